What follows belongs to an exercise in optimizing a design on an open flow for small area, a short achievable clock period and few clock cycles per item; a production flow would make more cautious choices.
Where RTL was checked, it was by simulation tests only, not by an equivalence proof against the original.
Runs are listed by start time; runs that overlapped did not see each other's results, and the first one shown may already differ from the original design.
The series may have gaps, and a smaller design here may also do less where the tests do not look.
Function not checked in runs 2 to 6, 10 to 13 and 16 to 19: the RTL went through the layout flow alone.
The clock port is modelled as an ideal driver, which makes a skipped or thinned clock tree look cheaper than it is; a real chip needs a root buffer or a tree.
Power and IR drop assume default switching activity.

==> design/flow/design.v <==
`timescale 1ns/1ps
`default_nettype none
package iot_data_pkg;
    typedef logic [8-1:0] iot_byte_t;
    typedef logic [128-1:0] iot_word_t;
    typedef logic [3-1:0] crc_t;
    typedef logic [$clog2(16)-1:0] byte_idx_t;
    typedef logic [$clog2(8)-1:0] word_cnt_t;
endpackage
`default_nettype wire
`timescale 1ns/1ps
`default_nettype none
package iot_ctrl_pkg;
    typedef enum logic [2:0] {
        FN_ENCRYPT  = 3'd1,
        FN_DECRYPT  = 3'd2,
        FN_CRC      = 3'd3,
        FN_TOP2MAX  = 3'd4,
        FN_LAST2MIN = 3'd5
    } fn_sel_t;
    typedef enum logic [1:0] {REL_EQUAL, REL_BIGGER, REL_SMALLER} relation_t;
    typedef enum logic [1:0] {OUT_IDLE, OUT_FIRST, OUT_SECOND} out_state_t;
endpackage
`default_nettype wire
`timescale 1ns/1ps
`default_nettype none
module byte_collector
(
    input  logic      clk,
    input  logic      rst,
    input  logic      in_en,
    input  logic      busy,
    input  iot_data_pkg::iot_byte_t iot_in,
    output logic      byte_strobe,
    output logic      first_byte,
    output logic      word_done,
    output iot_data_pkg::iot_byte_t cur_byte,
    output iot_data_pkg::iot_word_t word
);
    iot_data_pkg::byte_idx_t byte_idx;
    logic      accept;
    assign accept = in_en & ~busy;
    always_ff @(posedge clk or posedge rst) begin
        if (rst) begin
            byte_idx    <= '0;
            byte_strobe <= 1'b0;
            first_byte  <= 1'b0;
            word_done   <= 1'b0;
        end else begin
            byte_strobe <= accept;
            first_byte  <= accept && (byte_idx == '0);
            word_done   <= byte_strobe && (byte_idx == '0);
            if (accept) begin
                byte_idx <= byte_idx + 1'b1;
            end
        end
    end
    always_ff @(posedge clk) begin
        if (accept) begin
            cur_byte <= iot_in;
        end
        if (byte_strobe) begin
            word <= {word[128-8-1:0], cur_byte};
        end
    end
endmodule
`default_nettype wire
`timescale 1ns/1ps
`default_nettype none
module crc3_engine
(
    input  logic      clk,
    input  logic      rst,
    input  logic      byte_strobe,
    input  logic      first_byte,
    input  logic      word_done,
    input  iot_data_pkg::iot_byte_t cur_byte,
    input  iot_ctrl_pkg::fn_sel_t   fn_sel,
    output logic      crc_ready,
    output iot_data_pkg::crc_t      crc_value
);
    iot_data_pkg::crc_t crc_r;
    function automatic iot_data_pkg::crc_t crc_fold(iot_data_pkg::crc_t seed, iot_data_pkg::iot_byte_t data);
        iot_data_pkg::crc_t c;
        logic fb;
        c = seed;
        for (int i = 8 - 1; i >= 0; i--) begin
            fb = c[3-1] ^ data[i];
            c  = {c[3-2:0], 1'b0} ^ (fb ? 3'b011 : {3{1'b0}});
        end
        crc_fold = c;
    endfunction
    always_ff @(posedge clk or posedge rst) begin
        if (rst) begin
            crc_r     <= '0;
            crc_ready <= 1'b0;
        end else begin
            if (byte_strobe) begin
                crc_r <= crc_fold(first_byte ? {3{1'b0}} : crc_r, cur_byte);
            end
            crc_ready <= word_done && (fn_sel == iot_ctrl_pkg::FN_CRC);
        end
    end
    always_ff @(posedge clk) begin
        if (word_done) begin
            crc_value <= crc_r;
        end
    end
endmodule
`default_nettype wire
`timescale 1ns/1ps
`default_nettype none
module extreme_tracker
(
    input  logic      clk,
    input  logic      rst,
    input  logic      byte_strobe,
    input  logic      first_byte,
    input  logic      word_done,
    input  iot_data_pkg::iot_byte_t cur_byte,
    input  iot_data_pkg::iot_word_t word,
    input  iot_ctrl_pkg::fn_sel_t   fn_sel,
    output logic      round_ready,
    output iot_data_pkg::iot_word_t rank_first,
    output iot_data_pkg::iot_word_t rank_second
);
    iot_data_pkg::byte_idx_t byte_idx;
    iot_data_pkg::word_cnt_t word_cnt;
    iot_ctrl_pkg::relation_t rel_first, rel_second;
    iot_ctrl_pkg::relation_t rel_first_nxt, rel_second_nxt;
    iot_ctrl_pkg::relation_t win_rel;
    iot_data_pkg::iot_word_t cand_first_nxt, cand_second_nxt;
    logic      is_top;
    logic      beats_first, beats_second;
    function automatic iot_data_pkg::iot_byte_t pick_byte(iot_data_pkg::iot_word_t w, iot_data_pkg::byte_idx_t idx);
        pick_byte = w[(16 - 1 - idx) * 8 +: 8];
    endfunction
    function automatic iot_ctrl_pkg::relation_t byte_rel(iot_data_pkg::iot_byte_t a, iot_data_pkg::iot_byte_t b);
        if (a > b) begin
            byte_rel = iot_ctrl_pkg::REL_BIGGER;
        end else if (a == b) begin
            byte_rel = iot_ctrl_pkg::REL_EQUAL;
        end else begin
            byte_rel = iot_ctrl_pkg::REL_SMALLER;
        end
    endfunction
    assign is_top       = (fn_sel == iot_ctrl_pkg::FN_TOP2MAX);
    assign win_rel      = is_top ? iot_ctrl_pkg::REL_BIGGER : iot_ctrl_pkg::REL_SMALLER;
    assign beats_first  = (rel_first == win_rel);
    assign beats_second = (rel_second == win_rel);
    always_comb begin
        cand_first_nxt  = rank_first;
        cand_second_nxt = rank_second;
        if (word_done) begin
            if (word_cnt == '0) begin
                cand_first_nxt  = word;
                cand_second_nxt = word;
            end else if (beats_first) begin
                cand_first_nxt  = word;
                cand_second_nxt = rank_first;
            end else if (beats_second || word_cnt == 1) begin
                cand_second_nxt = word;
            end
        end
        rel_first_nxt  = rel_first;
        rel_second_nxt = rel_second;
        if (first_byte || rel_first == iot_ctrl_pkg::REL_EQUAL) begin
            rel_first_nxt = byte_rel(cur_byte, pick_byte(cand_first_nxt, byte_idx));
        end
        if (first_byte || rel_second == iot_ctrl_pkg::REL_EQUAL) begin
            rel_second_nxt = byte_rel(cur_byte, pick_byte(cand_second_nxt, byte_idx));
        end
    end
    always_ff @(posedge clk or posedge rst) begin
        if (rst) begin
            byte_idx    <= '0;
            word_cnt    <= '0;
            rel_first   <= iot_ctrl_pkg::REL_EQUAL;
            rel_second  <= iot_ctrl_pkg::REL_EQUAL;
            round_ready <= 1'b0;
        end else begin
            if (byte_strobe) begin
                byte_idx   <= byte_idx + 1'b1;
                rel_first  <= rel_first_nxt;
                rel_second <= rel_second_nxt;
            end
            if (word_done) begin
                word_cnt <= word_cnt + 1'b1;
            end
            round_ready <= word_done && (word_cnt == (8 - 1))
                           && (is_top || fn_sel == iot_ctrl_pkg::FN_LAST2MIN);
        end
    end
    always_ff @(posedge clk) begin
        rank_first  <= cand_first_nxt;
        rank_second <= cand_second_nxt;
    end
endmodule
`default_nettype wire
`timescale 1ns/1ps
`default_nettype none
module result_sequencer
(
    input  logic      clk,
    input  logic      rst,
    input  logic      word_done,
    input  logic      crc_ready,
    input  logic      round_ready,
    input  iot_data_pkg::crc_t      crc_value,
    input  iot_data_pkg::iot_word_t rank_first,
    input  iot_data_pkg::iot_word_t rank_second,
    output logic      busy,
    output logic      valid,
    output iot_data_pkg::iot_word_t iot_out
);
    iot_ctrl_pkg::out_state_t state;
    logic       busy_r;
    assign busy = word_done | busy_r;
    always_ff @(posedge clk or posedge rst) begin
        if (rst) begin
            state   <= iot_ctrl_pkg::OUT_IDLE;
            busy_r  <= 1'b0;
            valid   <= 1'b0;
            iot_out <= '0;
        end else begin
            case (state)
                iot_ctrl_pkg::OUT_IDLE: begin
                    busy_r <= word_done;
                    if (crc_ready) begin
                        busy_r  <= 1'b1;
                        valid   <= 1'b1;
                        iot_out <= {{(128 - 3){1'b0}}, crc_value};
                        state   <= iot_ctrl_pkg::OUT_SECOND;
                    end else if (round_ready) begin
                        busy_r  <= 1'b1;
                        valid   <= 1'b1;
                        iot_out <= rank_first;
                        state   <= iot_ctrl_pkg::OUT_FIRST;
                    end
                end
                iot_ctrl_pkg::OUT_FIRST: begin
                    iot_out <= rank_second;
                    state   <= iot_ctrl_pkg::OUT_SECOND;
                end
                iot_ctrl_pkg::OUT_SECOND: begin
                    valid  <= 1'b0;
                    busy_r <= 1'b0;
                    state  <= iot_ctrl_pkg::OUT_IDLE;
                end
                default: begin
                    state <= iot_ctrl_pkg::OUT_IDLE;
                end
            endcase
        end
    end
endmodule
`default_nettype wire
`timescale 1ns/1ps
`default_nettype none
module iot_filter_top
(
    input  logic      clk,
    input  logic      rst,
    input  logic      in_en,
    input  iot_data_pkg::iot_byte_t iot_in,
    input  iot_ctrl_pkg::fn_sel_t   fn_sel,
    output logic      busy,
    output logic      valid,
    output iot_data_pkg::iot_word_t iot_out
);
    logic      byte_strobe, first_byte, word_done;
    iot_data_pkg::iot_byte_t cur_byte;
    iot_data_pkg::iot_word_t word;
    logic      crc_ready, round_ready;
    iot_data_pkg::crc_t      crc_value;
    iot_data_pkg::iot_word_t rank_first, rank_second;
    byte_collector u_collector (
        .clk         (clk),
        .rst         (rst),
        .in_en       (in_en),
        .busy        (busy),
        .iot_in      (iot_in),
        .byte_strobe (byte_strobe),
        .first_byte  (first_byte),
        .word_done   (word_done),
        .cur_byte    (cur_byte),
        .word        (word)
    );
    crc3_engine u_crc (
        .clk         (clk),
        .rst         (rst),
        .byte_strobe (byte_strobe),
        .first_byte  (first_byte),
        .word_done   (word_done),
        .cur_byte    (cur_byte),
        .fn_sel      (fn_sel),
        .crc_ready   (crc_ready),
        .crc_value   (crc_value)
    );
    extreme_tracker u_tracker (
        .clk         (clk),
        .rst         (rst),
        .byte_strobe (byte_strobe),
        .first_byte  (first_byte),
        .word_done   (word_done),
        .cur_byte    (cur_byte),
        .word        (word),
        .fn_sel      (fn_sel),
        .round_ready (round_ready),
        .rank_first  (rank_first),
        .rank_second (rank_second)
    );
    result_sequencer u_sequencer (
        .clk         (clk),
        .rst         (rst),
        .word_done   (word_done),
        .crc_ready   (crc_ready),
        .round_ready (round_ready),
        .crc_value   (crc_value),
        .rank_first  (rank_first),
        .rank_second (rank_second),
        .busy        (busy),
        .valid       (valid),
        .iot_out     (iot_out)
    );
endmodule
`default_nettype wire
==> design/flow/run.sh <==
#!/bin/bash
# synth_recipe.tcl (not shown) runs the flow's synth.tcl, then flattens the netlist and writes it again
# the make line also repeats each setting of config.mk as NAME=value (left out here)
make -C /OpenROAD-flow-scripts/flow DESIGN_CONFIG=/design/flow/config.mk WORK_HOME=/design/flow/orfs CLKGATE_MAP_FILE= SYNTH_SCRIPT=/design/flow/synth_recipe.tcl finish
==> design/flow/config.mk <==
export PLATFORM = sky130hd
export DESIGN_NAME = iot_filter_top
export DESIGN_NICKNAME = iot_filter_top
export VERILOG_FILES = /design/flow/design.v
export SDC_FILE = /design/flow/constraint.sdc
export NUM_CORES = 4
export LEC_CHECK = 0
export CAP_MARGIN = 20
export CORE_MARGIN = 2
export CORE_UTILIZATION = 40
export SLEW_MARGIN = 20
==> design/flow/constraint.sdc <==
create_clock -name core_clock -period 7.0 [get_ports {clk}]
set_input_delay 1.4000 -clock core_clock [delete_from_list [all_inputs] [get_ports {clk}]]
set_output_delay 1.4000 -clock core_clock [all_outputs]
set_load 0.01 [all_outputs]
==> flow_metrics.tcl, run 1 <==
set metrics [dict create \
    crit_path_frequent_cell "a211o_1" \
    required_ps 7540 \
    p_leak_uw 0.01106 \
    maxSlewViolCount 0 \
    worstPathMaxFanout 26 \
    yosys_warnings 4 \
    antenna_found_initial 1 \
    timing.final.hold_violations 0 \
    fp.dieH_um 257.0 \
    syn-num-nets 2629 \
    cts-root-buf "clkbuf_16" \
    crit_slowest_cell "o32ai_1" \
    clock-sinks 550 \
    dr.pass1.iters 5 \
    fin_skew_ps 38.91 \
    placementRows 92 \
    netlist_top_cells_area "dfxtp_1 20%, edfxtp_1 16%, dfrtp_1 15%, mux2_2 7.7%, a21oi_1 5.0%" \
    pre_cts_slack_ps 537.5 \
    insertion_delay_ps 650 \
    rr_worst_depth 20 \
    drv_cap 0 \
    rsz0062_at_grt "no" \
    synth_area_um2 25590 \
    ys_ff_latch 550 \
    core_um2 63200 \
    htreeDepth 2 \
    cts_tree "built" \
    cts_setup_buffers 0 \
    cts_buffer_depth 3 \
    place_inst 3456 \
    grt_overflow_total 0 \
    ir_drop_mv 0.2770 \
    post-route-min-period_ps 5894 \
    area_growth_pct 17.23 \
    grt_pass1_wl_mm 145.9 \
    portBuffers 143 \
    drtIter0Drc 2630 \
    synth_area_per_cell_um2 9.874 \
    synthCells 2592 \
    min_period_over_period 0.8421 \
    synth_most_common_cell "nand2_1" \
    dp_hpwl_mm 67.50 \
    final.setup.tns_ps 0 \
    cp.buffers_inverters 2 \
    die_x_um 257.0 \
    ys.flop_type "dfxtp_1" \
    fmax_ghz 0.1697 \
    cts_resized 0 \
    cp-start-kind "input port" \
    timing.critical_path.slowest_cell_delay_ps 690 \
    end_kind "flop" \
    critPathTopFamily "compound AO/OA/AOI/OAI gates" \
    clkTransAtPathRegs_ps 70 \
    hp-class "flop to flop" \
    viasPerCell 6.289 \
    start_util 0.4050 \
    synth_area_leader_cell "dfxtp_1" \
    dieArea_um2 66020 \
    vias 22451 \
    path_class "input port to flop" \
    pin_count 144 \
    hold_buffers 0 \
    cp_data_arrival_time_ps 6430 \
    synthTopCellsByCount "304 x nand2_1, 256 x dfxtp_1, 254 x a21oi_1" \
    async_flop_share 0.2818 \
    gp_congestion 0.9817 \
    synth_edf_count 139 \
    ys_seq_area_frac 0.5149 \
    synth_top_area_frac 0.2002 \
    hold_depth 2 \
    fin_cells 3570 \
    track_usage 0.2934 \
    status "finished clean" \
    setup_viol 0 \
    relSlewSlack 0.3210 \
    wl_mm 99.89 \
    worst_pin_slew_ps 1015 \
    drive_above_1_share 0.1447 \
    drcViolationCount 0 \
    final_net_count 2709 \
    power_density_nw_per_um2 532.7 \
    detail-route-antenna-nets 0 \
    cts_buffers 60 \
    setup_slack_ps 1106 \
    grt_pass1_vias 21462 \
    synth_cell_types 85 \
    grt_max_degree 217 \
    wire_per_inst_um 27.98 \
    path_depth 18 \
    cp_cell_sequence "clkdlybuf4s50_1, or3b_1, a221o_2, nand2_4, buf_4, mux2_2, mux2i_1, o32ai_1, a211o_1, ha_1, nor2b_1, o21a_1, o21ai_0, nand2b_1, a21oi_1, nor2_1, a211o_1, a22o_1" \
]
## final cells by class
cell class / count / area (um^2)
Antenna cell: 1 / 2.502
Fill cell: 5822 / 33190
Inverter: 20 / 80.08
Clock buffer: 93 / 1778
Multi-Input combinational cell: 1815 / 11580
Timing Repair Buffer: 225 / 2160
Clock inverter: 20 / 150.1
Tap cell: 846 / 1059
Sequential cell: 550 / 13200
## state kept, by name, summed over array words and instances (netlist names)
signal / count
u_crc.crc_r: 3
u_sequencer.valid: 1
u_tracker.rank_first: 128
u_tracker.word_cnt: 3
u_collector.byte_idx: 4
u_tracker.rel_second: 2
u_collector.cur_byte: 8
u_tracker.rel_first: 2
u_collector.first_byte: 1
u_tracker.round_ready: 1
u_tracker.rank_second: 128
u_sequencer.state: 2
u_crc.crc_value: 3
u_collector.word_done: 1
u_collector.word: 128
u_sequencer.busy_r: 1
u_tracker.byte_idx: 4
u_crc.crc_ready: 1
u_sequencer.iot_out: 128
u_collector.byte_strobe: 1
## cells by family (layout without fill, tap and decap cells)
logic type / Yosys count / after routing / share of synthesized area
AO/OA/AOI/OAI: 840 / 840 / 0.2020
XOR/XNOR: 19 / 19 / 0.006502
adder cells (fa/ha/maj): 23 / 23 / 0.01124
buffers and inverters: 227 / 358 / 0.03549
flip-flops: 550 / 550 / 0.5149
multiplexers: 199 / 199 / 0.08795
other: 0 / 1 / 0
AND/OR/NAND/NOR: 734 / 734 / 0.1419
## power by group
part	leakage [uW]	internal (uW)	switching, uW
combinational	0.00459	2790	4130
clock	0.000947	1780	1370
sequential	0.00552	4610	1300
total	0.0111	9180	6800
## per-layer routing
| layer | GRT usage | routed length [um] |
|---|---|---|
| met5 | 0 | 0 |
| met4 | 0.1384 | 5255 |
| met2 | 0.4547 | 44320 |
| met1 | 0.3953 | 40700 |
| met3 | 0.05674 | 9619 |
## placed cells by master (no fill, tap or decap), types with 9 or more instances in the layout
master	netlist	layout
a221o_1	15	15
nand2_1	304	303
clkbuf_16	0	62
clkbuf_8	0	11
dfxtp_1	256	256
a31oi_1	24	24
o211ai_1	46	46
a22o_1	15	15
and3_1	14	14
edfxtp_1	139	139
nor2_1	121	120
o22ai_1	71	71
inv_1	18	16
o31ai_1	9	9
dfrtp_1	155	148
nor3_1	32	30
o21a_1	11	11
or3_1	39	39
a21oi_1	254	254
a221oi_1	9	9
mux2_2	176	176
xnor2_1	15	15
clkbuf_1	160	20
a211o_1	11	11
nand3_1	51	51
nor3b_1	125	125
ha_1	23	23
clkdlybuf4s50_1	0	143
mux2i_1	19	19
clkinv_2	0	11
a211oi_1	18	18
a22oi_1	36	36
o21ai_0	244	244
buf_4	2	73
buf_12	0	9
## path summary, 6_finish.rpt
kind	from	to	slack, ps
max	fn_sel[1]	u_tracker.rel_first[0]$_DFFE_PP0P_	1110
min	u_tracker.rank_second[35]$_DFF_P_	u_sequencer.iot_out[35]$_DFFE_PP0P_	450
max reg2reg	u_tracker.word_cnt[0]$_DFFE_PP0P_	u_tracker.rel_second[1]$_DFFE_PP0P_	1930
min reg2reg	u_tracker.rank_second[35]$_DFF_P_	u_sequencer.iot_out[35]$_DFFE_PP0P_	450
max in group asynchronous	rst	u_sequencer.iot_out[29]$_DFFE_PP0P_	4480
min in group asynchronous	rst	u_sequencer.iot_out[6]$_DFFE_PP0P_	1320
## per-stage QoR
step                      hold slack, ps  utilization  power (uW)  area (um^2)
after global routing               478.8       0.4747       16620        30000
after global placement             442.1       0.4442       12570        28070
after CTS                          461.3       0.4747       15820        30000
final                              450.6       0.4748       15980        30000
after detailed placement           452.8       0.4442       12650        28070
after floorplan                    426.9            -        9333        25590
## worst min-delay path, delay by kind of cell, from the launching register on
family | cells | cell delay, ps
flops | 1 | 310
compound gates | 1 | 70
simple gates | 1 | 50
Testbench counts, summed over its fixed seeds: cycles 39,801, items 2,157.
==> run 2: changes to the inputs <==
==> design/flow/design.v (replaced) <==
`timescale 1ns/1ps
`default_nettype none
package iot_data_pkg;
    typedef logic [8-1:0] iot_byte_t;
    typedef logic [128-1:0] iot_word_t;
    typedef logic [3-1:0] crc_t;
    typedef logic [$clog2(16)-1:0] byte_idx_t;
    typedef logic [$clog2(8)-1:0] word_cnt_t;
endpackage
`default_nettype wire
`timescale 1ns/1ps
`default_nettype none
package iot_ctrl_pkg;
    typedef enum logic [2:0] {
        FN_ENCRYPT  = 3'd1,
        FN_DECRYPT  = 3'd2,
        FN_CRC      = 3'd3,
        FN_TOP2MAX  = 3'd4,
        FN_LAST2MIN = 3'd5
    } fn_sel_t;
    typedef enum logic [1:0] {REL_EQUAL, REL_BIGGER, REL_SMALLER} relation_t;
    typedef enum logic [1:0] {OUT_IDLE, OUT_FIRST, OUT_SECOND} out_state_t;
endpackage
`default_nettype wire
`timescale 1ns/1ps
`default_nettype none
module iot_filter_top
(
    input  logic         clk,
    input  logic         rst,
    input  logic         in_en,
    input  logic [7:0]   iot_in,
    input  logic [2:0]   fn_sel,
    output logic         busy,
    output logic         valid,
    output logic [127:0] iot_out
);
    logic is_crc, is_top, is_rank;
    always_ff @(posedge clk) begin
        is_crc  <= (fn_sel == 3'd3);
        is_top  <= (fn_sel == 3'd4);
        is_rank <= (fn_sel == 3'd4) || (fn_sel == 3'd5);
    end
    logic       in_v;
    logic [7:0] cur;
    always_ff @(posedge clk) cur <= iot_in;
    logic [3:0]   bi;              
    logic [3:0]   rc;              
    logic [2:0]   wc;              
    logic         mv;              
    logic         dA, wA, dB, wB;  
    logic [127:0] r0, r1;
    wire [7:0] tA = r0[127:120];
    wire [7:0] tB = r1[127:120];
    wire first_byte = (bi == 4'd0);
    wire last_byte  = (bi == 4'd15);
    wire keepA      = dA && !first_byte;
    wire keepB      = dB && !first_byte;
    wire dA_n = keepA || (cur != tA);
    wire wA_n = keepA ? wA : (is_top ? (cur > tA) : (cur < tA));
    wire dB_n = keepB || (cur != tB);
    wire wB_n = keepB ? wB : (is_top ? (cur > tB) : (cur < tB));
    wire winA  = dA_n && wA_n;
    wire winB  = dB_n && wB_n;
    wire loseB = dB_n && !wB_n;
    wire rot = in_v || mv || (rc != bi);
    logic [7:0] b0, b1;
    always_comb begin
        b0 = mv ? tB : tA;
        b1 = tB;
        if (in_v) begin
            if (wc == 3'd0) begin
                b1 = cur;
            end else if (wc == 3'd1) begin
                b0 = winB ? cur : tB;
                b1 = winB ? tB : cur;
            end else begin
                b0 = winA ? cur : tA;
                b1 = winA ? tA : (loseB ? tB : cur);
            end
        end
    end
    function automatic logic [2:0] crc_fold(logic [2:0] seed, logic [7:0] data);
        logic [2:0] c;
        logic       fb;
        c = seed;
        for (int i = 7; i >= 0; i--) begin
            fb = c[2] ^ data[i];
            c  = {c[1:0], 1'b0} ^ (fb ? 3'b011 : 3'b000);
        end
        crc_fold = c;
    endfunction
    wire [2:0] crc_n = crc_fold(first_byte ? 3'd0 : r0[2:0], cur);
    always_ff @(posedge clk) begin
        if (rot) begin
            r0[127:16] <= r0[119:8];
            r0[15:8]   <= is_crc ? 8'd0 : r0[7:0];
            r0[7:0]    <= is_crc ? {5'd0, crc_n} : b0;
            r1         <= {r1[119:0], b1};
        end
    end
    wire       end_word = in_v && last_byte;
    wire [3:0] bi_n  = in_v ? bi + 4'd1 : bi;
    wire [3:0] rc_n  = rot ? rc + 4'd1 : rc;
    wire       mv_n  = (end_word && is_rank && wc == 3'd7) || (mv && !(rc == 4'd15));
    wire       in_v_n = in_en && !busy;
    wire       busy_n = !in_v_n && (mv_n || rc_n != bi_n) && (rc_n + 4'd1 != bi_n);
    always_ff @(posedge clk or posedge rst) begin
        if (rst) begin
            in_v  <= 1'b0;
            bi    <= 4'd0;
            rc    <= 4'd0;
            wc    <= 3'd0;
            mv    <= 1'b0;
            busy  <= 1'b0;
            valid <= 1'b0;
            dA    <= 1'b0;
            wA    <= 1'b0;
            dB    <= 1'b0;
            wB    <= 1'b0;
        end else begin
            in_v <= in_v_n;
            bi   <= bi_n;
            rc   <= rc_n;
            mv   <= mv_n;
            busy <= busy_n;
            if (in_v) begin
                dA <= dA_n;
                wA <= wA_n;
                dB <= dB_n;
                wB <= wB_n;
            end
            if (end_word) wc <= wc + 3'd1;
            valid <= (end_word && (is_crc || (is_rank && wc == 3'd7)))
                     || (mv && rc == 4'd15);
        end
    end
    assign iot_out = r0;
endmodule
`default_nettype wire
--- a/design/flow/config.mk
+++ b/design/flow/config.mk
@@ -10,2 +10,3 @@
 export CORE_UTILIZATION = 40
+export SETUP_SLACK_MARGIN = 4
 export SLEW_MARGIN = 20
==> flow_metrics.tcl, run 2 <==
set metrics [dict create \
    synth_most_common_cell "edfxtp_1" \
    viasPerCell 4.949 \
    ys_seq_area_frac 0.8160 \
    grt_pass1_vias 5562 \
    dp_hpwl_mm 11.99 \
    clkTransAtPathRegs_ps 60 \
    track_usage 0.1432 \
    diodes 0 \
    synth_area_per_cell_um2 18.15 \
    setup_viol 0 \
    synth_edf_count 256 \
    drv_cap 0 \
    rsz0062_at_grt "no" \
    area_growth_pct 29.58 \
    layout_commonest_cell "edfxtp_1" \
    cp_cell_sequence "clkdlybuf4s50_1" \
    required_ps 5600 \
    vias 5449 \
    portBuffers 143 \
    synth_top_area_frac 0.7483 \
    start_util 0.4080 \
    power_density_nw_per_um2 541.8 \
    syn-num-nets 604 \
    cts_buffer_depth 3 \
    p_leak_uw 0.004987 \
    final_net_count 786 \
    met2_usage 0.2065 \
    wl_mm 19.35 \
    maxSlewViolCount 0 \
    finalInstanceArea_um2 13310 \
    cp-start-kind "flop" \
    hp-class "flop to flop" \
    timing.critical_path.slowest_cell_delay_ps 580 \
    core_um2 25180 \
    fin_cells 1101 \
    async_flop_share 0.06643 \
    holdWs_ps 416.2 \
    worst_pin_slew_ps 994.7 \
    place_inst 1032 \
    drive_above_1_share 0.1141 \
    cts_buffers 29 \
    grt_util_met1 0.2142 \
    grt_pass1_wl_mm 30.07 \
    grt.busiest_layer "met1" \
    dr.pass1.iters 4 \
    final_cell_mix "256 x edfxtp_1, 142 x clkdlybuf4s50_1, 34 x inv_1, 29 x clkbuf_16, 24 x ha_1" \
    reg2reg_from "r0[125]$_DFFE_PN_" \
    crit_slowest_cell "clkdlybuf4s50_1" \
    n_fill_cell 2013 \
    fin_skew_ps 13.20 \
    insertion_delay_ps 530 \
    cp_data_arrival_time_ps 1550 \
    die_x_um 164.3 \
    drtIter0Drc 459 \
    synth_area_leader_cell "edfxtp_1" \
    end_kind "output port" \
    place_area_um2 12110 \
    timing.final.hold_violations 0 \
    detail-route-antenna-nets 0 \
    grt_max_degree 98 \
    ir_drop_mv 0.2833 \
    reg.largest.list "r0 (128), r1 (128), cur (8)" \
    fmax_ghz 0.3390 \
    htreeDepth 1 \
    ys.flop_type "edfxtp_1" \
    path_class "flop to output port" \
    antenna_found_initial 1 \
    synthTopCellsByCount "256 x edfxtp_1, 36 x inv_1, 24 x ha_1" \
    clock-sinks 286 \
    relSlewSlack 0.3359 \
    pin_count 144 \
    status "finished clean" \
    setup_slack_ps 4050 \
    yosys_warnings 1 \
    synth_area_um2 10270 \
    cp.buffers_inverters 1 \
    placementRows 58 \
    drcViolationCount 0 \
    worstPathMaxFanout 4 \
    cts_tree "built" \
    synth_cell_types 51 \
    netlist_top_cells_area "edfxtp_1 75%, dfrtp_1 4.6%, ha_1 2.9%, dfxtp_1 2.1%, xnor2_1 1.9%" \
    cts-root-buf "clkbuf_16" \
    post-route-min-period_ps 2950 \
    use_met3 0.03535 \
    wire_per_inst_um 17.57 \
    final.setup.tns_ps 0 \
    holdCritStartpoint "r1[46]$_DFFE_PN_" \
    min_period_over_period 0.4214 \
    fp.dieH_um 164.3 \
    synthCells 566 \
    ys_ff_latch 286 \
    gp_congestion 0.8165 \
    cp-startpoint "r0[0]$_DFFE_PN_" \
    critPathTopFamily "buffers and inverters" \
    pre_cts_slack_ps 3138 \
    dieArea_um2 26980 \
    grt_overflow_total 0 \
]
==> run 2: cell count changes after synthesis, moves of 98 or more <==
cell | previous run | this run
nor2_1 | 121 | 23
dfrtp_1 | 155 | 19
mux2_2 | 176 | 4
o21ai_0 | 244 | 9
edfxtp_1 | 139 | 256
clkbuf_1 | 160 | 6
nor3b_1 | 125 | 0
nand2_1 | 304 | 23
dfxtp_1 | 256 | 11
a21oi_1 | 254 | 16
==> run 2: cell families after synthesis <==
family,share of synthesized area
AO/OA/AOI/OAI,0.05225
buffers and inverters,0.01705
adder cells (fa/ha/maj),0.02923
flip-flops,0.8160
multiplexers,0.01327
XOR/XNOR,0.02558
AND/OR/NAND/NOR,0.04664
==> run 2: worst paths after layout <==
check | cells past startpoint | slack (ps) | end
min reg2reg | 0 | 420 | r1[54]$_DFFE_PN_
max | 1 | 4050 | iot_out[0]
max reg2reg | 9 | 4180 | r1[7]$_DFFE_PN_
min | 0 | 420 | r1[54]$_DFFE_PN_
max in group asynchronous | 2 | 5250 | wc[1]$_DFFE_PP0P_
min in group asynchronous | 2 | 1280 | valid$_DFF_PP0_
==> run 2: cell type report <==
cell class	count	area, um^2	share of cell area
timing repair buffer	159	1574	0.1182
clock buffer	34	754.5	0.05667
inverter	36	138.9	0.01043
clock inverter	20	226.5	0.01701
timing repair inverter	2	12.51	0.0009398
sequential	286	8383	0.6297
tap	330	412.9	0.03101
multi-input combinational	234	1810	0.1360
==> run 2: power by group <==
group / internal, uW / total, uW / leakage [uW] / switching, uW
sequential: 3110 / 3550 / 0.00302 / 436
combinational: 1040 / 2100 / 0.00148 / 1070
clock: 953 / 1560 / 0.000488 / 607
total: 5100 / 7210 / 0.00499 / 2110
==> run 2: layer usage <==
metal / share of wire / up-vias
met5: 0 / -
met4: 0.027 / 0
met3: 0.061 / 41
met2: 0.43 / 202
met1: 0.48 / 2685
li1: - / 2521
==> run 2: through the flow <==
step / utilization / power, uW
floorplan: - / 4504
finish: 0.5287 / 7212
CTS: 0.5233 / 7248
detailed placement: 0.4809 / 5564
global placement: 0.4809 / 5516
global route: 0.5287 / 7626
==> run 2: what timing repair did <==
action	in CTS	in global routing
gates cloned	2	0
gates resized for setup	3	15
hold buffers	0	0
pin swaps	1	5
endpoints found under the setup margin	228	70
setup buffers	8	5
==> run 3: changes to the inputs <==
--- a/design/flow/config.mk
+++ b/design/flow/config.mk
@@ -10,3 +10,2 @@
 export CORE_UTILIZATION = 40
-export SETUP_SLACK_MARGIN = 4
 export SLEW_MARGIN = 20
==> flow_metrics.tcl, run 3 <==
set metrics [dict create \
    yosys_warnings 1 \
    dieArea_um2 26980 \
    cts_buffers 29 \
    wl_mm 19.70 \
    reg2reg_from "r1[121]$_DFFE_PN_" \
    hold_buffers 0 \
    cp_data_arrival_time_ps 3490 \
    cts-root-buf "clkbuf_16" \
    placementRows 58 \
    portBuffers 143 \
    top_layer_used "met4" \
    cp-endpoint "r0[3]$_SDFFCE_PP0N_" \
    synth_most_common_cell "edfxtp_1" \
    cp-startpoint "r1[121]$_DFFE_PN_" \
    maxSlewViolCount 0 \
    clockPowerShare 0.213 \
    wl_met3_mm 1.517 \
    r2r_end "r0[3]$_SDFFCE_PP0N_" \
    final.setup.tns_ps 0 \
    synth_top_area_frac 0.7483 \
    cts_tree "built" \
    drcViolationCount 0 \
    power_switching_uw 2083 \
    worstPathMaxFanout 6 \
    synth_area_um2 10270 \
    gp_congestion 0.8485 \
    synth_area_leader_cell "edfxtp_1" \
    rsz0062_at_grt "no" \
    worst_pin_slew_ps 1004 \
    syn-num-nets 604 \
    wl_met1_mm 9.222 \
    insertion_delay_ps 540 \
    cp_cell_sequence "inv_1, ha_1, nor2b_1, o211ai_1, a21boi_0, o211ai_2, a221oi_1, a21oi_1, o221a_2" \
    path_class "flop to flop" \
    netlist_top_cells_area "edfxtp_1 75%, dfrtp_1 4.6%, ha_1 2.9%, dfxtp_1 2.1%, xnor2_1 1.9%" \
    synth_area_per_cell_um2 18.15 \
    fp.dieH_um 164.3 \
    ys_ff_latch 286 \
    ir_drop_mv 0.2883 \
    rr_worst_depth 9 \
    drive_above_1_share 0.08069 \
    reg.largest.list "r0 (128), r1 (128), cur (8)" \
    final_cell_mix "256 x edfxtp_1, 143 x clkdlybuf4s50_1, 35 x inv_1, 29 x clkbuf_16, 24 x ha_1" \
    detail-route-antenna-nets 0 \
    p_comb_frac 0.280 \
    p_int_uw 4953 \
    grt_pass1_wl_mm 30.72 \
    final_net_count 771 \
    power_density_nw_per_um2 539.4 \
    synth_cell_types 51 \
    viasPerCell 4.986 \
    cts_buffer_depth 3 \
    ys_seq_area_frac 0.8160 \
    grt_overflow_total 0 \
    clock-sinks 286 \
    area_growth_pct 26.96 \
    antenna_found_initial 0 \
    core_um2 25180 \
    die_x_um 164.3 \
    post-route-min-period_ps 3207 \
    async_flop_share 0.06643 \
    fmax_ghz 0.3118 \
    crit_slowest_cell "a221oi_1" \
    wl_met2_mm 8.378 \
    layout_commonest_cell "edfxtp_1" \
    min_period_over_period 0.4582 \
    synth_edf_count 256 \
    rrSetupSlack_ps 3790 \
    track_usage 0.1466 \
    cts_resized 0 \
    start_util 0.4080 \
    fin_skew_ps 15.80 \
    swShare 0.2961 \
    ys.flop_type "edfxtp_1" \
    cp-start-kind "flop" \
    grt_max_degree 108 \
    required_ps 7280 \
    dr.pass1.iters 5 \
    p_leak_uw 0.004864 \
    clkTransAtPathRegs_ps 60 \
    vias 5415 \
    status "finished clean" \
    pin_count 144 \
    relSlewSlack 0.3304 \
    timing.critical_path.slowest_cell_delay_ps 590 \
    drtIter0Drc 505 \
    grt_pass1_vias 5517 \
    cts_setup_buffers 0 \
    setup_viol 0 \
    seqPwrFrac 0.507 \
    synthCells 566 \
    hp-class "flop to flop" \
    end_kind "flop" \
    drv_cap 0 \
    wire_per_inst_um 18.14 \
    diodes 0 \
    synthTopCellsByCount "256 x edfxtp_1, 36 x inv_1, 24 x ha_1" \
    p_total_uw 7036 \
    timing.final.hold_violations 0 \
    dp_hpwl_mm 12.67 \
    htreeDepth 1 \
]
==> run 3: cell counts after synthesis <==
No cell type changed its count.
==> run 3: worst min path at each step <==
stage | from | endpoint | slack (ps) | cells past startpoint
3_5_place_dp | r1[47]$_DFFE_PN_ | r1[55]$_DFFE_PN_ | 400 | 0
5_1_grt | r1[105]$_DFFE_PN_ | r1[113]$_DFFE_PN_ | 420 | 0
2_1_floorplan | r1[92]$_DFFE_PN_ | r1[100]$_DFFE_PN_ | 400 | 0
3_3_place_gp | r1[112]$_DFFE_PN_ | r1[120]$_DFFE_PN_ | 400 | 0
4_1_cts | r1[47]$_DFFE_PN_ | r1[55]$_DFFE_PN_ | 410 | 0
6_report | r1[47]$_DFFE_PN_ | r1[55]$_DFFE_PN_ | 410 | 0
==> run 3: cell families after synthesis <==
logic type,count (synthesis),share of synthesized area
buffers and inverters,46,0.01705
DFF,286,0.8160
AOI/OAI and AO/OA,73,0.05225
muxes,13,0.01327
and+or+nand+nor,94,0.04664
xor gates and xnor gates,30,0.02558
adders and majority gates,24,0.02923
==> run 3: routing by layer <==
metal / vias up / track usage
met5: - / 0
met4: 0 / 0.04904
met3: 44 / 0.04192
met2: 200 / 0.2166
met1: 2683 / 0.2093
li1: 2488 / -
==> run 3: power by group through the flow <==
stage / Combinational, uW / Sequential (uW) / Clock [uW]
after floorplan: 798 / 3750 / 0
after global placement: 1990 / 3560 / 0
after detailed placement: 2000 / 3570 / 0
after CTS: 2000 / 3580 / 1550
after global routing: 2170 / 3670 / 1610
final: 1970 / 3570 / 1500
==> run 3: through the flow <==
step / worst slack, ps / utilization / hold slack [ps] / cell area (um^2) / instances
6_report: 3793 / 0.5180 / 411.2 / 13040 / 1086
5_1_grt: 3559 / 0.5180 / 421.2 / 13040 / 1086
4_1_cts: 3799 / 0.5180 / 411.2 / 13040 / 1086
3_5_place_dp: 3776 / 0.4808 / 404.5 / 12110 / 1032
3_3_place_gp: 3836 / 0.4808 / 402.7 / 12110 / 1032
2_1_floorplan: 503.1 / - / 400.3 / 10270 / 566
==> run 3: cell type report <==
| type | count | area [um^2] |
|---|---|---|
| multi-input combinational | 234 | 1715 |
| clock buffer | 32 | 737.0 |
| sequential | 286 | 8383 |
| clock inverter | 22 | 198.9 |
| fill | 2052 | 12140 |
| timing repair buffer | 146 | 1454 |
| tap | 330 | 412.9 |
| inverter | 36 | 142.6 |
==> run 3: worst max-delay path: cells and delay by family, from the launching register on <==
kind,cells,cell delay [ps]
buffers and inverters,1,90
AO/OA/AOI/OAI,6,2070
flip-flops,1,390
adder cells (fa/ha/maj),1,290
AND/OR/NAND/NOR,1,120
==> run 4: changes to the inputs <==
==> design/flow/flow/run.sh (new file) <==
#!/bin/bash
# Standard ORFS layout, with the port buffers made from plain buffers
# (sky130_fd_sc_hd__buf_1, resized by timing repair) instead of the slow
# delay cells buffer_ports picks by default.
set -euo pipefail
bash standard.sh "BUFFER_PORTS_ARGS=-buffer_cell sky130_fd_sc_hd__buf_1" finish > standard_flow.log 2>&1
==> design/flow/standard.sh (new file) <==
#!/bin/bash
# synth_recipe.tcl (not shown) runs the flow's synth.tcl, then flattens the netlist and writes it again
# the make line also repeats each setting of config.mk as NAME=value (left out here)
make -C /OpenROAD-flow-scripts/flow DESIGN_CONFIG=/design/flow/config.mk WORK_HOME=/design/flow/orfs CLKGATE_MAP_FILE= SYNTH_SCRIPT=/design/flow/synth_recipe.tcl "${@:-finish}"
--- a/design/flow/config.mk
+++ b/design/flow/config.mk
@@ -10,2 +10,5 @@
 export CORE_UTILIZATION = 40
+export CTS_CLUSTER_DIAMETER = 100
+export CTS_CLUSTER_SIZE = 30
+export SETUP_SLACK_MARGIN = 4
 export SLEW_MARGIN = 20
removed: design/flow/run.sh
==> flow_metrics.tcl, run 4 <==
set metrics [dict create \
    status "finished clean" \
    track_usage 0.1357 \
    cp_cell_sequence "inv_1, ha_1, a21oi_1, a21boi_0, or3_1, o211ai_2, a221o_1, nand3_2, o221a_2" \
    start_util 0.4080 \
    wl_mm 18.45 \
    synth_top_area_frac 0.7483 \
    synth_cell_types 51 \
    grt_pass1_vias 5033 \
    hold_depth 0 \
    synth_edf_count 256 \
    crit_slowest_cell "edfxtp_1" \
    final_cell_mix "256 x edfxtp_1, 143 x buf_1, 34 x inv_1, 24 x ha_1" \
    timing.final.hold_violations 0 \
    insertion_delay_ps 500 \
    setup_viol 0 \
    hold_buffers 0 \
    final.setup.tns_ps 0 \
    end_kind "flop" \
    relSlewSlack 0.5135 \
    wire_per_inst_um 17.44 \
    cts_buffer_depth 3 \
    portBuffers 143 \
    reg.largest.list "r0 (128), r1 (128), cur (8)" \
    pin_count 144 \
    maxSlewViolCount 0 \
    viasPerCell 4.972 \
    syn-num-nets 604 \
    p_leak_uw 0.004249 \
    synth_area_per_cell_um2 18.15 \
    dr.pass1.iters 5 \
    vias 5260 \
    ys.flop_type "edfxtp_1" \
    pre_cts_slack_ps 3844 \
    reg2reg_from "r1[126]$_DFFE_PN_" \
    rr_worst_depth 9 \
    grt_max_degree 73 \
    final_net_count 759 \
    grt_overflow_total 0 \
    cts_tree "built" \
    min_period_over_period 0.4062 \
    r2r_end "r0[4]$_SDFFCE_PP0N_" \
    clkTransAtPathRegs_ps 110 \
    placementRows 58 \
    swShare 0.3267 \
    drtIter0Drc 416 \
    cp.buffers_inverters 1 \
    synthTopCellsByCount "256 x edfxtp_1, 36 x inv_1, 24 x ha_1" \
    clockPowerShare 0.144 \
    gp_congestion 0.8888 \
    drive_above_1_share 0.06044 \
    p_int_uw 3987 \
    synth_most_common_cell "edfxtp_1" \
    synthCells 566 \
    required_ps 7260 \
    grt_pass1_wl_mm 28.56 \
    ir_drop_mv 0.3001 \
    drcViolationCount 0 \
    critPathTopFamily "compound AO/OA/AOI/OAI gates" \
    setup_slack_ps 4156 \
    timing.critical_path.slowest_cell_delay_ps 430 \
    place_area_um2 11230 \
    rsz0062_at_grt "yes" \
    finalInstanceArea_um2 11710 \
    fp.dieH_um 164.3 \
    n_fill_cell 2169 \
    die_x_um 164.3 \
    synth_area_um2 10270 \
    htreeDepth 1 \
    power_density_nw_per_um2 505.8 \
    dieArea_um2 26980 \
    post-route-min-period_ps 2844 \
    rrSetupSlack_ps 4160 \
    yosys_warnings 1 \
    antenna_found_initial 1 \
    min_to "r1[123]$_DFFE_PN_" \
    diodes 0 \
    path_class "flop to flop" \
    fmax_ghz 0.3517 \
    fin_skew_ps 32.31 \
    ys_seq_area_frac 0.8160 \
    dp_hpwl_mm 12.12 \
    hp-class "flop to flop" \
    cts_buffers 13 \
    cts-root-buf "clkbuf_16" \
    netlist_top_cells_area "edfxtp_1 75%, dfrtp_1 4.6%, ha_1 2.9%, dfxtp_1 2.1%, xnor2_1 1.9%" \
    p_comb_frac 0.257 \
    ys_ff_latch 286 \
    worst_pin_slew_ps 729.0 \
    holdCritStartpoint "r1[115]$_DFFE_PN_" \
    async_flop_share 0.06643 \
    power_switching_uw 1935 \
    detail-route-antenna-nets 0 \
    cp_data_arrival_time_ps 3100 \
    clock-sinks 286 \
    synth_area_leader_cell "edfxtp_1" \
    layout_commonest_cell "edfxtp_1" \
    holdWs_ps 421.5 \
    cp-start-kind "flop" \
    seqPwrFrac 0.599 \
    worstPathMaxFanout 6 \
    core_um2 25180 \
    drv_cap 0 \
    area_growth_pct 13.94 \
]
-- run 4: cell counts after synthesis --
Identical to the previous run, type by type.
-- run 4: power groups by stage --
stage          logic, uW  clock network (uW)  registers, uW
2_1_floorplan        804                   0           3700
3_3_place_gp        1500                   0           3550
3_5_place_dp        1520                   0           3570
4_1_cts             1530                 898           3570
5_1_grt             1700                 950           3660
6_report            1520                 854           3550
-- run 4: how the worst max path moves through the flow --
stage / slack [ps] / to / cells after the start / from
after global placement: 3940 / r1[4]$_DFFE_PN_ / 8 / bi[0]$_DFF_PP0_
after floorplan: 1500 / r0[0]$_DFFE_PN_ / 4 / bi[2]$_DFF_PP0_
final: 4160 / r0[4]$_SDFFCE_PP0N_ / 9 / r1[126]$_DFFE_PN_
after detailed placement: 3840 / r1[3]$_DFFE_PN_ / 8 / bi[0]$_DFF_PP0_
after CTS: 4020 / r0[4]$_SDFFCE_PP0N_ / 9 / r1[126]$_DFFE_PN_
after global routing: 3990 / r1[2]$_DFFE_PN_ / 9 / r0[126]$_DFFE_PN_
-- run 4: through the flow --
step / total power [uW] / utilization / std cells
5_1_grt: 6314 / 0.4649 / 1058
3_5_place_dp: 5087 / 0.4460 / 1034
2_1_floorplan: 4504 / - / 566
6_report: 5921 / 0.4649 / 1058
3_3_place_gp: 5049 / 0.4460 / 1034
4_1_cts: 5994 / 0.4623 / 1056
-- run 4: per-layer routing --
layer / wire, um / vias up / global-route usage
li1: - / 2443 / -
met1: 8683 / 2636 / 0.1958
met2: 8291 / 156 / 0.2115
met3: 1103 / 25 / 0.02727
met4: 372 / 0 / 0.03509
met5: 0 / - / 0
-- run 4: cell families after synthesis --
group	after synthesis	synth area share
AOI/OAI and AO/OA	73	0.05225
xor gates and xnor gates	30	0.02558
adders and majority gates	24	0.02923
buffers and inverters	46	0.01705
DFF	286	0.8160
muxes	13	0.01327
and+or+nand+nor	94	0.04664
-- run 4: final cells by class --
type | instances | area [um^2] | area share
multi-input combinational | 234 | 1768 | 0.1510
clock inverter | 2 | 25.02 | 0.002138
inverter | 36 | 138.9 | 0.01186
tap | 330 | 412.9 | 0.03527
timing repair buffer | 150 | 616.8 | 0.05269
clock buffer | 20 | 361.6 | 0.03089
sequential | 286 | 8383 | 0.7161
-- run 4: what timing repair did --
action | 4_1_cts | 5_1_grt
endpoints found under the hold margin | 0 | 0
resized for setup | 5 | 9
setup endpoints to repair | 143 | 144
setup buffers | 0 | 2
pin swaps | 0 | 3
cloned | 0 | 0
-- run 4: worst register-to-register path: cells and delay by family, from the launching register on --
kind | cells | cell delay (ps)
buffers and inverters | 1 | 100
AO/OA/AOI/OAI | 5 | 1270
adder cells (fa/ha/maj) | 1 | 260
AND/OR/NAND/NOR | 2 | 540
flip-flops | 1 | 430
==> run 5: changes to the inputs <==
--- a/design/flow/config.mk
+++ b/design/flow/config.mk
@@ -10,4 +10,2 @@
 export CORE_UTILIZATION = 40
-export CTS_CLUSTER_DIAMETER = 100
-export CTS_CLUSTER_SIZE = 30
 export SETUP_SLACK_MARGIN = 4
==> flow_metrics.tcl, run 5 <==
set metrics [dict create \
    rsz0062_at_grt "no" \
    fin_cells 1090 \
    fp.dieH_um 164.3 \
    synth_area_um2 10270 \
    path_class "flop to flop" \
    regArea_um2 8383 \
    p_leak_uw 0.004577 \
    cts-root-buf "clkbuf_16" \
    diodes 0 \
    ys.flop_type "edfxtp_1" \
    rr_worst_depth 9 \
    dp_hpwl_mm 12.12 \
    post-route-min-period_ps 2839 \
    antenna_found_initial 1 \
    cts_tree "built" \
    place_area_um2 11230 \
    top_layer_used "met4" \
    maxSlewViolCount 0 \
    p_int_uw 4646 \
    rrSetupSlack_ps 4160 \
    power_switching_uw 2081 \
    fin_skew_ps 17.23 \
    grt_pass1_vias 5247 \
    syn-num-nets 604 \
    clockPowerShare 0.244 \
    place_inst 1034 \
    wl_met3_mm 1.434 \
    end_kind "flop" \
    cts_buffer_depth 3 \
    ir_drop_mv 0.3313 \
    final_cell_mix "256 x edfxtp_1, 143 x buf_1, 34 x inv_1, 29 x clkbuf_16, 24 x ha_1" \
    wl_met1_mm 8.809 \
    dr.pass1.iters 5 \
    synth_area_leader_cell "edfxtp_1" \
    finalInstanceArea_um2 12360 \
    min_period_over_period 0.4055 \
    htreeDepth 1 \
    start_util 0.4080 \
    timing.final.hold_violations 0 \
    seqPwrFrac 0.529 \
    die_x_um 164.3 \
    timing.critical_path.slowest_cell_delay_ps 410 \
    synth_area_per_cell_um2 18.15 \
    drive_above_1_share 0.1013 \
    yosys_warnings 1 \
    cp-startpoint "r1[126]$_DFFE_PN_" \
    insertion_delay_ps 550 \
    final_util 0.4909 \
    wl_mm 19.18 \
    grt_pass1_wl_mm 29.55 \
    cp_cell_sequence "inv_1, ha_1, a21oi_1, a21boi_0, or3_1, o211ai_2, a221o_1, nand3_2, o221a_2" \
    pin_count 144 \
    setup_viol 0 \
    synth_cell_types 51 \
    area_growth_pct 20.31 \
    grt_overflow_total 0 \
    drtIter0Drc 447 \
    cp-endpoint "r0[4]$_SDFFCE_PP0N_" \
    wl_met2_mm 8.496 \
    hp-class "flop to flop" \
    synth_top_area_frac 0.7483 \
    netlist_top_cells_area "edfxtp_1 75%, dfrtp_1 4.6%, ha_1 2.9%, dfxtp_1 2.1%, xnor2_1 1.9%" \
    detail-route-antenna-nets 0 \
    crit_slowest_cell "edfxtp_1" \
    r2r_end "r0[4]$_SDFFCE_PP0N_" \
    core_um2 25180 \
    portBuffers 143 \
    status "finished clean" \
    synthCells 566 \
    dieArea_um2 26980 \
    required_ps 7290 \
    track_usage 0.1407 \
    gp_congestion 0.8888 \
    p_comb_frac 0.227 \
    ys_seq_area_frac 0.8160 \
    drv_cap 0 \
    grt_max_degree 73 \
    vias 5427 \
    fmax_ghz 0.3523 \
    reg2reg_from "r1[126]$_DFFE_PN_" \
    final.setup.tns_ps 0 \
    n_fill_cell 2109 \
    swShare 0.3094 \
    relSlewSlack 0.5172 \
    synth_edf_count 256 \
    worstPathMaxFanout 6 \
    reg.largest.list "r0 (128), r1 (128), cur (8)" \
    cp_data_arrival_time_ps 3130 \
    clkTransAtPathRegs_ps 60 \
    power_density_nw_per_um2 544.3 \
    cts_buffers 29 \
    synthTopCellsByCount "256 x edfxtp_1, 36 x inv_1, 24 x ha_1" \
    drcViolationCount 0 \
    multi_input_area_um2 1768 \
    viasPerCell 4.979 \
    async_flop_share 0.06643 \
    clock-sinks 286 \
    worst_pin_slew_ps 723.4 \
    hold_buffers 0 \
    wire_per_inst_um 17.60 \
    final_net_count 775 \
    synth_most_common_cell "edfxtp_1" \
    cp-start-kind "flop" \
    placementRows 58 \
    ys_ff_latch 286 \
    layout_commonest_cell "edfxtp_1" \
]
run 5: cells by family (layout without fill, tap and decap cells):
group,count (synthesis),in the layout,synth area share
AND/OR/NAND/NOR,94,94,0.04664
buffers and inverters,46,240,0.01705
multiplexers,13,13,0.01327
flip-flops,286,286,0.8160
XOR/XNOR,30,30,0.02558
AO/OA/AOI/OAI,73,73,0.05225
adder cells (fa/ha/maj),24,24,0.02923
run 5: through the flow:
stage / power (uW) / hold WS [ps] / worst slack [ps]
2_1_floorplan: 4504 / 400.3 / 1500
3_3_place_gp: 5049 / 402.9 / 3944
3_5_place_dp: 5087 / 404.5 / 3844
4_1_cts: 6809 / 414.9 / 4030
5_1_grt: 7134 / 420.9 / 4001
6_report: 6728 / 413.6 / 4161
run 5: cell type report:
cell class | instances | area share
Multi-Input combinational cell | 234 | 0.1430
Sequential cell | 286 | 0.6782
Tap cell | 330 | 0.03340
Timing Repair Buffer | 150 | 0.04990
Clock buffer | 40 | 0.06772
Clock inverter | 14 | 0.01650
Inverter | 36 | 0.01124
run 5: power by group through the flow:
stage          logic (uW)  registers, uW  clock network (uW)
2_1_floorplan         804           3700                   0
3_3_place_gp         1500           3550                   0
3_5_place_dp         1520           3570                   0
4_1_cts              1530           3580                1700
5_1_grt              1710           3670                1750
6_report             1520           3560                1640
run 5: repair_timing:
action / in CTS / in global routing
endpoints found under the setup margin: 143 / 144
gates resized for setup: 5 / 9
setup buffers: 0 / 2
cloned: 0 / 0
pin swaps: 0 / 3
run 5: how the worst min path moves through the flow:
stage                           startpoint                end  slack [ps]  depth (start not counted)
final                     r1[73]$_DFFE_PN_   r1[81]$_DFFE_PN_         410                          0
after CTS                 r1[94]$_DFFE_PN_  r1[102]$_DFFE_PN_         410                          0
after global routing      r1[73]$_DFFE_PN_   r1[81]$_DFFE_PN_         420                          0
after global placement     r1[5]$_DFFE_PN_   r1[13]$_DFFE_PN_         400                          0
after detailed placement  r1[17]$_DFFE_PN_   r1[25]$_DFFE_PN_         400                          0
after floorplan           r1[92]$_DFFE_PN_  r1[100]$_DFFE_PN_         400                          0
run 5: critical path, delay by kind of cell (launching register included):
| kind | cells | cell delay [ps] |
|---|---|---|
| AOI/OAI and AO/OA | 5 | 1270 |
| and+or+nand+nor | 2 | 540 |
| DFF | 1 | 410 |
| adders and majority gates | 1 | 260 |
| buffers and inverters | 1 | 110 |
run 5: metal layers:
metal / track usage / vias to the layer above
met5: 0 / -
met4: 0.04346 / 0
met3: 0.03182 / 37
met2: 0.2136 / 225
met1: 0.2027 / 2672
li1: - / 2493
==> run 6: changes to the inputs <==
--- a/design/flow/config.mk
+++ b/design/flow/config.mk
@@ -10,3 +10,5 @@
 export CORE_UTILIZATION = 40
-export SETUP_SLACK_MARGIN = 4
+export CTS_CLUSTER_DIAMETER = 100
+export CTS_CLUSTER_SIZE = 30
+export SETUP_SLACK_MARGIN = 5
 export SLEW_MARGIN = 20
==> flow_metrics.tcl, run 6 <==
set metrics [dict create \
    synth_most_common_cell "edfxtp_1" \
    rsz0062_at_grt "yes" \
    pin_count 144 \
    layout_commonest_cell "edfxtp_1" \
    viasPerCell 4.987 \
    detail-route-antenna-nets 0 \
    relSlewSlack 0.2707 \
    area_growth_pct 43.16 \
    timing.critical_path.slowest_cell_delay_ps 550 \
    track_usage 0.1697 \
    cp_data_arrival_time_ps 3050 \
    core_um2 25180 \
    synth_area_um2 10270 \
    cp-startpoint "cur[7]$_DFF_P_" \
    diodes 0 \
    holdCritStartpoint "r1[67]$_DFFE_PN_" \
    cp_cell_sequence "ha_1, a21boi_2, or3_4, o211ai_4, a221o_1, o221ai_4, buf_6, a221oi_4" \
    place_area_um2 11370 \
    fp.dieH_um 164.3 \
    placementRows 58 \
    grt_pass1_vias 6105 \
    worst_pin_slew_ps 1093 \
    reg.largest.list "r0 (128), r1 (128), cur (8)" \
    met2_usage 0.2731 \
    dp_hpwl_mm 11.85 \
    use_met3 0.03939 \
    htreeDepth 1 \
    grt_overflow_total 0 \
    holdWs_ps 421.0 \
    hp-class "flop to flop" \
    async_flop_share 0.06643 \
    synthTopCellsByCount "256 x edfxtp_1, 36 x inv_1, 24 x ha_1" \
    post-route-min-period_ps 2756 \
    insertion_delay_ps 490 \
    grt_pass1_wl_mm 34.73 \
    clkTransAtPathRegs_ps 110 \
    ys_seq_area_frac 0.8160 \
    drtIter0Drc 411 \
    drive_above_1_share 0.4460 \
    worstPathMaxFanout 6 \
    end_kind "flop" \
    hold_buffers 0 \
    timing.final.hold_violations 0 \
    crit_slowest_cell "dfxtp_1" \
    gp_congestion 0.8147 \
    drcViolationCount 0 \
    cts-root-buf "clkbuf_16" \
    drv_cap 0 \
    min_period_over_period 0.3937 \
    p_leak_uw 0.005971 \
    setup_viol 0 \
    netlist_top_cells_area "edfxtp_1 75%, dfrtp_1 4.6%, ha_1 2.9%, dfxtp_1 2.1%, xnor2_1 1.9%" \
    clock-sinks 286 \
    start_util 0.4080 \
    ys_ff_latch 286 \
    cts_buffers 13 \
    vias 6219 \
    cp-start-kind "flop" \
    portBuffers 143 \
    ir_drop_mv 0.2987 \
    die_x_um 164.3 \
    power_density_nw_per_um2 536.8 \
    required_ps 7300 \
    wire_per_inst_um 18.94 \
    antenna_found_initial 0 \
    synth_area_per_cell_um2 18.15 \
    n_fill_cell 1868 \
    synth_edf_count 256 \
    dr.pass1.iters 5 \
    yosys_warnings 1 \
    fin_skew_ps 22.62 \
    synthCells 566 \
    fmax_ghz 0.3629 \
    dieArea_um2 26980 \
    wl_mm 23.62 \
    syn-num-nets 604 \
    final_net_count 948 \
    ys.flop_type "edfxtp_1" \
    grt_max_degree 32 \
    final_cell_mix "256 x edfxtp_1, 123 x buf_4, 99 x clkbuf_2, 35 x buf_16, 34 x buf_1" \
    synth_cell_types 51 \
    cts_tree "built" \
    final.setup.tns_ps 0 \
    status "finished clean" \
    grt_util_met1 0.2306 \
    cts_buffer_depth 3 \
    maxSlewViolCount 0 \
    synth_area_leader_cell "edfxtp_1" \
    grt.busiest_layer "met2" \
    finalInstanceArea_um2 14710 \
    path_class "flop to flop" \
    reg2reg_from "cur[7]$_DFF_P_" \
    synth_top_area_frac 0.7483 \
]
==> run 6: path summary, 6_finish.rpt <==
path	slack [ps]	endpoint	cells past startpoint
min in group asynchronous	1040	bi[3]$_DFF_PP0_	2
worst max register to register	4240	r1[2]$_DFFE_PN_	8
max in group asynchronous	5380	in_v$_DFF_PP0_	2
worst min-delay path	420	r1[75]$_DFFE_PN_	0
worst min register to register	420	r1[75]$_DFFE_PN_	0
worst max-delay path	4240	r1[2]$_DFFE_PN_	8
==> run 6: timing repair <==
action | in CTS | in global routing
endpoints found under the setup margin | 405 | 405
cloned | 40 | 0
gates resized for setup | 125 | 152
pin swaps | 22 | 14
setup buffers | 114 | 41
==> run 6: logic make-up after synthesis <==
logic type | after synthesis | synth area share
DFF | 286 | 0.8160
and+or+nand+nor | 94 | 0.04664
AOI/OAI and AO/OA | 73 | 0.05225
buffers and inverters | 46 | 0.01705
xor gates and xnor gates | 30 | 0.02558
adders and majority gates | 24 | 0.02923
muxes | 13 | 0.01327
==> run 6: per-stage QoR <==
stage	std cells	utilization	setup WS [ps]	power, uW
finish	1247	0.5841	4244	7895
global route	1247	0.5841	4174	8303
CTS	1206	0.5583	4381	7493
detailed placement	1030	0.4515	3530	5143
global placement	1030	0.4515	3641	5117
floorplan	566	-	1500	4577
==> run 6: critical path, delay by kind of cell (launching register included) <==
kind	cells	cell delay, ps
buffers and inverters	1	160
DFF	1	550
AOI/OAI and AO/OA	5	1160
and+or+nand+nor	1	360
adders and majority gates	1	340
==> run 6: power breakdown <==
group          switching, uW  internal (uW)  leakage (uW)  total, uW
sequential               446           3100       0.00301       3540
combinational           1570           1930       0.00278       3490
clock                    490            370      0.000186        860
==> run 6: layout make-up <==
| cell class | instances | area, um^2 | area share |
|---|---|---|---|
| Clock buffer | 20 | 361.6 | 0.02459 |
| Sequential cell | 286 | 8397 | 0.5709 |
| Clock inverter | 2 | 25.02 | 0.001701 |
| Multi-Input combinational cell | 234 | 2245 | 0.1526 |
| Timing Repair inverter | 6 | 45.04 | 0.003063 |
| Tap cell | 330 | 412.9 | 0.02807 |
| Timing Repair Buffer | 333 | 3083 | 0.2096 |
| Inverter | 36 | 138.9 | 0.009443 |
==> run 6: per-layer routing <==
layer	vias up	wire (um)	share of wire
met3	39	1604	0.068
met5	-	0	0
met4	0	675	0.029
li1	2842	-	-
met1	3098	10270	0.43
met2	240	11070	0.47
==> run 7: changes to the inputs <==
--- a/design/flow/design.v
+++ b/design/flow/design.v
@@ -58,6 +58,16 @@
     wire keepB      = dB && !first_byte;
-    wire dA_n = keepA || (cur != tA);
-    wire wA_n = keepA ? wA : (is_top ? (cur > tA) : (cur < tA));
-    wire dB_n = keepB || (cur != tB);
-    wire wB_n = keepB ? wB : (is_top ? (cur > tB) : (cur < tB));
+    logic rot;
+    logic eqA, gtA, eqB, gtB;
+    wire [7:0] nA = rot ? r0[119:112] : r0[127:120];
+    wire [7:0] nB = rot ? r1[119:112] : r1[127:120];
+    always_ff @(posedge clk) begin
+        eqA <= (iot_in == nA);
+        gtA <= is_top ? (iot_in > nA) : (iot_in < nA);
+        eqB <= (iot_in == nB);
+        gtB <= is_top ? (iot_in > nB) : (iot_in < nB);
+    end
+    wire dA_n  = keepA || !eqA;
+    wire wA_n  = keepA ? wA : gtA;
+    wire dB_n  = keepB || !eqB;
+    wire wB_n  = keepB ? wB : gtB;
     wire winA  = dA_n && wA_n;
@@ -65,3 +75,2 @@
     wire loseB = dB_n && !wB_n;
-    wire rot = in_v || mv || (rc != bi);
     logic [7:0] b0, b1;
@@ -107,2 +116,3 @@
     wire       busy_n = !in_v_n && (mv_n || rc_n != bi_n) && (rc_n + 4'd1 != bi_n);
+    wire       rot_n  = in_v_n || mv_n || (rc_n != bi_n);
     always_ff @(posedge clk or posedge rst) begin
@@ -115,2 +125,3 @@
             busy  <= 1'b0;
+            rot   <= 1'b0;
             valid <= 1'b0;
@@ -126,2 +137,3 @@
             busy <= busy_n;
+            rot  <= rot_n;
             if (in_v) begin
==> flow_metrics.tcl, run 7 <==
set metrics [dict create \
    drtIter0Drc 421 \
    wire_per_inst_um 19.32 \
    timing.critical_path.slowest_cell_delay_ps 470 \
    dieArea_um2 27850 \
    worst_pin_slew_ps 1061 \
    clock-sinks 291 \
    critPathTopFamily "flip-flops" \
    viasPerCell 5.051 \
    holdWs_ps 412.3 \
    rr_worst_depth 9 \
    dr.pass1.iters 4 \
    cp_data_arrival_time_ps 1140 \
    wl_mm 22.24 \
    synth_area_um2 10610 \
    die_x_um 166.9 \
    fin_skew_ps 43.61 \
    rrSetupSlack_ps 4570 \
    clkTransAtPathRegs_ps 120 \
    post-route-min-period_ps 2537 \
    grt_max_degree 85 \
    cts_tree "built" \
    reg.largest.list "r0 (128), r1 (128), cur (8)" \
    timing.final.hold_violations 0 \
    hold_depth 0 \
    hold_buffers 0 \
    p_int_uw 4517 \
    p_leak_uw 0.005307 \
    synth_edf_count 256 \
    synth_area_leader_cell "edfxtp_1" \
    syn-num-nets 611 \
    synthCells 573 \
    gp_congestion 0.8104 \
    p_comb_frac 0.356 \
    track_usage 0.1533 \
    grt_overflow_total 0 \
    place_inst 1041 \
    core_um2 26060 \
    drive_above_1_share 0.3811 \
    cp_cell_sequence "buf_6" \
    pin_count 144 \
    area_growth_pct 25.37 \
    synthTopCellsByCount "256 x edfxtp_1, 24 x ha_1, 24 x nor2b_1" \
    end_kind "output port" \
    crit_slowest_cell "edfxtp_1" \
    synth_area_per_cell_um2 18.52 \
    required_ps 5600 \
    status "finished clean" \
    cp.buffers_inverters 1 \
    cts-root-buf "clkbuf_16" \
    reg2reg_from "bi[1]$_DFF_PP0_" \
    ir_drop_mv 0.2999 \
    fmax_ghz 0.3941 \
    maxSlewViolCount 0 \
    async_flop_share 0.06873 \
    synth_most_common_cell "edfxtp_1" \
    final_cell_mix "256 x edfxtp_1, 108 x clkbuf_2, 75 x buf_4, 25 x buf_1, 22 x nor2b_1" \
    dp_hpwl_mm 13.53 \
    power_switching_uw 2194 \
    detail-route-antenna-nets 0 \
    swShare 0.3269 \
    final_net_count 847 \
    cp-start-kind "flop" \
    insertion_delay_ps 510 \
    htreeDepth 1 \
    netlist_top_cells_area "edfxtp_1 72%, dfrtp_1 4.7%, dfxtp_1 2.8%, ha_1 2.8%, mux2_2 2.2%" \
    hp-class "flop to flop" \
    ys_seq_area_frac 0.7999 \
    synth_top_area_frac 0.7244 \
    min_period_over_period 0.3625 \
    fin_cells 1151 \
    drv_cap 0 \
    placementRows 59 \
    final.setup.tns_ps 0 \
    cts_buffer_depth 3 \
    setup_viol 0 \
    grt_pass1_vias 5718 \
    portBuffers 143 \
    layout_commonest_cell "edfxtp_1" \
    ys_ff_latch 291 \
    seqPwrFrac 0.516 \
    clockPowerShare 0.128 \
    relSlewSlack 0.2916 \
    fp.dieH_um 166.9 \
    yosys_warnings 1 \
    holdCritStartpoint "r1[0]$_DFFE_PP_" \
    power_density_nw_per_um2 504.4 \
    diodes 0 \
    grt_pass1_wl_mm 33.42 \
    start_util 0.4072 \
    synth_cell_types 48 \
    antenna_found_initial 0 \
    path_class "flop to output port" \
    worstPathMaxFanout 3 \
    ys.flop_type "edfxtp_1" \
    drcViolationCount 0 \
    cts_buffers 13 \
    r2r_end "r1[0]$_DFFE_PP_" \
    rsz0062_at_grt "yes" \
    vias 5814 \
    min_to "r1[8]$_DFFE_PP_" \
]
==> run 7: changes by cell type in the layout (fill, tap and decap cells not counted), sizes merged, moves of 9 or more <==
cell   change
nor2b      +9
o21ai     +12
buf      -109
inv       -26
mux2i     +11
mux2      +19
==> run 7: metrics by stage <==
| step | area [um^2] | total power, uW | utilization | worst slack, ps |
|---|---|---|---|---|
| final | 13300 | 6711 | 0.5105 | 4463 |
| after floorplan | 10750 | 4467 | - | 3066 |
| after detailed placement | 11650 | 5155 | 0.4473 | 3746 |
| after global placement | 11650 | 5125 | 0.4473 | 3962 |
| after global routing | 13300 | 7073 | 0.5105 | 4409 |
| after CTS | 12760 | 6453 | 0.4897 | 4432 |
==> run 7: worst max path at each step <==
stage	startpoint	endpoint	slack (ps)	cells past startpoint
floorplan	rot$_DFF_PP0_	gtA$_DFF_P_	3070	9
detailed placement	rot$_DFF_PP0_	gtA$_DFF_P_	3750	8
global route	r0[1]$_DFFE_PP_	iot_out[1]	4410	1
global placement	rot$_DFF_PP0_	gtB$_DFF_P_	3960	8
CTS	r0[1]$_DFFE_PP_	iot_out[1]	4430	1
finish	r0[1]$_DFFE_PP_	iot_out[1]	4460	1
==> run 7: cell families after synthesis <==
group                    after synthesis  synth area share
flip-flops                           291            0.7999
XOR/XNOR                              26           0.02146
buffers and inverters                 24          0.009787
AND/OR/NAND/NOR                       87           0.04375
AO/OA/AOI/OAI                         78           0.05153
adder cells (fa/ha/maj)               24           0.02830
multiplexers                          43           0.04528
==> run 7: final cells by class <==
type,instances,area [um^2]
Fill cell,2094,12750
Sequential cell,291,8496
Multi-Input combinational cell,258,2396
Timing Repair Buffer,235,1582
Tap cell,335,419.2
Clock buffer,19,347.8
Inverter,10,41.29
Clock inverter,3,22.52
==> run 7: worst reg2reg max path: cells and delay by family (launching register included) <==
kind / cells / cell delay [ps]
multiplexers: 2 / 550
flip-flops: 1 / 410
buffers and inverters: 2 / 230
AO/OA/AOI/OAI: 2 / 240
AND/OR/NAND/NOR: 2 / 590
adder cells (fa/ha/maj): 1 / 150
==> run 7: repair_timing <==
item                       in CTS  in global routing
pin swaps                       9                 13
setup buffers                  57                 29
resized for setup              50                145
setup endpoints to repair     367                149
cloned                          2                  0
==> run 7: power by group through the flow <==
stage	Clock, uW	Combinational, uW	Sequential (uW)
4_1_cts	886	2110	3460
3_5_place_dp	0	1610	3540
2_1_floorplan	0	888	3580
5_1_grt	944	2570	3560
3_3_place_gp	0	1600	3520
6_report	859	2390	3460
==> run 7: metal layers <==
layer / wire (um) / GRT usage / vias to the layer above
met4: 448 / 0.03636 / 0
met5: 0 / 0 / -
li1: - / - / 2677
met3: 1298 / 0.03066 / 24
met2: 10130 / 0.2297 / 164
met1: 10360 / 0.2318 / 2949
Testbench counts for the RTL of run 7, summed over its fixed seeds: cycles 36,192, items 2,157.
==> run 8: changes to the inputs <==
--- a/design/flow/config.mk
+++ b/design/flow/config.mk
@@ -9,6 +9,6 @@
 export CORE_MARGIN = 2
-export CORE_UTILIZATION = 40
+export CORE_UTILIZATION = 60
 export CTS_CLUSTER_DIAMETER = 100
 export CTS_CLUSTER_SIZE = 30
-export SETUP_SLACK_MARGIN = 5
+export SETUP_SLACK_MARGIN = 4.35
 export SLEW_MARGIN = 20
==> flow_metrics.tcl, run 8 <==
set metrics [dict create \
    status "finished clean" \
    start_util 0.6135 \
    synthCells 573 \
    cts_buffer_depth 3 \
    grt_util_met1 0.3235 \
    synth_area_um2 10610 \
    dp_hpwl_mm 12.61 \
    rrSetupSlack_ps 4420 \
    hp-class "flop to flop" \
    drv_cap 0 \
    met2_usage 0.3156 \
    post-route-min-period_ps 2587 \
    cts_buffers 13 \
    yosys_warnings 1 \
    syn-num-nets 611 \
    viasPerCell 5.727 \
    synth_xor_area_frac 0.02146 \
    cp-start-kind "flop" \
    ys.flop_type "edfxtp_1" \
    grt_pass1_vias 5273 \
    drive_above_1_share 0.08571 \
    crit_slowest_cell "edfxtp_1" \
    synth_edf_count 256 \
    final_net_count 766 \
    wl_mm 19.76 \
    netlist_top_cells_area "edfxtp_1 72%, dfrtp_1 4.7%, dfxtp_1 2.8%, ha_1 2.8%, mux2_2 2.2%" \
    synth_top_area_frac 0.7244 \
    drtIter0Drc 548 \
    ir_drop_mv 0.2998 \
    placementRows 48 \
    grt_pass1_wl_mm 29.65 \
    synth_area_leader_cell "edfxtp_1" \
    htreeDepth 1 \
    diodes 0 \
    p_comb_frac 0.268 \
    min_period_over_period 0.3696 \
    ys_ff_latch 291 \
    grt.busiest_layer "met1" \
    grt_max_degree 90 \
    swShare 0.3235 \
    clkTransAtPathRegs_ps 110 \
    place_inst 931 \
    cp_cell_sequence "buf_1" \
    synthMuxAreaShare 0.04528 \
    required_ps 5600 \
    area_growth_pct 12.43 \
    synth_comb_area_leader "compound AO/OA/AOI/OAI gates" \
    p_total_uw 5917 \
    dieArea_um2 18760 \
    die_x_um 137.0 \
    portBuffers 143 \
    cp_data_arrival_time_ps 1190 \
    cts-root-buf "clkbuf_16" \
    timing.critical_path.slowest_cell_delay_ps 520 \
    clock-sinks 291 \
    worst_pin_slew_ps 928.4 \
    hold_buffers 0 \
    async_flop_share 0.06873 \
    path_depth 1 \
    power_density_nw_per_um2 496.0 \
    track_usage 0.2107 \
    final.setup.tns_ps 0 \
    synth_most_common_cell "edfxtp_1" \
    timing.final.hold_violations 0 \
    hold_depth 0 \
    pre_cts_slack_ps 3848 \
    critPathTopFamily "flip-flops" \
    layout_commonest_cell "edfxtp_1" \
    reg.largest.list "r0 (128), r1 (128), cur (8)" \
    pin_count 144 \
    use_met3 0.04037 \
    synth_compound_area_frac 0.05153 \
    antenna_found_initial 0 \
    fmax_ghz 0.3865 \
    p_int_uw 4003 \
    fin_cells 960 \
    power_switching_uw 1914 \
    vias 5498 \
    detail-route-antenna-nets 0 \
    synth-simple-area-share 0.04374 \
    final_cell_mix "256 x edfxtp_1, 143 x buf_1, 24 x nor2b_1, 24 x ha_1" \
    ys_seq_area_frac 0.7999 \
    cp.buffers_inverters 1 \
    setup_viol 0 \
    grt_overflow_total 0 \
    relSlewSlack 0.3802 \
    synth-adder-area-share 0.02830 \
    seqPwrFrac 0.589 \
    synthTopCellsByCount "256 x edfxtp_1, 24 x ha_1, 24 x nor2b_1" \
    synth_cell_types 48 \
    cts_tree "built" \
    path_class "flop to output port" \
    p_leak_uw 0.004435 \
    insertion_delay_ps 490 \
    synth_area_per_cell_um2 18.52 \
    rr_worst_depth 9 \
    worstPathMaxFanout 5 \
    end_kind "output port" \
    drcViolationCount 0 \
    rsz0062_at_grt "yes" \
    dr.pass1.iters 5 \
    setup_slack_ps 4413 \
    core_um2 17300 \
    wire_per_inst_um 20.58 \
    gp_congestion 0.8517 \
    clockPowerShare 0.142 \
    maxSlewViolCount 0 \
    fin_skew_ps 19.55 \
    fp.dieH_um 137.0 \
]
[run 8: cell counts after synthesis]
No cell type changed its count.
[run 8: cell families (layout without fill, tap and decap cells)]
logic type,after synthesis,count (layout)
AO/OA/AOI/OAI,78,78
XOR/XNOR,26,26
adder cells (fa/ha/maj),24,24
buffers and inverters,24,186
flip-flops,291,291
multiplexers,43,43
AND/OR/NAND/NOR,87,87
[run 8: power by group through the flow]
stage / registers [uW] / clock network [uW] / logic, uW
floorplan: 3570 / 0 / 804
CTS: 3500 / 869 / 1590
global placement: 3480 / 0 / 1490
global route: 3580 / 921 / 1740
detailed placement: 3510 / 0 / 1530
finish: 3490 / 843 / 1590
[run 8: worst paths after layout]
path                              startpoint               end
setup reg to reg             bi[0]$_DFF_PP0_   r0[2]$_DFFE_PP_
setup / recovery           r0[126]$_DFFE_PP_      iot_out[126]
hold / removal              r1[28]$_DFFE_PP_  r1[36]$_DFFE_PP_
max in group asynchronous                rst     rot$_DFF_PP0_
hold reg to reg             r1[28]$_DFFE_PP_  r1[36]$_DFFE_PP_
min in group asynchronous                rst    dA$_DFFE_PP0P_
[run 8: repair_timing]
item                                   4_1_cts  5_1_grt
gates resized for setup                      4        2
endpoints found under the hold margin        0        0
setup buffers                                3        3
cloned                                       1        0
setup endpoints to repair                   19        9
[run 8: area by class of cell]
cell class                      instances  area [um^2]
Fill cell                            1182         5366
Multi-Input combinational cell        258         2041
Clock inverter                          2        20.02
Tap cell                              225        281.5
Inverter                               10        37.54
Clock buffer                           20        351.6
Sequential cell                       291         8493
Timing Repair Buffer                  154        705.7
[run 8: per-stage QoR]
step / util / cell area, um^2 / hold WS, ps
floorplan: - / 10640 / 400.3
global placement: 0.6607 / 11430 / 400.3
detailed placement: 0.6607 / 11430 / 404.5
CTS: 0.6881 / 11900 / 422.3
global route: 0.6897 / 11930 / 430.4
finish: 0.6897 / 11930 / 415.7
[run 8: per-layer routing]
layer	vias to the layer above	share of wire
li1	2510	-
met1	2771	0.46
met2	194	0.46
met3	23	0.067
met4	0	0.018
met5	-	0
==> run 9: changes to the inputs <==
--- a/design/flow/config.mk
+++ b/design/flow/config.mk
@@ -9,3 +9,3 @@
 export CORE_MARGIN = 2
-export CORE_UTILIZATION = 60
+export CORE_UTILIZATION = 40
 export CTS_CLUSTER_DIAMETER = 100
==> flow_metrics.tcl, run 9 <==
set metrics [dict create \
    wire_per_inst_um 19.25 \
    insertion_delay_ps 480 \
    cts_buffer_depth 3 \
    area_growth_pct 13.39 \
    use_met3 0.03375 \
    cp-start-kind "flop" \
    final.setup.tns_ps 0 \
    diodes 0 \
    synth_area_um2 10610 \
    reg.largest.list "r0 (128), r1 (128), cur (8)" \
    antenna_found_initial 0 \
    detail-route-antenna-nets 0 \
    ir_drop_mv 0.2914 \
    timing.final.hold_violations 0 \
    gp_congestion 0.7862 \
    worstPathMaxFanout 5 \
    dp_hpwl_mm 13.32 \
    synth_top_area_frac 0.7244 \
    htreeDepth 1 \
    hp-class "flop to flop" \
    cp.buffers_inverters 1 \
    dr.pass1.iters 4 \
    start_util 0.4072 \
    rsz0062_at_grt "yes" \
    fin_skew_ps 15.31 \
    async_flop_share 0.06873 \
    drive_above_1_share 0.08583 \
    crit_slowest_cell "edfxtp_1" \
    synth_area_leader_cell "edfxtp_1" \
    grt_overflow_total 0 \
    core_um2 26060 \
    netlist_top_cells_area "edfxtp_1 72%, dfrtp_1 4.7%, dfxtp_1 2.8%, ha_1 2.8%, mux2_2 2.2%" \
    cts_tree "built" \
    die_x_um 166.9 \
    synth_cell_types 48 \
    track_usage 0.1446 \
    met2_usage 0.2154 \
    multi_input_area_um2 2057 \
    regArea_um2 8492 \
    relSlewSlack 0.4049 \
    ys_ff_latch 291 \
    min_period_over_period 0.3700 \
    grt_pass1_vias 5531 \
    synth_most_common_cell "edfxtp_1" \
    power_density_nw_per_um2 493.4 \
    cp_cell_sequence "buf_1" \
    pin_count 144 \
    end_kind "output port" \
    critPathTopFamily "flip-flops" \
    drv_cap 0 \
    grt.busiest_layer "met1" \
    p_total_uw 5938 \
    p_leak_uw 0.004409 \
    grt_util_met1 0.2202 \
    syn-num-nets 611 \
    final_net_count 767 \
    synth_edf_count 256 \
    drcViolationCount 0 \
    cts-root-buf "clkbuf_16" \
    path_class "flop to output port" \
    final_cell_mix "256 x edfxtp_1, 143 x buf_1, 24 x nor2b_1, 24 x ha_1, 21 x mux2_2" \
    post-route-min-period_ps 2590 \
    synth_area_per_cell_um2 18.52 \
    status "finished clean" \
    ys_seq_area_frac 0.7999 \
    wl_mm 20.58 \
    layout_commonest_cell "edfxtp_1" \
    maxSlewViolCount 0 \
    fp.dieH_um 166.9 \
    yosys_warnings 1 \
    timing.critical_path.slowest_cell_delay_ps 530 \
    placementRows 59 \
    grt_max_degree 92 \
    portBuffers 143 \
    worst_pin_slew_ps 891.5 \
    dieArea_um2 27850 \
    synthCells 573 \
    fmax_ghz 0.3861 \
    cp_data_arrival_time_ps 1190 \
    ys.flop_type "edfxtp_1" \
    clkTransAtPathRegs_ps 110 \
    drtIter0Drc 480 \
    required_ps 5600 \
    clock-sinks 291 \
    n_fill_cell 2226 \
    setup_viol 0 \
    synthTopCellsByCount "256 x edfxtp_1, 24 x ha_1, 24 x nor2b_1" \
    viasPerCell 5.127 \
    vias 5481 \
    grt_pass1_wl_mm 32.02 \
    rrSetupSlack_ps 4490 \
    cts_buffers 13 \
]
-- run 9: final timing paths --
check / from / end / cells past startpoint
max in group asynchronous: rst / rot$_DFF_PP0_ / 2
min in group asynchronous: rst / busy$_DFF_PP0_ / 2
worst min register to register: r1[84]$_DFFE_PP_ / r1[92]$_DFFE_PP_ / 0
worst min-delay path: r1[84]$_DFFE_PP_ / r1[92]$_DFFE_PP_ / 0
worst max-delay path: r0[123]$_DFFE_PP_ / iot_out[123] / 1
worst max register to register: bi[0]$_DFF_PP0_ / r1[3]$_DFFE_PP_ / 9
-- run 9: layout make-up --
class                      instances  area share
tap                              335     0.03483
multi-input combinational        258      0.1709
inverter                          10    0.003119
timing repair buffer             155     0.05573
clock inverter                     1   0.0007279
clock buffer                      19     0.02891
sequential                       291      0.7057
-- run 9: kinds of logic (layout without fill, tap and decap cells) --
logic type,Yosys count,after routing,share of synthesized area
buffers and inverters,24,185,0.009787
flip-flops,291,291,0.7999
AND/OR/NAND/NOR,87,87,0.04375
adder cells (fa/ha/maj),24,24,0.02830
XOR/XNOR,26,26,0.02146
AO/OA/AOI/OAI,78,78,0.05153
multiplexers,43,43,0.04528
-- run 9: power breakdown --
part           leakage, uW  internal, uW  switching (uW)
Clock             0.000172           354             486
Sequential         0.00309          2990             505
Combinational      0.00114           657             942
-- run 9: repair_timing --
item	CTS	global route
setup endpoints to repair	19	20
hold buffers	0	0
resized for setup	4	5
setup buffers	7	2
-- run 9: stage by stage --
stage               instances  setup WS [ps]  hold slack, ps  utilization  area, um^2
floorplan                 573           3066           400.3            -       10640
global placement         1040           3874           400.5       0.4431       11550
detailed placement       1040           3755           404.5       0.4432       11550
CTS                      1067           4354           430.7       0.4604       12000
global route             1069           4344           437.8       0.4618       12030
finish                   1069           4410           425.9       0.4618       12030
-- run 9: per-layer routing --
layer  part of all wire  wire (um)  vias to the layer above
met3              0.067       1373                       21
met4              0.015        314                        0
met2               0.44       9000                      181
met5                  0          0                        -
li1                   -          -                     2505
met1               0.48       9887                     2774
==> run 10: changes to the inputs <==
--- a/design/flow/design.v
+++ b/design/flow/design.v
@@ -49,2 +49,11 @@
     logic [2:0]   wc;              
+    function automatic logic [3:0] step4(logic [3:0] x);
+        step4 = {x[2:0], x[3] ^ x[0] ^ (x[2:0] == 3'd0)};
+    endfunction
+    function automatic logic [2:0] step3(logic [2:0] x);
+        step3 = {x[1:0], x[2] ^ x[0] ^ (x[1:0] == 2'd0)};
+    endfunction
+    localparam logic [3:0] LAST4 = 4'b1000;
+    localparam logic [2:0] WC1   = 3'b001;
+    localparam logic [2:0] WC7   = 3'b100;
     logic         mv;              
@@ -55,3 +64,3 @@
     wire first_byte = (bi == 4'd0);
-    wire last_byte  = (bi == 4'd15);
+    wire last_byte  = (bi == LAST4);
     wire keepA      = dA && !first_byte;
@@ -82,3 +91,3 @@
                 b1 = cur;
-            end else if (wc == 3'd1) begin
+            end else if (wc == WC1) begin
                 b0 = winB ? cur : tB;
@@ -103,2 +112,10 @@
     always_ff @(posedge clk) begin
+        if (in_v) begin
+            dA <= dA_n;
+            wA <= wA_n;
+            dB <= dB_n;
+            wB <= wB_n;
+        end
+    end
+    always_ff @(posedge clk) begin
         if (rot) begin
@@ -111,7 +128,7 @@
     wire       end_word = in_v && last_byte;
-    wire [3:0] bi_n  = in_v ? bi + 4'd1 : bi;
-    wire [3:0] rc_n  = rot ? rc + 4'd1 : rc;
-    wire       mv_n  = (end_word && is_rank && wc == 3'd7) || (mv && !(rc == 4'd15));
+    wire [3:0] bi_n  = in_v ? step4(bi) : bi;
+    wire [3:0] rc_n  = rot ? step4(rc) : rc;
+    wire       mv_n  = (end_word && is_rank && wc == WC7) || (mv && !(rc == LAST4));
     wire       in_v_n = in_en && !busy;
-    wire       busy_n = !in_v_n && (mv_n || rc_n != bi_n) && (rc_n + 4'd1 != bi_n);
+    wire       busy_n = !in_v_n && (mv_n || rc_n != bi_n) && (step4(rc_n) != bi_n);
     wire       rot_n  = in_v_n || mv_n || (rc_n != bi_n);
@@ -127,6 +144,2 @@
             valid <= 1'b0;
-            dA    <= 1'b0;
-            wA    <= 1'b0;
-            dB    <= 1'b0;
-            wB    <= 1'b0;
         end else begin
@@ -138,11 +151,5 @@
             rot  <= rot_n;
-            if (in_v) begin
-                dA <= dA_n;
-                wA <= wA_n;
-                dB <= dB_n;
-                wB <= wB_n;
-            end
-            if (end_word) wc <= wc + 3'd1;
-            valid <= (end_word && (is_crc || (is_rank && wc == 3'd7)))
-                     || (mv && rc == 4'd15);
+            if (end_word) wc <= step3(wc);
+            valid <= (end_word && (is_crc || (is_rank && wc == WC7)))
+                     || (mv && rc == LAST4);
         end
==> flow_metrics.tcl, run 10 <==
set metrics [dict create \
    status "finished clean" \
    crit_slowest_cell "edfxtp_1" \
    setup_viol 0 \
    end_kind "output port" \
    insertion_delay_ps 500 \
    power_density_nw_per_um2 466.3 \
    cp_data_arrival_time_ps 1190 \
    swShare 0.3168 \
    syn-num-nets 613 \
    p_leak_uw 0.004500 \
    clock-sinks 291 \
    cp-endpoint "iot_out[125]" \
    diodes 0 \
    area_growth_pct 14.04 \
    reg.largest.list "r0 (128), r1 (128), cur (8)" \
    wire_per_inst_um 19.13 \
    rrSetupSlack_ps 4450 \
    min_period_over_period 0.3706 \
    grt_max_degree 89 \
    cts_tree "built" \
    netlist_top_cells_area "edfxtp_1 74%, dfrtp_1 3.8%, mux2i_1 2.9%, dfxtp_1 2.8%, ha_1 1.9%" \
    wl_mm 20.78 \
    p_comb_frac 0.229 \
    cts_buffers 13 \
    start_util 0.4070 \
    pre_cts_slack_ps 3972 \
    drcViolationCount 0 \
    cts_buffer_depth 3 \
    synth_cell_types 52 \
    fmax_ghz 0.3855 \
    reg2reg_from "bi[2]$_DFF_PP0_" \
    critPathTopFamily "flip-flops" \
    relSlewSlack 0.2871 \
    cp_cell_sequence "buf_1" \
    ys_seq_area_frac 0.8045 \
    cts-root-buf "clkbuf_16" \
    core_um2 25980 \
    rsz0062_at_grt "yes" \
    path_class "flop to output port" \
    synthTopCellsByCount "260 x edfxtp_1, 35 x nand2_1, 31 x mux2i_1" \
    detail-route-antenna-nets 0 \
    timing.final.hold_violations 0 \
    drv_cap 0 \
    required_ps 5600 \
    post-route-min-period_ps 2594 \
    path_depth 1 \
    synth_most_common_cell "edfxtp_1" \
    grt_pass1_vias 5387 \
    power_switching_uw 1782 \
    layout_commonest_cell "edfxtp_1" \
    synth_edf_count 260 \
    rr_worst_depth 7 \
    pin_count 144 \
    place_inst 1053 \
    cp-start-kind "flop" \
    p_int_uw 3842 \
    final_net_count 774 \
    timing.critical_path.slowest_cell_delay_ps 520 \
    synth_area_per_cell_um2 18.14 \
    htreeDepth 1 \
    drive_above_1_share 0.06791 \
    dr.pass1.iters 5 \
    ys.flop_type "edfxtp_1" \
    cp-startpoint "r0[125]$_DFFE_PP_" \
    worst_pin_slew_ps 1069 \
    final_util 0.4641 \
    clockPowerShare 0.153 \
    n_fill_cell 2267 \
    fin_skew_ps 15.95 \
    async_flop_share 0.05498 \
    maxSlewViolCount 0 \
    dp_hpwl_mm 13.31 \
    ir_drop_mv 0.2150 \
    multi_input_area_um2 2006 \
    vias 5555 \
    worstPathMaxFanout 5 \
    synthCells 583 \
    drtIter0Drc 616 \
    die_x_um 166.6 \
    hold_buffers 0 \
    portBuffers 143 \
    synth_area_um2 10580 \
    gp_congestion 0.8446 \
    final_cell_mix "260 x edfxtp_1, 143 x buf_1, 35 x nand2_1, 31 x mux2i_1, 21 x nor2b_1" \
    synth_top_area_frac 0.7383 \
    seqPwrFrac 0.618 \
    r2r_end "r1[1]$_DFFE_PP_" \
    antenna_found_initial 0 \
    viasPerCell 5.115 \
    track_usage 0.1447 \
    ys_ff_latch 291 \
    yosys_warnings 1 \
    fp.dieH_um 166.6 \
    placementRows 59 \
    grt_overflow_total 0 \
    hp-class "flop to flop" \
    grt_pass1_wl_mm 31.66 \
    synth_area_leader_cell "edfxtp_1" \
    clkTransAtPathRegs_ps 110 \
    regArea_um2 8512 \
    final.setup.tns_ps 0 \
    dieArea_um2 27750 \
    fin_cells 1086 \
    setup_slack_ps 4406 \
    cp.buffers_inverters 1 \
]
==> run 10: metal layers <==
| metal | vias to the layer above | track usage | share of wire |
|---|---|---|---|
| met4 | 0 | 0.03148 | 0.013 |
| met3 | 19 | 0.02804 | 0.054 |
| met5 | - | 0 | 0 |
| met2 | 145 | 0.2170 | 0.45 |
| li1 | 2569 | - | - |
| met1 | 2822 | 0.2204 | 0.49 |
==> run 10: cell type report <==
cell class,count,share of cell area
Inverter,12,0.003735
Clock buffer,20,0.02915
Multi-Input combinational cell,269,0.1663
Clock inverter,2,0.001660
Tap cell,335,0.03475
Timing Repair Buffer,157,0.05862
Sequential cell,291,0.7058
==> run 10: stage by stage <==
stage	total power, uW	instance area (um^2)	hold WS, ps
floorplan	4118	10590	400.3
global placement	4719	11530	401.3
detailed placement	4765	11530	404.5
CTS	5674	11990	428.5
global route	5959	12060	435.0
finish	5623	12060	424.4
==> run 10: kinds of logic (layout without fill, tap and decap cells) <==
logic type                 Yosys count  in the layout  share of synthesized area
xor gates and xnor gates            22             22                    0.01822
adders and majority gates           16             16                    0.01893
muxes                               42             42                    0.04165
and+or+nand+nor                    112            112                    0.05443
buffers and inverters               23            191                   0.008401
AOI/OAI and AO/OA                   77             77                    0.05384
DFF                                291            291                     0.8045
==> run 10: power by group through the flow <==
stage | sequential (uW) | combinational (uW) | clock (uW)
2_1_floorplan | 3560 | 553 | 0
3_3_place_gp | 3500 | 1220 | 0
3_5_place_dp | 3540 | 1230 | 0
4_1_cts | 3510 | 1270 | 900
5_1_grt | 3580 | 1430 | 955
6_report | 3480 | 1290 | 859
==> run 10: worst register-to-register path: stages, from the launching register on <==
cell	delay [ps]
dfrtp_1	510
o41ai_4	370
buf_4	190
mux2_4	370
mux2_1	330
o221ai_1	180
a21oi_1	60
a221o_1	290
==> run 10: worst min-delay path by stage <==
stage,start,to,depth (start not counted)
CTS,r1[56]$_DFFE_PP_,r1[64]$_DFFE_PP_,0
floorplan,r1[92]$_DFFE_PP_,r1[100]$_DFFE_PP_,0
global placement,r1[63]$_DFFE_PP_,r1[71]$_DFFE_PP_,0
detailed placement,r1[2]$_DFFE_PP_,r1[10]$_DFFE_PP_,0
finish,r1[56]$_DFFE_PP_,r1[64]$_DFFE_PP_,0
global route,r1[68]$_DFFE_PP_,r1[76]$_DFFE_PP_,0
==> run 10: repair_timing <==
item / in CTS / in global routing
endpoints found under the setup margin: 16 / 8
pin swaps: 1 / 0
cloned: 1 / 0
setup buffers: 4 / 6
resized for setup: 2 / 2
==> run 11: changes to the inputs <==
--- a/design/flow/config.mk
+++ b/design/flow/config.mk
@@ -12,3 +12,3 @@
 export CTS_CLUSTER_SIZE = 30
-export SETUP_SLACK_MARGIN = 4.35
+export SETUP_SLACK_MARGIN = 4.45
 export SLEW_MARGIN = 20
==> flow_metrics.tcl, run 11 <==
set metrics [dict create \
    viasPerCell 5.054 \
    synthCells 583 \
    fp.dieH_um 166.6 \
    drtIter0Drc 537 \
    drcViolationCount 0 \
    final_net_count 793 \
    ir_drop_mv 0.2149 \
    end_kind "output port" \
    rsz0062_at_grt "yes" \
    setup_viol 0 \
    cp_cell_sequence "clkbuf_2" \
    synth-adder-area-share 0.01893 \
    synth_area_leader_cell "edfxtp_1" \
    area_growth_pct 15.77 \
    cp_data_arrival_time_ps 1130 \
    async_flop_share 0.05498 \
    synth_xor_area_frac 0.01822 \
    fin_skew_ps 14.75 \
    synth_top_area_frac 0.7383 \
    clock-sinks 291 \
    min_period_over_period 0.3609 \
    grt_pass1_vias 5429 \
    track_usage 0.1458 \
    synth_area_per_cell_um2 18.14 \
    cp.buffers_inverters 1 \
    synth_area_um2 10580 \
    synth-simple-area-share 0.05442 \
    grt_overflow_total 0 \
    holdCritStartpoint "r1[56]$_DFFE_PP_" \
    rrSetupSlack_ps 4530 \
    vias 5585 \
    maxSlewViolCount 0 \
    cp-startpoint "r0[5]$_SDFFCE_PP0P_" \
    hp-class "flop to flop" \
    reg.largest.list "r0 (128), r1 (128), cur (8)" \
    worstPathMaxFanout 2 \
    placementRows 59 \
    r2r_end "r0[6]$_SDFFCE_PP0P_" \
    clockPowerShare 0.150 \
    insertion_delay_ps 500 \
    synth_cell_types 52 \
    place_area_um2 11530 \
    fmax_ghz 0.3959 \
    dp_hpwl_mm 13.31 \
    required_ps 5600 \
    synthMuxAreaShare 0.04165 \
    cts-root-buf "clkbuf_16" \
    drv_cap 0 \
    cts_tree "built" \
    syn-num-nets 613 \
    start_util 0.4070 \
    pre_cts_slack_ps 3972 \
    final_cell_mix "260 x edfxtp_1, 138 x buf_1, 35 x nand2_1, 31 x mux2i_1, 28 x buf_4" \
    grt_pass1_wl_mm 31.90 \
    gp_congestion 0.8446 \
    yosys_warnings 1 \
    status "finished clean" \
    rr_worst_depth 6 \
    synth_comb_area_leader "simple AND/OR/NAND/NOR gates" \
    synth_compound_area_frac 0.05383 \
    final_util 0.4712 \
    timing.critical_path.slowest_cell_delay_ps 460 \
    die_x_um 166.6 \
    synthTopCellsByCount "260 x edfxtp_1, 35 x nand2_1, 31 x mux2i_1" \
    p_leak_uw 0.004617 \
    ys.flop_type "edfxtp_1" \
    detail-route-antenna-nets 0 \
    seqPwrFrac 0.603 \
    setup_slack_ps 4474 \
    reg2reg_from "bi[1]$_DFF_PP0_" \
    synth_most_common_cell "edfxtp_1" \
    swShare 0.3154 \
    htreeDepth 1 \
    worst_pin_slew_ps 846.7 \
    p_int_uw 3911 \
    hold_depth 0 \
    wire_per_inst_um 19.01 \
    cts_buffers 13 \
    synth_edf_count 260 \
    clkTransAtPathRegs_ps 110 \
    power_switching_uw 1801 \
    layout_commonest_cell "edfxtp_1" \
    ys_seq_area_frac 0.8045 \
    cts_buffer_depth 3 \
    critPathTopFamily "flip-flops" \
    pin_count 144 \
    portBuffers 143 \
    antenna_found_initial 0 \
    ys_ff_latch 291 \
    diodes 0 \
    netlist_top_cells_area "edfxtp_1 74%, dfrtp_1 3.8%, mux2i_1 2.9%, dfxtp_1 2.8%, ha_1 1.9%" \
    dieArea_um2 27750 \
    p_comb_frac 0.246 \
    final.setup.tns_ps 0 \
    dr.pass1.iters 5 \
    crit_slowest_cell "edfxtp_1" \
    power_density_nw_per_um2 466.6 \
    path_class "flop to output port" \
    hold_buffers 0 \
    cp-start-kind "flop" \
    timing.final.hold_violations 0 \
    finalInstanceArea_um2 12240 \
    min_to "r1[64]$_DFFE_PP_" \
    wl_mm 21.01 \
    drive_above_1_share 0.1000 \
    p_total_uw 5712 \
    relSlewSlack 0.4347 \
    core_um2 25980 \
    grt_max_degree 89 \
    post-route-min-period_ps 2526 \
]
run 11: cell counts after synthesis:
Identical to the previous run, type by type.
run 11: per-layer routing:
metal,wire [um],vias to the layer above,GRT usage
met4,246,0,0.02999
li1,-,2605,-
met1,10260,2812,0.2231
met2,9339,151,0.2185
met5,0,-,0
met3,1158,17,0.02804
run 11: cell families after synthesis:
kind of cell,Yosys count
AO/OA/AOI/OAI,77
AND/OR/NAND/NOR,112
XOR/XNOR,22
buffers and inverters,23
multiplexers,42
flip-flops,291
adder cells (fa/ha/maj),16
run 11: area by class of cell:
type	instances	area, um^2
clock inverters	2	20.02
flip-flops and latches	291	8514
inverters	12	45.04
repair buffers	176	882.1
multi-input cells	269	2011
well taps	335	419.2
fillers	2258	13740
clock buffers	20	351.6
run 11: stage by stage:
stage          cells  hold slack [ps]
2_1_floorplan    583            400.3
3_3_place_gp    1053            401.3
3_5_place_dp    1053            404.5
4_1_cts         1093            428.5
5_1_grt         1105            435.0
6_report        1105            427.2
run 11: how the worst max path moves through the flow:
stage / cells after the start / end
after floorplan: 10 / gtA$_DFF_P_
after global placement: 8 / gtB$_DFF_P_
after detailed placement: 8 / gtB$_DFF_P_
after CTS: 1 / iot_out[114]
after global routing: 6 / r0[6]$_SDFFCE_PP0P_
final: 1 / iot_out[5]
run 11: power by group through the flow:
stage	sequential [uW]	combinational (uW)	clock [uW]
2_1_floorplan	3560	553	0
3_3_place_gp	3500	1220	0
3_5_place_dp	3540	1230	0
4_1_cts	3470	1370	900
5_1_grt	3550	1550	956
6_report	3450	1410	858
run 11: timing repair:
| item | CTS | global route |
|---|---|---|
| pin swaps | 1 | 0 |
| setup endpoints to repair | 36 | 23 |
| cloned | 1 | 0 |
| setup buffers | 17 | 11 |
| resized for setup | 5 | 10 |
==> run 12: changes to the inputs <==
==> design/flow/flow/run.sh (replaced) <==
#!/bin/bash
# Standard ORFS layout, with the port buffers made from plain buffers
# (sky130_fd_sc_hd__buf_1, resized by timing repair) instead of the slow
# delay cells buffer_ports picks by default, and clock tree synthesis
# without dummy loads.
set -euo pipefail
bash standard.sh "BUFFER_PORTS_ARGS=-buffer_cell sky130_fd_sc_hd__buf_1" \
  "CTS_ARGS=-sink_clustering_enable -repair_clock_nets -sink_clustering_size 30 -sink_clustering_max_diameter 100 -dont_use_dummy_load -balance_levels" \
  finish > standard_flow.log 2>&1
--- a/design/flow/config.mk
+++ b/design/flow/config.mk
@@ -10,4 +10,2 @@
 export CORE_UTILIZATION = 40
-export CTS_CLUSTER_DIAMETER = 100
-export CTS_CLUSTER_SIZE = 30
 export SETUP_SLACK_MARGIN = 4.45
==> flow_metrics.tcl, run 12 <==
set metrics [dict create \
    htreeDepth 1 \
    ys.flop_type "edfxtp_1" \
    p_comb_frac 0.246 \
    synth-adder-area-share 0.01893 \
    critPathTopFamily "flip-flops" \
    diodes 0 \
    end_kind "output port" \
    synth_xor_area_frac 0.01822 \
    maxSlewViolCount 0 \
    dr.pass1.iters 5 \
    clock-sinks 291 \
    swShare 0.3144 \
    vias 5553 \
    holdWs_ps 427.8 \
    clockPowerShare 0.144 \
    die_x_um 166.6 \
    pre_cts_slack_ps 3972 \
    wl_mm 20.86 \
    detail-route-antenna-nets 0 \
    required_ps 5600 \
    track_usage 0.1452 \
    synth_most_common_cell "edfxtp_1" \
    insertion_delay_ps 490 \
    fin_cells 1093 \
    start_util 0.4070 \
    cp_cell_sequence "clkbuf_2" \
    p_leak_uw 0.004578 \
    worst_pin_slew_ps 872.3 \
    reg.largest.list "r0 (128), r1 (128), cur (8)" \
    seqPwrFrac 0.611 \
    synthTopCellsByCount "260 x edfxtp_1, 35 x nand2_1, 31 x mux2i_1" \
    min_period_over_period 0.3620 \
    placementRows 59 \
    synth_top_area_frac 0.7383 \
    fmax_ghz 0.3946 \
    setup_slack_ps 4466 \
    ys_seq_area_frac 0.8045 \
    synth_area_per_cell_um2 18.14 \
    worstPathMaxFanout 2 \
    antenna_found_initial 0 \
    clkTransAtPathRegs_ps 100 \
    final_cell_mix "260 x edfxtp_1, 139 x buf_1, 35 x nand2_1, 31 x mux2i_1, 25 x buf_4" \
    portBuffers 143 \
    synth_edf_count 260 \
    netlist_top_cells_area "edfxtp_1 74%, dfrtp_1 3.8%, mux2i_1 2.9%, dfxtp_1 2.8%, ha_1 1.9%" \
    hp-class "flop to flop" \
    ys_ff_latch 291 \
    async_flop_share 0.05498 \
    fin_skew_ps 36.72 \
    cts_tree "built" \
    timing.critical_path.slowest_cell_delay_ps 470 \
    path_class "flop to output port" \
    synth_comb_area_leader "simple AND/OR/NAND/NOR gates" \
    drcViolationCount 0 \
    rsz0062_at_grt "yes" \
    synth_compound_area_frac 0.05383 \
    fp.dieH_um 166.6 \
    cp.buffers_inverters 1 \
    hold_buffers 0 \
    grt_overflow_total 0 \
    status "finished clean" \
    syn-num-nets 613 \
    setup_viol 0 \
    synth_cell_types 52 \
    wire_per_inst_um 19.09 \
    n_fill_cell 2258 \
    power_density_nw_per_um2 464.3 \
    place_inst 1053 \
    relSlewSlack 0.4177 \
    post-route-min-period_ps 2534 \
    drv_cap 0 \
    synth_area_leader_cell "edfxtp_1" \
    synthCells 583 \
    drtIter0Drc 555 \
    cp-start-kind "flop" \
    synth-simple-area-share 0.05442 \
    dieArea_um2 27750 \
    layout_commonest_cell "edfxtp_1" \
    viasPerCell 5.081 \
    grt_pass1_vias 5422 \
    crit_slowest_cell "edfxtp_1" \
    cts_buffer_depth 3 \
    drive_above_1_share 0.09499 \
    gp_congestion 0.8446 \
    pin_count 144 \
    cts_buffers 13 \
    core_um2 25980 \
    grt_pass1_wl_mm 31.80 \
    cts-root-buf "clkbuf_16" \
    dp_hpwl_mm 13.31 \
    timing.final.hold_violations 0 \
    power_switching_uw 1777 \
    ir_drop_mv 0.2153 \
    final_net_count 790 \
    p_int_uw 3873 \
    yosys_warnings 1 \
    grt_max_degree 89 \
    final_util 0.4683 \
    synthMuxAreaShare 0.04165 \
    final.setup.tns_ps 0 \
    cp_data_arrival_time_ps 1130 \
    area_growth_pct 15.07 \
    synth_area_um2 10580 \
]
[run 12: cell type report]
cell class,instances,area [um^2],share of cell area
sequential,291,8516,0.6998
clock buffer,13,325.3,0.02673
inverter,12,45.04,0.003701
timing repair buffer,173,848.3,0.06971
multi-input combinational,269,2016,0.1656
tap,335,419.2,0.03444
[run 12: per-stage QoR]
step | instance area (um^2) | power [uW]
6_report | 12170 | 5650
5_1_grt | 12170 | 5986
4_1_cts | 12030 | 5681
3_5_place_dp | 11530 | 4765
3_3_place_gp | 11530 | 4719
2_1_floorplan | 10590 | 4118
[run 12: what timing repair did]
item | 4_1_cts | 5_1_grt
gates resized for setup | 3 | 10
pin swaps | 1 | 0
gates cloned | 1 | 0
endpoints found under the setup margin | 35 | 22
setup buffers | 16 | 9
[run 12: worst paths after layout]
kind	startpoint	end	slack [ps]	cells after the start
max	r0[5]$_SDFFCE_PP0P_	iot_out[5]	4470	1
min	r1[68]$_DFFE_PP_	r1[76]$_DFFE_PP_	430	0
max reg2reg	bi[1]$_DFF_PP0_	r0[2]$_DFFE_PP_	4560	6
min reg2reg	r1[68]$_DFFE_PP_	r1[76]$_DFFE_PP_	430	0
max in group asynchronous	rst	rot$_DFF_PP0_	5580	2
min in group asynchronous	rst	wc[1]$_DFFE_PP0N_	960	2
[run 12: cells by family (layout without fill, tap and decap cells)]
family          Yosys count  count (layout)
compound gates           77              77
xor+xnor                 22              22
fa+ha+maj                16              16
buf+inv                  23             198
flops                   291             291
mux                      42              42
simple gates            112             112
[run 12: per-layer routing]
| metal | part of all wire | vias to the layer above | track usage |
|---|---|---|---|
| met3 | 0.063 | 16 | 0.02804 |
| met2 | 0.44 | 159 | 0.2176 |
| li1 | - | 2589 | - |
| met5 | 0 | - | 0 |
| met1 | 0.48 | 2789 | 0.2222 |
| met4 | 0.012 | 0 | 0.02999 |
[run 12: power groups by stage]
stage	Sequential [uW]	Clock (uW)	Combinational, uW
finish	3450	813	1390
global route	3550	910	1530
CTS	3470	855	1360
global placement	3500	0	1220
detailed placement	3540	0	1230
floorplan	3560	0	553
==> run 13: changes to the inputs <==
==> design/flow/flow/run.sh (replaced) <==
#!/bin/bash
# Standard ORFS layout, with the port buffers made from plain buffers
# (sky130_fd_sc_hd__buf_1, resized by timing repair) instead of the slow
# delay cells buffer_ports picks by default.
set -euo pipefail
bash standard.sh "BUFFER_PORTS_ARGS=-buffer_cell sky130_fd_sc_hd__buf_1" finish > standard_flow.log 2>&1
--- a/design/flow/config.mk
+++ b/design/flow/config.mk
@@ -10,3 +10,5 @@
 export CORE_UTILIZATION = 40
-export SETUP_SLACK_MARGIN = 4.45
+export CTS_CLUSTER_DIAMETER = 100
+export CTS_CLUSTER_SIZE = 30
+export SETUP_SLACK_MARGIN = 4.6
 export SLEW_MARGIN = 20
==> flow_metrics.tcl, run 13 <==
set metrics [dict create \
    status "finished clean" \
    pre_cts_slack_ps 3744 \
    cts_tree "built" \
    cp_cell_sequence "clkbuf_2" \
    cp-start-kind "flop" \
    ys_seq_area_frac 0.8045 \
    min_period_over_period 0.3643 \
    seqPwrFrac 0.571 \
    ys_ff_latch 291 \
    wl_mm 20.79 \
    grt_pass1_vias 5620 \
    layout_commonest_cell "edfxtp_1" \
    drive_above_1_share 0.3092 \
    htreeDepth 1 \
    worstPathMaxFanout 2 \
    synthCells 583 \
    track_usage 0.1415 \
    ys.flop_type "edfxtp_1" \
    diodes 0 \
    insertion_delay_ps 480 \
    swShare 0.3068 \
    antenna_found_initial 0 \
    post-route-min-period_ps 2550 \
    fmax_ghz 0.3921 \
    path_class "flop to output port" \
    netlist_top_cells_area "edfxtp_1 74%, dfrtp_1 3.8%, mux2i_1 2.9%, dfxtp_1 2.8%, ha_1 1.9%" \
    synth_area_per_cell_um2 18.14 \
    power_switching_uw 1849 \
    pin_count 144 \
    grt_max_degree 93 \
    timing.final.hold_violations 0 \
    detail-route-antenna-nets 0 \
    cts-root-buf "clkbuf_16" \
    power_density_nw_per_um2 468.7 \
    clkTransAtPathRegs_ps 100 \
    cts_buffer_depth 3 \
    p_total_uw 6025 \
    core_um2 25980 \
    hp-class "flop to flop" \
    end_kind "output port" \
    viasPerCell 5.040 \
    portBuffers 143 \
    async_flop_share 0.05498 \
    synth_edf_count 260 \
    crit_slowest_cell "edfxtp_1" \
    p_comb_frac 0.291 \
    p_int_uw 4177 \
    hold_buffers 0 \
    final.setup.tns_ps 0 \
    p_leak_uw 0.005225 \
    reg.largest.list "r0 (128), r1 (128), cur (8)" \
    place_area_um2 11520 \
    n_fill_cell 2218 \
    cp_data_arrival_time_ps 1150 \
    gp_congestion 0.8089 \
    required_ps 5600 \
    final_net_count 856 \
    dieArea_um2 27750 \
    regArea_um2 8518 \
    vias 5861 \
    synth_area_leader_cell "edfxtp_1" \
    setup_viol 0 \
    relSlewSlack 0.4126 \
    synth_most_common_cell "edfxtp_1" \
    clockPowerShare 0.138 \
    synthTopCellsByCount "260 x edfxtp_1, 35 x nand2_1, 31 x mux2i_1" \
    dr.pass1.iters 5 \
    start_util 0.4070 \
    fin_skew_ps 12.79 \
    wire_per_inst_um 17.87 \
    area_growth_pct 21.56 \
    rsz0062_at_grt "yes" \
    setup_slack_ps 4450 \
    critPathTopFamily "flip-flops" \
    dp_hpwl_mm 13.03 \
    grt_overflow_total 0 \
    synth_cell_types 52 \
    cts_buffers 13 \
    drv_cap 0 \
    die_x_um 166.6 \
    maxSlewViolCount 0 \
    synth_top_area_frac 0.7383 \
    worst_pin_slew_ps 879.9 \
    cp.buffers_inverters 1 \
    synth_area_um2 10580 \
    fp.dieH_um 166.6 \
    multi_input_area_um2 2061 \
    final_util 0.4947 \
    yosys_warnings 1 \
    finalInstanceArea_um2 12850 \
    final_cell_mix "260 x edfxtp_1, 104 x clkbuf_2, 91 x buf_4, 35 x nand2_1, 33 x buf_1" \
    drcViolationCount 0 \
    drtIter0Drc 482 \
    timing.critical_path.slowest_cell_delay_ps 500 \
    ir_drop_mv 0.2451 \
    placementRows 59 \
    clock-sinks 291 \
    grt_pass1_wl_mm 31.45 \
    syn-num-nets 613 \
]
run 13: area by class of cell:
class	count	share of cell area
inverters	12	0.003504
flip-flops and latches	291	0.6626
multi-input cells	269	0.1603
repair buffers	239	0.1139
clock buffers	16	0.02618
well taps	335	0.03261
clock inverters	1	0.0008760
run 13: routing by layer:
| metal | up-vias | GRT usage | part of all wire |
|---|---|---|---|
| met1 | 2916 | 0.2093 | 0.46 |
| met3 | 21 | 0.03636 | 0.077 |
| li1 | 2724 | - | - |
| met5 | - | 0 | 0 |
| met4 | 0 | 0.02324 | 0.012 |
| met2 | 200 | 0.2165 | 0.45 |
run 13: kinds of logic after synthesis:
kind of cell | share of synthesized area
DFF | 0.8045
and+or+nand+nor | 0.05443
AOI/OAI and AO/OA | 0.05384
muxes | 0.04165
buffers and inverters | 0.008401
xor gates and xnor gates | 0.01822
adders and majority gates | 0.01893
run 13: final timing paths:
kind	start	endpoint	slack, ps	depth (start not counted)
min in group asynchronous	rst	valid$_DFF_PP0_	960	2
min	r1[27]$_DFFE_PP_	r1[35]$_DFFE_PP_	420	0
max	r0[114]$_DFFE_PP_	iot_out[114]	4450	1
max in group asynchronous	rst	rot$_DFF_PP0_	5570	2
max reg2reg	bi[0]$_DFF_PP0_	r1[1]$_DFFE_PP_	4610	7
min reg2reg	r1[27]$_DFFE_PP_	r1[35]$_DFFE_PP_	420	0
run 13: power groups by stage:
stage | Sequential (uW) | Combinational (uW) | Clock (uW)
after floorplan | 3570 | 554 | 0
after global placement | 3500 | 1200 | 0
after detailed placement | 3530 | 1210 | 0
after CTS | 3440 | 1560 | 877
after global routing | 3540 | 1900 | 937
final | 3440 | 1750 | 833
run 13: timing repair:
action                                  in CTS  in global routing
setup buffers                               60                 33
resized for setup                           28                114
pin swaps                                    1                  3
endpoints found under the setup margin     248                142
run 13: metrics by stage:
stage,instances,hold slack [ps]
finish,1163,424.2
CTS,1130,424.7
floorplan,583,400.3
global placement,1053,400.8
detailed placement,1053,404.5
global route,1163,434.1
==> run 14: changes to the inputs <==
--- a/design/flow/design.v
+++ b/design/flow/design.v
@@ -84,18 +84,13 @@
     wire loseB = dB_n && !wB_n;
-    logic [7:0] b0, b1;
-    always_comb begin
-        b0 = mv ? tB : tA;
-        b1 = tB;
-        if (in_v) begin
-            if (wc == 3'd0) begin
-                b1 = cur;
-            end else if (wc == WC1) begin
-                b0 = winB ? cur : tB;
-                b1 = winB ? tB : cur;
-            end else begin
-                b0 = winA ? cur : tA;
-                b1 = winA ? tA : (loseB ? tB : cur);
-            end
-        end
-    end
+    wire rank_w = in_v && (wc != 3'd0);
+    wire w1     = in_v && (wc == WC1);
+    wire wn     = rank_w && (wc != WC1);
+    wire s0_cur = (w1 && winB) || (wn && winA);
+    wire s0_b   = (w1 && !winB) || (!rank_w && mv);
+    wire s0_a   = !s0_cur && !s0_b;
+    wire s1_cur = (in_v && !rank_w) || (w1 && !winB) || (wn && !winA && !loseB);
+    wire s1_a   = wn && winA;
+    wire s1_b   = !s1_cur && !s1_a;
+    wire [7:0] b0 = ({8{s0_cur}} & cur) | ({8{s0_a}} & tA) | ({8{s0_b}} & tB);
+    wire [7:0] b1 = ({8{s1_cur}} & cur) | ({8{s1_a}} & tA) | ({8{s1_b}} & tB);
     function automatic logic [2:0] crc_fold(logic [2:0] seed, logic [7:0] data);
==> design/flow/flow/run.sh (replaced) <==
#!/bin/bash
# Standard ORFS layout, with the port buffers made from plain buffers
# (sky130_fd_sc_hd__buf_1, resized by timing repair) instead of the slow
# delay cells buffer_ports picks by default, and clock tree synthesis
# without dummy loads.
set -euo pipefail
bash standard.sh "BUFFER_PORTS_ARGS=-buffer_cell sky130_fd_sc_hd__buf_1" \
  "CTS_ARGS=-sink_clustering_enable -repair_clock_nets -sink_clustering_size 30 -sink_clustering_max_diameter 100 -dont_use_dummy_load -balance_levels" \
  finish > standard_flow.log 2>&1
--- a/design/flow/config.mk
+++ b/design/flow/config.mk
@@ -10,5 +10,3 @@
 export CORE_UTILIZATION = 40
-export CTS_CLUSTER_DIAMETER = 100
-export CTS_CLUSTER_SIZE = 30
-export SETUP_SLACK_MARGIN = 4.6
+export SETUP_SLACK_MARGIN = 4.35
 export SLEW_MARGIN = 20
==> flow_metrics.tcl, run 14 <==
set metrics [dict create \
    r2r_end "gtB$_DFF_P_" \
    rsz0062_at_grt "yes" \
    wl_mm 18.85 \
    dieArea_um2 26770 \
    synth_most_common_cell "edfxtp_1" \
    min_period_over_period 0.3706 \
    dp_hpwl_mm 12.03 \
    wire_per_inst_um 18.77 \
    synth_xor_area_frac 0.02062 \
    p_leak_uw 0.004311 \
    timing.critical_path.slowest_cell_delay_ps 530 \
    fin_skew_ps 14.54 \
    insertion_delay_ps 490 \
    start_util 0.4059 \
    reg.largest.list "r0 (128), r1 (128), cur (8)" \
    synth_cell_types 47 \
    drtIter0Drc 461 \
    fp.dieH_um 163.6 \
    gp_congestion 0.8361 \
    async_flop_share 0.05498 \
    final_cell_mix "260 x edfxtp_1, 143 x buf_1, 25 x nand2_1, 23 x mux2i_1, 19 x xnor2_1" \
    required_ps 5600 \
    timing.final.hold_violations 0 \
    place_area_um2 11130 \
    vias 5056 \
    path_class "flop to output port" \
    reg2reg_from "rot$_DFF_PP0_" \
    n_fill_cell 2199 \
    clock-sinks 291 \
    setup_viol 0 \
    rrSetupSlack_ps 4510 \
    synth_comb_area_leader "compound AO/OA/AOI/OAI gates" \
    grt_pass1_vias 5012 \
    holdWs_ps 425.1 \
    holdCritStartpoint "r1[108]$_DFFE_PP_" \
    layout_commonest_cell "edfxtp_1" \
    antenna_found_initial 0 \
    final.setup.tns_ps 0 \
    portBuffers 143 \
    synth_area_leader_cell "edfxtp_1" \
    area_growth_pct 13.29 \
    die_x_um 163.6 \
    fin_cells 1004 \
    diodes 0 \
    htreeDepth 1 \
    grt_overflow_total 0 \
    synth-simple-area-share 0.03990 \
    placementRows 58 \
    synth_area_um2 10190 \
    crit_slowest_cell "edfxtp_1" \
    cp.buffers_inverters 1 \
    hold_depth 0 \
    end_kind "output port" \
    grt_pass1_wl_mm 28.44 \
    power_density_nw_per_um2 473.8 \
    clkTransAtPathRegs_ps 110 \
    cp_data_arrival_time_ps 1190 \
    min_to "r1[116]$_DFFE_PP_" \
    detail-route-antenna-nets 0 \
    drive_above_1_share 0.04896 \
    status "finished clean" \
    hp-class "flop to flop" \
    cts-root-buf "clkbuf_16" \
    track_usage 0.1379 \
    synthMuxAreaShare 0.02799 \
    yosys_warnings 1 \
    worstPathMaxFanout 4 \
    ir_drop_mv 0.2878 \
    ys.flop_type "edfxtp_1" \
    synthCells 522 \
    synth-adder-area-share 0.01964 \
    final_net_count 706 \
    finalInstanceArea_um2 11550 \
    cts_tree "built" \
    dr.pass1.iters 5 \
    synth_edf_count 260 \
    syn-num-nets 552 \
    post-route-min-period_ps 2594 \
    netlist_top_cells_area "edfxtp_1 77%, dfrtp_1 3.9%, dfxtp_1 2.9%, mux2i_1 2.4%, ha_1 2.0%" \
    place_inst 988 \
    fmax_ghz 0.3854 \
    cts_buffer_depth 3 \
    pin_count 144 \
    relSlewSlack 0.3424 \
    hold_buffers 0 \
    cp-start-kind "flop" \
    synth_top_area_frac 0.7660 \
    synth_compound_area_frac 0.04886 \
    grt_max_degree 83 \
    drcViolationCount 0 \
    core_um2 25110 \
    synth_area_per_cell_um2 19.53 \
    cts_buffers 13 \
    cp_cell_sequence "buf_1" \
    ys_ff_latch 291 \
    critPathTopFamily "flip-flops" \
    worst_pin_slew_ps 986.3 \
    synthTopCellsByCount "260 x edfxtp_1, 25 x nand2_1, 24 x mux2i_1" \
    rr_worst_depth 8 \
    ys_seq_area_frac 0.8348 \
    maxSlewViolCount 0 \
    viasPerCell 5.036 \
    drv_cap 0 \
]
==> run 14: per-layer routing <==
layer | share of wire | vias up | track usage
met2 | 0.45 | 166 | 0.2162
met5 | 0 | - | 0
met4 | 0.016 | 0 | 0.02911
li1 | - | 2307 | -
met1 | 0.47 | 2558 | 0.1980
met3 | 0.062 | 25 | 0.03174
==> run 14: how the worst max path moves through the flow <==
stage | from | depth (start not counted) | to | slack (ps)
after floorplan | rot$_DFF_PP0_ | 9 | gtA$_DFF_P_ | 3060
after global placement | rot$_DFF_PP0_ | 8 | gtA$_DFF_P_ | 4050
after detailed placement | rot$_DFF_PP0_ | 8 | gtB$_DFF_P_ | 3910
after CTS | bi[2]$_DFF_PP0_ | 5 | r1[1]$_DFFE_PP_ | 4360
after global routing | rot$_DFF_PP0_ | 8 | gtB$_DFF_P_ | 4330
final | r0[120]$_DFFE_PP_ | 1 | iot_out[120] | 4410
==> run 14: report_power, final <==
| part | switching [uW] | internal, uW | leakage [uW] | total (uW) |
|---|---|---|---|---|
| clock network | 476 | 337 | 0.000160 | 813 |
| registers | 495 | 2990 | 0.00310 | 3490 |
| logic | 704 | 465 | 0.00106 | 1170 |
==> run 14: cells by family (layout without fill, tap and decap cells) <==
logic type / count (synthesis) / after routing
flops: 291 / 291
simple gates: 76 / 76
compound gates: 67 / 67
mux: 28 / 28
xor+xnor: 24 / 24
buf+inv: 20 / 172
fa+ha+maj: 16 / 16
==> run 14: stage by stage <==
step	total power, uW	worst slack (ps)	utilization
2_1_floorplan	4080	3062	-
6_report	5471	4406	0.4599
5_1_grt	5789	4335	0.4599
3_5_place_dp	4679	3910	0.4433
3_3_place_gp	4645	4046	0.4433
4_1_cts	5540	4358	0.4588
==> run 14: final cells by class <==
cell class / count / area, um^2 / share of cell area
Tap cell: 330 / 412.9 / 0.03576
Inverter: 11 / 41.29 / 0.003576
Clock buffer: 13 / 325.3 / 0.02817
Sequential cell: 291 / 8512 / 0.7371
Timing Repair Buffer: 148 / 639.4 / 0.05537
Multi-Input combinational cell: 211 / 1617 / 0.1400
==> run 14: what timing repair did <==
item,4_1_cts,5_1_grt
endpoints found under the setup margin,89,8
setup buffers,1,1
cloned,1,0
pin swaps,0,0
resized for setup,2,3
Testbench counts for the RTL of run 14, summed over its fixed seeds: cycles 36,192, items 2,157.
==> run 15: changes to the inputs <==
--- a/design/flow/config.mk
+++ b/design/flow/config.mk
@@ -10,3 +10,3 @@
 export CORE_UTILIZATION = 40
-export SETUP_SLACK_MARGIN = 4.35
+export SETUP_SLACK_MARGIN = 4.45
 export SLEW_MARGIN = 20
==> flow_metrics.tcl, run 15 <==
set metrics [dict create \
    cts_buffer_depth 3 \
    p_leak_uw 0.004436 \
    synth_area_um2 10190 \
    p_total_uw 5555 \
    drive_above_1_share 0.09052 \
    power_density_nw_per_um2 473.3 \
    synth_top_area_frac 0.7660 \
    placementRows 58 \
    synth_edf_count 260 \
    place_inst 988 \
    start_util 0.4059 \
    path_class "flop to output port" \
    min_period_over_period 0.3602 \
    layout_commonest_cell "edfxtp_1" \
    antenna_found_initial 0 \
    synth_cell_types 47 \
    fin_skew_ps 13.70 \
    required_ps 5600 \
    wire_per_inst_um 18.71 \
    timing.critical_path.slowest_cell_delay_ps 470 \
    ys_ff_latch 291 \
    synth_most_common_cell "edfxtp_1" \
    portBuffers 143 \
    drtIter0Drc 447 \
    hp-class "flop to flop" \
    netlist_top_cells_area "edfxtp_1 77%, dfrtp_1 3.9%, dfxtp_1 2.9%, mux2i_1 2.4%, ha_1 2.0%" \
    async_flop_share 0.05498 \
    insertion_delay_ps 490 \
    cts_buffers 13 \
    yosys_warnings 1 \
    cp_cell_sequence "clkbuf_2" \
    cp-start-kind "flop" \
    cp.buffers_inverters 1 \
    pin_count 144 \
    htreeDepth 1 \
    worstPathMaxFanout 2 \
    cts_tree "built" \
    hold_buffers 0 \
    ir_drop_mv 0.2868 \
    dr.pass1.iters 5 \
    critPathTopFamily "flip-flops" \
    area_growth_pct 15.16 \
    status "finished clean" \
    relSlewSlack 0.3557 \
    synth_area_leader_cell "edfxtp_1" \
    fin_cells 1026 \
    core_um2 25110 \
    final_cell_mix "260 x edfxtp_1, 138 x buf_1, 25 x nand2_1, 23 x mux2i_1, 22 x buf_4" \
    fp.dieH_um 163.6 \
    synthTopCellsByCount "260 x edfxtp_1, 25 x nand2_1, 24 x mux2i_1" \
    grt_max_degree 83 \
    vias 5122 \
    dieArea_um2 26770 \
    viasPerCell 4.992 \
    final.setup.tns_ps 0 \
    drcViolationCount 0 \
    reg.largest.list "r0 (128), r1 (128), cur (8)" \
    dp_hpwl_mm 12.03 \
    gp_congestion 0.8361 \
    final_net_count 728 \
    clock-sinks 291 \
    grt_overflow_total 0 \
    setup_viol 0 \
    worst_pin_slew_ps 966.4 \
    rsz0062_at_grt "yes" \
    syn-num-nets 552 \
    maxSlewViolCount 0 \
    detail-route-antenna-nets 0 \
    grt_pass1_wl_mm 28.64 \
    synth_area_per_cell_um2 19.53 \
    die_x_um 163.6 \
    end_kind "output port" \
    clkTransAtPathRegs_ps 110 \
    grt_pass1_vias 5095 \
    synthCells 522 \
    cts-root-buf "clkbuf_16" \
    ys_seq_area_frac 0.8348 \
    fmax_ghz 0.3967 \
    timing.final.hold_violations 0 \
    post-route-min-period_ps 2521 \
    diodes 0 \
    track_usage 0.1388 \
    wl_mm 19.20 \
    ys.flop_type "edfxtp_1" \
    crit_slowest_cell "edfxtp_1" \
    drv_cap 0 \
    cp_data_arrival_time_ps 1120 \
]
[run 15: cell types whose count changed in the layout (fill, tap and decap cells not counted), sizes merged]
cell / before / now
buf: 147 / 164
clkbuf: 13 / 18
[run 15: final cells by class]
class                   instances  area (um^2)
well taps                     330        412.9
repair buffers                170        824.5
flip-flops and latches        291         8514
fillers                      2194        13370
multi-input cells             211         1619
clock buffers                  13        325.3
inverters                      11        41.29
[run 15: worst paths after layout]
path	start	to	slack (ps)	cells after the start
setup / recovery	r0[7]$_SDFFCE_PP0P_	iot_out[7]	4480	1
setup reg to reg	bi[2]$_DFF_PP0_	r1[1]$_DFFE_PP_	4590	5
hold reg to reg	r1[69]$_DFFE_PP_	r1[77]$_DFFE_PP_	430	0
min in group asynchronous	rst	bi[0]$_DFF_PP0_	940	2
hold / removal	r1[69]$_DFFE_PP_	r1[77]$_DFFE_PP_	430	0
max in group asynchronous	rst	rot$_DFF_PP0_	5610	2
[run 15: metrics by stage]
stage                 util  area, um^2  hold slack, ps  worst slack [ps]
global placement    0.4433       11130           400.2              4046
finish              0.4675       11740           425.1              4479
CTS                 0.4631       11630           423.3              4455
floorplan                -       10210           400.3              3062
detailed placement  0.4433       11130           404.5              3910
global route        0.4675       11740           432.3              4442
[run 15: power by group]
group	switching [uW]	leakage, uW	internal [uW]	total, uW
clock network	474	0.000160	337	811
logic	767	0.00118	536	1300
registers	450	0.00309	2990	3440
total	1690	0.00444	3860	5550
[run 15: metal layers]
layer | GRT usage | routed length (um) | share of wire
met3 | 0.03327 | 1184 | 0.062
met5 | 0 | 0 | 0
met2 | 0.2202 | 8829 | 0.46
met1 | 0.1964 | 8900 | 0.46
met4 | 0.02911 | 285 | 0.015
[run 15: kinds of logic after synthesis]
family / after synthesis / share of synthesized area
simple gates: 76 / 0.03990
compound gates: 67 / 0.04886
buf+inv: 20 / 0.008224
mux: 28 / 0.02799
fa+ha+maj: 16 / 0.01964
flops: 291 / 0.8348
xor+xnor: 24 / 0.02062
[run 15: what timing repair did]
action                                  in CTS  in global routing
pin swaps                                    0                  0
setup buffers                               14                  9
cloned                                       1                  1
gates resized for setup                      5                  8
endpoints found under the setup margin     105                 16
==> run 16: changes to the inputs <==
--- a/design/flow/design.v
+++ b/design/flow/design.v
@@ -105,3 +105,7 @@
     endfunction
-    wire [2:0] crc_n = crc_fold(first_byte ? 3'd0 : r0[2:0], cur);
+    logic [2:0] crc;
+    wire  [2:0] crc_n = crc_fold(first_byte ? 3'd0 : crc, cur);
+    always_ff @(posedge clk) begin
+        if (in_v) crc <= crc_n;
+    end
     always_ff @(posedge clk) begin
@@ -116,5 +120,4 @@
         if (rot) begin
-            r0[127:16] <= r0[119:8];
-            r0[15:8]   <= is_crc ? 8'd0 : r0[7:0];
-            r0[7:0]    <= is_crc ? {5'd0, crc_n} : b0;
+            r0[127:8]  <= r0[119:0];
+            r0[7:0]    <= is_crc ? {5'd0, crc_n & {3{last_byte}}} : b0;
             r1         <= {r1[119:0], b1};
==> flow_metrics.tcl, run 16 <==
set metrics [dict create \
    synth_top_area_frac 0.7731 \
    fp.dieH_um 163.8 \
    p_leak_uw 0.004382 \
    cp_cell_sequence "buf_1" \
    detail-route-antenna-nets 0 \
    portBuffers 143 \
    htreeDepth 1 \
    power_density_nw_per_um2 474.1 \
    fin_cells 1008 \
    antenna_found_initial 3 \
    top_layer_used "met5" \
    synth_area_leader_cell "edfxtp_1" \
    finalInstanceArea_um2 11660 \
    clkTransAtPathRegs_ps 100 \
    layout_commonest_cell "edfxtp_1" \
    reg.largest.list "r0 (128), r1 (128), cur (8)" \
    vias 4985 \
    wl_met3_mm 1.015 \
    synth_most_common_cell "edfxtp_1" \
    final_net_count 709 \
    netlist_top_cells_area "edfxtp_1 77%, dfrtp_1 3.9%, dfxtp_1 2.9%, mux2i_1 2.4%, ha_1 2.0%" \
    ys.flop_type "edfxtp_1" \
    ys_seq_area_frac 0.8416 \
    grt_overflow_total 0 \
    grt_pass1_wl_mm 27.51 \
    wl_met1_mm 8.317 \
    cts-root-buf "clkbuf_16" \
    holdWs_ps 403.6 \
    wl_met2_mm 8.209 \
    final.setup.tns_ps 0 \
    cp.buffers_inverters 1 \
    gp_congestion 0.8583 \
    area_growth_pct 14.10 \
    drcViolationCount 0 \
    wire_per_inst_um 17.87 \
    timing.critical_path.slowest_cell_delay_ps 470 \
    synth_cell_types 43 \
    ir_drop_mv 0.3055 \
    cts_buffer_depth 3 \
    synth_area_um2 10220 \
    async_flop_share 0.05442 \
    pre_cts_slack_ps 4212 \
    crit_slowest_cell "edfxtp_1" \
    post-route-min-period_ps 2510 \
    wl_mm 18.02 \
    synthCells 511 \
    status "finished clean" \
    setup_slack_ps 4490 \
    grt_max_degree 70 \
    cts_tree "built" \
    synth_area_per_cell_um2 19.99 \
    start_util 0.4069 \
    worstPathMaxFanout 2 \
    cp-start-kind "flop" \
    dieArea_um2 26830 \
    place_area_um2 11150 \
    min_period_over_period 0.3585 \
    cp_data_arrival_time_ps 1110 \
    critPathTopFamily "flip-flops" \
    dr.pass1.iters 5 \
    maxSlewViolCount 0 \
    grt_pass1_vias 4883 \
    insertion_delay_ps 490 \
    track_usage 0.1316 \
    timing.final.hold_violations 0 \
    setup_viol 0 \
    final_cell_mix "263 x edfxtp_1, 141 x buf_1, 23 x mux2i_1, 22 x nand2_1, 19 x xnor2_1" \
    dp_hpwl_mm 11.60 \
    rsz0062_at_grt "yes" \
    drv_cap 0 \
    pin_count 144 \
    fin_skew_ps 37.10 \
    drive_above_1_share 0.07238 \
    synthTopCellsByCount "263 x edfxtp_1, 25 x mux2i_1, 22 x nand2_1" \
    clock-sinks 294 \
    placementRows 58 \
    n_fill_cell 2215 \
    syn-num-nets 541 \
    hp-class "flop to flop" \
    required_ps 5600 \
    end_kind "output port" \
    place_inst 979 \
    hold_buffers 0 \
    core_um2 25110 \
    ys_ff_latch 294 \
    path_class "flop to output port" \
    viasPerCell 4.945 \
    yosys_warnings 1 \
    relSlewSlack 0.4597 \
    cts_buffers 14 \
    die_x_um 163.8 \
    synth_edf_count 263 \
    worst_pin_slew_ps 810.4 \
    fmax_ghz 0.3985 \
    drtIter0Drc 416 \
]
run 16: changes by cell type after synthesis, sizes merged, moves of 3 or more:
| cell | delta |
|---|---|
| nor2b | -5 |
| nand2 | -3 |
| edfxtp | +3 |
| a22o | +3 |
| a21oi | -9 |
| a222oi | +5 |
run 16: worst register-to-register path, delay by kind of cell, from the launching register on:
family          cells  cell delay (ps)
simple gates        2              300
compound gates      3             1040
mux                 1              350
flops               1              490
run 16: through the flow:
stage,util,power [uW]
after global routing,0.4641,5853
final,0.4642,5526
after global placement,0.4440,4608
after CTS,0.4614,5575
after floorplan,-,4071
after detailed placement,0.4440,4640
run 16: timing repair:
action,4_1_cts,5_1_grt
setup buffers,10,4
gates resized for setup,5,10
cloned,0,0
setup endpoints to repair,19,16
run 16: metal layers:
metal	up-vias	track usage
li1	2302	-
met1	2492	0.1866
met5	-	0
met4	4	0.03549
met3	29	0.02424
met2	158	0.2107
run 16: logic make-up after synthesis:
family,share of synthesized area
adders and majority gates,0.01960
xor gates and xnor gates,0.02058
AOI/OAI and AO/OA,0.04568
and+or+nand+nor,0.03503
DFF,0.8416
muxes,0.02890
buffers and inverters,0.008572
run 16: area by class of cell:
class	count	area (um^2)	area share
diodes	1	2.502	0.0002147
clock buffers	14	350.3	0.03006
inverters	10	37.54	0.003220
multi-input cells	198	1551	0.1331
flip-flops and latches	294	8602	0.7380
well taps	330	412.9	0.03542
repair buffers	161	699.4	0.06000
run 16: worst paths after layout:
kind,from,end,cells after the start,slack [ps]
setup / recovery,r0[118]$_DFFE_PP_,iot_out[118],1,4490
hold / removal,r1[88]$_DFFE_PP_,r1[96]$_DFFE_PP_,0,400
setup reg to reg,bi[2]$_DFF_PP0_,r1[5]$_DFFE_PP_,6,4580
hold reg to reg,r1[88]$_DFFE_PP_,r1[96]$_DFFE_PP_,0,400
max in group asynchronous,rst,rot$_DFF_PP0_,2,5610
min in group asynchronous,rst,valid$_DFF_PP0_,2,940
run 16: power breakdown:
group / internal (uW) / leakage, uW / total (uW) / switching [uW]
Clock: 362 / 0.000173 / 849 / 487
Sequential: 3030 / 0.00311 / 3460 / 438
Combinational: 486 / 0.00110 / 1210 / 728
Total: 3870 / 0.00438 / 5530 / 1650
==> run 17: changes to the inputs <==
--- a/design/flow/config.mk
+++ b/design/flow/config.mk
@@ -10,3 +10,3 @@
 export CORE_UTILIZATION = 40
-export SETUP_SLACK_MARGIN = 4.45
+export SETUP_SLACK_MARGIN = 4.5
 export SLEW_MARGIN = 20
==> flow_metrics.tcl, run 17 <==
set metrics [dict create \
    detail-route-antenna-nets 0 \
    synth_area_leader_cell "edfxtp_1" \
    use_met3 0.02424 \
    p_comb_frac 0.232 \
    synth_comb_area_leader "compound AO/OA/AOI/OAI gates" \
    wire_per_inst_um 17.83 \
    hp-class "flop to flop" \
    grt_pass1_vias 4905 \
    area_growth_pct 15.53 \
    synth_cell_types 43 \
    final.setup.tns_ps 0 \
    netlist_top_cells_area "edfxtp_1 77%, dfrtp_1 3.9%, dfxtp_1 2.9%, mux2i_1 2.4%, ha_1 2.0%" \
    relSlewSlack 0.4605 \
    critPathTopFamily "flip-flops" \
    synth_compound_area_frac 0.04568 \
    grt_overflow_total 0 \
    power_switching_uw 1671 \
    fp.dieH_um 163.8 \
    cp-start-kind "flop" \
    end_kind "output port" \
    syn-num-nets 541 \
    final_net_count 724 \
    ys_ff_latch 294 \
    clock-sinks 294 \
    cp_data_arrival_time_ps 1110 \
    cp-startpoint "r0[118]$_DFFE_PP_" \
    grt_max_degree 70 \
    track_usage 0.1321 \
    dp_hpwl_mm 11.60 \
    grt_util_met1 0.1875 \
    synth_most_common_cell "edfxtp_1" \
    met2_usage 0.2114 \
    cts_tree "built" \
    worstPathMaxFanout 2 \
    synthMuxAreaShare 0.02890 \
    core_um2 25110 \
    clockPowerShare 0.151 \
    grt.busiest_layer "met2" \
    min_period_over_period 0.3586 \
    cp.buffers_inverters 1 \
    fmax_ghz 0.3984 \
    drcViolationCount 0 \
    power_density_nw_per_um2 475.5 \
    clkTransAtPathRegs_ps 100 \
    crit_slowest_cell "edfxtp_1" \
    wl_mm 18.24 \
    fin_skew_ps 36.38 \
    portBuffers 143 \
    synth_xor_area_frac 0.02058 \
    synthCells 511 \
    synth_edf_count 263 \
    pin_count 144 \
    drtIter0Drc 395 \
    pre_cts_slack_ps 4212 \
    reg.largest.list "r0 (128), r1 (128), cur (8)" \
    yosys_warnings 1 \
    holdCritStartpoint "r1[88]$_DFFE_PP_" \
    holdWs_ps 407.9 \
    synth_top_area_frac 0.7731 \
    worst_pin_slew_ps 809.2 \
    p_leak_uw 0.004503 \
    setup_viol 0 \
    drv_cap 0 \
    finalInstanceArea_um2 11800 \
    p_int_uw 3941 \
    gp_congestion 0.8583 \
    vias 5032 \
    dieArea_um2 26830 \
    cts_buffer_depth 3 \
    ir_drop_mv 0.3238 \
    synth_area_um2 10220 \
    path_class "flop to output port" \
    maxSlewViolCount 0 \
    layout_commonest_cell "edfxtp_1" \
    ys.flop_type "edfxtp_1" \
    setup_slack_ps 4490 \
    start_util 0.4069 \
    async_flop_share 0.05442 \
    required_ps 5600 \
    htreeDepth 1 \
    seqPwrFrac 0.617 \
    insertion_delay_ps 490 \
    dr.pass1.iters 5 \
    cts-root-buf "clkbuf_16" \
    status "finished clean" \
    viasPerCell 4.919 \
    antenna_found_initial 3 \
    grt_pass1_wl_mm 27.61 \
    die_x_um 163.8 \
    cts_buffers 14 \
    final_cell_mix "263 x edfxtp_1, 126 x buf_1, 31 x buf_4, 23 x mux2i_1, 22 x nand2_1" \
    place_area_um2 11150 \
    rsz0062_at_grt "yes" \
    drive_above_1_share 0.1142 \
    synthTopCellsByCount "263 x edfxtp_1, 25 x mux2i_1, 22 x nand2_1" \
    ys_seq_area_frac 0.8416 \
    synth-simple-area-share 0.03503 \
    synth_area_per_cell_um2 19.99 \
    swShare 0.2977 \
    reg2reg_from "bi[3]$_DFF_PP0_" \
    post-route-min-period_ps 2510 \
    synth-adder-area-share 0.01960 \
    timing.critical_path.slowest_cell_delay_ps 470 \
    cp_cell_sequence "buf_1" \
    timing.final.hold_violations 0 \
    placementRows 58 \
]
run 17: cell counts after synthesis:
No cell type changed its count.
run 17: power groups by stage:
| stage | clock network (uW) | logic, uW | registers (uW) |
|---|---|---|---|
| after CTS | 888 | 1240 | 3480 |
| after global routing | 934 | 1430 | 3570 |
| final | 848 | 1300 | 3460 |
| after floorplan | 0 | 475 | 3600 |
| after global placement | 0 | 1110 | 3500 |
| after detailed placement | 0 | 1110 | 3530 |
run 17: routing by layer:
layer,part of all wire,vias up
li1,-,2326
met1,0.46,2518
met2,0.46,155
met3,0.052,29
met4,0.025,4
met5,0.0014,-
run 17: cell type report:
class	instances	area, um^2
Fill cell	2206	13310
Sequential cell	294	8602
Multi-Input combinational cell	198	1560
Timing Repair Buffer	176	837.1
Tap cell	330	412.9
Clock buffer	14	350.3
Inverter	10	37.54
Antenna cell	1	2.502
run 17: metrics by stage:
stage	cells	util	power, uW
2_1_floorplan	511	-	4071
3_3_place_gp	979	0.4440	4608
3_5_place_dp	979	0.4440	4640
4_1_cts	1009	0.4639	5608
5_1_grt	1022	0.4700	5939
6_report	1023	0.4701	5612
run 17: path summary, 6_finish.rpt:
path / endpoint / slack [ps] / cells after the start
worst max-delay path: iot_out[118] / 4490 / 1
worst min register to register: r1[96]$_DFFE_PP_ / 410 / 0
max in group asynchronous: rot$_DFF_PP0_ / 5620 / 2
worst min-delay path: r1[96]$_DFFE_PP_ / 410 / 0
worst max register to register: r1[5]$_DFFE_PP_ / 4640 / 6
min in group asynchronous: valid$_DFF_PP0_ / 940 / 2
run 17: kinds of logic after synthesis:
logic type,Yosys count
muxes,29
AOI/OAI and AO/OA,60
xor gates and xnor gates,24
buffers and inverters,19
DFF,294
adders and majority gates,16
and+or+nand+nor,69
run 17: timing repair:
item	4_1_cts	5_1_grt
setup buffers	16	13
hold buffers	0	0
pin swaps	0	2
endpoints found under the setup margin	33	42
resized for setup	10	21
==> run 18: changes to the inputs <==
--- a/design/flow/flow/run.sh
+++ b/design/flow/flow/run.sh
@@ -7,3 +7,3 @@
 bash standard.sh "BUFFER_PORTS_ARGS=-buffer_cell sky130_fd_sc_hd__buf_1" \
-  "CTS_ARGS=-sink_clustering_enable -repair_clock_nets -sink_clustering_size 30 -sink_clustering_max_diameter 100 -dont_use_dummy_load -balance_levels" \
+  "CTS_ARGS=-sink_clustering_enable -repair_clock_nets -sink_clustering_size 30 -sink_clustering_max_diameter 100 -dont_use_dummy_load -balance_levels -distance_between_buffers 1000 -branching_point_buffers_distance 1000" \
   finish > standard_flow.log 2>&1
--- a/design/flow/config.mk
+++ b/design/flow/config.mk
@@ -10,3 +10,3 @@
 export CORE_UTILIZATION = 40
-export SETUP_SLACK_MARGIN = 4.5
+export SETUP_SLACK_MARGIN = 4.45
 export SLEW_MARGIN = 20
==> flow_metrics.tcl, run 18 <==
set metrics [dict create \
    synth_most_common_cell "edfxtp_1" \
    cp_cell_sequence "buf_1" \
    cts_buffer_depth 3 \
    n_fill_cell 2215 \
    worstPathMaxFanout 2 \
    cts-root-buf "clkbuf_16" \
    cp.buffers_inverters 1 \
    synth_area_leader_cell "edfxtp_1" \
    antenna_found_initial 3 \
    p_leak_uw 0.004382 \
    cp-endpoint "iot_out[118]" \
    viasPerCell 4.945 \
    reg2reg_from "bi[2]$_DFF_PP0_" \
    crit_slowest_cell "edfxtp_1" \
    path_depth 1 \
    maxSlewViolCount 0 \
    synth_area_per_cell_um2 19.99 \
    power_density_nw_per_um2 474.1 \
    setup_viol 0 \
    drcViolationCount 0 \
    grt_max_degree 70 \
    place_area_um2 11150 \
    pre_cts_slack_ps 4212 \
    synth_edf_count 263 \
    rsz0062_at_grt "yes" \
    post-route-min-period_ps 2510 \
    cp-startpoint "r0[118]$_DFFE_PP_" \
    final_net_count 709 \
    wire_per_inst_um 17.87 \
    synth_cell_types 43 \
    path_class "flop to output port" \
    synth_top_area_frac 0.7731 \
    async_flop_share 0.05442 \
    reg.largest.list "r0 (128), r1 (128), cur (8)" \
    netlist_top_cells_area "edfxtp_1 77%, dfrtp_1 3.9%, dfxtp_1 2.9%, mux2i_1 2.4%, ha_1 2.0%" \
    drive_above_1_share 0.07238 \
    setup_slack_ps 4490 \
    start_util 0.4069 \
    vias 4985 \
    insertion_delay_ps 490 \
    die_x_um 163.8 \
    grt_pass1_wl_mm 27.51 \
    yosys_warnings 1 \
    worst_pin_slew_ps 810.4 \
    core_um2 25110 \
    required_ps 5600 \
    detail-route-antenna-nets 0 \
    syn-num-nets 541 \
    track_usage 0.1316 \
    grt_overflow_total 0 \
    cp-start-kind "flop" \
    rrSetupSlack_ps 4580 \
    final.setup.tns_ps 0 \
    fp.dieH_um 163.8 \
    synthTopCellsByCount "263 x edfxtp_1, 25 x mux2i_1, 22 x nand2_1" \
    hp-class "flop to flop" \
    relSlewSlack 0.4597 \
    status "finished clean" \
    min_period_over_period 0.3585 \
    wl_mm 18.02 \
    rr_worst_depth 6 \
    dieArea_um2 26830 \
    grt_pass1_vias 4883 \
    timing.critical_path.slowest_cell_delay_ps 470 \
    critPathTopFamily "flip-flops" \
    r2r_end "r1[5]$_DFFE_PP_" \
    ys_seq_area_frac 0.8416 \
    synthCells 511 \
    cp_data_arrival_time_ps 1110 \
    synth_area_um2 10220 \
    cts_tree "built" \
    drtIter0Drc 416 \
    end_kind "output port" \
    gp_congestion 0.8583 \
    layout_commonest_cell "edfxtp_1" \
    fmax_ghz 0.3985 \
    area_growth_pct 14.10 \
    clkTransAtPathRegs_ps 100 \
    htreeDepth 1 \
    pin_count 144 \
    cts_buffers 14 \
    dr.pass1.iters 5 \
    timing.final.hold_violations 0 \
    finalInstanceArea_um2 11660 \
    dp_hpwl_mm 11.60 \
    drv_cap 0 \
    ys_ff_latch 294 \
    ys.flop_type "edfxtp_1" \
    portBuffers 143 \
    ir_drop_mv 0.3055 \
    clock-sinks 294 \
    placementRows 58 \
    fin_skew_ps 37.10 \
    final_cell_mix "263 x edfxtp_1, 141 x buf_1, 23 x mux2i_1, 22 x nand2_1, 19 x xnor2_1" \
]
## run 18: cell count changes in the layout (fill, tap and decap cells not counted), sizes merged
cell and delta:
clkbuf -15
## run 18: routing by layer
layer  track usage  part of all wire
met1        0.1866              0.46
met2        0.2107              0.46
met3       0.02424             0.056
met4       0.03549             0.025
met5             0            0.0013
## run 18: how the worst min path moves through the flow
stage,cells after the start,slack [ps],from,endpoint
finish,0,400,r1[88]$_DFFE_PP_,r1[96]$_DFFE_PP_
global route,0,410,r1[88]$_DFFE_PP_,r1[96]$_DFFE_PP_
floorplan,0,400,r1[92]$_DFFE_PP_,r1[100]$_DFFE_PP_
global placement,0,400,r1[17]$_DFFE_PP_,r1[25]$_DFFE_PP_
detailed placement,0,400,r1[102]$_DFFE_PP_,r1[110]$_DFFE_PP_
CTS,0,410,r1[88]$_DFFE_PP_,r1[96]$_DFFE_PP_
## run 18: layout make-up
type	instances	area [um^2]	area share
diodes	1	2.502	0.0002147
clock buffers	14	350.3	0.03006
inverters	10	37.54	0.003220
multi-input cells	198	1551	0.1331
flip-flops and latches	294	8602	0.7380
well taps	330	412.9	0.03542
repair buffers	161	699.4	0.06000
## run 18: logic make-up after synthesis
group,Yosys count,share of synthesized area
AOI/OAI and AO/OA,60,0.04568
xor gates and xnor gates,24,0.02058
adders and majority gates,16,0.01960
buffers and inverters,19,0.008572
DFF,294,0.8416
muxes,29,0.02890
and+or+nand+nor,69,0.03503
## run 18: where the power goes
group	switching, uW	total [uW]	internal [uW]
clock	487	849	362
combinational	728	1210	486
sequential	438	3460	3030
total	1650	5530	3870
## run 18: metrics by stage
stage          power [uW]  cells    util  hold slack [ps]
3_5_place_dp         4640    979  0.4440            404.5
6_report             5526   1008  0.4642            403.6
2_1_floorplan        4071    511       -            400.3
3_3_place_gp         4608    979  0.4440            404.7
4_1_cts              5575   1003  0.4614            410.6
5_1_grt              5853   1007  0.4641            405.1
## run 18: what timing repair did
| action | CTS | global route |
|---|---|---|
| hold buffers | 0 | 0 |
| resized for setup | 5 | 10 |
| cloned | 0 | 0 |
| setup buffers | 10 | 4 |
| endpoints found under the setup margin | 19 | 16 |
==> run 19: changes to the inputs <==
==> design/flow/flow/run.sh (replaced) <==
#!/bin/bash
# Standard ORFS layout, with the port buffers made from plain buffers
# (sky130_fd_sc_hd__buf_1, resized by timing repair) instead of the slow
# delay cells buffer_ports picks by default, and clock tree synthesis
# without dummy loads.
set -euo pipefail
bash standard.sh "BUFFER_PORTS_ARGS=-buffer_cell sky130_fd_sc_hd__buf_1" \
  "CTS_ARGS=-sink_clustering_enable -repair_clock_nets -sink_clustering_size 30 -sink_clustering_max_diameter 100 -dont_use_dummy_load -balance_levels -branching_point_buffers_distance 1000" \
  finish > standard_flow.log 2>&1
==> flow_metrics.tcl, run 19 <==
set metrics [dict create \
    detail-route-antenna-nets 0 \
    wl_mm 18.02 \
    synth_compound_area_frac 0.04568 \
    synth_edf_count 263 \
    core_um2 25110 \
    setup_viol 0 \
    ys_seq_area_frac 0.8416 \
    yosys_warnings 1 \
    cts-root-buf "clkbuf_16" \
    fp.dieH_um 163.8 \
    path_class "flop to output port" \
    synth_area_um2 10220 \
    hold_buffers 0 \
    final_net_count 709 \
    cts_buffers 14 \
    reg.largest.list "r0 (128), r1 (128), cur (8)" \
    clock-sinks 294 \
    antenna_found_initial 3 \
    fin_cells 1008 \
    synth_area_per_cell_um2 19.99 \
    viasPerCell 4.945 \
    synth-simple-area-share 0.03503 \
    dr.pass1.iters 5 \
    syn-num-nets 541 \
    timing.final.hold_violations 0 \
    die_x_um 163.8 \
    post-route-min-period_ps 2510 \
    place_area_um2 11150 \
    power_density_nw_per_um2 474.1 \
    drv_cap 0 \
    end_kind "output port" \
    cts_tree "built" \
    hp-class "flop to flop" \
    async_flop_share 0.05442 \
    synth_area_leader_cell "edfxtp_1" \
    p_leak_uw 0.004382 \
    ir_drop_mv 0.3055 \
    vias 4985 \
    cp_data_arrival_time_ps 1110 \
    synth_cell_types 43 \
    fin_skew_ps 37.10 \
    gp_congestion 0.8583 \
    status "finished clean" \
    ys.flop_type "edfxtp_1" \
    insertion_delay_ps 490 \
    min_period_over_period 0.3585 \
    pin_count 144 \
    crit_slowest_cell "edfxtp_1" \
    drcViolationCount 0 \
    wire_per_inst_um 17.87 \
    grt_overflow_total 0 \
    worst_pin_slew_ps 810.4 \
    critPathTopFamily "flip-flops" \
    synth-adder-area-share 0.01960 \
    synth_most_common_cell "edfxtp_1" \
    worstPathMaxFanout 2 \
    synthMuxAreaShare 0.02890 \
    portBuffers 143 \
    netlist_top_cells_area "edfxtp_1 77%, dfrtp_1 3.9%, dfxtp_1 2.9%, mux2i_1 2.4%, ha_1 2.0%" \
    place_inst 979 \
    relSlewSlack 0.4597 \
    synth_comb_area_leader "compound AO/OA/AOI/OAI gates" \
    finalInstanceArea_um2 11660 \
    clkTransAtPathRegs_ps 100 \
    timing.critical_path.slowest_cell_delay_ps 470 \
    area_growth_pct 14.10 \
    cp_cell_sequence "buf_1" \
    htreeDepth 1 \
    cts_buffer_depth 3 \
    required_ps 5600 \
    dp_hpwl_mm 11.60 \
    cp-start-kind "flop" \
    final_cell_mix "263 x edfxtp_1, 141 x buf_1, 23 x mux2i_1, 22 x nand2_1, 19 x xnor2_1" \
    dieArea_um2 26830 \
    layout_commonest_cell "edfxtp_1" \
    grt_pass1_vias 4883 \
    ys_ff_latch 294 \
    synthCells 511 \
    grt_pass1_wl_mm 27.51 \
    drive_above_1_share 0.07238 \
    rsz0062_at_grt "yes" \
    holdWs_ps 403.6 \
    synth_xor_area_frac 0.02058 \
    maxSlewViolCount 0 \
    placementRows 58 \
    start_util 0.4069 \
    synthTopCellsByCount "263 x edfxtp_1, 25 x mux2i_1, 22 x nand2_1" \
    fmax_ghz 0.3985 \
    track_usage 0.1316 \
    cp.buffers_inverters 1 \
    synth_top_area_frac 0.7731 \
    final.setup.tns_ps 0 \
    drtIter0Drc 416 \
    grt_max_degree 70 \
]
-- run 19: cell counts after synthesis --
No cell type changed its count.
-- run 19: path summary, 6_finish.rpt --
path / startpoint / endpoint / slack (ps) / cells after the start
hold reg to reg: r1[88]$_DFFE_PP_ / r1[96]$_DFFE_PP_ / 400 / 0
setup reg to reg: bi[2]$_DFF_PP0_ / r1[5]$_DFFE_PP_ / 4580 / 6
max in group asynchronous: rst / rot$_DFF_PP0_ / 5610 / 2
hold / removal: r1[88]$_DFFE_PP_ / r1[96]$_DFFE_PP_ / 400 / 0
setup / recovery: r0[118]$_DFFE_PP_ / iot_out[118] / 4490 / 1
min in group asynchronous: rst / valid$_DFF_PP0_ / 940 / 2
-- run 19: where the power goes --
group	internal [uW]	switching, uW	leakage (uW)
clock	362	487	0.000173
sequential	3030	438	0.00311
combinational	486	728	0.00110
total	3870	1650	0.00438
-- run 19: cell families (layout without fill, tap and decap cells) --
group / after synthesis / in the layout
fa+ha+maj: 16 / 16
xor+xnor: 24 / 24
flops: 294 / 294
simple gates: 69 / 69
other cells: 0 / 1
mux: 29 / 29
compound gates: 60 / 60
buf+inv: 19 / 185
-- run 19: per-layer routing --
layer  vias to the layer above  track usage  routed length (um)
li1                       2302            -                   -
met1                      2492       0.1866                8317
met2                       158       0.2107                8209
met3                        29      0.02424                1015
met4                         4      0.03549                 449
met5                         -            0                  24
-- run 19: what timing repair did --
item / in CTS / in global routing
setup endpoints to repair: 19 / 16
pin swaps: 0 / 0
setup buffers: 10 / 4
gates resized for setup: 5 / 10
gates cloned: 0 / 0
-- run 19: cell type report --
cell class | count | area [um^2]
repair buffers | 161 | 699.4
multi-input cells | 198 | 1551
clock buffers | 14 | 350.3
diodes | 1 | 2.502
flip-flops and latches | 294 | 8602
well taps | 330 | 412.9
inverters | 10 | 37.54
fillers | 2215 | 13450
-- run 19: metrics by stage --
step | total power [uW] | util | worst slack, ps
global placement | 4608 | 0.4440 | 4329
global route | 5853 | 0.4641 | 4395
detailed placement | 4640 | 0.4440 | 4212
floorplan | 4071 | - | 3091
finish | 5526 | 0.4642 | 4490
CTS | 5575 | 0.4614 | 4440
==> run 20: changes to the inputs <==
--- a/design/flow/design.v
+++ b/design/flow/design.v
@@ -59,3 +59,3 @@
     logic         mv;              
-    logic         dA, wA, dB, wB;  
+    logic         kA, wA, kB, wB;
     logic [127:0] r0, r1;
@@ -65,4 +65,2 @@
     wire last_byte  = (bi == LAST4);
-    wire keepA      = dA && !first_byte;
-    wire keepB      = dB && !first_byte;
     logic rot;
@@ -77,6 +75,6 @@
     end
-    wire dA_n  = keepA || !eqA;
-    wire wA_n  = keepA ? wA : gtA;
-    wire dB_n  = keepB || !eqB;
-    wire wB_n  = keepB ? wB : gtB;
+    wire dA_n  = kA || !eqA;
+    wire wA_n  = kA ? wA : gtA;
+    wire dB_n  = kB || !eqB;
+    wire wB_n  = kB ? wB : gtB;
     wire winA  = dA_n && wA_n;
@@ -112,5 +110,5 @@
         if (in_v) begin
-            dA <= dA_n;
+            kA <= dA_n && !last_byte;
             wA <= wA_n;
-            dB <= dB_n;
+            kB <= dB_n && !last_byte;
             wB <= wB_n;
==> design/flow/flow/run.sh (replaced) <==
#!/bin/bash
# Standard ORFS layout with two changes:
#  - the port buffers are plain buffers (sky130_fd_sc_hd__buf_1, resized by
#    timing repair) instead of the slow delay cells buffer_ports picks;
#  - after clock tree synthesis, the H-tree's middle level is removed, so the
#    root buffer drives every leaf buffer directly (all registers still see
#    the same two buffers on their clock path).
set -euo pipefail
ARGS=("BUFFER_PORTS_ARGS=-buffer_cell sky130_fd_sc_hd__buf_1"
      "CTS_ARGS=-sink_clustering_enable -repair_clock_nets -sink_clustering_size 30 -sink_clustering_max_diameter 100 -dont_use_dummy_load -balance_levels")
bash standard.sh "${ARGS[@]}" cts > standard_cts.log 2>&1
RES=orfs/results/sky130hd/iot_filter_top/base
cp $RES/4_cts.odb $RES/4_cts_htree.odb
FLOW_ODB=$RES/4_cts.odb openroad -no_init -exit flow/flatten_clock.tcl > flatten_clock.log 2>&1
bash standard.sh "${ARGS[@]}" finish > standard_finish.log 2>&1
==> design/flow/flow/flatten_clock.tcl (new file) <==
# Bypass every clock buffer that the root clock buffer drives and that itself
# drives clock buffers: its loads move onto the root buffer's net.
read_db $::env(FLOW_ODB)
set block [ord::get_db_block]
proc drv_inst {net} {
  foreach it [$net getITerms] { if {[$it isOutputSignal]} { return [$it getInst] } }
  return ""
}
proc out_net {inst} {
  foreach it [$inst getITerms] { if {[$it isOutputSignal]} { return [$it getNet] } }
  return ""
}
proc is_clkbuf {inst} { return [string match "*clkbuf*" [[$inst getMaster] getName]] }
set clk [$block findNet clk]
set root ""
foreach it [$clk getITerms] { if {[$it isInputSignal] && [is_clkbuf [$it getInst]]} { set root [$it getInst] } }
if {$root eq ""} { puts "no root clock buffer"; exit 1 }
set rnet [out_net $root]
puts "root [$root getName] net [$rnet getName]"
set changed 1
while {$changed} {
  set changed 0
  foreach it [$rnet getITerms] {
    if {![$it isInputSignal]} continue
    set b [$it getInst]
    if {![is_clkbuf $b]} continue
    set bnet [out_net $b]
    set drives_buf 0
    foreach l [$bnet getITerms] { if {[$l isInputSignal] && [is_clkbuf [$l getInst]]} { set drives_buf 1 } }
    if {!$drives_buf} continue
    puts "bypass [$b getName]"
    foreach l [$bnet getITerms] {
      if {[$l isInputSignal]} { $l disconnect; $l connect $rnet }
    }
    odb::dbInst_destroy $b
    odb::dbNet_destroy $bnet
    set changed 1
    break
  }
}
set n 0
foreach it [$rnet getITerms] { if {[$it isInputSignal]} { incr n } }
puts "root drives $n loads"
write_db $::env(FLOW_ODB)
==> flow_metrics.tcl, run 20 <==
set metrics [dict create \
    status "finished clean" \
    portBuffers 143 \
    required_ps 5600 \
    detail-route-antenna-nets 0 \
    fin_cells 1006 \
    min_period_over_period 0.3556 \
    wl_mm 18.67 \
    grt_pass1_wl_mm 28.24 \
    cp-start-kind "flop" \
    grt_max_degree 109 \
    synth_area_um2 10220 \
    synth_most_common_cell "edfxtp_1" \
    hp-class "flop to flop" \
    hold_depth 0 \
    fin_skew_ps 13.06 \
    ir_drop_mv 0.3130 \
    timing.critical_path.slowest_cell_delay_ps 500 \
    pin_count 144 \
    async_flop_share 0.05442 \
    synth_cell_types 53 \
    regArea_um2 8603 \
    dieArea_um2 26840 \
    place_inst 984 \
    ys.flop_type "edfxtp_1" \
    rr_worst_depth 8 \
    r2r_end "gtA$_DFF_P_" \
    setup_viol 0 \
    grt_overflow_total 0 \
    dp_hpwl_mm 11.89 \
    p_leak_uw 0.004362 \
    die_x_um 163.8 \
    wire_per_inst_um 18.56 \
    n_fill_cell 2191 \
    final_net_count 707 \
    clock-sinks 294 \
    cp_cell_sequence "buf_1" \
    ys_seq_area_frac 0.8413 \
    drv_cap 0 \
    synth_edf_count 263 \
    track_usage 0.1398 \
    multi_input_area_um2 1525 \
    drtIter0Drc 371 \
    start_util 0.4070 \
    viasPerCell 5.009 \
    timing.final.hold_violations 0 \
    insertion_delay_ps 420 \
    reg.largest.list "r0 (128), r1 (128), cur (8)" \
    area_growth_pct 13.37 \
    worstPathMaxFanout 2 \
    min_to "r1[27]$_DFFE_PP_" \
    critPathTopFamily "flip-flops" \
    maxSlewViolCount 0 \
    final.setup.tns_ps 0 \
    holdCritStartpoint "r1[19]$_DFFE_PP_" \
    path_depth 1 \
    synthCells 516 \
    synth_area_leader_cell "edfxtp_1" \
    layout_commonest_cell "edfxtp_1" \
    worst_pin_slew_ps 836.8 \
    rsz0062_at_grt "yes" \
    reg2reg_from "rot$_DFF_PP0_" \
    drcViolationCount 0 \
    path_class "flop to output port" \
    drive_above_1_share 0.05778 \
    p_total_uw 5891 \
    final_cell_mix "263 x edfxtp_1, 142 x buf_1, 22 x mux2i_1, 20 x nand2_1" \
    rrSetupSlack_ps 4590 \
    power_density_nw_per_um2 508.4 \
    synth_area_per_cell_um2 19.81 \
    end_kind "output port" \
    placementRows 58 \
    netlist_top_cells_area "edfxtp_1 77%, dfrtp_1 3.9%, dfxtp_1 2.9%, mux2i_1 2.2%, ha_1 2.0%" \
    synth_top_area_frac 0.7728 \
    post-route-min-period_ps 2489 \
    hold_buffers 0 \
    core_um2 25110 \
    vias 5039 \
    grt_pass1_vias 4969 \
    fp.dieH_um 163.8 \
    relSlewSlack 0.4407 \
    dr.pass1.iters 4 \
    crit_slowest_cell "edfxtp_1" \
    clkTransAtPathRegs_ps 110 \
    gp_congestion 0.8325 \
    syn-num-nets 546 \
    fmax_ghz 0.4017 \
    yosys_warnings 1 \
    cp_data_arrival_time_ps 1090 \
    synthTopCellsByCount "263 x edfxtp_1, 22 x mux2i_1, 20 x nand2_1" \
    cp.buffers_inverters 1 \
    antenna_found_initial 1 \
    ys_ff_latch 294 \
    holdWs_ps 422.8 \
]
==> run 20: cells by family after synthesis <==
kind of cell	share of synthesized area
and+or+nand+nor	0.03293
muxes	0.02706
adders and majority gates	0.01959
DFF	0.8413
buffers and inverters	0.009427
AOI/OAI and AO/OA	0.05338
xor gates and xnor gates	0.01628
==> run 20: power by group <==
group	switching, uW	internal [uW]	total (uW)
registers	459	3170	3630
clock network	467	285	752
logic	980	527	1510
==> run 20: worst max path at each step <==
stage                    startpoint              to  slack, ps
floorplan             rot$_DFF_PP0_     gtA$_DFF_P_       3110
detailed placement    rot$_DFF_PP0_  busy$_DFF_PP0_       4140
CTS                 r0[2]$_DFFE_PP_      iot_out[2]       4420
global route          rot$_DFF_PP0_     gtA$_DFF_P_       4400
global placement      rot$_DFF_PP0_  busy$_DFF_PP0_       4260
finish              r0[2]$_DFFE_PP_      iot_out[2]       4510
==> run 20: layer usage <==
metal	GRT usage	wire length [um]	vias up
met2	0.2101	8354	160
li1	-	-	2301
met3	0.03813	1099	23
met4	0.04785	309	0
met1	0.1977	8908	2555
met5	0	0	-
==> run 20: stage by stage <==
stage / instance area [um^2] / setup slack, ps / utilization
CTS: 11600 / 4425 / 0.4621
floorplan: 10240 / 3105 / -
detailed placement: 11170 / 4138 / 0.4448
global placement: 11170 / 4264 / 0.4448
finish: 11590 / 4511 / 0.4614
global route: 11580 / 4397 / 0.4613
==> run 20: what timing repair did <==
item                                    4_1_cts  5_1_grt
setup buffers                                 8        0
resized for setup                             4        2
endpoints found under the setup margin       13        6
gates cloned                                  1        1
==> run 20: layout make-up <==
type                            instances  share of cell area
Sequential cell                       294              0.7425
Timing Repair Buffer                  155             0.06069
Clock buffer                           11             0.02376
Antenna cell                            1           0.0002160
Inverter                               17            0.005508
Multi-Input combinational cell        198              0.1316
Tap cell                              330             0.03564
Testbench counts for the RTL of run 20, summed over its fixed seeds: cycles 36,192, items 2,157.
==> run 21: changes to the inputs <==
--- a/design/flow/config.mk
+++ b/design/flow/config.mk
@@ -10,3 +10,3 @@
 export CORE_UTILIZATION = 40
-export SETUP_SLACK_MARGIN = 4.45
+export SETUP_SLACK_MARGIN = 4.55
 export SLEW_MARGIN = 20
==> flow_metrics.tcl, run 21 <==
set metrics [dict create \
    fin_skew_ps 13.93 \
    detail-route-antenna-nets 0 \
    cp_data_arrival_time_ps 1090 \
    drive_above_1_share 0.1190 \
    pre_cts_slack_ps 4138 \
    dieArea_um2 26840 \
    grt_overflow_total 0 \
    grt_max_degree 109 \
    syn-num-nets 546 \
    grt_pass1_vias 5074 \
    track_usage 0.1411 \
    fmax_ghz 0.4016 \
    power_density_nw_per_um2 510.7 \
    synth_most_common_cell "edfxtp_1" \
    placementRows 58 \
    reg.largest.list "r0 (128), r1 (128), cur (8)" \
    antenna_found_initial 1 \
    critPathTopFamily "flip-flops" \
    cp.buffers_inverters 1 \
    required_ps 5600 \
    final_net_count 746 \
    relSlewSlack 0.4361 \
    die_x_um 163.8 \
    end_kind "output port" \
    cp-start-kind "flop" \
    clkTransAtPathRegs_ps 110 \
    synth_area_per_cell_um2 19.81 \
    maxSlewViolCount 0 \
    hp-class "flop to flop" \
    drv_cap 0 \
    synth_top_area_frac 0.7728 \
    place_inst 984 \
    timing.critical_path.slowest_cell_delay_ps 500 \
    setup_slack_ps 4510 \
    worstPathMaxFanout 2 \
    hold_buffers 0 \
    drcViolationCount 0 \
    dr.pass1.iters 4 \
    worst_pin_slew_ps 843.7 \
    async_flop_share 0.05442 \
    ys_seq_area_frac 0.8413 \
    post-route-min-period_ps 2490 \
    path_class "flop to output port" \
    synthCells 516 \
    n_fill_cell 2176 \
    layout_commonest_cell "edfxtp_1" \
    clock-sinks 294 \
    start_util 0.4070 \
    synth_cell_types 53 \
    cp_cell_sequence "buf_1" \
    gp_congestion 0.8325 \
    setup_viol 0 \
    insertion_delay_ps 420 \
    synth_area_leader_cell "edfxtp_1" \
    synth_area_um2 10220 \
    viasPerCell 4.985 \
    synthTopCellsByCount "263 x edfxtp_1, 22 x mux2i_1, 20 x nand2_1" \
    crit_slowest_cell "edfxtp_1" \
    area_growth_pct 16.71 \
    ir_drop_mv 0.3137 \
    wl_mm 19.02 \
    rsz0062_at_grt "yes" \
    pin_count 144 \
    netlist_top_cells_area "edfxtp_1 77%, dfrtp_1 3.9%, dfxtp_1 2.9%, mux2i_1 2.2%, ha_1 2.0%" \
    status "finished clean" \
    final_cell_mix "263 x edfxtp_1, 136 x buf_1, 46 x buf_4, 21 x mux2i_1, 20 x nand2_1" \
    grt_pass1_wl_mm 28.47 \
    min_period_over_period 0.3557 \
    holdWs_ps 422.4 \
    dp_hpwl_mm 11.89 \
    portBuffers 143 \
    fin_cells 1045 \
    ys_ff_latch 294 \
    ys.flop_type "edfxtp_1" \
    p_leak_uw 0.004580 \
    drtIter0Drc 385 \
    timing.final.hold_violations 0 \
    final.setup.tns_ps 0 \
    vias 5209 \
    synth_edf_count 263 \
    yosys_warnings 1 \
    core_um2 25110 \
    fp.dieH_um 163.8 \
    wire_per_inst_um 18.20 \
]
[run 21: cell families (layout without fill, tap and decap cells)]
kind of cell,Yosys count,count (layout),synth area share
flops,294,294,0.8413
simple gates,62,62,0.03293
mux,27,27,0.02706
buf+inv,24,222,0.009427
compound gates,74,74,0.05338
fa+ha+maj,16,16,0.01959
xor+xnor,19,19,0.01628
other cells,0,1,0
[run 21: final cells by class]
cell class	count	area, um^2	share of cell area
inverters	17	63.81	0.005350
well taps	330	412.9	0.03462
flip-flops and latches	294	8603	0.7213
multi-input cells	198	1529	0.1282
diodes	1	2.502	0.0002098
clock buffers	11	275.3	0.02308
repair buffers	194	1041	0.08728
[run 21: where the power goes]
group          switching (uW)  internal (uW)  total (uW)
clock                     466            285         751
sequential                436           3170        3610
combinational            1050            684        1730
total                    1950           4140        6090
[run 21: metal layers]
| layer | wire, um | up-vias | global-route usage |
|---|---|---|---|
| met4 | 288 | 0 | 0.04785 |
| met5 | 0 | - | 0 |
| met2 | 8628 | 154 | 0.2129 |
| met1 | 8983 | 2657 | 0.1981 |
| li1 | - | 2379 | - |
| met3 | 1114 | 19 | 0.03965 |
[run 21: final timing paths]
check,slack [ps],depth (start not counted),start,end
max in group asynchronous,5500,2,rst,rot$_DFF_PP0_
worst max-delay path,4510,1,r0[2]$_DFFE_PP_,iot_out[2]
min in group asynchronous,1020,2,rst,wc[2]$_DFFE_PP0N_
worst min register to register,420,0,r1[19]$_DFFE_PP_,r1[27]$_DFFE_PP_
worst max register to register,4670,6,kA$_DFFE_PP_,r0[1]$_DFFE_PP_
worst min-delay path,420,0,r1[19]$_DFFE_PP_,r1[27]$_DFFE_PP_
[run 21: per-stage QoR]
| stage | cell area, um^2 | power [uW] | util |
|---|---|---|---|
| finish | 11930 | 6091 | 0.4750 |
| global route | 11930 | 6445 | 0.4749 |
| CTS | 11890 | 6163 | 0.4734 |
| detailed placement | 11170 | 5105 | 0.4448 |
| global placement | 11170 | 5076 | 0.4448 |
| floorplan | 10240 | 4447 | - |
[run 21: timing repair]
item / in CTS / in global routing
endpoints found under the setup margin: 103 / 11
cloned: 1 / 2
gates resized for setup: 12 / 5
setup buffers: 43 / 3
==> run 22: changes to the inputs <==
--- a/design/flow/config.mk
+++ b/design/flow/config.mk
@@ -9,4 +9,4 @@
 export CORE_MARGIN = 2
-export CORE_UTILIZATION = 40
-export SETUP_SLACK_MARGIN = 4.55
+export CORE_UTILIZATION = 55
+export SETUP_SLACK_MARGIN = 4.45
 export SLEW_MARGIN = 20
==> flow_metrics.tcl, run 22 <==
set metrics [dict create \
    status "finished clean" \
    track_usage 0.1830 \
    hp-class "flop to flop" \
    cp_cell_sequence "buf_1" \
    setup_viol 0 \
    final_net_count 707 \
    fin_skew_ps 21.29 \
    cp.buffers_inverters 1 \
    dp_hpwl_mm 11.20 \
    grt_pass1_vias 4896 \
    cp-start-kind "flop" \
    gp_congestion 0.7878 \
    power_density_nw_per_um2 512.2 \
    rrSetupSlack_ps 4660 \
    synth_area_leader_cell "edfxtp_1" \
    synth_top_area_frac 0.7728 \
    ir_drop_mv 0.2790 \
    grt_max_degree 81 \
    maxSlewViolCount 0 \
    reg2reg_from "rot$_DFF_PP0_" \
    final_util 0.6326 \
    diodes 0 \
    drtIter0Drc 343 \
    yosys_warnings 1 \
    setup_slack_ps 4526 \
    final.setup.tns_ps 0 \
    min_to "r1[76]$_DFFE_PP_" \
    drcViolationCount 0 \
    drive_above_1_share 0.05926 \
    pin_count 144 \
    netlist_top_cells_area "edfxtp_1 77%, dfrtp_1 3.9%, dfxtp_1 2.9%, mux2i_1 2.2%, ha_1 2.0%" \
    relSlewSlack 0.3753 \
    clock-sinks 294 \
    reg.largest.list "r0 (128), r1 (128), cur (8)" \
    rsz0062_at_grt "no" \
    timing.critical_path.slowest_cell_delay_ps 480 \
    cp_data_arrival_time_ps 1070 \
    vias 4947 \
    grt_overflow_total 0 \
    core_um2 18090 \
    p_total_uw 5860 \
    ys_seq_area_frac 0.8413 \
    clkTransAtPathRegs_ps 110 \
    post-route-min-period_ps 2474 \
    die_x_um 140.3 \
    insertion_delay_ps 420 \
    dieArea_um2 19690 \
    path_class "flop to output port" \
    synthTopCellsByCount "263 x edfxtp_1, 22 x mux2i_1, 20 x nand2_1" \
    final_cell_mix "263 x edfxtp_1, 141 x buf_1, 22 x mux2i_1, 20 x nand2_1" \
    hold_depth 0 \
    end_kind "output port" \
    place_inst 884 \
    fp.dieH_um 140.3 \
    crit_slowest_cell "edfxtp_1" \
    synth_cell_types 53 \
    r2r_end "gtB$_DFF_P_" \
    wire_per_inst_um 19.62 \
    fmax_ghz 0.4041 \
    worst_pin_slew_ps 937.1 \
    synth_area_um2 10220 \
    syn-num-nets 546 \
    placementRows 49 \
    synth_edf_count 263 \
    grt_pass1_wl_mm 26.99 \
    p_leak_uw 0.004348 \
    rr_worst_depth 9 \
    synth_area_per_cell_um2 19.81 \
    synth_most_common_cell "edfxtp_1" \
    portBuffers 143 \
    worstPathMaxFanout 4 \
    antenna_found_initial 0 \
    ys_ff_latch 294 \
    viasPerCell 5.472 \
    start_util 0.5651 \
    holdCritStartpoint "r1[68]$_DFFE_PP_" \
    synthCells 516 \
    layout_commonest_cell "edfxtp_1" \
    wl_mm 17.74 \
    hold_buffers 0 \
    detail-route-antenna-nets 0 \
    pre_cts_slack_ps 3687 \
    dr.pass1.iters 5 \
    area_growth_pct 11.95 \
    async_flop_share 0.05442 \
    min_period_over_period 0.3535 \
    drv_cap 0 \
    required_ps 5600 \
    critPathTopFamily "flip-flops" \
    timing.final.hold_violations 0 \
    ys.flop_type "edfxtp_1" \
    fin_cells 904 \
]
==> run 22: repair_timing <==
action	CTS	global route
endpoints found under the setup margin	12	1
pin swaps	0	0
setup buffers	8	0
gates cloned	0	1
gates resized for setup	6	1
==> run 22: area by class of cell <==
class | count | area [um^2]
multi-input cells | 198 | 1525
flip-flops and latches | 294 | 8603
repair buffers | 155 | 686.9
fillers | 1302 | 6645
well taps | 229 | 286.5
inverters | 17 | 63.81
clock buffers | 11 | 275.3
==> run 22: worst max-delay path by stage <==
stage               slack, ps      endpoint                start  cells past startpoint
finish                   4530  iot_out[120]    r0[120]$_DFFE_PP_                      1
global route             4470  iot_out[122]    r0[122]$_DFFE_PP_                      1
CTS                      4450    iot_out[7]  r0[7]$_SDFFCE_PP0P_                      1
detailed placement       3690   gtB$_DFF_P_        rot$_DFF_PP0_                      9
global placement         3880   gtB$_DFF_P_        rot$_DFF_PP0_                      9
floorplan                3110   gtA$_DFF_P_        rot$_DFF_PP0_                     10
==> run 22: per-layer routing <==
metal / GRT usage / part of all wire / routed length [um]
met5: 0 / 0 / 0
met3: 0.05504 / 0.051 / 898
met2: 0.2797 / 0.47 / 8368
met4: 0.04838 / 0.011 / 202
met1: 0.2624 / 0.47 / 8266
==> run 22: where the power goes <==
group	internal, uW	leakage (uW)	switching [uW]
Sequential	3180	0.00313	465
Clock	285	0.000136	459
Combinational	512	0.00109	964
==> run 22: kinds of logic (layout without fill, tap and decap cells) <==
logic type,count (synthesis),after routing,share of synthesized area
AOI/OAI and AO/OA,74,74,0.05338
xor gates and xnor gates,19,19,0.01628
adders and majority gates,16,16,0.01959
buffers and inverters,24,183,0.009427
DFF,294,294,0.8413
muxes,27,27,0.02706
and+or+nand+nor,62,62,0.03293
==> run 22: metrics by stage <==
stage,cell area [um^2],hold slack (ps)
2_1_floorplan,10240,400.3
3_3_place_gp,11040,401.9
3_5_place_dp,11040,404.5
4_1_cts,11460,414.1
5_1_grt,11440,435.8
6_report,11440,415.8
==> run 23: changes to the inputs <==
--- a/design/flow/config.mk
+++ b/design/flow/config.mk
@@ -9,3 +9,4 @@
 export CORE_MARGIN = 2
-export CORE_UTILIZATION = 55
+export CORE_UTILIZATION = 40
+export PLACE_DENSITY = 0.8
 export SETUP_SLACK_MARGIN = 4.45
==> flow_metrics.tcl, run 23 <==
set metrics [dict create \
    drv_cap 0 \
    insertion_delay_ps 440 \
    final.setup.tns_ps 0 \
    p_leak_uw 0.004374 \
    path_class "flop to flop" \
    start_util 0.4070 \
    dp_hpwl_mm 12.22 \
    min_period_over_period 0.3573 \
    fp.dieH_um 163.8 \
    grt_pass1_wl_mm 27.72 \
    synth_most_common_cell "edfxtp_1" \
    vias 5136 \
    required_ps 7160 \
    clock-sinks 294 \
    end_kind "flop" \
    cp_data_arrival_time_ps 2660 \
    drtIter0Drc 502 \
    timing.critical_path.slowest_cell_delay_ps 460 \
    grt_max_degree 84 \
    yosys_warnings 1 \
    grt_overflow_total 0 \
    die_x_um 163.8 \
    place_area_um2 11160 \
    final_cell_mix "263 x edfxtp_1, 143 x buf_1, 22 x mux2i_1, 20 x nand2_1" \
    hp-class "flop to flop" \
    synth_edf_count 263 \
    gp_congestion 0.8449 \
    async_flop_share 0.05442 \
    cp_cell_sequence "or3b_1, a21oi_4, a41o_4, nor2_2, a221oi_1, o22ai_1" \
    synth_top_area_frac 0.7728 \
    ys_seq_area_frac 0.8413 \
    ys.flop_type "edfxtp_1" \
    clkTransAtPathRegs_ps 110 \
    syn-num-nets 546 \
    placementRows 58 \
    maxSlewViolCount 0 \
    synth_area_per_cell_um2 19.81 \
    drive_above_1_share 0.06461 \
    crit_slowest_cell "or3b_1" \
    cp-start-kind "flop" \
    fin_skew_ps 37.91 \
    power_density_nw_per_um2 511.5 \
    n_fill_cell 2178 \
    rsz0062_at_grt "no" \
    rrSetupSlack_ps 4500 \
    worstPathMaxFanout 10 \
    grt_pass1_vias 4884 \
    antenna_found_initial 1 \
    ir_drop_mv 0.3371 \
    final_net_count 713 \
    synthTopCellsByCount "263 x edfxtp_1, 22 x mux2i_1, 20 x nand2_1" \
    layout_commonest_cell "edfxtp_1" \
    status "finished clean" \
    synthCells 516 \
    fmax_ghz 0.3998 \
    pin_count 144 \
    synth_area_leader_cell "edfxtp_1" \
    finalInstanceArea_um2 11630 \
    area_growth_pct 13.82 \
    synth_cell_types 53 \
    wire_per_inst_um 18.75 \
    dieArea_um2 26840 \
    core_um2 25110 \
    multi_input_area_um2 1525 \
    drcViolationCount 0 \
    dr.pass1.iters 4 \
    timing.final.hold_violations 0 \
    portBuffers 143 \
    ys_ff_latch 294 \
    detail-route-antenna-nets 0 \
    track_usage 0.1405 \
    synth_area_um2 10220 \
    netlist_top_cells_area "edfxtp_1 77%, dfrtp_1 3.9%, dfxtp_1 2.9%, mux2i_1 2.2%, ha_1 2.0%" \
    post-route-min-period_ps 2501 \
    relSlewSlack 0.4416 \
    reg.largest.list "r0 (128), r1 (128), cur (8)" \
    setup_viol 0 \
    viasPerCell 5.075 \
    worst_pin_slew_ps 835.4 \
    wl_mm 18.98 \
    regArea_um2 8603 \
]
-- run 23: per-stage QoR --
step                std cells  power, uW  utilization  hold WS, ps  setup slack (ps)
floorplan                 516       4447            -        400.3              3105
global placement          985       5043       0.4446        400.5              3798
detailed placement        985       5100       0.4446        404.5              3696
CTS                      1005       6024       0.4623        377.4              4447
global route             1012       6279       0.4633        391.6              4460
finish                   1012       5949       0.4633        399.4              4499
-- run 23: what timing repair did --
item | CTS | global route
gates resized for setup | 5 | 2
setup buffers | 6 | 8
hold buffers | 0 | 0
setup endpoints to repair | 14 | 3
-- run 23: final cells by class --
class                   count  area share
multi-input cells         198      0.1311
repair buffers            160     0.06228
flip-flops and latches    294      0.7396
well taps                 330     0.03550
clock buffers              12     0.02581
diodes                      1   0.0002151
inverters                  17    0.005486
-- run 23: per-layer routing --
layer,vias up,global-route usage,part of all wire
li1,2313,-,-
met1,2585,0.2023,0.45
met2,213,0.2019,0.45
met3,25,0.04621,0.083
met4,0,0.04665,0.017
met5,-,0,0
-- run 23: critical path: cells and delay by family (launching register included) --
family           cells  cell delay (ps)
AND/OR/NAND/NOR      2              590
flip-flops           1              430
AO/OA/AOI/OAI        4             1220
-- run 23: logic make-up (layout without fill, tap and decap cells) --
| group | Yosys count | in the layout | synth area share |
|---|---|---|---|
| AOI/OAI and AO/OA | 74 | 74 | 0.05338 |
| buffers and inverters | 24 | 189 | 0.009427 |
| other | 0 | 1 | 0 |
| adders and majority gates | 16 | 16 | 0.01959 |
| muxes | 27 | 27 | 0.02706 |
| xor gates and xnor gates | 19 | 19 | 0.01628 |
| and+or+nand+nor | 62 | 62 | 0.03293 |
| DFF | 294 | 294 | 0.8413 |
-- run 23: final timing paths --
kind,to,depth (start not counted),startpoint
max,r0[0]$_DFFE_PP_,6,kA$_DFFE_PP_
min,r1[98]$_DFFE_PP_,0,r1[90]$_DFFE_PP_
max reg2reg,r0[0]$_DFFE_PP_,6,kA$_DFFE_PP_
min reg2reg,r1[98]$_DFFE_PP_,0,r1[90]$_DFFE_PP_
max in group asynchronous,in_v$_DFF_PP0_,2,rst
min in group asynchronous,rc[2]$_DFF_PP0_,2,rst
-- run 23: power breakdown --
| part | switching, uW | internal [uW] | leakage (uW) |
|---|---|---|---|
| Sequential | 474 | 3180 | 0.00313 |
| Combinational | 988 | 531 | 0.00110 |
| Clock | 473 | 309 | 0.000148 |
==> run 24: changes to the inputs <==
--- a/design/flow/config.mk
+++ b/design/flow/config.mk
@@ -9,5 +9,4 @@
 export CORE_MARGIN = 2
-export CORE_UTILIZATION = 40
-export PLACE_DENSITY = 0.8
-export SETUP_SLACK_MARGIN = 4.45
+export CORE_UTILIZATION = 55
+export SETUP_SLACK_MARGIN = 4.5
 export SLEW_MARGIN = 20
==> flow_metrics.tcl, run 24 <==
set metrics [dict create \
    cp.buffers_inverters 1 \
    fmax_ghz 0.4064 \
    synth_cell_types 53 \
    final_util 0.6388 \
    pin_count 144 \
    track_usage 0.1841 \
    place_inst 884 \
    synth_top_area_frac 0.7728 \
    drv_cap 0 \
    rsz0062_at_grt "yes" \
    grt.busiest_layer "met2" \
    ys.flop_type "edfxtp_1" \
    grt_max_degree 81 \
    min_period_over_period 0.3515 \
    die_x_um 140.3 \
    post-route-min-period_ps 2461 \
    cp-start-kind "flop" \
    critPathTopFamily "flip-flops" \
    wl_mm 17.89 \
    dr.pass1.iters 4 \
    synth_area_per_cell_um2 19.81 \
    drtIter0Drc 329 \
    p_total_uw 5927 \
    drive_above_1_share 0.07983 \
    syn-num-nets 546 \
    cp-startpoint "r0[1]$_DFFE_PP_" \
    insertion_delay_ps 420 \
    viasPerCell 5.441 \
    met2_usage 0.2822 \
    final_net_count 721 \
    dp_hpwl_mm 11.20 \
    detail-route-antenna-nets 0 \
    dieArea_um2 19690 \
    setup_slack_ps 4539 \
    reg.largest.list "r0 (128), r1 (128), cur (8)" \
    end_kind "output port" \
    fp.dieH_um 140.3 \
    hp-class "flop to flop" \
    rr_worst_depth 9 \
    grt_overflow_total 0 \
    area_growth_pct 13.05 \
    core_um2 18090 \
    gp_congestion 0.7878 \
    yosys_warnings 1 \
    synth_area_leader_cell "edfxtp_1" \
    pre_cts_slack_ps 3687 \
    start_util 0.5651 \
    p_leak_uw 0.004421 \
    timing.critical_path.slowest_cell_delay_ps 480 \
    grt_pass1_vias 4950 \
    antenna_found_initial 0 \
    final.setup.tns_ps 0 \
    ir_drop_mv 0.2791 \
    path_class "flop to output port" \
    diodes 0 \
    worst_pin_slew_ps 938.0 \
    fin_cells 918 \
    ys_ff_latch 294 \
    placementRows 49 \
    synthTopCellsByCount "263 x edfxtp_1, 22 x mux2i_1, 20 x nand2_1" \
    cp_data_arrival_time_ps 1060 \
    hold_depth 0 \
    timing.final.hold_violations 0 \
    maxSlewViolCount 0 \
    worstPathMaxFanout 2 \
    fin_skew_ps 21.45 \
    crit_slowest_cell "edfxtp_1" \
    required_ps 5600 \
    power_density_nw_per_um2 513.0 \
    cp_cell_sequence "buf_1" \
    portBuffers 143 \
    drcViolationCount 0 \
    synthCells 516 \
    netlist_top_cells_area "edfxtp_1 77%, dfrtp_1 3.9%, dfxtp_1 2.9%, mux2i_1 2.2%, ha_1 2.0%" \
    synth_edf_count 263 \
    layout_commonest_cell "edfxtp_1" \
    status "finished clean" \
    ys_seq_area_frac 0.8413 \
    setup_viol 0 \
    grt_pass1_wl_mm 27.16 \
    cp-endpoint "iot_out[1]" \
    final_cell_mix "263 x edfxtp_1, 140 x buf_1, 22 x mux2i_1, 22 x buf_4, 20 x nand2_1" \
    reg2reg_from "rot$_DFF_PP0_" \
    synth_area_um2 10220 \
    clock-sinks 294 \
    rrSetupSlack_ps 4660 \
    use_met3 0.05504 \
    wire_per_inst_um 19.49 \
    path_depth 1 \
    r2r_end "gtB$_DFF_P_" \
    n_fill_cell 1288 \
    async_flop_share 0.05442 \
    synth_most_common_cell "edfxtp_1" \
    clkTransAtPathRegs_ps 110 \
    vias 4995 \
    relSlewSlack 0.3747 \
    grt_util_met1 0.2634 \
]
-- run 24: cell counts after synthesis --
Identical to the previous run, type by type.
-- run 24: metrics by stage --
step | instance area [um^2] | hold WS [ps]
after floorplan | 10240 | 400.3
after global placement | 11040 | 401.9
after detailed placement | 11040 | 404.5
after CTS | 11560 | 414.1
after global routing | 11550 | 435.8
final | 11550 | 410.5
-- run 24: area by class of cell --
type | count | area, um^2 | share of cell area
inverters | 17 | 63.81 | 0.005523
flip-flops and latches | 294 | 8603 | 0.7446
clock buffers | 11 | 275.3 | 0.02382
multi-input cells | 198 | 1525 | 0.1320
well taps | 229 | 286.5 | 0.02480
repair buffers | 169 | 799.5 | 0.06920
-- run 24: worst min-delay path by stage --
stage                         to             start
6_report        r1[76]$_DFFE_PP_  r1[68]$_DFFE_PP_
5_1_grt         r1[71]$_DFFE_PP_  r1[63]$_DFFE_PP_
4_1_cts         r1[76]$_DFFE_PP_  r1[68]$_DFFE_PP_
3_5_place_dp     r1[8]$_DFFE_PP_   r1[0]$_DFFE_PP_
3_3_place_gp    r1[24]$_DFFE_PP_  r1[16]$_DFFE_PP_
2_1_floorplan  r1[100]$_DFFE_PP_  r1[92]$_DFFE_PP_
-- run 24: cells by family (layout without fill, tap and decap cells) --
group	Yosys count	after routing	synth area share
compound gates	74	74	0.05338
xor+xnor	19	19	0.01628
buf+inv	24	197	0.009427
simple gates	62	62	0.03293
mux	27	27	0.02706
flops	294	294	0.8413
fa+ha+maj	16	16	0.01959
-- run 24: metal layers --
metal,wire [um],vias up
li1,-,2330
met1,8391,2551
met2,8483,99
met3,808,15
met4,204,0
met5,0,-
-- run 24: report_power, final --
part / total (uW) / internal, uW / switching (uW)
logic: 1560 / 564 / 996
clock network: 743 / 285 / 458
registers: 3620 / 3170 / 449
-- run 24: timing repair --
action                     4_1_cts  5_1_grt
cloned                           0        1
setup buffers                   21        1
hold buffers                     0        0
gates resized for setup          8        2
pin swaps                        0        0
setup endpoints to repair       27        3
==> run 25: changes to the inputs <==
--- a/design/flow/config.mk
+++ b/design/flow/config.mk
@@ -9,4 +9,4 @@
 export CORE_MARGIN = 2
-export CORE_UTILIZATION = 55
-export SETUP_SLACK_MARGIN = 4.5
+export CORE_UTILIZATION = 70
+export SETUP_SLACK_MARGIN = 4.45
 export SLEW_MARGIN = 20
==> flow_metrics.tcl, run 25 <==
set metrics [dict create \
    worstPathMaxFanout 3 \
    drive_above_1_share 0.04641 \
    drv_cap 0 \
    synth_area_um2 10220 \
    post-route-min-period_ps 2491 \
    vias 4947 \
    reg.largest.list "r0 (128), r1 (128), cur (8)" \
    end_kind "output port" \
    required_ps 5600 \
    timing.final.hold_violations 0 \
    clock-sinks 294 \
    wire_per_inst_um 20.20 \
    wl_mm 17.21 \
    hold_buffers 0 \
    start_util 0.7085 \
    setup_slack_ps 4509 \
    placementRows 44 \
    dieArea_um2 15580 \
    min_to "r1[102]$_DFFE_PP_" \
    timing.critical_path.slowest_cell_delay_ps 500 \
    finalInstanceArea_um2 11320 \
    yosys_warnings 1 \
    place_area_um2 10980 \
    die_x_um 124.8 \
    viasPerCell 5.806 \
    detail-route-antenna-nets 0 \
    maxSlewViolCount 0 \
    async_flop_share 0.05442 \
    r2r_end "r0[1]$_DFFE_PP_" \
    worst_pin_slew_ps 845.3 \
    ys_ff_latch 294 \
    synth_top_area_frac 0.7728 \
    holdWs_ps 420.8 \
    clkTransAtPathRegs_ps 110 \
    final.setup.tns_ps 0 \
    p_leak_uw 0.004302 \
    synthTopCellsByCount "263 x edfxtp_1, 22 x mux2i_1, 20 x nand2_1" \
    hp-class "flop to flop" \
    syn-num-nets 546 \
    grt_pass1_wl_mm 26.09 \
    synth_area_per_cell_um2 19.81 \
    grt_pass1_vias 4816 \
    grt_max_degree 76 \
    dp_hpwl_mm 10.93 \
    met2_usage 0.3539 \
    layout_commonest_cell "edfxtp_1" \
    synth_area_leader_cell "edfxtp_1" \
    synth_edf_count 263 \
    pre_cts_slack_ps 3701 \
    fmax_ghz 0.4015 \
    power_density_nw_per_um2 513.4 \
    dr.pass1.iters 5 \
    cp-start-kind "flop" \
    use_met3 0.05069 \
    rsz0062_at_grt "no" \
    ys.flop_type "edfxtp_1" \
    setup_viol 0 \
    final_net_count 700 \
    fin_skew_ps 21.05 \
    reg2reg_from "kA$_DFFE_PP_" \
    drcViolationCount 0 \
    portBuffers 143 \
    rr_worst_depth 6 \
    rrSetupSlack_ps 4590 \
    area_growth_pct 10.74 \
    pin_count 144 \
    drtIter0Drc 449 \
    grt_util_met1 0.3203 \
    relSlewSlack 0.4365 \
    ys_seq_area_frac 0.8413 \
    netlist_top_cells_area "edfxtp_1 77%, dfrtp_1 3.9%, dfxtp_1 2.9%, mux2i_1 2.2%, ha_1 2.0%" \
    insertion_delay_ps 430 \
    ir_drop_mv 0.3604 \
    synthCells 516 \
    core_um2 14420 \
    path_class "flop to output port" \
    path_depth 1 \
    grt.busiest_layer "met2" \
    status "finished clean" \
    critPathTopFamily "flip-flops" \
    synth_cell_types 53 \
    n_fill_cell 781 \
    cp_data_arrival_time_ps 1090 \
    track_usage 0.2254 \
    diodes 0 \
    final_cell_mix "263 x edfxtp_1, 143 x buf_1, 22 x mux2i_1, 20 x nand2_1" \
    min_period_over_period 0.3558 \
    synth_most_common_cell "edfxtp_1" \
    cp.buffers_inverters 1 \
    grt_overflow_total 0 \
    fp.dieH_um 124.8 \
    cp_cell_sequence "buf_1" \
    gp_congestion 0.8233 \
    antenna_found_initial 0 \
    holdCritStartpoint "r1[94]$_DFFE_PP_" \
    hold_depth 0 \
    crit_slowest_cell "edfxtp_1" \
]
[run 25: cell counts after synthesis]
No cell type changed its count.
[run 25: power by group]
| group | leakage (uW) | internal [uW] | switching [uW] |
|---|---|---|---|
| sequential | 0.00313 | 3180 | 486 |
| combinational | 0.00104 | 480 | 938 |
| clock | 0.000136 | 284 | 446 |
| total | 0.00430 | 3940 | 1870 |
[run 25: timing repair]
| action | in CTS | in global routing |
|---|---|---|
| endpoints found under the setup margin | 8 | 1 |
| setup buffers | 2 | 0 |
| resized for setup | 3 | 1 |
[run 25: cell type report]
type                       instances  area, um^2  share of cell area
sequential                       294        8603              0.7602
multi-input combinational        198        1525              0.1348
timing repair buffer             148       619.3             0.05473
clock buffer                      11       275.3             0.02432
tap                              184       230.2             0.02034
inverter                          17       63.81            0.005638
[run 25: worst max path at each step]
stage / from / endpoint
floorplan: rot$_DFF_PP0_ / gtA$_DFF_P_
finish: r0[119]$_DFFE_PP_ / iot_out[119]
global placement: rot$_DFF_PP0_ / gtA$_DFF_P_
detailed placement: rot$_DFF_PP0_ / gtB$_DFF_P_
global route: r0[119]$_DFFE_PP_ / iot_out[119]
CTS: r0[126]$_DFFE_PP_ / iot_out[126]
[run 25: per-stage QoR]
stage	cells	power [uW]	utilization
5_1_grt	852	6107	0.7846
3_5_place_dp	839	5059	0.7613
2_1_floorplan	516	4447	-
4_1_cts	854	5910	0.7877
3_3_place_gp	839	4970	0.7613
6_report	852	5810	0.7846
[run 25: logic make-up (layout without fill, tap and decap cells)]
| logic type | after synthesis | in the layout | synth area share |
|---|---|---|---|
| compound gates | 74 | 74 | 0.05338 |
| flops | 294 | 294 | 0.8413 |
| xor+xnor | 19 | 19 | 0.01628 |
| mux | 27 | 27 | 0.02706 |
| fa+ha+maj | 16 | 16 | 0.01959 |
| buf+inv | 24 | 176 | 0.009427 |
| simple gates | 62 | 62 | 0.03293 |
[run 25: metal layers]
metal	vias to the layer above	wire [um]
met2	152	8389
met3	20	897
met5	-	0
met1	2489	7633
met4	0	288
li1	2286	-
==> run 26: changes to the inputs <==
--- a/design/flow/config.mk
+++ b/design/flow/config.mk
@@ -9,3 +9,3 @@
 export CORE_MARGIN = 2
-export CORE_UTILIZATION = 70
+export CORE_UTILIZATION = 80
 export SETUP_SLACK_MARGIN = 4.45
==> flow_metrics.tcl, run 26 <==
set metrics [dict create \
    gp_congestion 0.8568 \
    cts_buffer_depth 3 \
    synth_area_leader_cell "edfxtp_1" \
    synth_top_area_frac 0.7728 \
    die_x_um 117.0 \
    htreeDepth 1 \
    cts-root-buf "clkbuf_16" \
    synth_area_um2 10220 \
    yosys_warnings 1 \
    fp.dieH_um 117.0 \
    portBuffers 143 \
    dp_hpwl_mm 13.33 \
    status "stopped before the end" \
    syn-num-nets 546 \
    placementRows 41 \
    netlist_top_cells_area "edfxtp_1 77%, dfrtp_1 3.9%, dfxtp_1 2.9%, mux2i_1 2.2%, ha_1 2.0%" \
    antenna_found_initial 0 \
    ys.flop_type "edfxtp_1" \
    synthCells 516 \
    ys_seq_area_frac 0.8413 \
    synth_most_common_cell "edfxtp_1" \
    synth_edf_count 263 \
    error_line "[ERROR DPL-0033] detailed placement checks failed during check placement." \
    synth_area_per_cell_um2 19.81 \
    clock-sinks 294 \
    ys_ff_latch 294 \
    pin_count 144 \
    synth_cell_types 53 \
    place_inst 827 \
    synthTopCellsByCount "263 x edfxtp_1, 22 x mux2i_1, 20 x nand2_1" \
    worstEndpointGrtRepair "gtA$_DFF_P_/D" \
    cts_buffers 13 \
    stop_stage "global routing (5_1_grt)" \
    worst_endpoint_kind "sequential cell input" \
    start_util 0.8131 \
    grt_max_degree 84 \
    async_flop_share 0.05442 \
    pre_cts_slack_ps 3719 \
]
[run 26: cell counts after synthesis]
No cell type changed its count.
[run 26: how the worst min path moves through the flow]
stage                           startpoint                end  slack [ps]  depth (start not counted)
after floorplan           r1[92]$_DFFE_PP_  r1[100]$_DFFE_PP_         400                          0
after global placement    r1[19]$_DFFE_PP_   r1[27]$_DFFE_PP_         400                          0
after detailed placement   r1[6]$_DFFE_PP_   r1[14]$_DFFE_PP_         400                          0
after CTS                 r1[96]$_DFFE_PP_  r1[104]$_DFFE_PP_         400                          0
[run 26: power groups by stage]
stage          Combinational, uW  Sequential [uW]  Clock (uW)
2_1_floorplan                525             3920           0
3_3_place_gp                1290             3680           0
3_5_place_dp                1380             3770           0
4_1_cts                     1640             3750         821
[run 26: logic make-up after synthesis]
kind of cell,share of synthesized area
compound gates,0.05338
flops,0.8413
fa+ha+maj,0.01959
simple gates,0.03293
mux,0.02706
xor+xnor,0.01628
buf+inv,0.009427
[run 26: timing repair]
action	in CTS
setup buffers	9
endpoints found under the setup margin	96
hold buffers	0
resized for setup	6
[run 26: through the flow]
| stage | instance area, um^2 | total power (uW) | hold WS, ps |
|---|---|---|---|
| 3_5_place_dp | 10970 | 5152 | 404.5 |
| 3_3_place_gp | 10970 | 4968 | 401.3 |
| 2_1_floorplan | 10240 | 4447 | 400.3 |
| 4_1_cts | 11410 | 6207 | 401.2 |
==> run 27: changes to the inputs <==
--- a/design/flow/config.mk
+++ b/design/flow/config.mk
@@ -9,4 +9,4 @@
 export CORE_MARGIN = 2
-export CORE_UTILIZATION = 80
-export SETUP_SLACK_MARGIN = 4.45
+export CORE_UTILIZATION = 70
+export SETUP_SLACK_MARGIN = 4.4
 export SLEW_MARGIN = 20
==> flow_metrics.tcl, run 27 <==
set metrics [dict create \
    status "finished clean" \
    path_class "flop to output port" \
    grt_overflow_total 0 \
    p_leak_uw 0.004299 \
    clkTransAtPathRegs_ps 110 \
    seqPwrFrac 0.631 \
    swShare 0.3218 \
    worstPathMaxFanout 3 \
    pin_count 144 \
    required_ps 5600 \
    rrSetupSlack_ps 4560 \
    synth_edf_count 263 \
    final.setup.tns_ps 0 \
    finalInstanceArea_um2 11310 \
    placementRows 44 \
    synth_top_area_frac 0.7728 \
    antenna_found_initial 0 \
    r2r_end "gtB$_DFF_P_" \
    yosys_warnings 1 \
    die_x_um 124.8 \
    final_net_count 700 \
    synth_area_leader_cell "edfxtp_1" \
    rr_worst_depth 8 \
    rsz0062_at_grt "no" \
    hold_buffers 0 \
    hp-class "flop to flop" \
    power_switching_uw 1868 \
    fmax_ghz 0.4019 \
    track_usage 0.2254 \
    worst_pin_slew_ps 842.6 \
    fin_cells 852 \
    start_util 0.7085 \
    core_um2 14420 \
    grt_pass1_vias 4816 \
    viasPerCell 5.811 \
    wl_mm 17.19 \
    min_to "r1[102]$_DFFE_PP_" \
    drive_above_1_share 0.04641 \
    synth_area_um2 10220 \
    ys_ff_latch 294 \
    detail-route-antenna-nets 0 \
    min_period_over_period 0.3554 \
    crit_slowest_cell "edfxtp_1" \
    portBuffers 143 \
    async_flop_share 0.05442 \
    fin_skew_ps 20.99 \
    synth_most_common_cell "edfxtp_1" \
    post-route-min-period_ps 2488 \
    timing.final.hold_violations 0 \
    timing.critical_path.slowest_cell_delay_ps 500 \
    p_comb_frac 0.243 \
    place_inst 839 \
    layout_commonest_cell "edfxtp_1" \
    diodes 0 \
    gp_congestion 0.8233 \
    n_fill_cell 782 \
    netlist_top_cells_area "edfxtp_1 77%, dfrtp_1 3.9%, dfxtp_1 2.9%, mux2i_1 2.2%, ha_1 2.0%" \
    reg2reg_from "rot$_DFF_PP0_" \
    ir_drop_mv 0.3600 \
    dp_hpwl_mm 10.93 \
    synthCells 516 \
    cp_cell_sequence "buf_1" \
    maxSlewViolCount 0 \
    cp.buffers_inverters 1 \
    place_area_um2 10980 \
    clockPowerShare 0.126 \
    relSlewSlack 0.4383 \
    synth_cell_types 53 \
    setup_viol 0 \
    insertion_delay_ps 430 \
    synthTopCellsByCount "263 x edfxtp_1, 22 x mux2i_1, 20 x nand2_1" \
    p_int_uw 3937 \
    vias 4951 \
    syn-num-nets 546 \
    grt_max_degree 76 \
    cp_data_arrival_time_ps 1090 \
    ys.flop_type "edfxtp_1" \
    end_kind "output port" \
    area_growth_pct 10.69 \
    grt_pass1_wl_mm 26.09 \
    multi_input_area_um2 1525 \
    drv_cap 0 \
    wire_per_inst_um 20.18 \
    critPathTopFamily "flip-flops" \
    dr.pass1.iters 4 \
    final_cell_mix "263 x edfxtp_1, 143 x buf_1, 22 x mux2i_1, 20 x nand2_1" \
    fp.dieH_um 124.8 \
    power_density_nw_per_um2 513.2 \
    regArea_um2 8603 \
    drtIter0Drc 456 \
    drcViolationCount 0 \
    clock-sinks 294 \
    cp-start-kind "flop" \
    reg.largest.list "r0 (128), r1 (128), cur (8)" \
    holdCritStartpoint "r1[94]$_DFFE_PP_" \
    ys_seq_area_frac 0.8413 \
    hold_depth 0 \
    synth_area_per_cell_um2 19.81 \
    dieArea_um2 15580 \
]
[run 27: cell counts after synthesis]
No cell type changed its count.
[run 27: metrics by stage]
step | setup slack, ps | utilization | power [uW] | hold slack (ps)
2_1_floorplan | 3105 | - | 4447 | 400.3
3_3_place_gp | 3921 | 0.7613 | 4970 | 401.1
3_5_place_dp | 3701 | 0.7613 | 5059 | 404.5
4_1_cts | 4457 | 0.7877 | 5910 | 423.2
5_1_grt | 4449 | 0.7843 | 6104 | 430.7
6_report | 4512 | 0.7843 | 5805 | 420.7
[run 27: layout make-up]
class	instances	area share
flip-flops and latches	294	0.7605
multi-input cells	198	0.1348
repair buffers	148	0.05431
clock buffers	11	0.02433
well taps	184	0.02035
inverters	17	0.005641
[run 27: cell families after synthesis]
logic type	synth area share
flops	0.8413
compound gates	0.05338
simple gates	0.03293
mux	0.02706
buf+inv	0.009427
xor+xnor	0.01628
fa+ha+maj	0.01959
[run 27: how the worst max path moves through the flow]
stage / start / to / slack, ps / cells after the start
after global routing: rot$_DFF_PP0_ / gtB$_DFF_P_ / 4450 / 8
after floorplan: rot$_DFF_PP0_ / gtA$_DFF_P_ / 3110 / 10
after CTS: r0[126]$_DFFE_PP_ / iot_out[126] / 4460 / 1
final: r0[119]$_DFFE_PP_ / iot_out[119] / 4510 / 1
after global placement: rot$_DFF_PP0_ / gtA$_DFF_P_ / 3920 / 8
after detailed placement: rot$_DFF_PP0_ / gtB$_DFF_P_ / 3700 / 8
[run 27: metal layers]
layer,up-vias,GRT usage,part of all wire
li1,2291,-,-
met1,2493,0.3203,0.45
met2,147,0.3539,0.49
met3,20,0.05069,0.051
met4,0,0.08170,0.017
met5,-,0,0
[run 27: power groups by stage]
stage	Sequential, uW	Clock [uW]	Combinational, uW
detailed placement	3740	0	1320
CTS	3670	815	1430
finish	3660	729	1410
global route	3750	797	1550
floorplan	3920	0	525
global placement	3690	0	1280
[run 27: repair_timing]
action,in CTS,in global routing
endpoints found under the setup margin,6,0
setup buffers,2,0
resized for setup,3,0

-- afterwards: timing with drivers on the ports --
The results above use ideal ports. As a check the final layouts listed here were re-extracted and re-timed, cells and wires unchanged.
Step 1, drivers: a clkbuf_16 drives clk and a buf_2 each remaining input, both assumed.
Step 2, shift: input delay + t, output delay - t, t = (earliest + latest rising clock arrival at the registers) / 2. This alone moves slack from input paths to output paths.
Slacks: ideal / step 1 / step 2; pairs: ideal / step 1.
| run | t (ns) | slack for setup (ns) | worst hold slack (ns) | latest minus earliest clock arrival (ns) | worst register clock-pin slew, ns |
|---|---|---|---|---|---|
| run 1 | 0.689 | 1.106 / 1.117 / 0.428 | 0.451 / 0.451 / 0.451 | 0.040 / 0.039 | 0.07 / 0.07 |
| run 2 | 0.571 | 4.050 / 4.006 / 4.181 | 0.416 / 0.416 / 0.416 | 0.016 / 0.016 | 0.07 / 0.07 |
| run 3 | 0.575 | 3.793 / 3.793 / 3.793 | 0.411 / 0.411 / 0.411 | 0.016 / 0.016 | 0.06 / 0.06 |
| run 4 | 0.533 | 4.156 / 4.156 / 4.156 | 0.422 / 0.422 / 0.422 | 0.032 / 0.032 | 0.11 / 0.11 |
| run 5 | 0.587 | 4.161 / 4.161 / 4.161 | 0.414 / 0.414 / 0.414 | 0.017 / 0.017 | 0.07 / 0.07 |
| run 6 | 0.526 | 4.244 / 4.244 / 4.244 | 0.421 / 0.421 / 0.421 | 0.023 / 0.023 | 0.11 / 0.11 |
| run 7 | 0.534 | 4.463 / 4.419 / 4.171 | 0.412 / 0.412 / 0.412 | 0.044 / 0.045 | 0.12 / 0.12 |
| run 8 | 0.524 | 4.413 / 4.367 / 4.117 | 0.416 / 0.416 / 0.416 | 0.023 / 0.023 | 0.11 / 0.11 |
| run 9 | 0.518 | 4.410 / 4.368 / 4.068 | 0.426 / 0.426 / 0.426 | 0.019 / 0.019 | 0.11 / 0.11 |
| run 10 | 0.533 | 4.406 / 4.361 / 4.280 | 0.424 / 0.424 / 0.424 | 0.017 / 0.016 | 0.11 / 0.11 |
| run 11 | 0.534 | 4.474 / 4.428 / 4.291 | 0.427 / 0.427 / 0.427 | 0.016 / 0.016 | 0.11 / 0.11 |
| run 12 | 0.522 | 4.466 / 4.420 / 4.269 | 0.428 / 0.428 / 0.428 | 0.041 / 0.040 | 0.11 / 0.11 |
| run 13 | 0.522 | 4.450 / 4.404 / 4.251 | 0.424 / 0.424 / 0.424 | 0.016 / 0.015 | 0.11 / 0.11 |
| run 14 | 0.520 | 4.406 / 4.365 / 4.148 | 0.425 / 0.425 / 0.425 | 0.019 / 0.019 | 0.11 / 0.11 |
| run 15 | 0.518 | 4.479 / 4.438 / 4.140 | 0.425 / 0.425 / 0.425 | 0.018 / 0.019 | 0.11 / 0.11 |
| run 16 | 0.513 | 4.490 / 4.449 / 4.273 | 0.404 / 0.404 / 0.404 | 0.040 / 0.040 | 0.11 / 0.11 |
| run 17 | 0.512 | 4.490 / 4.448 / 4.274 | 0.408 / 0.408 / 0.408 | 0.039 / 0.040 | 0.11 / 0.11 |
| run 18 | 0.513 | 4.490 / 4.449 / 4.273 | 0.404 / 0.404 / 0.404 | 0.040 / 0.040 | 0.11 / 0.11 |
| run 19 | 0.513 | 4.490 / 4.449 / 4.273 | 0.404 / 0.404 / 0.404 | 0.040 / 0.040 | 0.11 / 0.11 |
| run 20 | 0.458 | 4.511 / 4.469 / 4.260 | 0.423 / 0.423 / 0.423 | 0.016 / 0.016 | 0.11 / 0.11 |
| run 21 | 0.457 | 4.510 / 4.468 / 4.248 | 0.422 / 0.422 / 0.422 | 0.017 / 0.016 | 0.11 / 0.11 |
| run 22 | 0.456 | 4.526 / 4.480 / 4.150 | 0.416 / 0.416 / 0.416 | 0.023 / 0.023 | 0.11 / 0.11 |
| run 23 | 0.466 | 4.499 / 4.459 / 4.207 | 0.399 / 0.399 / 0.399 | 0.039 / 0.039 | 0.11 / 0.11 |
| run 24 | 0.453 | 4.539 / 4.495 / 4.159 | 0.410 / 0.410 / 0.410 | 0.023 / 0.023 | 0.11 / 0.11 |
| run 25 | 0.461 | 4.509 / 4.465 / 4.247 | 0.421 / 0.421 / 0.421 | 0.023 / 0.022 | 0.11 / 0.11 |
| run 27 | 0.460 | 4.512 / 4.467 / 4.247 | 0.421 / 0.421 / 0.421 | 0.022 / 0.022 | 0.11 / 0.11 |
After both steps setup and hold are still met in every run listed. The setup slack of run 1, which loses most, moves by +0.011 ns with the drivers and by -0.678 ns with both steps.
